Context: an optimization exercise on an open-source flow, tuned for small area, a short achievable clock period and few clock cycles. The choices shown serve that exercise and are no tape-out recipe. Where RTL was checked, it was by simulation tests only, not by an equivalence proof against the original. The runs stand in the order in which they began. Some may have run side by side, so a run need not build on the results above it, and the first need not be the original design. The series may have gaps, and a smaller design here may also do less where the tests do not look. The RTL of runs 2 and 5 to 12 was laid out without a check of its function.

## flow/constraint.sdc

```tcl
create_clock -name core_clock -period 11.0 [get_ports {clk}]
set_input_delay 2.2000 -clock core_clock [delete_from_list [all_inputs] [get_ports {clk}]]
set_output_delay 2.2000 -clock core_clock [all_outputs]
set_load 0.01 [all_outputs]
```

## flow/design.v

```verilog
module mdu_sequencer (
    input  logic        clk,
    input  logic        rst,
    input  logic        startE,
    input  logic        mulOrdivE,
    input  logic        mdIsSignE,
    input  logic [31:0] srcaE,
    input  logic [31:0] srcbE,
    input  logic        flushE,
    input  logic        advE,
    output logic        stallMdE,
    output logic        readyE,
    output logic [31:0] hiE,
    output logic [31:0] loE
);
    localparam int unsigned W  = 32;
    localparam int unsigned CW = 5;
    typedef enum logic [1:0] {
        IDLE = 2'd0,
        MUL  = 2'd1,
        DIV  = 2'd2,
        DONE = 2'd3
    } state_t;
    state_t          state_q, state_d;
    logic [CW-1:0]   cnt_q, cnt_d;
    logic [W-1:0]    a_q, a_d;
    logic [W-1:0]    b_q, b_d;
    logic            sign_q, sign_d;
    logic [W-1:0]    rem_q, rem_d;
    logic [W-1:0]    quo_q, quo_d;
    logic [W-1:0]    hi_q, hi_d;
    logic [W-1:0]    lo_q, lo_d;
    logic            ready_q, ready_d;
    logic [W-1:0]    amag_in;
    logic [W-1:0]    bmag;
    logic [W:0]      trial;
    logic [W:0]      diff;
    logic            fits;
    logic [W-1:0]    rem_nx;
    logic [W-1:0]    quo_nx;
    logic [2*W-1:0]  a_ext;
    logic [2*W-1:0]  b_ext;
    logic [2*W-1:0]  prod;
    logic            q_neg;
    logic            r_neg;
    logic [W-1:0]    quo_fix;
    logic [W-1:0]    rem_fix;
    always_comb begin
        amag_in = (mdIsSignE && srcaE[W-1]) ? ((~srcaE) + W'(1)) : srcaE;
        bmag    = (sign_q && b_q[W-1]) ? ((~b_q) + W'(1)) : b_q;
        trial   = {rem_q, quo_q[W-1]};
        diff    = trial - {1'b0, bmag};
        fits    = ~diff[W];
        rem_nx  = fits ? diff[W-1:0] : trial[W-1:0];
        quo_nx  = {quo_q[W-2:0], fits};
        a_ext   = sign_q ? {{W{a_q[W-1]}}, a_q} : {{W{1'b0}}, a_q};
        b_ext   = sign_q ? {{W{b_q[W-1]}}, b_q} : {{W{1'b0}}, b_q};
        prod    = a_ext * b_ext;
        q_neg   = sign_q & (a_q[W-1] ^ b_q[W-1]);
        r_neg   = sign_q & a_q[W-1];
        quo_fix = q_neg ? ((~quo_nx) + W'(1)) : quo_nx;
        rem_fix = r_neg ? ((~rem_nx) + W'(1)) : rem_nx;
    end
    always_comb begin
        state_d  = state_q;
        cnt_d    = cnt_q;
        a_d      = a_q;
        b_d      = b_q;
        sign_d   = sign_q;
        rem_d    = rem_q;
        quo_d    = quo_q;
        hi_d     = hi_q;
        lo_d     = lo_q;
        ready_d  = 1'b0;
        stallMdE = 1'b0;
        case (state_q)
            IDLE: begin
                stallMdE = startE & ~flushE;
                if (startE && !flushE) begin
                    a_d     = srcaE;
                    b_d     = srcbE;
                    sign_d  = mdIsSignE;
                    cnt_d   = '0;
                    rem_d   = '0;
                    quo_d   = amag_in;
                    state_d = mulOrdivE ? DIV : MUL;
                end
            end
            MUL: begin
                stallMdE = 1'b1;
                if (flushE) begin
                    state_d = IDLE;
                end else begin
                    hi_d    = prod[2*W-1:W];
                    lo_d    = prod[W-1:0];
                    ready_d = 1'b1;
                    state_d = DONE;
                end
            end
            DIV: begin
                stallMdE = 1'b1;
                if (flushE) begin
                    cnt_d   = '0;
                    state_d = IDLE;
                end else begin
                    rem_d = rem_nx;
                    quo_d = quo_nx;
                    cnt_d = CW'(cnt_q + CW'(1));
                    if (cnt_q == CW'(W - 1)) begin
                        hi_d    = rem_fix;
                        lo_d    = quo_fix;
                        cnt_d   = '0;
                        ready_d = 1'b1;
                        state_d = DONE;
                    end
                end
            end
            DONE: begin
                if (flushE || advE) begin
                    state_d = IDLE;
                end else begin
                    ready_d = 1'b1;
                end
            end
            default: begin
                state_d = IDLE;
            end
        endcase
    end
    always_ff @(posedge clk or posedge rst) begin
        if (rst) begin
            state_q <= IDLE;
            cnt_q   <= '0;
            a_q     <= '0;
            b_q     <= '0;
            sign_q  <= 1'b0;
            rem_q   <= '0;
            quo_q   <= '0;
            hi_q    <= '0;
            lo_q    <= '0;
            ready_q <= 1'b0;
        end else begin
            state_q <= state_d;
            cnt_q   <= cnt_d;
            a_q     <= a_d;
            b_q     <= b_d;
            sign_q  <= sign_d;
            rem_q   <= rem_d;
            quo_q   <= quo_d;
            hi_q    <= hi_d;
            lo_q    <= lo_d;
            ready_q <= ready_d;
        end
    end
    assign readyE = ready_q;
    assign hiE    = hi_q;
    assign loE    = lo_q;
endmodule
```

## flow/config.mk

```make
export PLATFORM = sky130hd
export DESIGN_NAME = mdu_sequencer
export DESIGN_NICKNAME = mdu_sequencer
export VERILOG_FILES = /design/flow/design.v
export SDC_FILE = /design/flow/constraint.sdc
export NUM_CORES = 4
export LEC_CHECK = 0
export CAP_MARGIN = 20
export CORE_MARGIN = 2
export CORE_UTILIZATION = 40
export SLEW_MARGIN = 20
```

## flow/run.sh

```bash
#!/bin/bash
# synth_recipe.tcl (not shown) runs the flow's synth.tcl, then flattens the netlist and writes it again
# the make line also repeats each setting of config.mk as NAME=value (left out here)
make -C /OpenROAD-flow-scripts/flow DESIGN_CONFIG=/design/flow/config.mk WORK_HOME=/design/flow/orfs CLKGATE_MAP_FILE= SYNTH_SCRIPT=/design/flow/synth_recipe.tcl finish
```

==> reports/results.env, run 1 <==
WORST-ENDPOINT-ARRIVAL_NS=10.85
AVGROUTEDWIREPERCELL_UM=23.8
R2R_END='hi_q[29]'
FLOORPLAN.ROWS=144
RUN_STATUS='timing/DRC/antenna clean'
PATH_COMMON_CELL='sky130_fd_sc_hd__fa_1'
INITIAL_ANTENNA_VIOLATION_COUNT=14
MAX_STAGE_DELAY_NS=0.73
CRITICAL_PATH.SLOWEST_CELL='sky130_fd_sc_hd__fa_2'
CRIT_PATH_END='hi_q[29]'
BUFFER_PORTS.INSERTED=136
SYNTH_ENABLE_FLOP_CELLS=0
SYNTH_FLOP_CELL='sky130_fd_sc_hd__dfrtp_1'
TIMING.FINAL.CRIT_SHARE_PCT=94.1
TIMING.HOLD.WORST.START='hi_q[18]'
CTSROOTBUFFERMASTER='sky130_fd_sc_hd__clkbuf_16'
HOLD_CLASS='register to register'
FIRST_GLOBAL_VIAS=50192
PATH_CLASS='register to register'
DRTPASS1ITERATIONS=5
DRV_CAP=0
GLOBALROUTETOTALUTIL_PCT=27.1
NUMBER_OF_TOP_LEVEL_PINS=137
NUM_CTS_BUFFERS=27
MAPPEDNETLISTNETS=8598
ASYNCSETRESETFLOPFRACSYNTH_PCT=100
MAX_SLEW_MARGIN_PCT=25.4
DRT-VIAS-PER-INSTANCE=5.29
SYN2LAYOUT_AREA_GROWTH_PCT=7.47
REG2REG_FROM='a_q[31]'
MAX_SLEW.WORST_PIN.SLEW_NS=1.12
AREA_OF_ALL_PLACED_CELLS_WITHOUT_FILLERS_MM2=0.0662
CTS_HOLD_BUF=0
WL_UM=208000
PATH_CLK_SLEW_NS=0.07
INITIAL_CORE_UTIL_PCT=40.1
POST_ROUTE_CELLS_DRIVE_ABOVE_1_SHARE_PCT=4.42
ROUTE.DETAILED.DRC=0
CRITPATHREQUIREDTIME_NS=11.50
PLACEMENT.CELL_AREA_MM2=0.0652
WORSTPATHMAXFANOUT=22
DRT-INITIAL-DRC-COUNT=3068
VIA_COUNT=46346
GRT_SETUP_UNREPAIRED='false'
FINAL-HOLD-VIOLATION-COUNT=0
FINISH.NET_COUNT=8537
STARTPOINT_TYPE='register'
TIMING.FINAL.SETUP_VIOLATIONS=0
DIEAREA_MM2=0.157
REGTOREGSETUPSLACK_NS=0.65
FINAL_PERIOD_MINUS_WORST_SETUP_SLACK_NS=10.35
GRT_MAX_DEGREE=97
SYNTH_CELL_TYPES=80
WORSTSKEWPAIRLATENCY_NS=0.63
WORST_HOLD_PATH.NUM_CELLS=2
AVG_SYNTHESIZED_CELL_AREA_UM2=9.12
FINAL.SETUP.TNS_NS=0
CP-END-KIND='register'
WORST_CLOCK_SKEW_NS=0.0156
DETAILEDPLACEMENTHPWL_UM=173000
SYNTH-SEQ-CELLS=201
SYNTHESIS_WARNINGS=1
WORST_SETUP_PATH_STARTPOINT='a_q[31]'
GLOBALPLACE.CONGESTION=0.940
CTS.HTREE.LEVELS=1
MAX-CLOCK-PATH-BUFFERS=3
CTS_SINKS=201
FLOORPLAN.CORE_AREA_MM2=0.154
ANT_NETS=0
TRITONCTS='built'
GRT_OVERFLOW=0
WORST-R2R-CELL-COUNT=30
GRT_FIRST_PASS_WIRELENGTH_UM=319000
SYNTHESIS.AREA_MM2=0.0616
DIE_X_UM=396
FINALMAXSLEWVIOLATIONS=0
SYNTH_CELLS=6755
SEQUENTIAL_TO_TOTAL_AREA_SHARE_FROM_YOSYS_STAT_PCT=8.17
FLOORPLAN.DIE.HEIGHT_UM=396
MAX_FREQ_MHz=96.6
critical path, delay by kind of cell (launching register included):
family / cells / cell delay [ns]
xor+xnor: 1 / 0.20
simple gates: 3 / 0.54
fa+ha+maj: 11 / 5.87
compound gates: 9 / 2.45
buf+inv: 6 / 0.79
flops: 1 / 0.36
worst min path at each step:
stage	end	slack [ns]
final	hi_q[18]	0.48
after detailed placement	hi_q[18]	0.47
after global routing	hi_q[7]	0.51
after global placement	hi_q[6]	0.46
after floorplan	cnt_q[2]	0.46
after CTS	hi_q[18]	0.48
repair_timing:
action	4_1_cts	5_1_grt
gates resized for setup	0	1
endpoints found under the setup margin	0	2
setup buffers	0	0
cell type report:
type / instances / area [um2]
fillers: 15150 / 87300
multi-input cells: 4631 / 49400
inverters: 1572 / 5910
flip-flops and latches: 201 / 5050
well taps: 2044 / 2560
repair buffers: 261 / 2350
clock buffers: 33 / 748
clock inverters: 17 / 186
diodes: 7 / 17.5
cells in the final DEF, fill, tap and decap left out, drive strengths merged, types with 19 or more instances in the layout:
master | netlist | layout
a211oi | 22 | 22
a21o | 43 | 43
a21oi | 207 | 207
a31oi | 32 | 32
and2 | 582 | 582
and3 | 35 | 35
buf | 47 | 125
clkbuf | 304 | 33
clkdlybuf4s50 | 0 | 136
dfrtp | 201 | 201
fa | 1420 | 1420
ha | 352 | 352
inv | 1572 | 1578
mux2 | 67 | 67
mux2i | 38 | 38
nand2 | 761 | 761
nand2b | 19 | 19
nand3 | 39 | 39
nor2 | 190 | 190
nor3 | 50 | 50
o21a | 22 | 22
o21ai | 236 | 236
o31ai | 19 | 19
or3 | 28 | 28
xnor2 | 155 | 155
xor2 | 91 | 91
cell usage after synthesis (5+ instances only):
cell type / number / area, um2
sky130_fd_sc_hd__mux2_2: 67 / 754
sky130_fd_sc_hd__and3_1: 35 / 219
sky130_fd_sc_hd__o211ai_1: 18 / 135
sky130_fd_sc_hd__o31ai_1: 19 / 143
sky130_fd_sc_hd__a221oi_1: 6 / 52.6
sky130_fd_sc_hd__o311ai_0: 8 / 70.1
sky130_fd_sc_hd__or4_1: 10 / 75.1
sky130_fd_sc_hd__a211oi_1: 22 / 165
sky130_fd_sc_hd__or3_1: 27 / 169
sky130_fd_sc_hd__o41ai_1: 9 / 78.8
sky130_fd_sc_hd__nor2_1: 190 / 713
sky130_fd_sc_hd__a31o_2: 11 / 96.3
sky130_fd_sc_hd__xnor2_1: 155 / 1360
sky130_fd_sc_hd__o21a_1: 21 / 158
sky130_fd_sc_hd__o221ai_1: 6 / 52.6
sky130_fd_sc_hd__nand2b_1: 19 / 119
sky130_fd_sc_hd__o2111ai_1: 8 / 70.1
sky130_fd_sc_hd__a21oi_1: 207 / 1040
sky130_fd_sc_hd__nor4b_1: 5 / 43.8
sky130_fd_sc_hd__buf_2: 11 / 55.1
sky130_fd_sc_hd__buf_1: 36 / 135
sky130_fd_sc_hd__nor3_1: 48 / 240
sky130_fd_sc_hd__nor2b_1: 17 / 106
sky130_fd_sc_hd__a21o_1: 43 / 323
sky130_fd_sc_hd__and2_1: 581 / 3630
sky130_fd_sc_hd__o21ai_0: 232 / 1160
sky130_fd_sc_hd__xor2_1: 91 / 797
sky130_fd_sc_hd__nand4_1: 10 / 62.6
sky130_fd_sc_hd__mux2i_1: 38 / 380
sky130_fd_sc_hd__ha_1: 352 / 4400
sky130_fd_sc_hd__fa_1: 1420 / 28400
sky130_fd_sc_hd__clkbuf_1: 304 / 1140
sky130_fd_sc_hd__a31oi_1: 32 / 200
sky130_fd_sc_hd__or2_2: 7 / 43.8
sky130_fd_sc_hd__dfrtp_1: 201 / 5030
sky130_fd_sc_hd__nor3b_1: 7 / 52.6
sky130_fd_sc_hd__nor4_1: 18 / 113
sky130_fd_sc_hd__inv_1: 1571 / 5900
sky130_fd_sc_hd__nand2_1: 761 / 2860
sky130_fd_sc_hd__nand3_1: 39 / 195
sky130_fd_sc_hd__a22o_1: 5 / 43.8
sky130_fd_sc_hd__o21bai_1: 18 / 135
registers in the layout (all words and copies together) (netlist names), 2 cells and up:
name,cells
rem_q,32
state_q,2
quo_q,32
hi_q,32
a_q,32
cnt_q,5
b_q,32
lo_q,32
routing by layer:
layer,GRT usage (%),up-vias,routed length (um)
met2,43.9,1690,96200
met3,4.38,360,15500
met5,0,-,12
met1,36.4,24257,86700
li1,-,20037,-
met4,11.0,2,9940
kinds of logic after synthesis:
logic type,after synthesis,share of synthesized area [%]
buf+inv,1923,11.7
flops,201,8.17
fa+ha+maj,1776,53.4
mux,105,1.84
simple gates,1786,14.2
compound gates,718,7.16
xor+xnor,246,3.50
stage by stage:
stage	setup slack [ns]	util (%)	std cells	hold WS (ns)
finish	0.648	43.1	8766	0.477
floorplan	1.07	-	6755	0.465
detailed placement	0.573	42.5	8709	0.469
global route	0.0990	43.1	8760	0.505
CTS	0.534	43.1	8759	0.483
global placement	0.687	42.5	8709	0.463
Testbench counts, summed over its fixed seeds: cycles 147,163.
Power of run 1 is not shown: default switching activity piles up to over one toggle a cycle in this logic, so the estimate is an artifact.
==> run 2: changes to the inputs <==
==> flow/design.v (replaced) <==
module mdu_sequencer (
    input  logic        clk,
    input  logic        rst,
    input  logic        startE,
    input  logic        mulOrdivE,
    input  logic        mdIsSignE,
    input  logic [31:0] srcaE,
    input  logic [31:0] srcbE,
    input  logic        flushE,
    input  logic        advE,
    output logic        stallMdE,
    output logic        readyE,
    output logic [31:0] hiE,
    output logic [31:0] loE
);
    typedef enum logic [2:0] {
        S_IDLE = 3'd0,
        S_MUL  = 3'd1,
        S_NEGA = 3'd2,
        S_PREP = 3'd3,
        S_DIV  = 3'd4,
        S_NEGR = 3'd5,
        S_SWAP = 3'd6,
        S_DONE = 3'd7
    } state_t;
    state_t       st_q, st_d;
    logic [32:0]  h_q, h_d;       
    logic [31:0]  l_q, l_d;       
    logic [31:0]  y_q, y_d;       
    logic         pb_q, pb_d;     
    logic [4:0]   cnt_q, cnt_d;   
    logic [1:0]   mcls_q, mcls_d; 
    logic         sgn_q, sgn_d;
    logic         bneg_q, bneg_d;
    logic         rneg_q, rneg_d;
    logic         qneg_q, qneg_d;
    logic         sw2_q, sw2_d;   
    function automatic [2:0] bl4(input [3:0] x);
        bl4 = x[3] ? 3'd4 : x[2] ? 3'd3 : x[1] ? 3'd2 : x[0] ? 3'd1 : 3'd0;
    endfunction
    function automatic [3:0] bl8(input [7:0] x);
        bl8 = (x[7:4] != 4'd0) ? {1'b0, bl4(x[7:4])} + 4'd4 : {1'b0, bl4(x[3:0])};
    endfunction
    function automatic [4:0] bl16(input [15:0] x);
        bl16 = (x[15:8] != 8'd0) ? {1'b0, bl8(x[15:8])} + 5'd8 : {1'b0, bl8(x[7:0])};
    endfunction
    function automatic [5:0] bl32(input [31:0] x);
        bl32 = (x[31:16] != 16'd0) ? {1'b0, bl16(x[31:16])} + 6'd16 : {1'b0, bl16(x[15:0])};
    endfunction
    logic        a_neg, b_neg;
    logic [31:0] ua, ub;
    logic [1:0]  cls_a, cls_b;
    logic        swap;
    always_comb begin
        a_neg = mdIsSignE & srcaE[31];
        b_neg = mdIsSignE & srcbE[31];
        ua    = a_neg ? ~srcaE : srcaE;
        ub    = b_neg ? ~srcbE : srcbE;
        cls_a = (ua[31:9] == '0) ? 2'd0 : (ua[31:17] == '0) ? 2'd1 : 2'd2;
        cls_b = (ub[31:9] == '0) ? 2'd0 : (ub[31:17] == '0) ? 2'd1 : 2'd2;
        swap  = mulOrdivE | (cls_a < cls_b);     
    end
    logic [5:0]  la, lb;
    logic [6:0]  dlen;
    logic [4:0]  dsh;
    logic        dneg, bzero;
    logic [31:0] r0, r1, r2, r3, r4, r5;
    logic [31:0] lowmask;
    always_comb begin
        la    = bl32(h_q[31:0]);
        lb    = bl32(bneg_q ? ~y_q : y_q);
        bzero = (y_q == '0);
        dlen  = {1'b0, la} - {1'b0, lb};          
        dneg  = dlen[6];
        dsh   = dlen[5] ? 5'd31 : dlen[4:0];
        r0 = {h_q[0], h_q[31:1]};
        r1 = dsh[0] ? {r0[0],    r0[31:1]}  : r0;
        r2 = dsh[1] ? {r1[1:0],  r1[31:2]}  : r1;
        r3 = dsh[2] ? {r2[3:0],  r2[31:4]}  : r2;
        r4 = dsh[3] ? {r3[7:0],  r3[31:8]}  : r3;
        r5 = dsh[4] ? {r4[15:0], r4[31:16]} : r4;
        lowmask = 32'h7FFF_FFFF >> dsh;
    end
    logic        bd1, bd0;
    logic        bsel1, bsel2, bdn;
    logic [34:0] mext, mmag;
    logic [34:0] add_a, add_b;
    logic        add_c;
    logic [34:0] sum;
    logic        fits;
    logic        fneg;
    function automatic [34:0] add35(input [34:0] a, input [34:0] b, input c);
        logic [34:0] g, p;
        logic [35:0] cy;
        logic [8:0]  gg, gp;
        logic [9:0]  gc;
        integer i, j;
        begin
            g = a & b;
            p = a ^ b;
            for (i = 0; i < 9; i = i + 1) begin
                gg[i] = 1'b0;
                gp[i] = 1'b1;
                for (j = 0; j < 4; j = j + 1) begin
                    if (4 * i + j < 35) begin
                        gg[i] = g[4*i+j] | (p[4*i+j] & gg[i]);
                        gp[i] = gp[i] & p[4*i+j];
                    end
                end
            end
            gc[0] = c;
            for (i = 0; i < 9; i = i + 1) gc[i+1] = gg[i] | (gp[i] & gc[i]);
            for (i = 0; i < 35; i = i + 1) begin
                if (i % 4 == 0) cy[i] = gc[i/4];
                else            cy[i] = g[i-1] | (p[i-1] & cy[i-1]);
            end
            add35 = p ^ cy[34:0];
        end
    endfunction
    always_comb begin
        if (cnt_q == 5'd0 && mcls_q == 2'd2) begin
            bd1 = sgn_q & pb_q;
            bd0 = sgn_q & pb_q;
        end else begin
            bd1 = l_q[1];
            bd0 = l_q[0];
        end
        bsel1 = bd0 ^ pb_q;
        bsel2 = (bd1 & ~bd0 & ~pb_q) | (~bd1 & bd0 & pb_q);
        bdn   = bd1;
        mext  = {{3{sgn_q & y_q[31]}}, y_q};
        mmag  = bsel2 ? {mext[33:0], 1'b0} : (bsel1 ? mext : 35'd0);
        fneg  = (st_q == S_SWAP && sw2_q) ? qneg_q : rneg_q;
        case (st_q)
            S_MUL: begin
                add_a = {{2{h_q[32]}}, h_q};
                add_b = bdn ? ~mmag : mmag;
                add_c = bdn;
            end
            S_DIV: begin
                add_a = {2'b00, h_q[31:0], l_q[31]};
                add_b = bneg_q ? {{3{1'b1}}, y_q} : ~{3'b000, y_q};
                add_c = ~bneg_q;
            end
            default: begin
                add_a = {3'b000, fneg ? ~h_q[31:0] : h_q[31:0]};
                add_b = 35'd0;
                add_c = fneg;
            end
        endcase
        sum  = add35(add_a, add_b, add_c);
        fits = ~sum[34];
    end
    logic [66:0] pfull;
    logic [66:0] psh;
    state_t      fix_st;
    always_comb begin
        st_d    = st_q;
        h_d     = h_q;
        l_d     = l_q;
        y_d     = y_q;
        pb_d    = pb_q;
        cnt_d   = cnt_q;
        mcls_d  = mcls_q;
        sgn_d   = sgn_q;
        bneg_d  = bneg_q;
        rneg_d  = rneg_q;
        qneg_d  = qneg_q;
        sw2_d   = sw2_q;
        stallMdE = 1'b0;
        fix_st = qneg_q ? S_SWAP : (rneg_q ? S_NEGR : S_DONE);
        pfull = {sum, l_q};
        psh   = 'x;
        case (st_q)
            S_IDLE: begin
                stallMdE = startE & ~flushE;
                if (startE && !flushE) begin
                    sgn_d  = mdIsSignE;
                    bneg_d = b_neg;
                    rneg_d = a_neg & mulOrdivE;
                    qneg_d = (a_neg ^ b_neg) & mulOrdivE;
                    sw2_d  = 1'b0;
                    pb_d   = 1'b0;
                    h_d    = mulOrdivE ? {1'b0, srcaE} : 33'd0;
                    l_d    = swap ? srcaE : srcbE;
                    y_d    = swap ? srcbE : srcaE;
                    mcls_d = swap ? cls_a : cls_b;
                    cnt_d  = ((swap ? cls_a : cls_b) == 2'd0) ? 5'd4 :
                             ((swap ? cls_a : cls_b) == 2'd1) ? 5'd8 : 5'd16;
                    st_d   = !mulOrdivE ? S_MUL : (a_neg ? S_NEGA : S_PREP);
                end
            end
            S_MUL: begin
                stallMdE = 1'b1;
                if (cnt_q != 5'd0) begin
                    psh = {{2{pfull[66]}}, pfull[66:2]};
                    cnt_d = cnt_q - 5'd1;
                end else begin
                    case (mcls_q)
                        2'd0:    psh = {{24{pfull[66]}}, pfull[66:24]};
                        2'd1:    psh = {{16{pfull[66]}}, pfull[66:16]};
                        default: psh = pfull;
                    endcase
                    st_d = S_DONE;
                end
                h_d  = psh[64:32];
                l_d  = psh[31:0];
                pb_d = l_q[1];
                if (flushE) st_d = S_IDLE;
            end
            S_NEGA: begin
                stallMdE = 1'b1;
                h_d  = {1'b0, sum[31:0]};
                st_d = S_PREP;
                if (flushE) st_d = S_IDLE;
            end
            S_PREP: begin
                stallMdE = 1'b1;
                if (bzero || dneg) begin
                    l_d  = bzero ? 32'hFFFF_FFFF : 32'd0;
                    st_d = fix_st;
                end else begin
                    h_d   = {1'b0, r5 & lowmask};
                    l_d   = r5 & ~lowmask;
                    cnt_d = dsh;
                    st_d  = S_DIV;
                end
                if (flushE) st_d = S_IDLE;
            end
            S_DIV: begin
                stallMdE = 1'b1;
                h_d   = {1'b0, fits ? sum[31:0] : {h_q[30:0], l_q[31]}};
                l_d   = {l_q[30:0], fits};
                cnt_d = cnt_q - 5'd1;
                if (cnt_q == 5'd0) st_d = fix_st;
                if (flushE) st_d = S_IDLE;
            end
            S_NEGR: begin
                stallMdE = 1'b1;
                h_d  = {1'b0, sum[31:0]};
                st_d = S_DONE;
                if (flushE) st_d = S_IDLE;
            end
            S_SWAP: begin
                stallMdE = 1'b1;
                h_d   = {1'b0, l_q};
                l_d   = sum[31:0];
                sw2_d = 1'b1;
                st_d  = sw2_q ? S_DONE : S_SWAP;
                if (flushE) st_d = S_IDLE;
            end
            S_DONE: begin
                if (flushE || advE) st_d = S_IDLE;
            end
            default: st_d = S_IDLE;
        endcase
    end
    always_ff @(posedge clk or posedge rst) begin
        if (rst) st_q <= S_IDLE;
        else     st_q <= st_d;
    end
    always_ff @(posedge clk) begin
        h_q    <= h_d;
        l_q    <= l_d;
        y_q    <= y_d;
        pb_q   <= pb_d;
        cnt_q  <= cnt_d;
        mcls_q <= mcls_d;
        sgn_q  <= sgn_d;
        bneg_q <= bneg_d;
        rneg_q <= rneg_d;
        qneg_q <= qneg_d;
        sw2_q  <= sw2_d;
    end
    assign readyE = (st_q == S_DONE);
    assign hiE    = h_q[31:0];
    assign loE    = l_q;
endmodule
--- a/flow/config.mk
+++ b/flow/config.mk
@@ -5,6 +5,7 @@
 export SDC_FILE = /design/flow/constraint.sdc
 export NUM_CORES = 4
 export LEC_CHECK = 0
+export ABC_AREA = 1
 export CAP_MARGIN = 20
 export CORE_MARGIN = 2
 export CORE_UTILIZATION = 40
==> reports/results.env, run 2 <==
GRT_MAX_DEGREE=133  # +37%
DRT-VIAS-PER-INSTANCE=6.65  # +26%
GLOBALPLACE.CONGESTION=1.06  # +12%
MAX_STAGE_DELAY_NS=0.79  # +0.06 ns
HOLD_CLASS='register to register'
PATH_COMMON_CELL='sky130_fd_sc_hd__nand2_2'
MAPPEDNETLISTNETS=2421  # -72%
FIRST_GLOBAL_VIAS=16852  # -66%
WORSTPATHMAXFANOUT=25  # +14%
REGTOREGSETUPSLACK_NS=2.59  # +1.95 ns
ROUTE.DETAILED.DRC=0  # unchanged
TIMING.FINAL.CRIT_SHARE_PCT=76.4  # -18 points
SYNTH-SEQ-CELLS=113  # -44%
AREA_OF_ALL_PLACED_CELLS_WITHOUT_FILLERS_MM2=0.0172  # -74%
VIA_COUNT=18688  # -60%
SYN2LAYOUT_AREA_GROWTH_PCT=13.4
CTS_HOLD_BUF=0  # unchanged
NUM_CTS_BUFFERS=17  # -37%
MAX_SLEW_MARGIN_PCT=31.5  # +6.2 points
FINAL_PERIOD_MINUS_WORST_SETUP_SLACK_NS=8.41  # -1.95 ns
DIEAREA_MM2=0.0394  # -75%
NETLIST_TOP_CELLS_AREA='sky130_fd_sc_hd__edfxtp_1 22%, sky130_fd_sc_hd__nand3_1 11%, sky130_fd_sc_hd__nand2_1 9.9%'
WORST_SETUP_PATH_STARTPOINT='cnt_q[0]'
LOGIC_DEPTH_OF_THE_WORST_PATH_BUFFERS_INCLUDED=40  # +33%
DETAILEDPLACEMENTHPWL_UM=69300  # -60%
MOST-COMMON-LAYOUT-CELLS='399 x sky130_fd_sc_hd__nand2_1, 324 x sky130_fd_sc_hd__nand3_1, 243 x sky130_fd_sc_hd__inv_1, 217 x sky130_fd_sc_hd__o21ai_0, 149 x sky130_fd_sc_hd__nor2_1'
GRT_SETUP_UNREPAIRED='false'
NUMBER_OF_TOP_LEVEL_PINS=137  # unchanged
DPL.CELL_COUNT=2779  # -68%
WORST_CLOCK_SKEW_NS=0.0174  # +0.00179 ns
CTSROOTBUFFERMASTER='sky130_fd_sc_hd__clkbuf_16'
FINALMAXSLEWVIOLATIONS=0  # unchanged
WL_UM=88600  # -57%
TIMING.HOLD.WORST.START='cnt_q[0]'
CTS_SINKS=113  # -44%
INITIAL_ANTENNA_VIOLATION_COUNT=2  # -12
WORST-R2R-CELL-COUNT=40  # +33%
SYNTH_CELL_TYPES=54  # -33%
FINISH.NET_COUNT=2426  # -72%
PLACEMENT.CELL_AREA_MM2=0.0165  # -75%
CRITPATHTOPFAMILY='simple AND/OR/NAND/NOR gates'
GRT_OVERFLOW=0  # unchanged
COMMONEST_NON_FILL_NON_TAP_CELL_IN_THE_LAYOUT='sky130_fd_sc_hd__nand2_1'
CTS.REPAIR.RESIZED=0  # unchanged
PATH_CLK_SLEW_NS=0.07  # about the same
TRITONCTS='built'
FINAL_CORE_UTILIZATION_PCT=45.8  # +2.7 points
WORST-PATH-BUF-INV=5  # -1
NETLIST.AREA_LEADER.SHARE_PCT=21.8  # -24 points
ANT_NETS=0  # unchanged
CRITICAL_PATH.SLOWEST_CELL='sky130_fd_sc_hd__fa_1'
SYNTH_FLOP_CELL='sky130_fd_sc_hd__edfxtp_1'
FLOORPLAN.DIE.HEIGHT_UM=199  # -50%
WORSTSKEWPAIRLATENCY_NS=0.45  # -0.18 ns
MULTI_INPUT_AREA_MM2=0.00997  # -80%
PATH_CLASS='register to register'
SYNTH.LARGEST_AREA_CELL='sky130_fd_sc_hd__edfxtp_1'
DIE_X_UM=199  # -50%
WORST-ENDPOINT-ARRIVAL_NS=8.57  # -2.28 ns
FINAL-SEQ-AREA_MM2=0.00338  # -33%
CRIT_PATH_END='h_q[24]'
RUN_STATUS='timing/DRC/antenna clean'
REG2REG_FROM='cnt_q[0]'
GRT_FIRST_PASS_WIRELENGTH_UM=123000  # -62%
MAX-CLOCK-PATH-BUFFERS=2  # -1
LARGEST_REGISTER_FF_COUNT=33
SYNTH_COMMONEST_CELLS='399 x sky130_fd_sc_hd__nand2_1, 324 x sky130_fd_sc_hd__nand3_1, 246 x sky130_fd_sc_hd__inv_1'
DRV_CAP=0  # unchanged
INITIAL_CORE_UTIL_PCT=40.4  # +0.25 points
SYNTH_ENABLE_FLOP_CELLS=110  # +110
DRTPASS1ITERATIONS=7  # +2
SEQUENTIAL_TO_TOTAL_AREA_SHARE_FROM_YOSYS_STAT_PCT=22.3  # +14 points
FLOORPLAN.CORE_AREA_MM2=0.0375  # -76%
POST-SYNTH-TOP-COUNT-CELL='sky130_fd_sc_hd__nand2_1'
FINAL.SETUP.TNS_NS=0  # unchanged
MAX_SLEW.WORST_PIN.SLEW_NS=1.02  # -0.103 ns
AVGROUTEDWIREPERCELL_UM=31.5  # +33%
BUFFER_PORTS.INSERTED=136  # unchanged
SYNTHESIS.AREA_MM2=0.0151  # -75%
STARTPOINT_TYPE='register'
AVG_SYNTHESIZED_CELL_AREA_UM2=6.63  # -27%
FINAL-HOLD-VIOLATION-COUNT=0  # unchanged
REG.LARGEST.LIST='h_q (33), l_q (32), y_q (32)'
FLOORPLAN.ROWS=71  # -51%
R2R_END='h_q[24]'
SYNTH_CELLS=2282  # -66%
POST_ROUTE_CELLS_DRIVE_ABOVE_1_SHARE_PCT=5.00  # +0.58 points
CTS.HTREE.LEVELS=4  # +3
POST_LAYOUT_NONFILLER_INSTANCES=2812  # -68%
CTS.REPAIR_TIMING.SETUP_BUFFER_COUNT=0  # unchanged
DRT-INITIAL-DRC-COUNT=3113  # +1.5%
SYNTHESIS_WARNINGS=1  # unchanged
TIMING.FINAL.SETUP_VIOLATIONS=0  # unchanged
CRITPATHREQUIREDTIME_NS=11.17  # -0.33 ns
CP-END-KIND='register'
LAYOUT.FILLER_CELLS=4002  # -74%
ASYNCSETRESETFLOPFRACSYNTH_PCT=2.65  # -97 points
GLOBALROUTETOTALUTIL_PCT=44.3  # +17 points
MAX_FREQ_MHz=119  # +23%
REGMOSTFLOPS='h_q'
==> run 2: cell types whose count changed in the layout (fill, tap and decap cells not counted), sizes merged, moves of 198 or more <==
cell and delta:
inv -1315, nand2 -345, fa -1393, dfrtp -198
nand3 +288, and2 -580, ha -311
==> run 2: worst min-delay path by stage <==
| stage | cells past startpoint | slack [ns] | end |
|---|---|---|---|
| final | 1 | 0.64 | cnt_q[0] |
| after global routing | 1 | 0.66 | cnt_q[0] |
| after CTS | 1 | 0.65 | cnt_q[0] |
| after detailed placement | 2 | 0.64 | l_q[2] |
| after global placement | 1 | 0.60 | cnt_q[0] |
| after floorplan | 1 | 0.57 | cnt_q[0] |
==> run 2: logic make-up (layout without fill, tap and decap cells) <==
logic type,count (synthesis),in the layout,synth area share (%)
AOI/OAI and AO/OA,651,651,27.5
and+or+nand+nor,975,975,28.7
other,0,1,0
buffers and inverters,434,452,12.2
xor gates and xnor gates,41,41,2.37
DFF,113,113,22.3
adders and majority gates,68,68,6.96
==> run 2: through the flow <==
stage	setup slack, ns	hold WS (ns)
2_1_floorplan	4.65	0.572
3_3_place_gp	2.81	0.605
3_5_place_dp	2.58	0.637
4_1_cts	2.55	0.651
5_1_grt	2.07	0.656
6_report	2.59	0.642
==> run 2: final cells by class <==
| class | count | share of cell area, % |
|---|---|---|
| Antenna cell | 1 | 0.0146 |
| Clock buffer | 17 | 2.48 |
| Clock inverter | 15 | 1.28 |
| Inverter | 258 | 5.66 |
| Multi-Input combinational cell | 1735 | 58.1 |
| Sequential cell | 113 | 19.7 |
| Tap cell | 511 | 3.72 |
| Timing Repair Buffer | 162 | 9.07 |
==> run 2: metal layers <==
layer | share of wire (%) | track usage [%] | up-vias
li1 | - | - | 8180
met1 | 40 | 59.6 | 8816
met2 | 40 | 61.8 | 1422
met3 | 13 | 12.8 | 268
met4 | 7.5 | 28.2 | 2
met5 | 0.014 | 0 | -
Power of run 2 is left out for the same reason.
==> run 3: changes to the inputs <==
==> flow/design.v (replaced) <==
module mdu_sequencer (
    input  logic        clk,
    input  logic        rst,
    input  logic        startE,
    input  logic        mulOrdivE,
    input  logic        mdIsSignE,
    input  logic [31:0] srcaE,
    input  logic [31:0] srcbE,
    input  logic        flushE,
    input  logic        advE,
    output logic        stallMdE,
    output logic        readyE,
    output logic [31:0] hiE,
    output logic [31:0] loE
);
    typedef enum logic [2:0] {
        S_IDLE = 3'd0,
        S_MUL  = 3'd1,
        S_NEGA = 3'd2,
        S_PSUB = 3'd3,
        S_PREP = 3'd4,
        S_DIV  = 3'd5,
        S_NEGR = 3'd6,
        S_DONE = 3'd7
    } state_t;
    state_t       st_q, st_d;
    logic [32:0]  h_q, h_d;       
    logic [31:0]  l_q, l_d;       
    logic [32:0]  y_q, y_d;       
    logic         pb_q, pb_d;     
    logic [4:0]   cnt_q, cnt_d;   
    logic [1:0]   mcls_q, mcls_d; 
    logic         sgn_q, sgn_d;
    logic         bneg_q, bneg_d;
    logic         rneg_q, rneg_d;
    logic         qneg_q, qneg_d;
    function automatic [1:0] lz4(input [3:0] x);
        lz4 = x[3] ? 2'd0 : x[2] ? 2'd1 : x[1] ? 2'd2 : 2'd3;
    endfunction
    function automatic [2:0] lz8(input [7:0] x);
        lz8 = (x[7:4] != 4'd0) ? {1'b0, lz4(x[7:4])} : {1'b1, lz4(x[3:0])};
    endfunction
    function automatic [3:0] lz16(input [15:0] x);
        lz16 = (x[15:8] != 8'd0) ? {1'b0, lz8(x[15:8])} : {1'b1, lz8(x[7:0])};
    endfunction
    function automatic [5:0] lz32(input [31:0] x);
        if (x == 32'd0)                lz32 = 6'd32;
        else if (x[31:16] != 16'd0)    lz32 = {2'b00, lz16(x[31:16])};
        else                           lz32 = {2'b01, lz16(x[15:0])};
    endfunction
    logic        a_neg, b_neg;
    logic [31:0] ua, ub;
    logic [1:0]  cls_a, cls_b, cls;
    logic        swap;
    logic [31:0] ysrc;
    always_comb begin
        a_neg = mdIsSignE & srcaE[31];
        b_neg = mdIsSignE & srcbE[31];
        ua    = a_neg ? ~srcaE : srcaE;
        ub    = b_neg ? ~srcbE : srcbE;
        cls_a = (ua[31:9] == '0) ? 2'd0 : (ua[31:17] == '0) ? 2'd1 : 2'd2;
        cls_b = (ub[31:9] == '0) ? 2'd0 : (ub[31:17] == '0) ? 2'd1 : 2'd2;
        swap  = mulOrdivE | (cls_a < cls_b);     
        cls   = swap ? cls_a : cls_b;
        ysrc  = swap ? srcbE : srcaE;
    end
    logic [5:0]  lza, lzb;
    logic [6:0]  dlen;
    logic [4:0]  dsh;
    logic        dneg, bzero;
    logic [32:0] ysh;
    always_comb begin
        lza   = lz32(h_q[31:0]);
        lzb   = lz32(bneg_q ? ~y_q[31:0] : y_q[31:0]);
        bzero = (y_q[31:0] == '0);
        dlen  = {1'b0, lzb} - {1'b0, lza};       
        dneg  = dlen[6];
        dsh   = dlen[5] ? 5'd31 : dlen[4:0];
        ysh   = y_q << dsh;
    end
    logic        bd1, bd0;
    logic        bsel1, bsel2;
    logic [34:0] mag;
    logic        inv_a, inv_b;
    logic [34:0] add_a, add_b;
    logic [34:0] sum;
    logic        fits;
    function automatic [34:0] add35(input [34:0] a, input [34:0] b, input c);
        logic [34:0] g, p;
        logic [35:0] cy;
        logic [8:0]  gg, gp;
        logic [9:0]  gc;
        integer i, j;
        begin
            g = a & b;
            p = a ^ b;
            for (i = 0; i < 9; i = i + 1) begin
                gg[i] = 1'b0;
                gp[i] = 1'b1;
                for (j = 0; j < 4; j = j + 1) begin
                    if (4 * i + j < 35) begin
                        gg[i] = g[4*i+j] | (p[4*i+j] & gg[i]);
                        gp[i] = gp[i] & p[4*i+j];
                    end
                end
            end
            gc[0] = c;
            for (i = 0; i < 9; i = i + 1) gc[i+1] = gg[i] | (gp[i] & gc[i]);
            for (i = 0; i < 35; i = i + 1) begin
                if (i % 4 == 0) cy[i] = gc[i/4];
                else            cy[i] = g[i-1] | (p[i-1] & cy[i-1]);
            end
            add35 = p ^ cy[34:0];
        end
    endfunction
    always_comb begin
        if (cnt_q == 5'd0 && mcls_q == 2'd2) begin
            bd1 = sgn_q & pb_q;
            bd0 = sgn_q & pb_q;
        end else begin
            bd1 = l_q[1];
            bd0 = l_q[0];
        end
        bsel1 = bd0 ^ pb_q;
        bsel2 = (bd1 & ~bd0 & ~pb_q) | (~bd1 & bd0 & pb_q);
        inv_a = 1'b0;
        case (st_q)
            S_MUL: begin
                mag   = bsel2 ? {y_q[32], y_q, 1'b0} : (bsel1 ? {{2{y_q[32]}}, y_q} : 35'd0);
                inv_b = bd1;
            end
            S_PSUB, S_DIV: begin
                mag   = {{2{y_q[32]}}, y_q};
                inv_b = ~bneg_q;
            end
            default: begin
                mag   = 35'd0;
                inv_b = 1'b0;
                inv_a = 1'b1;
            end
        endcase
        add_a = {{2{h_q[32]}}, h_q} ^ {35{inv_a}};
        add_b = mag ^ {35{inv_b}};
        sum   = add35(add_a, add_b, inv_a | inv_b);
        fits  = ~sum[34];
    end
    logic [66:0] pfull;
    logic [66:0] psh;
    state_t      fix_st;
    always_comb begin
        st_d    = st_q;
        h_d     = h_q;
        l_d     = l_q;
        y_d     = y_q;
        pb_d    = pb_q;
        cnt_d   = cnt_q;
        mcls_d  = mcls_q;
        sgn_d   = sgn_q;
        bneg_d  = bneg_q;
        rneg_d  = rneg_q;
        qneg_d  = qneg_q;
        stallMdE = 1'b0;
        fix_st = rneg_q ? S_NEGR : S_DONE;
        pfull = {sum, l_q};
        psh   = 'x;
        case (st_q)
            S_IDLE: begin
                stallMdE = startE & ~flushE;
                if (startE && !flushE) begin
                    sgn_d  = mdIsSignE;
                    bneg_d = b_neg;
                    rneg_d = a_neg & mulOrdivE;
                    qneg_d = (a_neg ^ b_neg) & mulOrdivE;
                    pb_d   = 1'b0;
                    h_d    = mulOrdivE ? {1'b0, srcaE} : 33'd0;
                    l_d    = swap ? srcaE : srcbE;
                    y_d    = {mdIsSignE & ysrc[31], ysrc};
                    mcls_d = cls;
                    cnt_d  = (cls == 2'd0) ? 5'd4 : (cls == 2'd1) ? 5'd8 : 5'd16;
                    st_d   = !mulOrdivE ? S_MUL :
                             a_neg ? S_NEGA :
                             (a_neg ^ b_neg) ? S_PSUB : S_PREP;
                end
            end
            S_MUL: begin
                stallMdE = 1'b1;
                if (cnt_q != 5'd0) begin
                    psh = {{2{pfull[66]}}, pfull[66:2]};
                    cnt_d = cnt_q - 5'd1;
                end else begin
                    case (mcls_q)
                        2'd0:    psh = {{24{pfull[66]}}, pfull[66:24]};
                        2'd1:    psh = {{16{pfull[66]}}, pfull[66:16]};
                        default: psh = pfull;
                    endcase
                    st_d = S_DONE;
                end
                h_d  = psh[64:32];
                l_d  = psh[31:0];
                pb_d = l_q[1];
                if (flushE) st_d = S_IDLE;
            end
            S_NEGA: begin
                stallMdE = 1'b1;
                h_d  = {1'b0, sum[31:0]};
                st_d = qneg_q ? S_PSUB : S_PREP;
                if (flushE) st_d = S_IDLE;
            end
            S_PSUB: begin
                stallMdE = 1'b1;
                if (fits) begin
                    h_d  = {1'b0, sum[31:0]};
                    st_d = S_PREP;
                end else begin
                    l_d  = 32'd0;
                    st_d = fix_st;
                end
                if (flushE) st_d = S_IDLE;
            end
            S_PREP: begin
                stallMdE = 1'b1;
                if (bzero) begin
                    l_d  = qneg_q ? 32'd1 : 32'hFFFF_FFFF;
                    st_d = fix_st;
                end else if (dneg) begin
                    l_d  = {32{qneg_q}};
                    st_d = fix_st;
                end else begin
                    l_d   = {32{qneg_q}};
                    y_d   = ysh;
                    cnt_d = dsh;
                    st_d  = S_DIV;
                end
                if (flushE) st_d = S_IDLE;
            end
            S_DIV: begin
                stallMdE = 1'b1;
                if (fits) h_d = {1'b0, sum[31:0]};
                l_d   = {l_q[30:0], fits ^ qneg_q};
                y_d   = {y_q[32], y_q[32:1]};
                cnt_d = cnt_q - 5'd1;
                if (cnt_q == 5'd0) st_d = fix_st;
                if (flushE) st_d = S_IDLE;
            end
            S_NEGR: begin
                stallMdE = 1'b1;
                h_d  = {1'b0, sum[31:0]};
                st_d = S_DONE;
                if (flushE) st_d = S_IDLE;
            end
            S_DONE: begin
                if (flushE || advE) st_d = S_IDLE;
            end
            default: st_d = S_IDLE;
        endcase
    end
    always_ff @(posedge clk or posedge rst) begin
        if (rst) st_q <= S_IDLE;
        else     st_q <= st_d;
    end
    always_ff @(posedge clk) begin
        h_q    <= h_d;
        l_q    <= l_d;
        y_q    <= y_d;
        pb_q   <= pb_d;
        cnt_q  <= cnt_d;
        mcls_q <= mcls_d;
        sgn_q  <= sgn_d;
        bneg_q <= bneg_d;
        rneg_q <= rneg_d;
        qneg_q <= qneg_d;
    end
    assign readyE = (st_q == S_DONE);
    assign hiE    = h_q[31:0];
    assign loE    = l_q;
endmodule
==> reports/results.env, run 3 <==
HOLD_CLASS='register to register'
INITIAL_ANTENNA_VIOLATION_COUNT=1  # -1
WORST_SETUP_PATH_STARTPOINT='cnt_q[0]'
MOST-COMMON-LAYOUT-CELLS='397 x sky130_fd_sc_hd__nand2_1, 252 x sky130_fd_sc_hd__inv_1, 141 x sky130_fd_sc_hd__nand3_1, 136 x sky130_fd_sc_hd__clkdlybuf4s50_1, 135 x sky130_fd_sc_hd__nor2_1'
TRITONCTS='built'
MAX-CLOCK-PATH-BUFFERS=2  # unchanged
SYNTH_FLOP_CELL='sky130_fd_sc_hd__edfxtp_1'
NETLIST_TOP_CELLS_AREA='sky130_fd_sc_hd__edfxtp_1 24%, sky130_fd_sc_hd__nand2_1 11%, sky130_fd_sc_hd__inv_1 6.7%'
GLOBALROUTETOTALUTIL_PCT=33.7  # -11 points
NETLIST.AREA_LEADER.SHARE_PCT=23.6  # +1.7 points
NUM_CTS_BUFFERS=17  # unchanged
DRT-INITIAL-DRC-COUNT=2542  # -18%
WORST-ENDPOINT-ARRIVAL_NS=7.63  # -0.94 ns
CTS.HTREE.LEVELS=4  # unchanged
GLOBALPLACE.CONGESTION=1.03  # -2.3%
SYN2LAYOUT_AREA_GROWTH_PCT=14.0
FINAL.SETUP.TNS_NS=0  # unchanged
SYNTHESIS_WARNINGS=1  # unchanged
WL_UM=62600  # -29%
TIMING.FINAL.SETUP_VIOLATIONS=0  # unchanged
WORST_CLOCK_SKEW_NS=0.0157  # -0.00168 ns
RUN_STATUS='timing/DRC/antenna clean'
MAPPEDNETLISTNETS=2140  # -12%
SYNTHESIS.AREA_MM2=0.0140  # -7.4%
FINAL-HOLD-VIOLATION-COUNT=0  # unchanged
MAX_STAGE_DELAY_NS=0.48  # -0.31 ns
R2R_END='h_q[7]'
LAYOUT.FILLER_CELLS=3597  # -10%
PATH_CLASS='register to register'
REGTOREGSETUPSLACK_NS=3.54  # +0.95 ns
DIEAREA_MM2=0.0366  # -7.2%
GRT_OVERFLOW=0  # unchanged
GRT_FIRST_PASS_WIRELENGTH_UM=90700  # -26%
SYNTH_ENABLE_FLOP_CELLS=110  # unchanged
ANT_NETS=0  # unchanged
SEQUENTIAL_TO_TOTAL_AREA_SHARE_FROM_YOSYS_STAT_PCT=24.1  # +1.8 points
POST_ROUTE_CELLS_DRIVE_ABOVE_1_SHARE_PCT=7.46  # +2.5 points
CTS.REPAIR.RESIZED=0  # unchanged
AVGROUTEDWIREPERCELL_UM=25.1  # -20%
FIRST_GLOBAL_VIAS=13996  # -17%
MAX_SLEW_MARGIN_PCT=31.1  # -0.45 points
TIMING.FINAL.CRIT_SHARE_PCT=67.8  # -8.6 points
SYNTH_CELL_TYPES=56  # +3.7%
REG2REG_FROM='cnt_q[0]'
PATH_CLK_SLEW_NS=0.06  # about the same
STARTPOINT_TYPE='register'
NUMBER_OF_TOP_LEVEL_PINS=137  # unchanged
FLOORPLAN.DIE.HEIGHT_UM=191  # -3.7%
WORSTPATHMAXFANOUT=33  # +32%
CTS_HOLD_BUF=0  # unchanged
DIE_X_UM=191  # -3.7%
SYNTH_CELLS=1997  # -12%
COMMONEST_NON_FILL_NON_TAP_CELL_IN_THE_LAYOUT='sky130_fd_sc_hd__nand2_1'
DRV_CAP=0  # unchanged
GRT_SETUP_UNREPAIRED='false'
ASYNCSETRESETFLOPFRACSYNTH_PCT=2.65  # unchanged
SYNTH_COMMONEST_CELLS='400 x sky130_fd_sc_hd__nand2_1, 252 x sky130_fd_sc_hd__inv_1, 141 x sky130_fd_sc_hd__nand3_1'
FINALMAXSLEWVIOLATIONS=0  # unchanged
VIA_COUNT=15361  # -18%
CTS.REPAIR_TIMING.SETUP_BUFFER_COUNT=0  # unchanged
POST-SYNTH-TOP-COUNT-CELL='sky130_fd_sc_hd__nand2_1'
MAX_FREQ_MHz=134  # +13%
WORST-R2R-CELL-COUNT=42  # +5.0%
CRIT_PATH_END='h_q[7]'
INITIAL_CORE_UTIL_PCT=40.6  # +0.20 points
BUFFER_PORTS.INSERTED=136  # unchanged
SYNTH-SEQ-CELLS=113  # unchanged
DRTPASS1ITERATIONS=6  # -1
CTS_SINKS=113  # unchanged
FINISH.NET_COUNT=2168  # -11%
FLOORPLAN.CORE_AREA_MM2=0.0345  # -7.9%
AVG_SYNTHESIZED_CELL_AREA_UM2=7.02  # +5.8%
GRT_MAX_DEGREE=92  # -31%
ROUTE.DETAILED.DRC=0  # unchanged
DETAILEDPLACEMENTHPWL_UM=48400  # -30%
DRT-VIAS-PER-INSTANCE=6.16  # -7.3%
CP-END-KIND='register'
CRITICAL_PATH.SLOWEST_CELL='sky130_fd_sc_hd__nor2_4'
MAX_SLEW.WORST_PIN.SLEW_NS=1.03  # +0.0160 ns
SYNTH.LARGEST_AREA_CELL='sky130_fd_sc_hd__edfxtp_1'
CRITPATHREQUIREDTIME_NS=11.17  # about the same
PATH_COMMON_CELL='sky130_fd_sc_hd__nand2_1'
REG.LARGEST.LIST='h_q (33), y_q (33), l_q (32)'
FINAL_PERIOD_MINUS_WORST_SETUP_SLACK_NS=7.46  # -0.946 ns
FLOORPLAN.ROWS=68  # -4.2%
WORSTSKEWPAIRLATENCY_NS=0.45  # about the same
CTSROOTBUFFERMASTER='sky130_fd_sc_hd__clkbuf_16'
==> run 3: changes by cell type in the layout (fill, tap and decap cells not counted), sizes merged, moves of 33 or more <==
cell,delta
xor2,+73
a21oi,-33
o211ai,+60
o21ai,-69
nand3,-184
a221oi,-55
==> run 3: worst max-delay path: cells and delay by family, from the launching register on <==
kind                       cells  cell delay, ns
AOI/OAI and AO/OA              7            0.88
xor gates and xnor gates       2            0.48
adders and majority gates      5            1.83
buffers and inverters          6            0.74
DFF                            1            0.39
and+or+nand+nor               22            2.86
==> run 3: per-stage QoR <==
step,hold WS [ns],setup WS (ns),instances,util (%),instance area [um2]
finish,0.621,3.54,2494,46.3,16000
global route,0.634,2.69,2493,46.2,16000
CTS,0.613,3.66,2493,46.2,16000
detailed placement,0.604,3.72,2461,44.6,15400
global placement,0.587,3.78,2461,44.5,15400
floorplan,0.572,3.48,1997,-,14000
==> run 3: how the worst min path moves through the flow <==
stage | start | endpoint | slack [ns] | cells past startpoint
after floorplan | cnt_q[0] | cnt_q[0] | 0.57 | 1
after global placement | cnt_q[0] | cnt_q[0] | 0.59 | 1
after detailed placement | cnt_q[0] | cnt_q[0] | 0.60 | 1
after CTS | cnt_q[0] | cnt_q[0] | 0.61 | 1
after global routing | cnt_q[0] | cnt_q[0] | 0.63 | 1
final | cnt_q[0] | cnt_q[0] | 0.62 | 1
==> run 3: kinds of logic (layout without fill, tap and decap cells) <==
family | count (synthesis) | in the layout | share of synthesized area (%)
AO/OA/AOI/OAI | 500 | 500 | 23.6
XOR/XNOR | 95 | 95 | 6.90
adder cells (fa/ha/maj) | 72 | 72 | 7.87
buffers and inverters | 434 | 475 | 13.0
flip-flops | 113 | 113 | 24.1
multiplexers | 2 | 2 | 0.143
other | 0 | 1 | 0
AND/OR/NAND/NOR | 781 | 781 | 24.4
==> run 3: layer usage <==
layer / GRT usage [%] / part of all wire, % / vias to the layer above
met4: 13.0 / 4.1 / 2
met2: 50.1 / 43 / 1001
met5: 0 / 0.029 / -
li1: - / - / 6950
met3: 7.05 / 11 / 142
met1: 47.7 / 42 / 7266
==> run 3: area by class of cell <==
class	instances	area, um2	area share, %
Antenna cell	1	2.50	0.0157
Clock buffer	18	429	2.69
Clock inverter	14	154	0.963
Inverter	290	1090	6.81
Multi-Input combinational cell	1450	8870	55.5
Sequential cell	113	3380	21.1
Tap cell	455	569	3.56
Timing Repair Buffer	153	1490	9.32
Testbench counts for the RTL of run 3, summed over its fixed seeds: cycles 82,306.
Power of run 3 is left out for the same reason.
==> run 4: changes to the inputs <==
--- a/flow/config.mk
+++ b/flow/config.mk
@@ -9,4 +9,5 @@
 export CAP_MARGIN = 20
 export CORE_MARGIN = 2
 export CORE_UTILIZATION = 40
+export SETUP_SLACK_MARGIN = 5
 export SLEW_MARGIN = 20
==> reports/results.env, run 4 <==
WORSTSKEWPAIRLATENCY_NS=0.45  # about the same
TRITONCTS='built'
WORST-ENDPOINT-ARRIVAL_NS=3.75  # -3.88 ns
FINAL-HOLD-VIOLATION-COUNT=0  # unchanged
MAX_FREQ_MHz=168  # +25%
TIMING.FINAL.SETUP_VIOLATIONS=0  # unchanged
HOLD_CLASS='register to register'
FLOORPLAN.ROWS=68  # unchanged
SYN2LAYOUT_AREA_GROWTH_PCT=21.8
NETLIST_TOP_CELLS_AREA='sky130_fd_sc_hd__edfxtp_1 24%, sky130_fd_sc_hd__nand2_1 11%, sky130_fd_sc_hd__inv_1 6.7%'
ASYNCSETRESETFLOPFRACSYNTH_PCT=2.65  # unchanged
DRT-INITIAL-DRC-COUNT=2154  # -15%
POST-SYNTH-TOP-COUNT-CELL='sky130_fd_sc_hd__nand2_1'
MAX_SLEW_MARGIN_PCT=30.0  # -1.0 points
SYNTH.LARGEST_AREA_CELL='sky130_fd_sc_hd__edfxtp_1'
WORST_SETUP_PATH_STARTPOINT='flushE'
SYNTH_CELLS=1997  # unchanged
GRT_OVERFLOW=0  # unchanged
SYNTHESIS_WARNINGS=1  # unchanged
WORST_CLOCK_SKEW_NS=0.0188  # +0.00303 ns
PATH_CLK_SLEW_NS=0.05  # about the same
NUM_CTS_BUFFERS=17  # unchanged
CTS_SINKS=113  # unchanged
SYNTH_CELL_TYPES=56  # unchanged
POST_ROUTE_CELLS_DRIVE_ABOVE_1_SHARE_PCT=14.7  # +7.3 points
CTSROOTBUFFERMASTER='sky130_fd_sc_hd__clkbuf_16'
FLOORPLAN.CORE_AREA_MM2=0.0345  # unchanged
MOST-COMMON-LAYOUT-CELLS='380 x sky130_fd_sc_hd__nand2_1, 232 x sky130_fd_sc_hd__inv_1, 138 x sky130_fd_sc_hd__nand3_1, 135 x sky130_fd_sc_hd__clkdlybuf4s50_1, 129 x sky130_fd_sc_hd__nor2_1'
GRT_SETUP_UNREPAIRED='true'
SYNTH_ENABLE_FLOP_CELLS=110  # unchanged
INITIAL_CORE_UTIL_PCT=40.6  # unchanged
REG.LARGEST.LIST='h_q (33), y_q (33), l_q (32)'
MAX-CLOCK-PATH-BUFFERS=2  # unchanged
ANT_NETS=0  # unchanged
DRTPASS1ITERATIONS=7  # +1
N_ANTENNA_CELL=0  # -1
COMMONEST_NON_FILL_NON_TAP_CELL_IN_THE_LAYOUT='sky130_fd_sc_hd__nand2_1'
CP-END-KIND='primary output'
CTS.HTREE.LEVELS=4  # unchanged
SEQUENTIAL_TO_TOTAL_AREA_SHARE_FROM_YOSYS_STAT_PCT=24.1  # unchanged
GRT_MAX_DEGREE=90  # -2.2%
TIMING.FINAL.CRIT_SHARE_PCT=54.1  # -14 points
WL_UM=63900  # +2.0%
GLOBALROUTETOTALUTIL_PCT=34.1  # +0.35 points
FLOORPLAN.DIE.HEIGHT_UM=191  # unchanged
SYNTH_COMMONEST_CELLS='400 x sky130_fd_sc_hd__nand2_1, 252 x sky130_fd_sc_hd__inv_1, 141 x sky130_fd_sc_hd__nand3_1'
REG2REG_FROM='cnt_q[0]'
FINALMAXSLEWVIOLATIONS=0  # unchanged
DRT-VIAS-PER-INSTANCE=6.23  # +1.1%
NETLIST.AREA_LEADER.SHARE_PCT=23.6  # unchanged
BUFFER_PORTS.INSERTED=136  # unchanged
SYNTHESIS.AREA_MM2=0.0140  # unchanged
SYNTH-SEQ-CELLS=113  # unchanged
RUN_STATUS='timing/DRC/antenna clean'
DRV_CAP=0  # unchanged
AVGROUTEDWIREPERCELL_UM=25.1  # -0.13%
FIRST_GLOBAL_VIAS=14116  # +0.86%
SYNTH_FLOP_CELL='sky130_fd_sc_hd__edfxtp_1'
DIEAREA_MM2=0.0366  # unchanged
PATH_CLASS='input pin to primary output'
FINISH.NET_COUNT=2223  # +2.5%
FINAL_PERIOD_MINUS_WORST_SETUP_SLACK_NS=5.95  # -1.51 ns
NUMBER_OF_TOP_LEVEL_PINS=137  # unchanged
FINAL.SETUP.TNS_NS=0  # unchanged
MAX_SLEW.WORST_PIN.SLEW_NS=1.05  # +0.0158 ns
DETAILEDPLACEMENTHPWL_UM=48200  # -0.34%
ROUTE.DETAILED.DRC=0  # unchanged
AVG_SYNTHESIZED_CELL_AREA_UM2=7.02  # unchanged
DIE_X_UM=191  # unchanged
TIMING.HOLD.WORST.START='cnt_q[0]'
WORSTPATHMAXFANOUT=6  # -82%
VIA_COUNT=15868  # +3.3%
INITIAL_ANTENNA_VIOLATION_COUNT=1  # unchanged
CTS_HOLD_BUF=0  # unchanged
GLOBALPLACE.CONGESTION=1.01  # -2.6%
GRT_FIRST_PASS_WIRELENGTH_UM=91500  # +0.91%
STARTPOINT_TYPE='input pin'
CRITPATHREQUIREDTIME_NS=8.80  # -2.37 ns
MAPPEDNETLISTNETS=2140  # unchanged
run 4: changes by cell type in the layout (fill, tap and decap cells not counted), moves of 7 or more:
cell / previous run / this run
sky130_fd_sc_hd__o221ai_2: 0 / 12
sky130_fd_sc_hd__fa_1: 27 / 13
sky130_fd_sc_hd__buf_4: 17 / 55
sky130_fd_sc_hd__a221oi_1: 10 / 3
sky130_fd_sc_hd__inv_2: 33 / 46
sky130_fd_sc_hd__inv_1: 252 / 232
sky130_fd_sc_hd__fa_2: 0 / 14
sky130_fd_sc_hd__nand2_2: 7 / 18
sky130_fd_sc_hd__o221ai_1: 60 / 48
sky130_fd_sc_hd__nand2_1: 397 / 380
run 4: per-stage QoR:
| stage | util (%) | hold WS (ns) | std cells | setup WS, ns | cell area, um2 |
|---|---|---|---|---|---|
| 2_1_floorplan | - | 0.572 | 1997 | 4.97 | 14000 |
| 3_3_place_gp | 44.5 | 0.587 | 2460 | 3.96 | 15400 |
| 3_5_place_dp | 44.5 | 0.597 | 2460 | 3.77 | 15400 |
| 4_1_cts | 47.8 | 0.628 | 2527 | 4.99 | 16500 |
| 5_1_grt | 49.4 | 0.650 | 2548 | 4.86 | 17100 |
| 6_report | 49.4 | 0.622 | 2548 | 5.05 | 17100 |
run 4: logic make-up (layout without fill, tap and decap cells):
group                    count (synthesis)  in the layout  share of synthesized area, %
AND/OR/NAND/NOR                        781            785                          24.4
XOR/XNOR                                95             95                          6.90
adder cells (fa/ha/maj)                 72             72                          7.87
AO/OA/AOI/OAI                          500            500                          23.6
buffers and inverters                  434            526                          13.0
flip-flops                             113            113                          24.1
multiplexers                             2              2                         0.143
run 4: path summary, 6_finish.rpt:
path                             to  slack (ns)  depth (start not counted)
max in group asynchronous   st_q[1]        8.91                          2
setup reg to reg             h_q[6]        5.12                         38
min in group asynchronous   st_q[0]        1.93                          2
hold / removal             cnt_q[0]        0.62                          1
hold reg to reg            cnt_q[0]        0.62                          1
setup / recovery           stallMdE        5.05                          7
run 4: worst max-delay path, cell delays in order:
cell                              delay [ns]
sky130_fd_sc_hd__dlygate4sd2_1          0.40
sky130_fd_sc_hd__inv_2                  0.15
sky130_fd_sc_hd__a21oi_4                0.18
sky130_fd_sc_hd__inv_1                  0.07
sky130_fd_sc_hd__nand2_1                0.20
sky130_fd_sc_hd__inv_1                  0.07
sky130_fd_sc_hd__clkdlybuf4s50_1        0.49
run 4: what timing repair did:
action	CTS	global route
endpoints found under the setup margin	117	133
gates cloned	6	2
pin swaps	10	41
setup buffers	29	19
gates resized for setup	45	108
run 4: cell type report:
| class | count | area (um2) |
|---|---|---|
| fill | 3480 | 17500 |
| timing repair buffer | 201 | 1920 |
| tap | 455 | 569 |
| clock inverter | 13 | 209 |
| sequential | 113 | 3380 |
| multi-input combinational | 1454 | 9390 |
| inverter | 290 | 1140 |
| clock buffer | 19 | 433 |
| timing repair inverter | 3 | 25.0 |
run 4: per-layer routing:
| layer | up-vias | global-route usage (%) | routed length, um | part of all wire, % |
|---|---|---|---|---|
| met1 | 7490 | 47.5 | 25800 | 40 |
| met3 | 172 | 7.86 | 7750 | 12 |
| met5 | - | 0 | 12 | 0.019 |
| met4 | 2 | 14.2 | 2970 | 4.7 |
| li1 | 7075 | - | - | - |
| met2 | 1129 | 50.5 | 27300 | 43 |
Power of run 4 is left out for the same reason.
==> run 5: changes to the inputs <==
--- a/flow/design.v
+++ b/flow/design.v
@@ -27,7 +27,12 @@
     logic [32:0]  h_q, h_d;       
     logic [31:0]  l_q, l_d;       
     logic [32:0]  y_q, y_d;       
-    logic         pb_q, pb_d;     
+    logic         bs1_q, bs1_d;   
+    logic         bs2_q, bs2_d;   
+    logic         bn_q, bn_d;     
+    logic         last_q, last_d; 
+    logic         busy_q, idle_q, done_q;
+    logic         m_mul_q, m_sub_q;    
     logic [4:0]   cnt_q, cnt_d;   
     logic [1:0]   mcls_q, mcls_d; 
     logic         sgn_q, sgn_d;
@@ -78,8 +83,7 @@
         dsh   = dlen[5] ? 5'd31 : dlen[4:0];
         ysh   = y_q << dsh;
     end
-    logic        bd1, bd0;
-    logic        bsel1, bsel2;
+    logic        nb1, nb0, npb;
     logic [34:0] mag;
     logic        inv_a, inv_b;
     logic [34:0] add_a, add_b;
@@ -88,9 +92,9 @@
     function automatic [34:0] add35(input [34:0] a, input [34:0] b, input c);
         logic [34:0] g, p;
         logic [35:0] cy;
-        logic [8:0]  gg, gp;
+        logic [8:0]  gg, gp, pg, pp, tg, tp;
         logic [9:0]  gc;
-        integer i, j;
+        integer i, j, k;
         begin
             g = a & b;
             p = a ^ b;
@@ -104,8 +108,19 @@
                     end
                 end
             end
+            gg[0] = gg[0] | (gp[0] & c);
+            gp[0] = 1'b0;
+            pg = gg; pp = gp;
+            for (k = 1; k < 9; k = k * 2) begin
+                tg = pg; tp = pp;
+                for (i = k; i < 9; i = i + 1) begin
+                    tg[i] = pg[i] | (pp[i] & pg[i-k]);
+                    tp[i] = pp[i] & pp[i-k];
+                end
+                pg = tg; pp = tp;
+            end
             gc[0] = c;
-            for (i = 0; i < 9; i = i + 1) gc[i+1] = gg[i] | (gp[i] & gc[i]);
+            for (i = 0; i < 9; i = i + 1) gc[i+1] = pg[i];
             for (i = 0; i < 35; i = i + 1) begin
                 if (i % 4 == 0) cy[i] = gc[i/4];
                 else            cy[i] = g[i-1] | (p[i-1] & cy[i-1]);
@@ -114,22 +129,21 @@
         end
     endfunction
     always_comb begin
-        if (cnt_q == 5'd0 && mcls_q == 2'd2) begin
-            bd1 = sgn_q & pb_q;
-            bd0 = sgn_q & pb_q;
+        if (cnt_q == 5'd1 && mcls_q == 2'd2) begin
+            nb1 = sgn_q & l_q[1];
+            nb0 = sgn_q & l_q[1];
         end else begin
-            bd1 = l_q[1];
-            bd0 = l_q[0];
+            nb1 = l_q[3];
+            nb0 = l_q[2];
         end
-        bsel1 = bd0 ^ pb_q;
-        bsel2 = (bd1 & ~bd0 & ~pb_q) | (~bd1 & bd0 & pb_q);
+        npb = l_q[1];
         inv_a = 1'b0;
-        case (st_q)
-            S_MUL: begin
-                mag   = bsel2 ? {y_q[32], y_q, 1'b0} : (bsel1 ? {{2{y_q[32]}}, y_q} : 35'd0);
-                inv_b = bd1;
-            end
-            S_PSUB, S_DIV: begin
+        case ({m_mul_q, m_sub_q})
+            2'b10: begin
+                mag   = bs2_q ? {y_q[32], y_q, 1'b0} : (bs1_q ? {{2{y_q[32]}}, y_q} : 35'd0);
+                inv_b = bn_q;
+            end
+            2'b01: begin
                 mag   = {{2{y_q[32]}}, y_q};
                 inv_b = ~bneg_q;
             end
@@ -152,26 +166,30 @@
         h_d     = h_q;
         l_d     = l_q;
         y_d     = y_q;
-        pb_d    = pb_q;
+        bs1_d   = bs1_q;
+        bs2_d   = bs2_q;
+        bn_d    = bn_q;
+        last_d  = last_q;
         cnt_d   = cnt_q;
         mcls_d  = mcls_q;
         sgn_d   = sgn_q;
         bneg_d  = bneg_q;
         rneg_d  = rneg_q;
         qneg_d  = qneg_q;
-        stallMdE = 1'b0;
         fix_st = rneg_q ? S_NEGR : S_DONE;
         pfull = {sum, l_q};
         psh   = 'x;
         case (st_q)
             S_IDLE: begin
-                stallMdE = startE & ~flushE;
                 if (startE && !flushE) begin
                     sgn_d  = mdIsSignE;
                     bneg_d = b_neg;
                     rneg_d = a_neg & mulOrdivE;
                     qneg_d = (a_neg ^ b_neg) & mulOrdivE;
-                    pb_d   = 1'b0;
+                    bs1_d  = (swap ? srcaE[0] : srcbE[0]);
+                    bs2_d  = (swap ? srcaE[1] & ~srcaE[0] : srcbE[1] & ~srcbE[0]);
+                    bn_d   = (swap ? srcaE[1] : srcbE[1]);
+                    last_d = 1'b0;
                     h_d    = mulOrdivE ? {1'b0, srcaE} : 33'd0;
                     l_d    = swap ? srcaE : srcbE;
                     y_d    = {mdIsSignE & ysrc[31], ysrc};
@@ -183,8 +201,11 @@
                 end
             end
             S_MUL: begin
-                stallMdE = 1'b1;
-                if (cnt_q != 5'd0) begin
+                bs1_d  = nb0 ^ npb;
+                bs2_d  = (nb1 & ~nb0 & ~npb) | (~nb1 & nb0 & npb);
+                bn_d   = nb1;
+                last_d = (cnt_q == 5'd1);
+                if (!last_q) begin
                     psh = {{2{pfull[66]}}, pfull[66:2]};
                     cnt_d = cnt_q - 5'd1;
                 end else begin
@@ -197,28 +218,24 @@
                 end
                 h_d  = psh[64:32];
                 l_d  = psh[31:0];
-                pb_d = l_q[1];
                 if (flushE) st_d = S_IDLE;
             end
             S_NEGA: begin
-                stallMdE = 1'b1;
                 h_d  = {1'b0, sum[31:0]};
                 st_d = qneg_q ? S_PSUB : S_PREP;
                 if (flushE) st_d = S_IDLE;
             end
             S_PSUB: begin
-                stallMdE = 1'b1;
+                l_d = 32'd0;
                 if (fits) begin
                     h_d  = {1'b0, sum[31:0]};
                     st_d = S_PREP;
                 end else begin
-                    l_d  = 32'd0;
                     st_d = fix_st;
                 end
                 if (flushE) st_d = S_IDLE;
             end
             S_PREP: begin
-                stallMdE = 1'b1;
                 if (bzero) begin
                     l_d  = qneg_q ? 32'd1 : 32'hFFFF_FFFF;
                     st_d = fix_st;
@@ -234,7 +251,6 @@
                 if (flushE) st_d = S_IDLE;
             end
             S_DIV: begin
-                stallMdE = 1'b1;
                 if (fits) h_d = {1'b0, sum[31:0]};
                 l_d   = {l_q[30:0], fits ^ qneg_q};
                 y_d   = {y_q[32], y_q[32:1]};
@@ -243,7 +259,6 @@
                 if (flushE) st_d = S_IDLE;
             end
             S_NEGR: begin
-                stallMdE = 1'b1;
                 h_d  = {1'b0, sum[31:0]};
                 st_d = S_DONE;
                 if (flushE) st_d = S_IDLE;
@@ -255,14 +270,30 @@
         endcase
     end
     always_ff @(posedge clk or posedge rst) begin
-        if (rst) st_q <= S_IDLE;
-        else     st_q <= st_d;
+        if (rst) begin
+            st_q   <= S_IDLE;
+            idle_q <= 1'b1;
+            busy_q <= 1'b0;
+            done_q <= 1'b0;
+            m_mul_q <= 1'b0;
+            m_sub_q <= 1'b0;
+        end else begin
+            m_mul_q <= (st_d == S_MUL);
+            m_sub_q <= (st_d == S_PSUB) || (st_d == S_DIV);
+            st_q   <= st_d;
+            idle_q <= (st_d == S_IDLE);
+            busy_q <= (st_d != S_IDLE) && (st_d != S_DONE);
+            done_q <= (st_d == S_DONE);
+        end
     end
     always_ff @(posedge clk) begin
         h_q    <= h_d;
         l_q    <= l_d;
         y_q    <= y_d;
-        pb_q   <= pb_d;
+        bs1_q  <= bs1_d;
+        bs2_q  <= bs2_d;
+        bn_q   <= bn_d;
+        last_q <= last_d;
         cnt_q  <= cnt_d;
         mcls_q <= mcls_d;
         sgn_q  <= sgn_d;
@@ -270,7 +301,8 @@
         rneg_q <= rneg_d;
         qneg_q <= qneg_d;
     end
-    assign readyE = (st_q == S_DONE);
+    assign stallMdE = busy_q | (idle_q & startE & ~flushE);
+    assign readyE   = done_q;
     assign hiE    = h_q[31:0];
     assign loE    = l_q;
 endmodule
==> reports/results.env, run 5 <==
FINAL_PERIOD_MINUS_WORST_SETUP_SLACK_NS=5.80  # -0.156 ns
SYNTH-SEQ-CELLS=121  # +7.1%
PATH_CELLS='clkdlybuf4s50_1 -> inv_1 -> a31o_2 -> clkdlybuf4s50_1'
PATH_COMMON_CELL='sky130_fd_sc_hd__clkdlybuf4s50_1'
DRV_CAP=0  # unchanged
TIMING.FINAL.CRIT_SHARE_PCT=52.7  # -1.4 points
CRITPATHREQUIREDTIME_NS=8.80  # about the same
SYNTH_ENABLE_FLOP_CELLS=113  # +2.7%
WL_UM=61600  # -3.7%
NUM_CTS_BUFFERS=17  # unchanged
STARTPOINT_TYPE='input pin'
GRT_MAX_DEGREE=107  # +19%
TRITONCTS='built'
MOST-COMMON-LAYOUT-CELLS='432 x sky130_fd_sc_hd__nand2_1, 269 x sky130_fd_sc_hd__nand3_1, 266 x sky130_fd_sc_hd__inv_1, 154 x sky130_fd_sc_hd__nor2_1, 136 x sky130_fd_sc_hd__clkdlybuf4s50_1'
GRT_FIRST_PASS_WIRELENGTH_UM=89900  # -1.8%
PRE_CTS_SLACK_NS=4.11  # +0.336 ns
WORST-ENDPOINT-ARRIVAL_NS=3.60  # -0.15 ns
REG.LARGEST.LIST='h_q (33), y_q (33), l_q (32)'
GRT_OVERFLOW=0  # unchanged
INITIAL_CORE_UTIL_PCT=40.3  # -0.30 points
SYNTH_FLOP_CELL='sky130_fd_sc_hd__edfxtp_1'
GLOBALPLACE.CONGESTION=0.995  # -1.1%
AVG_SYNTHESIZED_CELL_AREA_UM2=6.78  # -3.3%
FINAL_CORE_UTILIZATION_PCT=46.4  # -3.1 points
COMMONEST_NON_FILL_NON_TAP_CELL_IN_THE_LAYOUT='sky130_fd_sc_hd__nand2_1'
WORST_SLACK_NS=5.20  # +0.156 ns
PATH_CLASS='input pin to primary output'
TIMING.FINAL.SETUP_VIOLATIONS=0  # unchanged
HOLD_CLASS='register to register'
INITIAL_ANTENNA_VIOLATION_COUNT=0  # -1
ROUTE.DETAILED.DRC=0  # unchanged
WORST_CLOCK_SKEW_NS=0.0177  # -0.00110 ns
SEQUENTIAL_TO_TOTAL_AREA_SHARE_FROM_YOSYS_STAT_PCT=25.3  # +1.2 points
CTS.HTREE.LEVELS=4  # unchanged
SYNTH_CELLS=2096  # +5.0%
NETLIST_TOP_CELLS_AREA='sky130_fd_sc_hd__edfxtp_1 24%, sky130_fd_sc_hd__nand2_1 11%, sky130_fd_sc_hd__nand3_1 9.5%'
DIE_X_UM=193  # +0.71%
POST-SYNTH-TOP-COUNT-CELL='sky130_fd_sc_hd__nand2_1'
MAX_FREQ_MHz=172  # +2.7%
MAX_SLEW_MARGIN_PCT=24.4  # -5.6 points
GLOBALROUTETOTALUTIL_PCT=33.0  # -1.1 points
FINAL-HOLD-VIOLATION-COUNT=0  # unchanged
DRTPASS1ITERATIONS=8  # +1
NUMBER_OF_TOP_LEVEL_PINS=137  # unchanged
NETLIST.AREA_LEADER.SHARE_PCT=23.9  # +0.30 points
FINALMAXSLEWVIOLATIONS=0  # unchanged
CRITICAL_PATH.SLOWEST_CELL='sky130_fd_sc_hd__clkdlybuf4s50_1'
MAX-CLOCK-PATH-BUFFERS=2  # unchanged
DETAILEDPLACEMENTHPWL_UM=47300  # -1.9%
CTSROOTBUFFERMASTER='sky130_fd_sc_hd__clkbuf_16'
AVGROUTEDWIREPERCELL_UM=23.6  # -5.8%
DRT-VIAS-PER-INSTANCE=6.20  # -0.51%
ANT_NETS=0  # unchanged
BUFFER_PORTS.INSERTED=136  # unchanged
FINAL.SETUP.TNS_NS=0  # unchanged
CP-END-KIND='primary output'
RUN_STATUS='timing/DRC/antenna clean'
FINISH.NET_COUNT=2277  # +2.4%
WORSTSKEWPAIRLATENCY_NS=0.46  # about the same
FLOORPLAN.CORE_AREA_MM2=0.0353  # +2.2%
MAPPEDNETLISTNETS=2241  # +4.7%
FLOORPLAN.DIE.HEIGHT_UM=193  # +0.71%
MAX_SLEW.WORST_PIN.SLEW_NS=1.13  # +0.0845 ns
GRT_SETUP_UNREPAIRED='false'
FIRST_GLOBAL_VIAS=14535  # +3.0%
CTS_SINKS=121  # +7.1%
SYNTHESIS.AREA_MM2=0.0142  # +1.5%
SYNTH.LARGEST_AREA_CELL='sky130_fd_sc_hd__edfxtp_1'
FLOORPLAN.ROWS=69  # +1.5%
SYN2LAYOUT_AREA_GROWTH_PCT=15.1
DIEAREA_MM2=0.0371  # +1.4%
SYNTHESIS_WARNINGS=1  # unchanged
DRT-INITIAL-DRC-COUNT=2529  # +17%
POST_ROUTE_CELLS_DRIVE_ABOVE_1_SHARE_PCT=5.13  # -9.6 points
POST_LAYOUT_NONFILLER_INSTANCES=2607  # +2.3%
PATH_CLK_SLEW_NS=0.06  # about the same
VIA_COUNT=16153  # +1.8%
ASYNCSETRESETFLOPFRACSYNTH_PCT=6.61  # +4.0 points
SYNTH_CELL_TYPES=54  # -3.6%
MAX_STAGE_DELAY_NS=0.56  # +0.07 ns
SYNTH_COMMONEST_CELLS='435 x sky130_fd_sc_hd__nand2_1, 269 x sky130_fd_sc_hd__inv_1, 269 x sky130_fd_sc_hd__nand3_1'
DPL.CELL_COUNT=2559  # +4.0%
WORSTPATHMAXFANOUT=5  # -1
run 5: changes by cell type after synthesis, moves of 18 or more:
cell	delta
sky130_fd_sc_hd__nand2_1	+35
sky130_fd_sc_hd__xor2_2	-18
sky130_fd_sc_hd__xor2_1	-35
sky130_fd_sc_hd__nand3_1	+128
sky130_fd_sc_hd__o21ai_1	-39
sky130_fd_sc_hd__nor4_1	-18
sky130_fd_sc_hd__o21ai_2	-19
sky130_fd_sc_hd__nor2_1	+22
sky130_fd_sc_hd__a21oi_1	+30
sky130_fd_sc_hd__o211ai_1	-69
sky130_fd_sc_hd__inv_2	-23
sky130_fd_sc_hd__a221oi_1	+25
sky130_fd_sc_hd__o21ai_0	+21
sky130_fd_sc_hd__xnor2_1	+24
run 5: metal layers:
metal / vias to the layer above / global-route usage (%) / routed length (um)
met5: - / 0 / 0
met4: 0 / 14.7 / 3030
met3: 180 / 8.02 / 7830
met2: 1205 / 48.1 / 25600
met1: 7457 / 45.9 / 25100
li1: 7311 / - / -
run 5: worst max-delay path, delay by kind of cell:
kind	cells	cell delay, ns
compound gates	1	0.22
buf+inv	3	1.18
run 5: logic make-up (layout without fill, tap and decap cells):
kind of cell / after synthesis / in the layout / synth area share [%]
xor gates and xnor gates: 66 / 66 / 4.06
and+or+nand+nor: 961 / 961 / 29.5
DFF: 121 / 121 / 25.3
other: 0 / 1 / 0
adders and majority gates: 74 / 74 / 7.94
AOI/OAI and AO/OA: 448 / 448 / 20.3
buffers and inverters: 426 / 475 / 12.9
run 5: final timing paths:
path,startpoint,to,slack [ns],depth (start not counted)
worst min-delay path,l_q[28],l_q[29],0.63,2
worst max register to register,bneg_q,y_q[23],5.35,24
max in group asynchronous,rst,idle_q,8.60,2
worst min register to register,l_q[28],l_q[29],0.63,2
min in group asynchronous,rst,m_mul_q,2.06,2
worst max-delay path,flushE,stallMdE,5.20,4
run 5: cell type report:
type | count | area, um2
inverter | 281 | 1060
timing repair buffer | 159 | 1610
clock inverter | 12 | 149
tap | 461 | 577
multi-input combinational | 1549 | 8910
fill | 3600 | 18900
clock buffer | 20 | 437
sequential | 121 | 3590
antenna | 1 | 2.50
timing repair inverter | 3 | 22.5
run 5: metrics by stage:
step,area [um2],hold slack [ns]
floorplan,14200,0.561
global placement,15500,0.628
detailed placement,15500,0.627
CTS,16100,0.643
global route,16400,0.676
finish,16400,0.631
run 5: what timing repair did:
| item | CTS | global route |
|---|---|---|
| gates cloned | 0 | 3 |
| pin swaps | 1 | 2 |
| resized for setup | 4 | 28 |
| setup buffers | 1 | 8 |
| hold buffers | 0 | 0 |
| endpoints found under the setup margin | 83 | 99 |
| hold endpoints to repair | 0 | 0 |
Power of run 5 is left out for the same reason.
==> run 6: changes to the inputs <==
--- a/flow/design.v
+++ b/flow/design.v
@@ -16,11 +16,11 @@
     typedef enum logic [2:0] {
         S_IDLE = 3'd0,
         S_MUL  = 3'd1,
-        S_NEGA = 3'd2,
+        S_FR2  = 3'd2,
         S_PSUB = 3'd3,
-        S_PREP = 3'd4,
+        S_FREE = 3'd4,
         S_DIV  = 3'd5,
-        S_NEGR = 3'd6,
+        S_FR6  = 3'd6,
         S_DONE = 3'd7
     } state_t;
     state_t       st_q, st_d;
@@ -33,11 +33,15 @@
     logic         last_q, last_d; 
     logic         busy_q, idle_q, done_q;
     logic         m_mul_q, m_sub_q;    
+    logic         first_q, first_d;    
+    logic         dneg_q, dneg_d;      
+    logic         bzero_q, bzero_d;    
     logic [4:0]   cnt_q, cnt_d;   
     logic [1:0]   mcls_q, mcls_d; 
     logic         sgn_q, sgn_d;
     logic         bneg_q, bneg_d;
-    logic         rneg_q, rneg_d;
+    logic         aneg_q, aneg_d;       
+    logic         dsub_q, dsub_d;       
     logic         qneg_q, qneg_d;
     function automatic [1:0] lz4(input [3:0] x);
         lz4 = x[3] ? 2'd0 : x[2] ? 2'd1 : x[1] ? 2'd2 : 2'd3;
@@ -73,19 +77,21 @@
     logic [6:0]  dlen;
     logic [4:0]  dsh;
     logic        dneg, bzero;
+    logic [4:0]  ysa;
     logic [32:0] ysh;
     always_comb begin
-        lza   = lz32(h_q[31:0]);
-        lzb   = lz32(bneg_q ? ~y_q[31:0] : y_q[31:0]);
-        bzero = (y_q[31:0] == '0);
+        lza   = lz32(ua) - {5'd0, a_neg};
+        lzb   = lz32(ub);
+        bzero = (srcbE == '0);
         dlen  = {1'b0, lzb} - {1'b0, lza};       
         dneg  = dlen[6];
         dsh   = dlen[5] ? 5'd31 : dlen[4:0];
-        ysh   = y_q << dsh;
+        ysa   = first_q ? cnt_q : 5'd0;
+        ysh   = y_q << ysa;
     end
     logic        nb1, nb0, npb;
     logic [34:0] mag;
-    logic        inv_a, inv_b;
+    logic        inv_b;
     logic [34:0] add_a, add_b;
     logic [34:0] sum;
     logic        fits;
@@ -137,26 +143,20 @@
             nb0 = l_q[2];
         end
         npb = l_q[1];
-        inv_a = 1'b0;
         case ({m_mul_q, m_sub_q})
             2'b10: begin
                 mag   = bs2_q ? {y_q[32], y_q, 1'b0} : (bs1_q ? {{2{y_q[32]}}, y_q} : 35'd0);
                 inv_b = bn_q;
             end
-            2'b01: begin
-                mag   = {{2{y_q[32]}}, y_q};
-                inv_b = ~bneg_q;
-            end
             default: begin
-                mag   = 35'd0;
-                inv_b = 1'b0;
-                inv_a = 1'b1;
+                mag   = {{2{ysh[32]}}, ysh};
+                inv_b = dsub_q;
             end
         endcase
-        add_a = {{2{h_q[32]}}, h_q} ^ {35{inv_a}};
+        add_a = {{2{h_q[32]}}, h_q};
         add_b = mag ^ {35{inv_b}};
-        sum   = add35(add_a, add_b, inv_a | inv_b);
-        fits  = ~sum[34];
+        sum   = add35(add_a, add_b, inv_b);
+        fits  = aneg_q ? (sum[34] | (sum == 35'd0)) : ~sum[34];
     end
     logic [66:0] pfull;
     logic [66:0] psh;
@@ -174,9 +174,13 @@
         mcls_d  = mcls_q;
         sgn_d   = sgn_q;
         bneg_d  = bneg_q;
-        rneg_d  = rneg_q;
+        aneg_d  = aneg_q;
+        dsub_d  = dsub_q;
         qneg_d  = qneg_q;
-        fix_st = rneg_q ? S_NEGR : S_DONE;
+        first_d = 1'b0;
+        dneg_d  = dneg_q;
+        bzero_d = bzero_q;
+        fix_st = S_DONE;
         pfull = {sum, l_q};
         psh   = 'x;
         case (st_q)
@@ -184,20 +188,32 @@
                 if (startE && !flushE) begin
                     sgn_d  = mdIsSignE;
                     bneg_d = b_neg;
-                    rneg_d = a_neg & mulOrdivE;
+                    aneg_d = a_neg;
+                    dsub_d = ~(a_neg ^ b_neg);
                     qneg_d = (a_neg ^ b_neg) & mulOrdivE;
                     bs1_d  = (swap ? srcaE[0] : srcbE[0]);
                     bs2_d  = (swap ? srcaE[1] & ~srcaE[0] : srcbE[1] & ~srcbE[0]);
                     bn_d   = (swap ? srcaE[1] : srcbE[1]);
                     last_d = 1'b0;
-                    h_d    = mulOrdivE ? {1'b0, srcaE} : 33'd0;
-                    l_d    = swap ? srcaE : srcbE;
+                    dneg_d  = dneg;
+                    bzero_d = bzero;
+                    h_d    = mulOrdivE ? {a_neg, srcaE} : 33'd0;
                     y_d    = {mdIsSignE & ysrc[31], ysrc};
                     mcls_d = cls;
-                    cnt_d  = (cls == 2'd0) ? 5'd4 : (cls == 2'd1) ? 5'd8 : 5'd16;
-                    st_d   = !mulOrdivE ? S_MUL :
-                             a_neg ? S_NEGA :
-                             (a_neg ^ b_neg) ? S_PSUB : S_PREP;
+                    if (!mulOrdivE) begin
+                        l_d   = swap ? srcaE : srcbE;
+                        cnt_d = (cls == 2'd0) ? 5'd4 : (cls == 2'd1) ? 5'd8 : 5'd16;
+                        st_d  = S_MUL;
+                    end else begin
+                        l_d   = {32{bzero & ~(a_neg ^ b_neg)}};
+                        cnt_d = dsh;
+                        if (a_neg ^ b_neg)        st_d = S_PSUB;
+                        else if (bzero || dneg)   st_d = S_DONE;
+                        else begin
+                            st_d    = S_DIV;
+                            first_d = 1'b1;
+                        end
+                    end
                 end
             end
             S_MUL: begin
@@ -220,49 +236,28 @@
                 l_d  = psh[31:0];
                 if (flushE) st_d = S_IDLE;
             end
-            S_NEGA: begin
-                h_d  = {1'b0, sum[31:0]};
-                st_d = qneg_q ? S_PSUB : S_PREP;
-                if (flushE) st_d = S_IDLE;
-            end
             S_PSUB: begin
-                l_d = 32'd0;
+                l_d = {{31{fits & ~bzero_q}}, fits};
                 if (fits) begin
-                    h_d  = {1'b0, sum[31:0]};
-                    st_d = S_PREP;
+                    h_d  = sum[32:0];
+                    if (bzero_q) st_d = fix_st;
+                    else begin
+                        st_d    = S_DIV;
+                        first_d = 1'b1;
+                    end
                 end else begin
                     st_d = fix_st;
                 end
                 if (flushE) st_d = S_IDLE;
             end
-            S_PREP: begin
-                if (bzero) begin
-                    l_d  = qneg_q ? 32'd1 : 32'hFFFF_FFFF;
-                    st_d = fix_st;
-                end else if (dneg) begin
-                    l_d  = {32{qneg_q}};
-                    st_d = fix_st;
-                end else begin
-                    l_d   = {32{qneg_q}};
-                    y_d   = ysh;
-                    cnt_d = dsh;
-                    st_d  = S_DIV;
-                end
-                if (flushE) st_d = S_IDLE;
-            end
             S_DIV: begin
-                if (fits) h_d = {1'b0, sum[31:0]};
+                if (fits) h_d = sum[32:0];
                 l_d   = {l_q[30:0], fits ^ qneg_q};
-                y_d   = {y_q[32], y_q[32:1]};
+                y_d   = {ysh[32], ysh[32:1]};
                 cnt_d = cnt_q - 5'd1;
                 if (cnt_q == 5'd0) st_d = fix_st;
                 if (flushE) st_d = S_IDLE;
             end
-            S_NEGR: begin
-                h_d  = {1'b0, sum[31:0]};
-                st_d = S_DONE;
-                if (flushE) st_d = S_IDLE;
-            end
             S_DONE: begin
                 if (flushE || advE) st_d = S_IDLE;
             end
@@ -298,8 +293,12 @@
         mcls_q <= mcls_d;
         sgn_q  <= sgn_d;
         bneg_q <= bneg_d;
-        rneg_q <= rneg_d;
+        aneg_q <= aneg_d;
+        dsub_q <= dsub_d;
         qneg_q <= qneg_d;
+        first_q <= first_d;
+        dneg_q <= dneg_d;
+        bzero_q <= bzero_d;
     end
     assign stallMdE = busy_q | (idle_q & startE & ~flushE);
     assign readyE   = done_q;
==> reports/results.env, run 6 <==
AVGROUTEDWIREPERCELL_UM=25.1  # +6.3%
REG.LARGEST.LIST='h_q (33), y_q (33), l_q (32)'
NUMBER_OF_TOP_LEVEL_PINS=137  # unchanged
FINALMAXSLEWVIOLATIONS=0  # unchanged
GLOBALPLACE.CONGESTION=0.997  # +0.28%
SYNTH_ENABLE_FLOP_CELLS=114  # +0.88%
POST_ROUTE_CELLS_DRIVE_ABOVE_1_SHARE_PCT=16.9  # +12 points
N_ANTENNA_CELL=0  # -1
CRITICAL_PATH.SLOWEST_CELL='sky130_fd_sc_hd__fa_2'
GRT_SETUP_UNREPAIRED='true'
SYNTH.LARGEST_AREA_CELL='sky130_fd_sc_hd__edfxtp_1'
ROUTE.DETAILED.DRC=0  # unchanged
DRT-INITIAL-DRC-COUNT=2450  # -3.1%
MAPPEDNETLISTNETS=2242  # +0.045%
MOST-COMMON-LAYOUT-CELLS='454 x sky130_fd_sc_hd__nand2_1, 229 x sky130_fd_sc_hd__inv_1, 190 x sky130_fd_sc_hd__o21ai_0, 121 x sky130_fd_sc_hd__nor2_1, 114 x sky130_fd_sc_hd__edfxtp_1'
DRTPASS1ITERATIONS=5  # -3
GRT_OVERFLOW=0  # unchanged
SYN2LAYOUT_AREA_GROWTH_PCT=25.6
CTS_SINKS=123  # +1.7%
WORSTSKEWPAIRLATENCY_NS=0.44  # -0.02 ns
SYNTHESIS_WARNINGS=1  # unchanged
PATH_COMMON_CELL='sky130_fd_sc_hd__nand2_2'
NETLIST_TOP_CELLS_AREA='sky130_fd_sc_hd__edfxtp_1 24%, sky130_fd_sc_hd__nand2_1 13%, sky130_fd_sc_hd__o21ai_0 9.0%'
TIMING.FINAL.SETUP_VIOLATIONS=0  # unchanged
CRITPATHREQUIREDTIME_NS=11.28  # +2.48 ns
WORST-ENDPOINT-ARRIVAL_NS=6.41  # +2.81 ns
SEQUENTIAL_TO_TOTAL_AREA_SHARE_FROM_YOSYS_STAT_PCT=25.7  # +0.41 points
NETLIST.AREA_LEADER.SHARE_PCT=24.1  # +0.27 points
FINAL.SETUP.TNS_NS=0  # unchanged
FLOORPLAN.DIE.HEIGHT_UM=192  # -0.12%
MAX_FREQ_MHz=163  # -5.4%
INITIAL_ANTENNA_VIOLATION_COUNT=0  # unchanged
BUFFER_PORTS.INSERTED=136  # unchanged
REG2REG_FROM='cnt_q[1]'
TRITONCTS='built'
FINISH.NET_COUNT=2335  # +2.5%
SYNTH_FLOP_CELL='sky130_fd_sc_hd__edfxtp_1'
FLOORPLAN.ROWS=68  # -1.4%
WORSTPATHMAXFANOUT=7  # +2
DIEAREA_MM2=0.0370  # -0.23%
LAYOUT.FILLER_CELLS=3582  # -0.50%
WORST_SETUP_PATH_STARTPOINT='cnt_q[1]'
GRT_MAX_DEGREE=91  # -15%
FLOORPLAN.CORE_AREA_MM2=0.0347  # -1.7%
SYNTH_COMMONEST_CELLS='476 x sky130_fd_sc_hd__nand2_1, 254 x sky130_fd_sc_hd__o21ai_0, 253 x sky130_fd_sc_hd__inv_1'
FIRST_GLOBAL_VIAS=14836  # +2.1%
MAX_SLEW.WORST_PIN.SLEW_NS=1.17  # +0.0411 ns
FINAL-HOLD-VIOLATION-COUNT=0  # unchanged
POST-SYNTH-TOP-COUNT-CELL='sky130_fd_sc_hd__nand2_1'
PLACEMENT.CELL_AREA_MM2=0.0154  # -0.40%
NUM_CTS_BUFFERS=17  # unchanged
TIMING.FINAL.CRIT_SHARE_PCT=55.7  # +3.0 points
TIMING.HOLD.WORST.START='l_q[15]'
AVG_SYNTHESIZED_CELL_AREA_UM2=6.75  # -0.47%
WORST_CLOCK_SKEW_NS=0.0181  # +0.000443 ns
DRT-VIAS-PER-INSTANCE=6.22  # +0.46%
CTS.HTREE.LEVELS=4  # unchanged
SYNTH-SEQ-CELLS=123  # +1.7%
COMMONEST_NON_FILL_NON_TAP_CELL_IN_THE_LAYOUT='sky130_fd_sc_hd__nand2_1'
MAX-CLOCK-PATH-BUFFERS=2  # unchanged
MAX_STAGE_DELAY_NS=0.58  # +0.02 ns
ANT_NETS=0  # unchanged
PATH_CLK_SLEW_NS=0.07  # about the same
GRT_FIRST_PASS_WIRELENGTH_UM=96100  # +6.9%
RUN_STATUS='timing/DRC/antenna clean'
STARTPOINT_TYPE='register'
MAX_SLEW_MARGIN_PCT=21.7  # -2.7 points
CP-END-KIND='register'
SYNTH_CELL_TYPES=55  # +1.9%
CTSROOTBUFFERMASTER='sky130_fd_sc_hd__clkbuf_16'
INITIAL_CORE_UTIL_PCT=40.9  # +0.60 points
HOLD_CLASS='register to register'
FINAL_PERIOD_MINUS_WORST_SETUP_SLACK_NS=6.13  # +0.329 ns
DRV_CAP=0  # unchanged
PATH_CLASS='register to register'
SYNTH_CELLS=2101  # +0.24%
VIA_COUNT=16569  # +2.6%
AREA_OF_ALL_PLACED_CELLS_WITHOUT_FILLERS_MM2=0.0178  # +8.9%
DIE_X_UM=192  # -0.12%
GLOBALROUTETOTALUTIL_PCT=35.5  # +2.5 points
DETAILEDPLACEMENTHPWL_UM=49300  # +4.2%
WL_UM=66800  # +8.6%
ASYNCSETRESETFLOPFRACSYNTH_PCT=6.50  # -0.11 points
CTS_HOLD_BUF=0  # unchanged
SYNTHESIS.AREA_MM2=0.0142  # -0.24%
==> run 6: metrics by stage <==
stage	setup slack [ns]	cells	util [%]	hold slack, ns
final	4.87	2662	51.3	0.752
after global routing	4.60	2662	51.3	0.793
after CTS	4.96	2631	49.0	0.755
after detailed placement	2.94	2549	44.4	0.707
after global placement	3.00	2549	44.4	0.724
after floorplan	5.09	2101	-	0.534
==> run 6: cell families after synthesis <==
family	share of synthesized area (%)
AOI/OAI and AO/OA	27.5
xor gates and xnor gates	3.15
adders and majority gates	7.60
buffers and inverters	13.1
DFF	25.7
muxes	0.291
and+or+nand+nor	22.6
==> run 6: routing by layer <==
metal	part of all wire [%]	wire length (um)	up-vias	global-route usage [%]
met3	10	6940	181	6.60
met1	41	27400	7889	49.4
met2	43	28900	1093	52.7
met4	5.4	3610	0	17.3
met5	0	0	-	0
li1	-	-	7406	-
==> run 6: final timing paths <==
kind                       endpoint  depth (start not counted)  slack (ns)
max in group asynchronous    idle_q                          2        8.73
hold / removal              l_q[16]                          4        0.75
setup / recovery            first_q                         37        4.87
hold reg to reg             l_q[16]                          4        0.75
setup reg to reg            first_q                         37        4.87
min in group asynchronous    done_q                          2        2.00
==> run 6: worst max-delay path, delay by kind of cell (launching register included) <==
| kind | cells | cell delay [ns] |
|---|---|---|
| simple gates | 16 | 1.78 |
| xor+xnor | 1 | 0.11 |
| fa+ha+maj | 4 | 1.43 |
| buf+inv | 10 | 1.33 |
| flops | 1 | 0.47 |
| compound gates | 6 | 0.82 |
==> run 6: what timing repair did <==
action | CTS | global route
setup buffers | 37 | 29
resized for setup | 193 | 184
pin swaps | 33 | 44
gates cloned | 13 | 1
endpoints found under the hold margin | 0 | 0
setup endpoints to repair | 146 | 97
==> run 6: layout make-up <==
type | count | area [um2] | share of cell area [%]
Sequential cell | 123 | 3650 | 20.5
Timing Repair inverter | 4 | 25.0 | 0.140
Clock buffer | 18 | 429 | 2.41
Timing Repair Buffer | 221 | 2240 | 12.6
Inverter | 266 | 1040 | 5.84
Tap cell | 455 | 569 | 3.19
Clock inverter | 14 | 120 | 0.674
Multi-Input combinational cell | 1561 | 9750 | 54.7
Power of run 6 is not shown: the default activity estimate is doubtful for this run.
==> run 7: changes to the inputs <==
==> flow/flow/run.sh (new file) <==
#!/bin/bash
set -euo pipefail
MARGIN=5.8
sed 's/"\${@:-finish}"/SETUP_SLACK_MARGIN='"$MARGIN"' "${@:-finish}"/' standard.sh > standard_margin.sh
grep -q "SETUP_SLACK_MARGIN=$MARGIN" standard_margin.sh
bash standard_margin.sh > flow_standard.log 2>&1
==> flow/standard.sh (new file) <==
#!/bin/bash
# synth_recipe.tcl (not shown) runs the flow's synth.tcl, then flattens the netlist and writes it again
# the make line also repeats each setting of config.mk as NAME=value (left out here)
make -C /OpenROAD-flow-scripts/flow DESIGN_CONFIG=/design/flow/config.mk WORK_HOME=/design/flow/orfs CLKGATE_MAP_FILE= SYNTH_SCRIPT=/design/flow/synth_recipe.tcl "${@:-finish}"
--- a/flow/config.mk
+++ b/flow/config.mk
@@ -9,5 +9,4 @@
 export CAP_MARGIN = 20
 export CORE_MARGIN = 2
 export CORE_UTILIZATION = 40
-export SETUP_SLACK_MARGIN = 5
 export SLEW_MARGIN = 20
removed: flow/run.sh
==> reports/results.env, run 7 <==
RUN_STATUS='timing/DRC/antenna clean'
FINALMAXSLEWVIOLATIONS=0  # unchanged
ROUTE.DETAILED.DRC=0  # unchanged
DR_WL_MET2_UM=31300  # +8.5%
AREA_OF_ALL_PLACED_CELLS_WITHOUT_FILLERS_MM2=0.0195  # +9.3%
FLOORPLAN.ROWS=68  # unchanged
GRT_FIRST_PASS_WIRELENGTH_UM=101000  # +5.4%
TIMING.FINAL.CRIT_SHARE_PCT=56.1  # +0.42 points
FINAL.SETUP.TNS_NS=0  # unchanged
WL_UM=72600  # +8.6%
MAX_SLEW_MARGIN_PCT=25.7  # +3.9 points
SYNTH_ENABLE_FLOP_CELLS=114  # unchanged
MOST-COMMON-LAYOUT-CELLS='419 x sky130_fd_sc_hd__nand2_1, 198 x sky130_fd_sc_hd__inv_1, 149 x sky130_fd_sc_hd__o21ai_0, 136 x sky130_fd_sc_hd__buf_4, 124 x sky130_fd_sc_hd__nor2_1'
R2R_END='h_q[2]'
CRITPATHREQUIREDTIME_NS=11.24  # -0.04 ns
GRT_SETUP_UNREPAIRED='true'
NETLIST.AREA_LEADER.SHARE_PCT=24.1  # unchanged
SYNTHESIS_WARNINGS=1  # unchanged
CTS.HTREE.LEVELS=4  # unchanged
HOLD_CLASS='register to register'
WORST_HOLD_PATH.NUM_CELLS=2  # -2
POST_LAYOUT_NONFILLER_INSTANCES=2763  # +3.8%
GRT_MAX_DEGREE=90  # -1.1%
DIE_X_UM=192  # unchanged
SYNTH.LARGEST_AREA_CELL='sky130_fd_sc_hd__edfxtp_1'
MAX_SLEW.WORST_PIN.SLEW_NS=1.11  # -0.0631 ns
WORSTHOLDENDPOINT='cnt_q[3]'
ANT_NETS=0  # unchanged
N_ANTENNA_CELL=0  # unchanged
BUFFER_PORTS.INSERTED=136  # unchanged
CTS_HOLD_BUF=0  # unchanged
MAPPEDNETLISTNETS=2242  # unchanged
DRT-VIAS-PER-INSTANCE=6.18  # -0.68%
FLOORPLAN.DIE.HEIGHT_UM=192  # unchanged
DIEAREA_MM2=0.0370  # unchanged
INITIAL_CORE_UTIL_PCT=40.9  # unchanged
WORST-ENDPOINT-ARRIVAL_NS=6.41  # about the same
REG2REG_FROM='cnt_q[1]'
SYNTH_FLOP_CELL='sky130_fd_sc_hd__edfxtp_1'
PATH_CLASS='register to register'
DPL.CELL_COUNT=2552  # +0.12%
WORSTPATHMAXFANOUT=7  # unchanged
SYNTH_COMMONEST_CELLS='476 x sky130_fd_sc_hd__nand2_1, 254 x sky130_fd_sc_hd__o21ai_0, 253 x sky130_fd_sc_hd__inv_1'
MET3WIRELENGTH_UM=7950  # +15%
INITIAL_ANTENNA_VIOLATION_COUNT=1  # +1
WORST-R2R-CELL-COUNT=38  # +2.7%
GLOBALROUTETOTALUTIL_PCT=38.2  # +2.7 points
DRT-MET1-WL_UM=29100  # +6.4%
GLOBALPLACE.CONGESTION=1.06  # +6.2%
FINISH.NET_COUNT=2436  # +4.3%
SYNTHESIS.AREA_MM2=0.0142  # unchanged
PATH_COMMON_CELL='sky130_fd_sc_hd__buf_6'
GRT_OVERFLOW=0  # unchanged
TRITONCTS='built'
POST-SYNTH-TOP-COUNT-CELL='sky130_fd_sc_hd__nand2_1'
ASYNCSETRESETFLOPFRACSYNTH_PCT=6.50  # unchanged
CTS_SINKS=123  # unchanged
NETLIST_TOP_CELLS_AREA='sky130_fd_sc_hd__edfxtp_1 24%, sky130_fd_sc_hd__nand2_1 13%, sky130_fd_sc_hd__o21ai_0 9.0%'
WORSTSKEWPAIRLATENCY_NS=0.44  # about the same
CP-END-KIND='register'
CRITICAL_PATH.SLOWEST_CELL='sky130_fd_sc_hd__fa_2'
REG.LARGEST.LIST='h_q (33), y_q (33), l_q (32)'
DRV_CAP=0  # unchanged
POST_ROUTE_CELLS_DRIVE_ABOVE_1_SHARE_PCT=28.1  # +11 points
SYNTH-SEQ-CELLS=123  # unchanged
FINAL_PERIOD_MINUS_WORST_SETUP_SLACK_NS=6.17  # +0.0458 ns
DETAILEDPLACEMENTHPWL_UM=52200  # +5.9%
FLOORPLAN.CORE_AREA_MM2=0.0347  # unchanged
NUMBER_OF_TOP_LEVEL_PINS=137  # unchanged
SYNTH_CELL_TYPES=55  # unchanged
FINAL-HOLD-VIOLATION-COUNT=0  # unchanged
TOPROUTINGLAYERUSED='met5'
CTSROOTBUFFERMASTER='sky130_fd_sc_hd__clkbuf_16'
DRTPASS1ITERATIONS=6  # +1
DRT-INITIAL-DRC-COUNT=2186  # -11%
VIA_COUNT=17080  # +3.1%
AVG_SYNTHESIZED_CELL_AREA_UM2=6.75  # unchanged
LAYOUT.FILLER_CELLS=3361  # -6.2%
WORST_CLOCK_SKEW_NS=0.0141  # -0.00397 ns
TIMING.HOLD.WORST.START='cnt_q[3]'
SYN2LAYOUT_AREA_GROWTH_PCT=37.3
AVGROUTEDWIREPERCELL_UM=26.3  # +4.6%
COMMONEST_NON_FILL_NON_TAP_CELL_IN_THE_LAYOUT='sky130_fd_sc_hd__nand2_1'
MAX_STAGE_DELAY_NS=0.46  # -0.12 ns
TIMING.FINAL.SETUP_VIOLATIONS=0  # unchanged
NUM_CTS_BUFFERS=17  # unchanged
MAX_FREQ_MHz=162  # -0.74%
REGTOREGSETUPSLACK_NS=4.83  # -0.05 ns
STARTPOINT_TYPE='register'
SEQUENTIAL_TO_TOTAL_AREA_SHARE_FROM_YOSYS_STAT_PCT=25.7  # unchanged
PLACEMENT.CELL_AREA_MM2=0.0155  # +0.79%
SYNTH_CELLS=2101  # unchanged
MAX-CLOCK-PATH-BUFFERS=2  # unchanged
PATH_CLK_SLEW_NS=0.06  # about the same
FIRST_GLOBAL_VIAS=15250  # +2.8%
==> run 7: worst max-delay path, delay by kind of cell (launching register included) <==
family                     cells  cell delay, ns
AOI/OAI and AO/OA              8            1.34
and+or+nand+nor                6            0.47
DFF                            1            0.44
buffers and inverters         19            2.23
xor gates and xnor gates       1            0.22
adders and majority gates      4            1.27
==> run 7: how the worst max path moves through the flow <==
stage              start       to  cells after the start
4_1_cts         cnt_q[1]   l_q[0]                     38
3_5_place_dp   mdIsSignE  y_q[28]                     15
3_3_place_gp   mdIsSignE  y_q[28]                     15
6_report        cnt_q[1]   h_q[2]                     38
5_1_grt         cnt_q[1]  l_q[25]                     39
2_1_floorplan   cnt_q[0]   h_q[0]                     37
==> run 7: area by class of cell <==
cell class	instances	area (um2)	area share (%)
clock buffer	17	425	2.18
clock inverter	15	149	0.764
inverter	266	1080	5.52
multi-input combinational	1569	10600	54.4
sequential	123	3650	18.7
tap	455	569	2.92
timing repair buffer	312	2970	15.2
timing repair inverter	6	50.0	0.257
==> run 7: per-stage QoR <==
stage	utilization, %	worst slack [ns]	hold WS (ns)
5_1_grt	56.1	4.72	0.784
6_report	56.1	4.83	0.753
4_1_cts	52.1	5.09	0.763
2_1_floorplan	-	5.49	0.557
3_3_place_gp	44.8	3.08	0.703
3_5_place_dp	44.8	2.97	0.744
==> run 7: what timing repair did <==
| action | in CTS | in global routing |
|---|---|---|
| setup endpoints to repair | 148 | 121 |
| setup buffers | 91 | 59 |
| hold endpoints to repair | 0 | 0 |
| pin swaps | 79 | 62 |
| gates resized for setup | 465 | 258 |
| gates cloned | 19 | 7 |
==> run 7: logic make-up after synthesis <==
family / share of synthesized area [%]
multiplexers: 0.291
buffers and inverters: 13.1
AO/OA/AOI/OAI: 27.5
adder cells (fa/ha/maj): 7.60
flip-flops: 25.7
XOR/XNOR: 3.15
AND/OR/NAND/NOR: 22.6
==> run 7: metal layers <==
metal	up-vias	global-route usage, %
li1	7626	-
met1	8080	51.6
met2	1162	57.7
met3	210	7.97
met4	2	19.1
met5	-	0
Power of run 7 is not shown: the default activity estimate is doubtful for this run.
==> run 8: changes to the inputs <==
==> flow/design.v (replaced) <==
module mdu_sequencer (
    input  logic        clk,
    input  logic        rst,
    input  logic        startE,
    input  logic        mulOrdivE,
    input  logic        mdIsSignE,
    input  logic [31:0] srcaE,
    input  logic [31:0] srcbE,
    input  logic        flushE,
    input  logic        advE,
    output logic        stallMdE,
    output logic        readyE,
    output logic [31:0] hiE,
    output logic [31:0] loE
);
    typedef enum logic [2:0] {
        S_IDLE = 3'd0,
        S_MUL  = 3'd1,
        S_NEGA = 3'd2,
        S_PSUB = 3'd3,
        S_PREP = 3'd4,
        S_DIV  = 3'd5,
        S_NEGR = 3'd6,
        S_DONE = 3'd7
    } state_t;
    state_t       st_q, st_d;
    logic         busy_q, idle_q, done_q;
    logic         m_mul_q, m_sub_q;    
    logic [32:0]  h_q, h_d;       
    logic [31:0]  l_q, l_d;       
    logic [32:0]  y_q, y_d;       
    logic [2:0]   d0_q, d0_d;     
    logic [2:0]   d1_q, d1_d;
    logic         last_q, last_d; 
    logic [4:0]   cnt_q, cnt_d;   
    logic [1:0]   mcls_q, mcls_d; 
    logic         sgn_q, sgn_d;
    logic         bneg_q, bneg_d;      
    logic         rneg_q, rneg_d;      
    logic         qneg_q, qneg_d;      
    logic [5:0]   lzb_q, lzb_d;        
    function automatic [1:0] lz4(input [3:0] x);
        lz4 = x[3] ? 2'd0 : x[2] ? 2'd1 : x[1] ? 2'd2 : 2'd3;
    endfunction
    function automatic [2:0] lz8(input [7:0] x);
        lz8 = (x[7:4] != 4'd0) ? {1'b0, lz4(x[7:4])} : {1'b1, lz4(x[3:0])};
    endfunction
    function automatic [3:0] lz16(input [15:0] x);
        lz16 = (x[15:8] != 8'd0) ? {1'b0, lz8(x[15:8])} : {1'b1, lz8(x[7:0])};
    endfunction
    function automatic [5:0] lz32(input [31:0] x);
        if (x == 32'd0)                lz32 = 6'd32;
        else if (x[31:16] != 16'd0)    lz32 = {2'b00, lz16(x[31:16])};
        else                           lz32 = {2'b01, lz16(x[15:0])};
    endfunction
    function automatic [2:0] booth(input b1, input b0, input bm);
        booth = {b1, (b1 & ~b0 & ~bm) | (~b1 & b0 & bm), b0 ^ bm};
    endfunction
    logic        a_neg, b_neg;
    logic [31:0] ua, ub;
    logic [1:0]  cls_a, cls_b, cls;
    logic        swap;
    logic [31:0] msrc, ysrc;
    always_comb begin
        a_neg = mdIsSignE & srcaE[31];
        b_neg = mdIsSignE & srcbE[31];
        ua    = a_neg ? ~srcaE : srcaE;
        ub    = b_neg ? ~srcbE : srcbE;
        cls_a = (ua[31:9] == '0) ? 2'd0 : (ua[31:17] == '0) ? 2'd1 : 2'd2;
        cls_b = (ub[31:9] == '0) ? 2'd0 : (ub[31:17] == '0) ? 2'd1 : 2'd2;
        swap  = mulOrdivE | (cls_a < cls_b);     
        cls   = swap ? cls_a : cls_b;
        msrc  = swap ? srcaE : srcbE;
        ysrc  = swap ? srcbE : srcaE;
    end
    logic [5:0]  lza_in, lzb_in;
    logic        dneg_in, bzero;
    logic [5:0]  lza;
    logic [6:0]  dlen;
    logic [4:0]  dsh;
    logic        dneg;
    logic [32:0] ysh;
    always_comb begin
        lza_in  = lz32(ua) - {5'd0, a_neg};
        lzb_in  = lz32(ub);
        bzero   = (srcbE == '0);
        dneg_in = lzb_in < lza_in;                
        lza   = lz32(h_q[31:0]);
        dlen  = {1'b0, lzb_q} - {1'b0, lza};      
        dneg  = dlen[6];
        dsh   = dlen[5] ? 5'd31 : dlen[4:0];
        ysh   = y_q << dsh;
    end
    logic [34:0] mag0, mag1;
    logic [36:0] op_a, op_b, op_e;
    logic [36:0] csa_s, csa_c;
    logic        cin;
    logic [36:0] sum;
    logic        fits;
    function automatic [36:0] add37(input [36:0] a, input [36:0] b, input c);
        logic [36:0] g, p;
        logic [37:0] cy;
        logic [9:0]  gg, gp, pg, pp, tg, tp;
        integer i, j, k;
        begin
            g = a & b;
            p = a ^ b;
            for (i = 0; i < 10; i = i + 1) begin
                gg[i] = 1'b0;
                gp[i] = 1'b1;
                for (j = 0; j < 4; j = j + 1) begin
                    if (4 * i + j < 37) begin
                        gg[i] = g[4*i+j] | (p[4*i+j] & gg[i]);
                        gp[i] = gp[i] & p[4*i+j];
                    end
                end
            end
            gg[0] = gg[0] | (gp[0] & c);
            gp[0] = 1'b0;
            pg = gg;
            pp = gp;
            for (k = 1; k < 10; k = k * 2) begin
                tg = pg;
                tp = pp;
                for (i = k; i < 10; i = i + 1) begin
                    tg[i] = pg[i] | (pp[i] & pg[i-k]);
                    tp[i] = pp[i] & pp[i-k];
                end
                pg = tg;
                pp = tp;
            end
            for (i = 0; i < 37; i = i + 1) begin
                if (i == 0)          cy[i] = c;
                else if (i % 4 == 0) cy[i] = pg[i/4-1];
                else                 cy[i] = g[i-1] | (p[i-1] & cy[i-1]);
            end
            add37 = p ^ cy[36:0];
        end
    endfunction
    always_comb begin
        mag0 = d0_q[1] ? {y_q[32], y_q, 1'b0} : (d0_q[0] ? {{2{y_q[32]}}, y_q} : 35'd0);
        mag1 = d1_q[1] ? {y_q[32], y_q, 1'b0} : (d1_q[0] ? {{2{y_q[32]}}, y_q} : 35'd0);
        op_a = {{4{h_q[32]}}, h_q} ^ {37{~m_mul_q & ~m_sub_q}};
        if (m_mul_q) begin
            op_b = {{2{mag0[34] ^ d0_q[2]}}, mag0 ^ {35{d0_q[2]}}};
            op_e = {mag1 ^ {35{d1_q[2]}}, {2{d1_q[2]}}};
            cin  = d0_q[2];
        end else if (m_sub_q) begin
            op_b = {{4{y_q[32]}}, y_q} ^ {37{~bneg_q}};
            op_e = 37'd0;
            cin  = ~bneg_q;
        end else begin
            op_b = 37'd0;
            op_e = 37'd0;
            cin  = 1'b1;
        end
        csa_s = op_a ^ op_b ^ op_e;
        csa_c = {(op_a[35:0] & op_b[35:0]) | (op_a[35:0] & op_e[35:0]) | (op_b[35:0] & op_e[35:0]),
                 m_mul_q & d1_q[2]};
        sum   = csa_s + csa_c + {36'd0, cin};
        fits  = ~sum[36];
    end
    logic [66:0] pfull;
    logic [66:0] psh;
    logic        ne;
    always_comb begin
        st_d    = st_q;
        h_d     = h_q;
        l_d     = l_q;
        y_d     = y_q;
        d0_d    = d0_q;
        d1_d    = d1_q;
        last_d  = last_q;
        cnt_d   = cnt_q;
        mcls_d  = mcls_q;
        sgn_d   = sgn_q;
        bneg_d  = bneg_q;
        rneg_d  = rneg_q;
        qneg_d  = qneg_q;
        lzb_d   = lzb_q;
        pfull = {sum[34:0], l_q};
        psh   = 'x;
        ne    = sgn_q & l_q[3];
        case (st_q)
            S_IDLE: begin
                if (startE && !flushE) begin
                    sgn_d   = mdIsSignE;
                    bneg_d  = b_neg;
                    rneg_d  = a_neg;
                    qneg_d  = a_neg ^ b_neg;
                    lzb_d   = lzb_in;
                    d0_d    = booth(msrc[1], msrc[0], 1'b0);
                    d1_d    = booth(msrc[3], msrc[2], msrc[1]);
                    last_d  = 1'b0;
                    h_d     = mulOrdivE ? {1'b0, srcaE} : 33'd0;
                    y_d     = {mdIsSignE & ysrc[31], ysrc};
                    mcls_d  = cls;
                    cnt_d   = (cls == 2'd0) ? 5'd2 : (cls == 2'd1) ? 5'd4 : 5'd8;
                    if (!mulOrdivE) begin
                        l_d  = msrc;
                        st_d = S_MUL;
                    end else if (bzero) begin
                        l_d  = a_neg ? 32'd1 : 32'hFFFF_FFFF;
                        st_d = S_DONE;
                    end else if (dneg_in) begin
                        l_d  = 32'd0;
                        st_d = S_DONE;
                    end else begin
                        st_d = a_neg ? S_NEGA : (a_neg ^ b_neg) ? S_PSUB : S_PREP;
                    end
                end
            end
            S_MUL: begin
                d0_d   = booth(l_q[5], l_q[4], l_q[3]);
                d1_d   = booth(l_q[7], l_q[6], l_q[5]);
                if (cnt_q == 5'd1) begin
                    d1_d = 3'b000;
                    if (mcls_q == 2'd2) d0_d = booth(ne, ne, l_q[3]);
                end
                last_d = (cnt_q == 5'd1);
                if (!last_q) begin
                    h_d = sum[36:4];
                    l_d = {sum[3:0], l_q[31:4]};
                    cnt_d = cnt_q - 5'd1;
                end else begin
                    case (mcls_q)
                        2'd0:    psh = {{24{pfull[66]}}, pfull[66:24]};
                        2'd1:    psh = {{16{pfull[66]}}, pfull[66:16]};
                        default: psh = pfull;
                    endcase
                    h_d  = psh[64:32];
                    l_d  = psh[31:0];
                    st_d = S_DONE;
                end
                if (flushE) st_d = S_IDLE;
            end
            S_NEGA: begin
                h_d  = {1'b0, sum[31:0]};
                st_d = qneg_q ? S_PSUB : S_PREP;
                if (flushE) st_d = S_IDLE;
            end
            S_PSUB: begin
                l_d = 32'd0;
                if (fits) begin
                    h_d  = {1'b0, sum[31:0]};
                    st_d = S_PREP;
                end else begin
                    st_d = rneg_q ? S_NEGR : S_DONE;
                end
                if (flushE) st_d = S_IDLE;
            end
            S_PREP: begin
                l_d = {32{qneg_q}};
                if (dneg) begin
                    st_d = rneg_q ? S_NEGR : S_DONE;
                end else begin
                    y_d   = ysh;
                    cnt_d = dsh;
                    st_d  = S_DIV;
                end
                if (flushE) st_d = S_IDLE;
            end
            S_DIV: begin
                if (fits) h_d = {1'b0, sum[31:0]};
                l_d   = {l_q[30:0], fits ^ qneg_q};
                y_d   = {y_q[32], y_q[32:1]};
                cnt_d = cnt_q - 5'd1;
                if (cnt_q == 5'd0) st_d = rneg_q ? S_NEGR : S_DONE;
                if (flushE) st_d = S_IDLE;
            end
            S_NEGR: begin
                h_d  = {1'b0, sum[31:0]};
                st_d = S_DONE;
                if (flushE) st_d = S_IDLE;
            end
            S_DONE: begin
                if (flushE || advE) st_d = S_IDLE;
            end
            default: st_d = S_IDLE;
        endcase
    end
    always_ff @(posedge clk or posedge rst) begin
        if (rst) begin
            st_q    <= S_IDLE;
            idle_q  <= 1'b1;
            busy_q  <= 1'b0;
            done_q  <= 1'b0;
            m_mul_q <= 1'b0;
            m_sub_q <= 1'b0;
        end else begin
            st_q    <= st_d;
            idle_q  <= (st_d == S_IDLE);
            busy_q  <= (st_d != S_IDLE) && (st_d != S_DONE);
            done_q  <= (st_d == S_DONE);
            m_mul_q <= (st_d == S_MUL);
            m_sub_q <= (st_d == S_PSUB) || (st_d == S_DIV);
        end
    end
    always_ff @(posedge clk) begin
        h_q     <= h_d;
        l_q     <= l_d;
        y_q     <= y_d;
        d0_q    <= d0_d;
        d1_q    <= d1_d;
        last_q  <= last_d;
        cnt_q   <= cnt_d;
        mcls_q  <= mcls_d;
        sgn_q   <= sgn_d;
        bneg_q  <= bneg_d;
        rneg_q  <= rneg_d;
        qneg_q  <= qneg_d;
        lzb_q   <= lzb_d;
    end
    assign stallMdE = busy_q | (idle_q & startE & ~flushE);
    assign readyE   = done_q;
    assign hiE      = h_q[31:0];
    assign loE      = l_q;
endmodule
==> flow/run.sh (new file) <==
#!/bin/bash
# synth_recipe.tcl (not shown) runs the flow's synth.tcl, then flattens the netlist and writes it again
# the make line also repeats each setting of config.mk as NAME=value (left out here)
make -C /OpenROAD-flow-scripts/flow DESIGN_CONFIG=/design/flow/config.mk WORK_HOME=/design/flow/orfs CLKGATE_MAP_FILE= SYNTH_SCRIPT=/design/flow/synth_recipe.tcl finish
--- a/flow/config.mk
+++ b/flow/config.mk
@@ -9,4 +9,5 @@
 export CAP_MARGIN = 20
 export CORE_MARGIN = 2
 export CORE_UTILIZATION = 40
+export SETUP_SLACK_MARGIN = 5
 export SLEW_MARGIN = 20
removed: flow/flow/run.sh
removed: flow/standard.sh
==> reports/results.env, run 8 <==
RUN_STATUS='timing/DRC/antenna clean'
FINAL.SETUP.TNS_NS=0  # unchanged
DIEAREA_MM2=0.0471  # +27%
DRT-INITIAL-DRC-COUNT=2776  # +27%
POST_ROUTE_CELLS_DRIVE_ABOVE_1_SHARE_PCT=7.04  # -21 points
FLOORPLAN.CORE_AREA_MM2=0.0451  # +30%
HOLD_CLASS='register to register'
GRT_SETUP_UNREPAIRED='true'
ASYNCSETRESETFLOPFRACSYNTH_PCT=6.15  # -0.35 points
MOST-COMMON-LAYOUT-CELLS='664 x sky130_fd_sc_hd__nand2_1, 308 x sky130_fd_sc_hd__inv_1, 237 x sky130_fd_sc_hd__o21ai_0, 224 x sky130_fd_sc_hd__a21oi_1, 203 x sky130_fd_sc_hd__nor2_1'
FIRST_GLOBAL_VIAS=19416  # +27%
WORSTPATHMAXFANOUT=8  # +1
TIMING.FINAL.SETUP_VIOLATIONS=0  # unchanged
WORSTSKEWPAIRLATENCY_NS=0.45  # about the same
WL_UM=84900  # +17%
CTS.HTREE.LEVELS=4  # unchanged
FLOORPLAN.DIE.HEIGHT_UM=217  # +13%
MAX_FREQ_MHz=169  # +4.5%
GRT_OVERFLOW=0  # unchanged
GRT_FIRST_PASS_WIRELENGTH_UM=124000  # +22%
ANT_NETS=0  # unchanged
STARTPOINT_TYPE='input pin'
POST-SYNTH-TOP-COUNT-CELL='sky130_fd_sc_hd__nand2_1'
CRITPATHREQUIREDTIME_NS=11.17  # -0.07 ns
AVG_SYNTHESIZED_CELL_AREA_UM2=6.47  # -4.1%
PATH_CLASS='input pin to register'
DIE_X_UM=217  # +13%
DRT-VIAS-PER-INSTANCE=6.04  # -2.3%
GLOBALPLACE.CONGESTION=1.06  # -0.39%
SYNTH_CELL_TYPES=64  # +16%
SYNTH.LARGEST_AREA_CELL='sky130_fd_sc_hd__edfxtp_1'
NETLIST.AREA_LEADER.SHARE_PCT=20.2  # -4.0 points
FINAL-HOLD-VIOLATION-COUNT=0  # unchanged
MAX-CLOCK-PATH-BUFFERS=2  # unchanged
FINALMAXSLEWVIOLATIONS=0  # unchanged
TRITONCTS='built'
SYNTH_ENABLE_FLOP_CELLS=122  # +7.0%
SYNTH-SEQ-CELLS=130  # +5.7%
NETLIST_TOP_CELLS_AREA='sky130_fd_sc_hd__edfxtp_1 20%, sky130_fd_sc_hd__nand2_1 14%, sky130_fd_sc_hd__o21ai_0 6.7%'
N_ANTENNA_CELL=0  # unchanged
COMMONEST_NON_FILL_NON_TAP_CELL_IN_THE_LAYOUT='sky130_fd_sc_hd__nand2_1'
FINAL_CORE_UTILIZATION_PCT=46.4  # -9.8 points
SYNTHESIS.AREA_MM2=0.0182  # +28%
DETAILEDPLACEMENTHPWL_UM=67000  # +28%
VIA_COUNT=20868  # +22%
SYNTH_FLOP_CELL='sky130_fd_sc_hd__edfxtp_1'
PATH_CLK_SLEW_NS=0.06  # about the same
SYNTH_COMMONEST_CELLS='666 x sky130_fd_sc_hd__nand2_1, 317 x sky130_fd_sc_hd__inv_1, 243 x sky130_fd_sc_hd__o21ai_0'
BUFFER_PORTS.INSERTED=136  # unchanged
FINAL_PERIOD_MINUS_WORST_SETUP_SLACK_NS=5.91  # -0.266 ns
WORST_CLOCK_SKEW_NS=0.0162  # +0.00209 ns
SYN2LAYOUT_AREA_GROWTH_PCT=15.2
CP-END-KIND='register'
NUMBER_OF_TOP_LEVEL_PINS=137  # unchanged
GLOBALROUTETOTALUTIL_PCT=35.4  # -2.8 points
INITIAL_ANTENNA_VIOLATION_COUNT=1  # unchanged
REG.LARGEST.LIST='h_q (33), y_q (33), l_q (32)'
SEQUENTIAL_TO_TOTAL_AREA_SHARE_FROM_YOSYS_STAT_PCT=21.3  # -4.4 points
INITIAL_CORE_UTIL_PCT=40.3  # -0.60 points
DRV_CAP=0  # unchanged
CTSROOTBUFFERMASTER='sky130_fd_sc_hd__clkbuf_16'
TIMING.FINAL.CRIT_SHARE_PCT=53.7  # -2.4 points
NUM_CTS_BUFFERS=17  # unchanged
MAPPEDNETLISTNETS=2969  # +32%
SYNTHESIS_WARNINGS=1  # unchanged
FINISH.NET_COUNT=3007  # +23%
ROUTE.DETAILED.DRC=0  # unchanged
GRT_MAX_DEGREE=70  # -22%
SYNTH_CELLS=2805  # +34%
WORST-ENDPOINT-ARRIVAL_NS=6.07  # -0.34 ns
CTS_SINKS=130  # +5.7%
MAX_SLEW_MARGIN_PCT=25.7  # +0.060 points
AVGROUTEDWIREPERCELL_UM=24.6  # -6.4%
REGTOREGSETUPSLACK_NS=5.26  # +0.43 ns
FLOORPLAN.ROWS=78  # +15%
MAX_SLEW.WORST_PIN.SLEW_NS=1.11  # +0.00198 ns
DRTPASS1ITERATIONS=7  # +1
run 8: area by class of cell:
class | instances | area (um2)
clock inverters | 14 | 130
repair inverters | 2 | 12.5
well taps | 600 | 751
clock buffers | 18 | 429
repair buffers | 195 | 2010
multi-input cells | 2167 | 12500
inverters | 330 | 1250
flip-flops and latches | 130 | 3860
fillers | 4811 | 24200
run 8: routing by layer:
metal	up-vias	GRT usage, %	share of wire [%]
li1	9670	-	-
met1	9826	47.3	41
met2	1184	56.6	45
met3	186	5.49	9.0
met4	2	15.4	4.9
met5	-	0	0.015
run 8: metrics by stage:
stage | setup slack (ns) | area, um2 | hold slack [ns] | instances
2_1_floorplan | 5.00 | 18200 | 0.567 | 2805
3_3_place_gp | 3.47 | 19600 | 0.628 | 3391
3_5_place_dp | 3.44 | 19600 | 0.649 | 3392
4_1_cts | 5.00 | 20400 | 0.665 | 3439
5_1_grt | 4.94 | 20900 | 0.716 | 3456
6_report | 5.09 | 20900 | 0.661 | 3456
run 8: worst paths after layout:
check,end,startpoint,cells after the start
max reg2reg,h_q[13],m_mul_q,18
min in group asynchronous,busy_q,rst,2
min reg2reg,cnt_q[4],cnt_q[4],4
min,cnt_q[4],cnt_q[4],4
max in group asynchronous,idle_q,rst,2
max,l_q[30],srcaE[31],28
run 8: cell families after synthesis:
| kind of cell | synth area share [%] |
|---|---|
| buf+inv | 12.0 |
| flops | 21.3 |
| fa+ha+maj | 7.98 |
| compound gates | 26.3 |
| xor+xnor | 5.04 |
| simple gates | 27.4 |
run 8: worst max-delay path, stage by stage:
cell and delay (ns):
sky130_fd_sc_hd__buf_4 0.19, sky130_fd_sc_hd__nand2_8 0.11, sky130_fd_sc_hd__buf_12 0.17, sky130_fd_sc_hd__xnor2_4 0.13
sky130_fd_sc_hd__nor2_2 0.17, sky130_fd_sc_hd__nand3_4 0.12, sky130_fd_sc_hd__nand3_2 0.10, sky130_fd_sc_hd__o211ai_1 0.08
sky130_fd_sc_hd__nand2_1 0.07, sky130_fd_sc_hd__inv_1 0.04, sky130_fd_sc_hd__nor2_1 0.09, sky130_fd_sc_hd__o21ai_1 0.08
sky130_fd_sc_hd__nand2_1 0.08, sky130_fd_sc_hd__a21oi_2 0.07, sky130_fd_sc_hd__a31oi_1 0.17, sky130_fd_sc_hd__ha_2 0.24
sky130_fd_sc_hd__ha_4 0.15, sky130_fd_sc_hd__nand3_2 0.09, sky130_fd_sc_hd__xor2_2 0.18, sky130_fd_sc_hd__ha_1 0.29
sky130_fd_sc_hd__nand2_1 0.09, sky130_fd_sc_hd__nor2_1 0.06, sky130_fd_sc_hd__a211oi_2 0.21, sky130_fd_sc_hd__nand2_2 0.09
sky130_fd_sc_hd__nand4_1 0.12, sky130_fd_sc_hd__o2111ai_4 0.22, sky130_fd_sc_hd__clkinvlp_4 0.24, sky130_fd_sc_hd__clkbuf_16 0.19
run 8: timing repair:
item                                    in CTS  in global routing
pin swaps                                    2                 20
endpoints found under the hold margin        0                  0
setup buffers                               12                 13
hold buffers                                 0                  0
resized for setup                           23                 93
endpoints found under the setup margin      48                125
gates cloned                                 3                  3
Power of run 8 is not shown: default switching activity piles up to over one toggle a cycle in this logic, so the estimate is an artifact.
==> run 9: changes to the inputs <==
--- a/flow/design.v
+++ b/flow/design.v
@@ -157,7 +157,7 @@
         csa_s = op_a ^ op_b ^ op_e;
         csa_c = {(op_a[35:0] & op_b[35:0]) | (op_a[35:0] & op_e[35:0]) | (op_b[35:0] & op_e[35:0]),
                  m_mul_q & d1_q[2]};
-        sum   = csa_s + csa_c + {36'd0, cin};
+        sum   = add37(csa_s, csa_c, cin);
         fits  = ~sum[36];
     end
     logic [66:0] pfull;
==> reports/results.env, run 9 <==
RUN_STATUS='timing/DRC/antenna clean'
WL_UM=86800  # +2.2%
GLOBALROUTETOTALUTIL_PCT=37.2  # +1.8 points
MAPPEDNETLISTNETS=2767  # -6.8%
GRT_SETUP_UNREPAIRED='true'
TIMING.HOLD.WORST.START='y_q[22]'
MOST-COMMON-LAYOUT-CELLS='511 x sky130_fd_sc_hd__nand2_1, 330 x sky130_fd_sc_hd__inv_1, 213 x sky130_fd_sc_hd__o21ai_0, 185 x sky130_fd_sc_hd__nand3_1, 156 x sky130_fd_sc_hd__nor2_1'
CTS.HTREE.LEVELS=4  # unchanged
WORST_CLOCK_SKEW_NS=0.0149  # -0.00128 ns
GLOBAL_ROUTE.USAGE.MET1_PCT=48.8  # +1.6 points
WORST-ENDPOINT-ARRIVAL_NS=6.13  # +0.06 ns
TRITONCTS='built'
INITIAL_CORE_UTIL_PCT=40.6  # +0.30 points
NUMBER_OF_TOP_LEVEL_PINS=137  # unchanged
SYNTHESIS_WARNINGS=1  # unchanged
NETLIST.AREA_LEADER.SHARE_PCT=21.0  # +0.79 points
AREA_SHARE_OF_XOR_XNOR_CELLS_IN_THE_SYNTHESIZED_DESIGN_PCT=3.49  # -1.6 points
SYNTH.LARGEST_AREA_CELL='sky130_fd_sc_hd__edfxtp_1'
FLOORPLAN.ROWS=76  # -2.6%
WORST_SETUP_PATH_STARTPOINT='srcaE[26]'
VIA_COUNT=20350  # -2.5%
PATH_CLK_SLEW_NS=0.06  # about the same
GLOBALPLACE.CONGESTION=1.04  # -1.0%
POST_SYNTH_FA_HA_MAJ_AREA_FRACTION_PCT=11.2  # +3.2 points
GRT_USE_MET3_PCT=6.49  # +0.99 points
HOLD_CLASS='register to register'
TIMING.FINAL.CRIT_SHARE_PCT=54.1  # +0.42 points
MAX-CLOCK-PATH-BUFFERS=2  # unchanged
GRT_MAX_DEGREE=79  # +13%
DIE_X_UM=213  # -1.9%
SYNTH_COMMONEST_CELLS='517 x sky130_fd_sc_hd__nand2_1, 345 x sky130_fd_sc_hd__inv_1, 226 x sky130_fd_sc_hd__o21ai_0'
POST_ROUTE_CELLS_DRIVE_ABOVE_1_SHARE_PCT=11.5  # +4.5 points
DRV_CAP=0  # unchanged
CP-END-KIND='register'
REG2REG_FROM='d0_q[1]'
FINALMAXSLEWVIOLATIONS=0  # unchanged
MAX_SLEW.WORST_PIN.SLEW_NS=1.09  # -0.0194 ns
SYNTH_FLOP_CELL='sky130_fd_sc_hd__edfxtp_1'
CTS_SINKS=130  # unchanged
AVGROUTEDWIREPERCELL_UM=26.6  # +8.3%
SYNTH_CELL_TYPES=63  # -1.6%
MAX_SLEW_MARGIN_PCT=27.0  # +1.3 points
GRT_OVERFLOW=0  # unchanged
SYNTH-COMPOUND-AREA-SHARE_PCT=26.5  # +0.15 points
SYNTH_ENABLE_FLOP_CELLS=122  # unchanged
WORSTSKEWPAIRLATENCY_NS=0.46  # about the same
FINAL-HOLD-VIOLATION-COUNT=0  # unchanged
CTS_HOLD_BUF=0  # unchanged
AVG_SYNTHESIZED_CELL_AREA_UM2=6.78  # +4.8%
FINAL.SETUP.TNS_NS=0  # unchanged
SYNTH-SEQ-CELLS=130  # unchanged
WORSTPATHMAXFANOUT=8  # unchanged
TIMING.FINAL.SETUP_VIOLATIONS=0  # unchanged
CTSROOTBUFFERMASTER='sky130_fd_sc_hd__clkbuf_16'
FINISH.NET_COUNT=2854  # -5.1%
YOSYS-MUX-AREA-FRACTION_PCT=0  # unchanged
N_ANTENNA_CELL=0  # unchanged
SYNTH-SIMPLE-AREA-SHARE_PCT=23.8  # -3.6 points
BUFFER_PORTS.INSERTED=136  # unchanged
POST-SYNTH-TOP-COUNT-CELL='sky130_fd_sc_hd__nand2_1'
STARTPOINT_TYPE='input pin'
GRT_FIRST_PASS_WIRELENGTH_UM=122000  # -1.5%
PATH_CLASS='input pin to register'
ROUTE.DETAILED.DRC=0  # unchanged
FIRST_GLOBAL_VIAS=18503  # -4.7%
DRT-INITIAL-DRC-COUNT=3081  # +11%
ASYNCSETRESETFLOPFRACSYNTH_PCT=6.15  # unchanged
NUM_CTS_BUFFERS=17  # unchanged
REG.LARGEST.LIST='h_q (33), y_q (33), l_q (32)'
SYNTH_CELLS=2577  # -8.1%
COMMONEST_NON_FILL_NON_TAP_CELL_IN_THE_LAYOUT='sky130_fd_sc_hd__nand2_1'
SYNTH_COMB_AREA_LEADER='compound AO/OA/AOI/OAI gates'
MAX_FREQ_MHz=168  # -0.78%
INITIAL_ANTENNA_VIOLATION_COUNT=0  # -1
ANT_NETS=0  # unchanged
DETAILEDPLACEMENTHPWL_UM=65000  # -3.0%
SYNTHESIS.AREA_MM2=0.0175  # -3.7%
REGTOREGSETUPSLACK_NS=5.17  # -0.09 ns
GRT_BUSIEST_LAYER='met2'
CRITPATHREQUIREDTIME_NS=11.17  # about the same
SEQUENTIAL_TO_TOTAL_AREA_SHARE_FROM_YOSYS_STAT_PCT=22.1  # +0.83 points
GLOBAL_ROUTE.USAGE.MET2_PCT=59.7  # +3.1 points
NETLIST_TOP_CELLS_AREA='sky130_fd_sc_hd__edfxtp_1 21%, sky130_fd_sc_hd__nand2_1 11%, sky130_fd_sc_hd__inv_1 7.4%'
SYN2LAYOUT_AREA_GROWTH_PCT=20.3
FLOORPLAN.CORE_AREA_MM2=0.0431  # -4.5%
FLOORPLAN.DIE.HEIGHT_UM=213  # -1.9%
FINAL_PERIOD_MINUS_WORST_SETUP_SLACK_NS=5.95  # +0.0463 ns
DIEAREA_MM2=0.0454  # -3.7%
DRTPASS1ITERATIONS=6  # -1
DRT-VIAS-PER-INSTANCE=6.24  # +3.3%
==> run 9: worst max-delay path, cell delays in order <==
cell and delay (ns):
sky130_fd_sc_hd__dlygate4sd2_1 0.59, sky130_fd_sc_hd__xor2_2 0.20, sky130_fd_sc_hd__nand2_1 0.10, sky130_fd_sc_hd__nor2_2 0.13, sky130_fd_sc_hd__nand4_2 0.13, sky130_fd_sc_hd__nor2_2 0.17, sky130_fd_sc_hd__inv_2 0.07, sky130_fd_sc_hd__nor2_4 0.16
sky130_fd_sc_hd__nand2_2 0.11, sky130_fd_sc_hd__nand3_1 0.11, sky130_fd_sc_hd__ha_2 0.23, sky130_fd_sc_hd__inv_1 0.06, sky130_fd_sc_hd__nor2_2 0.14, sky130_fd_sc_hd__a21oi_1 0.09, sky130_fd_sc_hd__a31oi_1 0.21, sky130_fd_sc_hd__ha_1 0.31
sky130_fd_sc_hd__nand2_2 0.09, sky130_fd_sc_hd__nor2_2 0.05, sky130_fd_sc_hd__a211oi_2 0.14, sky130_fd_sc_hd__nand2_1 0.12, sky130_fd_sc_hd__nand4_1 0.15, sky130_fd_sc_hd__nand3_4 0.16, sky130_fd_sc_hd__clkinvlp_4 0.21, sky130_fd_sc_hd__clkbuf_16 0.19
==> run 9: area by class of cell <==
cell class | instances | area [um2]
fillers | 4338 | 22000
multi-input cells | 1905 | 12000
flip-flops and latches | 130 | 3870
repair buffers | 240 | 2390
inverters | 360 | 1400
well taps | 585 | 732
clock buffers | 20 | 437
clock inverters | 12 | 92.6
repair inverters | 10 | 70.1
==> run 9: routing by layer <==
metal  wire (um)  vias up
li1            -     9106
met1       34300     9689
met2       39300     1320
met3        8540      235
met4        4660        0
met5           0        -
==> run 9: final timing paths <==
| kind | end | depth (start not counted) |
|---|---|---|
| worst max-delay path | l_q[22] | 24 |
| min in group asynchronous | done_q | 2 |
| worst min-delay path | y_q[21] | 2 |
| worst max register to register | h_q[7] | 26 |
| max in group asynchronous | idle_q | 2 |
| worst min register to register | y_q[21] | 2 |
==> run 9: cell families after synthesis <==
| family | after synthesis |
|---|---|
| and+or+nand+nor | 977 |
| adders and majority gates | 119 |
| DFF | 130 |
| buffers and inverters | 545 |
| xor gates and xnor gates | 68 |
| AOI/OAI and AO/OA | 738 |
==> run 9: stage by stage <==
stage	hold slack [ns]	cell area (um2)	setup slack (ns)	utilization (%)	instances
after detailed placement	0.618	18900	3.26	43.9	3140
final	0.639	21000	5.05	48.8	3262
after global routing	0.667	21000	4.93	48.8	3262
after CTS	0.635	20100	4.95	46.7	3210
after floorplan	0.561	17500	5.11	-	2577
after global placement	0.621	18900	3.42	43.9	3140
==> run 9: what timing repair did <==
action | CTS | global route
gates cloned | 11 | 7
endpoints found under the hold margin | 0 | 0
setup buffers | 27 | 44
pin swaps | 11 | 32
endpoints found under the setup margin | 146 | 143
gates resized for setup | 93 | 119
Power of run 9 is left out for the same reason.
==> run 10: changes to the inputs <==
==> flow/design.v: back to that of run 5 <==
==> flow/flow/run.sh (new file) <==
#!/bin/bash
# The standard layout, with the port buffers made from the smallest buffer cell.
set -euo pipefail
ARGS='BUFFER_PORTS_ARGS=-buffer_cell sky130_fd_sc_hd__buf_1'
sed "s/\"\\\${@:-finish}\"/'$ARGS' \"\${@:-finish}\"/" standard.sh > standard_ports.sh
grep -q "buffer_cell" standard_ports.sh
bash standard_ports.sh > flow_standard.log 2>&1
==> flow/standard.sh (new file) <==
#!/bin/bash
# synth_recipe.tcl (not shown) runs the flow's synth.tcl, then flattens the netlist and writes it again
# the make line also repeats each setting of config.mk as NAME=value (left out here)
make -C /OpenROAD-flow-scripts/flow DESIGN_CONFIG=/design/flow/config.mk WORK_HOME=/design/flow/orfs CLKGATE_MAP_FILE= SYNTH_SCRIPT=/design/flow/synth_recipe.tcl "${@:-finish}"
--- a/flow/config.mk
+++ b/flow/config.mk
@@ -8,6 +8,7 @@
 export ABC_AREA = 1
 export CAP_MARGIN = 20
 export CORE_MARGIN = 2
-export CORE_UTILIZATION = 40
+export CORE_UTILIZATION = 65
+export CTS_BUF_LIST = sky130_fd_sc_hd__clkbuf_4 sky130_fd_sc_hd__clkbuf_8
 export SETUP_SLACK_MARGIN = 5
 export SLEW_MARGIN = 20
removed: flow/run.sh
==> reports/results.env, run 10 <==
RUN_STATUS='timing/DRC/antenna clean'
CRITICAL_PATH.SLOWEST_CELL='sky130_fd_sc_hd__fa_1'
WORSTSKEWPAIRLATENCY_NS=0.47  # about the same
SEQUENTIAL_TO_TOTAL_AREA_SHARE_FROM_YOSYS_STAT_PCT=25.3  # +3.2 points
FINALMAXSLEWVIOLATIONS=0  # unchanged
TRITONCTS='built'
POST_LAYOUT_NONFILLER_INSTANCES=2421  # -26%
WL_UM=57800  # -33%
SYNTHESIS.AREA_MM2=0.0142  # -19%
REG.LARGEST.LIST='h_q (33), y_q (33), l_q (32)'
MAX_FREQ_MHz=168  # +0.28%
FINISH.NET_COUNT=2270  # -20%
SYNTH_COMMONEST_CELLS='435 x sky130_fd_sc_hd__nand2_1, 269 x sky130_fd_sc_hd__inv_1, 269 x sky130_fd_sc_hd__nand3_1'
WORSTPATHMAXFANOUT=18  # +10
STARTPOINT_TYPE='register'
BUFFER_PORTS.INSERTED=136  # unchanged
DRT-INITIAL-DRC-COUNT=3185  # +3.4%
PATH_CLK_SLEW_NS=0.08  # +0.02 ns
POST_ROUTE_CELLS_DRIVE_ABOVE_1_SHARE_PCT=5.66  # -5.9 points
FLOORPLAN.DIE.HEIGHT_UM=152  # -29%
SYNTH-SEQ-CELLS=121  # -6.9%
FINAL_PERIOD_MINUS_WORST_SETUP_SLACK_NS=5.94  # -0.0165 ns
MAX_SLEW.WORST_PIN.SLEW_NS=1.12  # +0.0269 ns
WORST_SETUP_PATH_STARTPOINT='m_mul_q'
MAX_STAGE_DELAY_NS=0.43  # -0.16 ns
SYNTH_ENABLE_FLOP_CELLS=113  # -7.4%
SYNTH_FLOP_CELL='sky130_fd_sc_hd__edfxtp_1'
SYN2LAYOUT_AREA_GROWTH_PCT=6.15
AREA_OF_ALL_PLACED_CELLS_WITHOUT_FILLERS_MM2=0.0151  # -28%
NETLIST_TOP_CELLS_AREA='sky130_fd_sc_hd__edfxtp_1 24%, sky130_fd_sc_hd__nand2_1 11%, sky130_fd_sc_hd__nand3_1 9.5%'
POST-SYNTH-TOP-COUNT-CELL='sky130_fd_sc_hd__nand2_1'
INITIAL_CORE_UTIL_PCT=65.8  # +25 points
GRT_OVERFLOW=0  # unchanged
VIA_COUNT=16742  # -18%
MOST-COMMON-LAYOUT-CELLS='430 x sky130_fd_sc_hd__nand2_1, 269 x sky130_fd_sc_hd__nand3_1, 265 x sky130_fd_sc_hd__inv_1, 154 x sky130_fd_sc_hd__nor2_1, 136 x sky130_fd_sc_hd__buf_1'
AVG_SYNTHESIZED_CELL_AREA_UM2=6.78  # about the same
REGTOREGSETUPSLACK_NS=5.06  # -0.11 ns
WORST_SLACK_NS=5.06  # +0.0165 ns
DETAILEDPLACEMENTHPWL_UM=44000  # -32%
GRT_MAX_DEGREE=107  # +35%
HOLD_CLASS='register to register'
AVGROUTEDWIREPERCELL_UM=23.9  # -10%
SYNTHESIS_WARNINGS=1  # unchanged
TIMING.FINAL.CRIT_SHARE_PCT=54.0  # -0.15 points
WORST-R2R-CELL-COUNT=28  # +7.7%
WORST_CLOCK_SKEW_NS=0.0140  # -0.000976 ns
GLOBALROUTETOTALUTIL_PCT=48.1  # +11 points
MAPPEDNETLISTNETS=2241  # -19%
CP-END-KIND='register'
SYNTH_CELLS=2096  # -19%
FINAL.SETUP.TNS_NS=0  # unchanged
MAX-CLOCK-PATH-BUFFERS=2  # unchanged
WORST-ENDPOINT-ARRIVAL_NS=6.10  # -0.03 ns
INITIAL_ANTENNA_VIOLATION_COUNT=5  # +5
REG2REG_FROM='m_mul_q'
CTS_HOLD_BUF=0  # unchanged
CRITPATHREQUIREDTIME_NS=11.16  # about the same
LAYOUT.FILLER_CELLS=1919  # -56%
SYNTH.LARGEST_AREA_CELL='sky130_fd_sc_hd__edfxtp_1'
FINAL-HOLD-VIOLATION-COUNT=0  # unchanged
CRIT_PATH_END='h_q[15]'
FLOORPLAN.ROWS=54  # -29%
DIEAREA_MM2=0.0231  # -49%
GLOBALPLACE.CONGESTION=1.12  # +7.4%
ASYNCSETRESETFLOPFRACSYNTH_PCT=6.61  # +0.46 points
DRV_CAP=0  # unchanged
NUMBER_OF_TOP_LEVEL_PINS=137  # unchanged
R2R_END='h_q[15]'
PATH_CLASS='register to register'
MAX_SLEW_MARGIN_PCT=24.9  # -2.2 points
FIRST_GLOBAL_VIAS=14812  # -20%
DRT-VIAS-PER-INSTANCE=6.92  # +11%
DIE_X_UM=152  # -29%
DPL.CELL_COUNT=2377  # -24%
ANT_NETS=0  # unchanged
CTS_SINKS=121  # -6.9%
NUM_CTS_BUFFERS=17  # unchanged
NETLIST.AREA_LEADER.SHARE_PCT=23.9  # +2.9 points
PRE_CTS_SLACK_NS=4.47  # +1.21 ns
FLOORPLAN.CORE_AREA_MM2=0.0216  # -50%
GRT_SETUP_UNREPAIRED='true'
CTSROOTBUFFERMASTER='sky130_fd_sc_hd__clkbuf_8'
ROUTE.DETAILED.DRC=0  # unchanged
SYNTH_CELL_TYPES=54  # -14%
PLACEMENT.CELL_AREA_MM2=0.0144  # -24%
GRT_FIRST_PASS_WIRELENGTH_UM=85800  # -30%
DRTPASS1ITERATIONS=9  # +3
CTS.HTREE.LEVELS=4  # unchanged
PATH_COMMON_CELL='sky130_fd_sc_hd__inv_1'
TIMING.FINAL.SETUP_VIOLATIONS=0  # unchanged
COMMONEST_NON_FILL_NON_TAP_CELL_IN_THE_LAYOUT='sky130_fd_sc_hd__nand2_1'
## run 10: routing by layer
metal	vias up	GRT usage, %	share of wire, %
met5	-	0	0.014
met4	2	27.0	7.3
met3	359	16.4	18
met2	1598	67.6	40
met1	7493	64.8	35
li1	7290	-	-
## run 10: what timing repair did
action,4_1_cts,5_1_grt
endpoints found under the setup margin,35,83
endpoints found under the hold margin,0,0
setup buffers,1,4
gates cloned,2,2
pin swaps,0,2
resized for setup,13,35
## run 10: worst min path at each step
stage          cells past startpoint    start  slack [ns]  endpoint
5_1_grt                            2   l_q[6]        0.66    l_q[7]
2_1_floorplan                      2   y_q[8]        0.56    y_q[7]
3_5_place_dp                       2   l_q[6]        0.62    l_q[7]
4_1_cts                            2   l_q[6]        0.63    l_q[7]
6_report                           2  l_q[12]        0.63   l_q[13]
3_3_place_gp                       2  l_q[25]        0.60   l_q[26]
## run 10: cells by family after synthesis
family / synth area share (%)
fa+ha+maj: 7.94
xor+xnor: 4.06
buf+inv: 12.9
compound gates: 20.3
simple gates: 29.5
flops: 25.3
## run 10: final cells by class
cell class | instances | area (um2) | share of cell area (%)
Clock buffer | 20 | 263 | 1.74
Timing Repair inverter | 3 | 22.5 | 0.149
Antenna cell | 3 | 7.51 | 0.0497
Tap cell | 280 | 350 | 2.32
Timing Repair Buffer | 152 | 673 | 4.46
Multi-Input combinational cell | 1549 | 8970 | 59.4
Clock inverter | 12 | 150 | 0.995
Inverter | 281 | 1060 | 7.05
Sequential cell | 121 | 3590 | 23.8
## run 10: worst max-delay path: cells and delay by family, from the launching register on
| family | cells | cell delay (ns) |
|---|---|---|
| AOI/OAI and AO/OA | 8 | 1.36 |
| adders and majority gates | 4 | 1.61 |
| DFF | 1 | 0.37 |
| and+or+nand+nor | 6 | 0.85 |
| buffers and inverters | 10 | 1.43 |
## run 10: per-stage QoR
stage | util [%] | hold WS, ns
6_report | 69.8 | 0.634
3_3_place_gp | 66.6 | 0.603
5_1_grt | 69.8 | 0.656
4_1_cts | 68.7 | 0.629
3_5_place_dp | 66.6 | 0.618
2_1_floorplan | - | 0.561
Power of run 10 is left out for the same reason.
==> run 11: changes to the inputs <==
==> flow/run.sh (new file) <==
#!/bin/bash
# synth_recipe.tcl (not shown) runs the flow's synth.tcl, then flattens the netlist and writes it again
# the make line also repeats each setting of config.mk as NAME=value (left out here)
make -C /OpenROAD-flow-scripts/flow DESIGN_CONFIG=/design/flow/config.mk WORK_HOME=/design/flow/orfs CLKGATE_MAP_FILE= SYNTH_SCRIPT=/design/flow/synth_recipe.tcl finish
removed: flow/flow/run.sh
removed: flow/standard.sh
==> reports/results.env, run 11 <==
RUN_STATUS='timing/DRC/antenna clean'
N_ANTENNA_CELL=0  # -3
SYNTH_CELLS=2096  # unchanged
SYNTH-COMPOUND-AREA-SHARE_PCT=20.3  # unchanged
DRTPASS1ITERATIONS=11  # +2
COMMONEST_NON_FILL_NON_TAP_CELL_IN_THE_LAYOUT='sky130_fd_sc_hd__nand2_1'
SYNTH-SIMPLE-AREA-SHARE_PCT=29.5  # unchanged
AVG_SYNTHESIZED_CELL_AREA_UM2=6.78  # unchanged
GRT_OVERFLOW=0  # unchanged
WORST-R2R-CELL-COUNT=28  # unchanged
ASYNCSETRESETFLOPFRACSYNTH_PCT=6.61  # unchanged
DRT-INITIAL-DRC-COUNT=3447  # +8.2%
AREA_SHARE_OF_XOR_XNOR_CELLS_IN_THE_SYNTHESIZED_DESIGN_PCT=4.06  # unchanged
CTS_SINKS=121  # unchanged
DPL.CELL_COUNT=2379  # +0.084%
FLOORPLAN.CORE_AREA_MM2=0.0216  # unchanged
SYNTH.LARGEST_AREA_CELL='sky130_fd_sc_hd__edfxtp_1'
POST_SYNTH_FA_HA_MAJ_AREA_FRACTION_PCT=7.94  # unchanged
VIA_COUNT=16915  # +1.0%
MAX_FREQ_MHz=172  # +2.0%
CTS.HTREE.LEVELS=4  # unchanged
ROUTE.DETAILED.DRC=0  # unchanged
WORST_CLOCK_SKEW_NS=0.0179  # +0.00397 ns
WORSTPATHMAXFANOUT=5  # -13
DETAILEDPLACEMENTHPWL_UM=43700  # -0.74%
TIMING.HOLD.WORST.START='l_q[13]'
MAPPEDNETLISTNETS=2241  # unchanged
INITIAL_CORE_UTIL_PCT=65.8  # unchanged
SYN2LAYOUT_AREA_GROWTH_PCT=11.6
CP-END-KIND='primary output'
SYNTH_COMB_AREA_LEADER='simple AND/OR/NAND/NOR gates'
SEQUENTIAL_TO_TOTAL_AREA_SHARE_FROM_YOSYS_STAT_PCT=25.3  # unchanged
R2R_END='h_q[3]'
WORSTSKEWPAIRLATENCY_NS=0.45  # -0.02 ns
YOSYS-MUX-AREA-FRACTION_PCT=0  # unchanged
POST_LAYOUT_NONFILLER_INSTANCES=2420  # -0.041%
MAX_SLEW_MARGIN_PCT=22.8  # -2.0 points
TRITONCTS='built'
REGTOREGSETUPSLACK_NS=5.20  # +0.14 ns
SYNTHESIS.AREA_MM2=0.0142  # unchanged
PATH_CLASS='input pin to primary output'
SYNTH_FLOP_CELL='sky130_fd_sc_hd__edfxtp_1'
LAYOUT.FILLER_CELLS=1762  # -8.2%
GLOBALPLACE.CONGESTION=1.13  # +0.27%
MOST-COMMON-LAYOUT-CELLS='432 x sky130_fd_sc_hd__nand2_1, 269 x sky130_fd_sc_hd__nand3_1, 267 x sky130_fd_sc_hd__inv_1, 154 x sky130_fd_sc_hd__nor2_1, 136 x sky130_fd_sc_hd__clkdlybuf4s50_1'
SYNTH_CELL_TYPES=54  # unchanged
GRT_MAX_DEGREE=107  # unchanged
SYNTHESIS_WARNINGS=1  # unchanged
REG.LARGEST.LIST='h_q (33), y_q (33), l_q (32)'
TIMING.FINAL.CRIT_SHARE_PCT=52.9  # -1.1 points
WORST_SETUP_PATH_STARTPOINT='flushE'
NETLIST_TOP_CELLS_AREA='sky130_fd_sc_hd__edfxtp_1 24%, sky130_fd_sc_hd__nand2_1 11%, sky130_fd_sc_hd__nand3_1 9.5%'
ANT_NETS=0  # unchanged
POST_ROUTE_CELLS_DRIVE_ABOVE_1_SHARE_PCT=5.51  # -0.15 points
FLOORPLAN.ROWS=54  # unchanged
PLACEMENT.CELL_AREA_MM2=0.0153  # +6.0%
FLOORPLAN.DIE.HEIGHT_UM=152  # unchanged
FINALMAXSLEWVIOLATIONS=0  # unchanged
PATH_CLK_SLEW_NS=0.09  # about the same
CRITPATHREQUIREDTIME_NS=8.80  # -2.36 ns
FINAL-HOLD-VIOLATION-COUNT=0  # unchanged
DIE_X_UM=152  # unchanged
NUMBER_OF_TOP_LEVEL_PINS=137  # unchanged
TIMING.FINAL.SETUP_VIOLATIONS=0  # unchanged
POST-SYNTH-TOP-COUNT-CELL='sky130_fd_sc_hd__nand2_1'
NUM_CTS_BUFFERS=17  # unchanged
SYNTH-SEQ-CELLS=121  # unchanged
WORSTHOLDENDPOINT='l_q[14]'
FINAL_PERIOD_MINUS_WORST_SETUP_SLACK_NS=5.82  # -0.117 ns
FINAL.SETUP.TNS_NS=0  # unchanged
FINISH.NET_COUNT=2272  # +0.088%
MAX-CLOCK-PATH-BUFFERS=2  # unchanged
SYNTH_COMMONEST_CELLS='435 x sky130_fd_sc_hd__nand2_1, 269 x sky130_fd_sc_hd__inv_1, 269 x sky130_fd_sc_hd__nand3_1'
DRT-VIAS-PER-INSTANCE=6.99  # +1.1%
CTSROOTBUFFERMASTER='sky130_fd_sc_hd__clkbuf_8'
SYNTH_ENABLE_FLOP_CELLS=113  # unchanged
NETLIST.AREA_LEADER.SHARE_PCT=23.9  # unchanged
WL_UM=57700  # -0.32%
INITIAL_ANTENNA_VIOLATION_COUNT=1  # -4
REG2REG_FROM='m_mul_q'
BUFFER_PORTS.INSERTED=136  # unchanged
GRT_FIRST_PASS_WIRELENGTH_UM=84200  # -1.9%
FIRST_GLOBAL_VIAS=14682  # -0.88%
WORST_HOLD_PATH.NUM_CELLS=2  # unchanged
HOLD_CLASS='register to register'
AVGROUTEDWIREPERCELL_UM=23.8  # -0.28%
AREA_OF_ALL_PLACED_CELLS_WITHOUT_FILLERS_MM2=0.0159  # +5.2%
DRV_CAP=0  # unchanged
STARTPOINT_TYPE='input pin'
GRT_SETUP_UNREPAIRED='true'
DIEAREA_MM2=0.0231  # unchanged
MAX_SLEW.WORST_PIN.SLEW_NS=1.16  # +0.0360 ns
WORST-ENDPOINT-ARRIVAL_NS=3.62  # -2.48 ns
GLOBALROUTETOTALUTIL_PCT=46.9  # -1.2 points
run 11: changes by cell type in the layout (fill, tap and decap cells not counted), moves of 3 or more:
cell,before,now
sky130_fd_sc_hd__inv_6,1,8
sky130_fd_sc_hd__o21ai_2,2,5
sky130_fd_sc_hd__diode_2,3,0
sky130_fd_sc_hd__clkinvlp_4,8,5
sky130_fd_sc_hd__clkdlybuf4s50_1,0,136
sky130_fd_sc_hd__o21ai_4,3,0
sky130_fd_sc_hd__buf_1,136,0
run 11: worst max-delay path by stage:
stage,to,slack (ns),cells after the start
after floorplan,h_q[0],5.43,22
after global placement,h_q[18],4.83,25
after detailed placement,h_q[20],4.48,25
after CTS,h_q[3],5.00,29
after global routing,h_q[3],4.94,29
final,stallMdE,5.18,4
run 11: cells by family (layout without fill, tap and decap cells):
family          count (synthesis)  after routing
buf+inv                       426            470
compound gates                448            448
flops                         121            121
simple gates                  961            961
xor+xnor                       66             66
fa+ha+maj                      74             74
run 11: critical path, stage by stage:
cell	delay, ns
sky130_fd_sc_hd__clkdlybuf4s50_1	0.58
sky130_fd_sc_hd__inv_1	0.15
sky130_fd_sc_hd__a31o_2	0.22
sky130_fd_sc_hd__clkdlybuf4s50_1	0.47
run 11: stage by stage:
| step | hold WS (ns) | worst slack, ns | utilization, % |
|---|---|---|---|
| CTS | 0.647 | 5.00 | 72.6 |
| floorplan | 0.561 | 5.43 | - |
| global placement | 0.623 | 4.83 | 70.6 |
| global route | 0.673 | 4.94 | 73.4 |
| finish | 0.649 | 5.18 | 73.4 |
| detailed placement | 0.626 | 4.48 | 70.6 |
run 11: metal layers:
| layer | share of wire (%) | global-route usage, % | wire, um |
|---|---|---|---|
| met5 | 0.023 | 0 | 13 |
| met3 | 18 | 14.9 | 10600 |
| met4 | 6.9 | 22.7 | 3970 |
| met2 | 40 | 67.8 | 23200 |
| met1 | 35 | 63.8 | 19900 |
run 11: cell type report:
class	instances	area (um2)	area share [%]
timing repair inverter	2	15.0	0.0946
clock inverter	15	149	0.938
sequential	121	3590	22.6
timing repair buffer	155	1550	9.76
multi-input combinational	1549	8920	56.2
inverter	281	1060	6.70
tap	280	350	2.21
clock buffer	17	234	1.47
run 11: repair_timing:
item                                    4_1_cts  5_1_grt
pin swaps                                     0        1
hold buffers                                  0        0
endpoints found under the setup margin       35       83
setup buffers                                 1        5
gates resized for setup                      10       28
cloned                                        1        2
Power of run 11 is left out for the same reason.
==> run 12: changes to the inputs <==
==> flow/design.v (replaced) <==
module mdu_sequencer (
    input  logic        clk,
    input  logic        rst,
    input  logic        startE,
    input  logic        mulOrdivE,
    input  logic        mdIsSignE,
    input  logic [31:0] srcaE,
    input  logic [31:0] srcbE,
    input  logic        flushE,
    input  logic        advE,
    output logic        stallMdE,
    output logic        readyE,
    output logic [31:0] hiE,
    output logic [31:0] loE
);
    typedef enum logic [2:0] {
        S_IDLE = 3'd0,
        S_MUL  = 3'd1,
        S_NEGA = 3'd2,
        S_PSUB = 3'd3,
        S_PREP = 3'd4,
        S_DIV  = 3'd5,
        S_NEGR = 3'd6,
        S_DONE = 3'd7
    } state_t;
    state_t       st_q, st_d;
    logic         busy_q, idle_q, done_q;
    logic         m_mul_q, m_sub_q;    
    logic [32:0]  h_q, h_d;       
    logic [31:0]  l_q, l_d;       
    logic [32:0]  y_q, y_d;       
    logic [2:0]   d0_q, d0_d;     
    logic [2:0]   d1_q, d1_d;
    logic         last_q, last_d; 
    logic [4:0]   cnt_q, cnt_d;   
    logic [1:0]   mcls_q, mcls_d; 
    logic         sgn_q, sgn_d;
    logic         bneg_q, bneg_d;      
    logic         rneg_q, rneg_d;      
    logic         qneg_q, qneg_d;      
    logic [5:0]   lzb_q, lzb_d;        
    function automatic [1:0] lz4(input [3:0] x);
        lz4 = x[3] ? 2'd0 : x[2] ? 2'd1 : x[1] ? 2'd2 : 2'd3;
    endfunction
    function automatic [2:0] lz8(input [7:0] x);
        lz8 = (x[7:4] != 4'd0) ? {1'b0, lz4(x[7:4])} : {1'b1, lz4(x[3:0])};
    endfunction
    function automatic [3:0] lz16(input [15:0] x);
        lz16 = (x[15:8] != 8'd0) ? {1'b0, lz8(x[15:8])} : {1'b1, lz8(x[7:0])};
    endfunction
    function automatic [5:0] lz32(input [31:0] x);
        if (x == 32'd0)                lz32 = 6'd32;
        else if (x[31:16] != 16'd0)    lz32 = {2'b00, lz16(x[31:16])};
        else                           lz32 = {2'b01, lz16(x[15:0])};
    endfunction
    function automatic [2:0] booth(input b1, input b0, input bm);
        booth = {b1, (b1 & ~b0 & ~bm) | (~b1 & b0 & bm), b0 ^ bm};
    endfunction
    logic        a_neg, b_neg;
    logic [31:0] ua, ub;
    logic [1:0]  cls_a, cls_b, cls;
    logic        swap;
    logic [31:0] msrc, ysrc;
    always_comb begin
        a_neg = mdIsSignE & srcaE[31];
        b_neg = mdIsSignE & srcbE[31];
        ua    = a_neg ? ~srcaE : srcaE;
        ub    = b_neg ? ~srcbE : srcbE;
        cls_a = (ua[31:9] == '0) ? 2'd0 : (ua[31:17] == '0) ? 2'd1 : 2'd2;
        cls_b = (ub[31:9] == '0) ? 2'd0 : (ub[31:17] == '0) ? 2'd1 : 2'd2;
        swap  = mulOrdivE | (cls_a < cls_b);     
        cls   = swap ? cls_a : cls_b;
        msrc  = swap ? srcaE : srcbE;
        ysrc  = swap ? srcbE : srcaE;
    end
    logic [5:0]  lzb_in;
    logic        bzero;
    logic [5:0]  lza;
    logic [6:0]  dlen;
    logic [4:0]  dsh;
    logic        dneg;
    logic [32:0] ysh;
    always_comb begin
        lzb_in  = lz32(ub);
        bzero   = (srcbE == '0);
        lza   = lz32(h_q[31:0]);
        dlen  = {1'b0, lzb_q} - {1'b0, lza};      
        dneg  = dlen[6];
        dsh   = dlen[5] ? 5'd31 : dlen[4:0];
        ysh   = y_q << dsh;
    end
    logic [34:0] mag0, mag1;
    logic [36:0] op_a, op_b, op_e;
    logic [36:0] csa_s, csa_c;
    logic        cin;
    logic [36:0] sum;
    logic        fits;
    function automatic [36:0] add37(input [36:0] a, input [36:0] b, input c);
        logic [36:0] g, p;
        logic [37:0] cy;
        logic [9:0]  gg, gp, pg, pp, tg, tp;
        integer i, j, k;
        begin
            g = a & b;
            p = a ^ b;
            for (i = 0; i < 10; i = i + 1) begin
                gg[i] = 1'b0;
                gp[i] = 1'b1;
                for (j = 0; j < 4; j = j + 1) begin
                    if (4 * i + j < 37) begin
                        gg[i] = g[4*i+j] | (p[4*i+j] & gg[i]);
                        gp[i] = gp[i] & p[4*i+j];
                    end
                end
            end
            gg[0] = gg[0] | (gp[0] & c);
            gp[0] = 1'b0;
            pg = gg;
            pp = gp;
            for (k = 1; k < 10; k = k * 2) begin
                tg = pg;
                tp = pp;
                for (i = k; i < 10; i = i + 1) begin
                    tg[i] = pg[i] | (pp[i] & pg[i-k]);
                    tp[i] = pp[i] & pp[i-k];
                end
                pg = tg;
                pp = tp;
            end
            for (i = 0; i < 37; i = i + 1) begin
                if (i == 0)          cy[i] = c;
                else if (i % 4 == 0) cy[i] = pg[i/4-1];
                else                 cy[i] = g[i-1] | (p[i-1] & cy[i-1]);
            end
            add37 = p ^ cy[36:0];
        end
    endfunction
    always_comb begin
        mag0 = d0_q[1] ? {y_q[32], y_q, 1'b0} : (d0_q[0] ? {{2{y_q[32]}}, y_q} : 35'd0);
        mag1 = d1_q[1] ? {y_q[32], y_q, 1'b0} : (d1_q[0] ? {{2{y_q[32]}}, y_q} : 35'd0);
        op_a = {{4{h_q[32]}}, h_q} ^ {37{~m_mul_q & ~m_sub_q}};
        if (m_mul_q) begin
            op_b = {{2{mag0[34] ^ d0_q[2]}}, mag0 ^ {35{d0_q[2]}}};
            op_e = {mag1 ^ {35{d1_q[2]}}, {2{d1_q[2]}}};
            cin  = d0_q[2];
        end else if (m_sub_q) begin
            op_b = {{4{y_q[32]}}, y_q} ^ {37{~bneg_q}};
            op_e = 37'd0;
            cin  = ~bneg_q;
        end else begin
            op_b = 37'd0;
            op_e = 37'd0;
            cin  = 1'b1;
        end
        csa_s = op_a ^ op_b ^ op_e;
        csa_c = {(op_a[35:0] & op_b[35:0]) | (op_a[35:0] & op_e[35:0]) | (op_b[35:0] & op_e[35:0]),
                 m_mul_q & d1_q[2]};
        sum   = add37(csa_s, csa_c, cin);
        fits  = ~sum[36];
    end
    logic [66:0] pfull;
    logic [66:0] psh;
    logic        ne;
    always_comb begin
        st_d    = st_q;
        h_d     = h_q;
        l_d     = l_q;
        y_d     = y_q;
        d0_d    = d0_q;
        d1_d    = d1_q;
        last_d  = last_q;
        cnt_d   = cnt_q;
        mcls_d  = mcls_q;
        sgn_d   = sgn_q;
        bneg_d  = bneg_q;
        rneg_d  = rneg_q;
        qneg_d  = qneg_q;
        lzb_d   = lzb_q;
        pfull = {sum[34:0], l_q};
        psh   = 'x;
        ne    = sgn_q & l_q[3];
        case (st_q)
            S_IDLE: begin
                sgn_d   = mdIsSignE;
                bneg_d  = b_neg;
                rneg_d  = a_neg;
                qneg_d  = a_neg ^ b_neg;
                lzb_d   = lzb_in;
                d0_d    = booth(msrc[1], msrc[0], 1'b0);
                d1_d    = booth(msrc[3], msrc[2], msrc[1]);
                last_d  = 1'b0;
                h_d     = mulOrdivE ? {1'b0, srcaE} : 33'd0;
                y_d     = {mdIsSignE & ysrc[31], ysrc};
                mcls_d  = cls;
                cnt_d   = (cls == 2'd0) ? 5'd2 : (cls == 2'd1) ? 5'd4 : 5'd8;
                l_d     = !mulOrdivE ? msrc :
                          a_neg      ? 32'd1 : 32'hFFFF_FFFF;
                if (!startE || flushE)       st_d = S_IDLE;
                else if (!mulOrdivE)         st_d = S_MUL;
                else if (bzero)              st_d = S_DONE;
                else                         st_d = a_neg ? S_NEGA :
                                                    (a_neg ^ b_neg) ? S_PSUB : S_PREP;
            end
            S_MUL: begin
                d0_d   = booth(l_q[5], l_q[4], l_q[3]);
                d1_d   = booth(l_q[7], l_q[6], l_q[5]);
                if (cnt_q == 5'd1) begin
                    d1_d = 3'b000;
                    if (mcls_q == 2'd2) d0_d = booth(ne, ne, l_q[3]);
                end
                last_d = (cnt_q == 5'd1);
                if (!last_q) begin
                    h_d = sum[36:4];
                    l_d = {sum[3:0], l_q[31:4]};
                    cnt_d = cnt_q - 5'd1;
                end else begin
                    case (mcls_q)
                        2'd0:    psh = {{24{pfull[66]}}, pfull[66:24]};
                        2'd1:    psh = {{16{pfull[66]}}, pfull[66:16]};
                        default: psh = pfull;
                    endcase
                    h_d  = psh[64:32];
                    l_d  = psh[31:0];
                    st_d = S_DONE;
                end
                if (flushE) st_d = S_IDLE;
            end
            S_NEGA: begin
                h_d  = {1'b0, sum[31:0]};
                st_d = qneg_q ? S_PSUB : S_PREP;
                if (flushE) st_d = S_IDLE;
            end
            S_PSUB: begin
                l_d = 32'd0;
                if (fits) begin
                    h_d  = {1'b0, sum[31:0]};
                    st_d = S_PREP;
                end else begin
                    st_d = rneg_q ? S_NEGR : S_DONE;
                end
                if (flushE) st_d = S_IDLE;
            end
            S_PREP: begin
                l_d = {32{qneg_q}};
                if (dneg) begin
                    st_d = rneg_q ? S_NEGR : S_DONE;
                end else begin
                    y_d   = ysh;
                    cnt_d = dsh;
                    st_d  = S_DIV;
                end
                if (flushE) st_d = S_IDLE;
            end
            S_DIV: begin
                if (fits) h_d = {1'b0, sum[31:0]};
                l_d   = {l_q[30:0], fits ^ qneg_q};
                y_d   = {y_q[32], y_q[32:1]};
                cnt_d = cnt_q - 5'd1;
                if (cnt_q == 5'd0) st_d = rneg_q ? S_NEGR : S_DONE;
                if (flushE) st_d = S_IDLE;
            end
            S_NEGR: begin
                h_d  = {1'b0, sum[31:0]};
                st_d = S_DONE;
                if (flushE) st_d = S_IDLE;
            end
            S_DONE: begin
                if (flushE || advE) st_d = S_IDLE;
            end
            default: st_d = S_IDLE;
        endcase
    end
    always_ff @(posedge clk or posedge rst) begin
        if (rst) begin
            st_q    <= S_IDLE;
            idle_q  <= 1'b1;
            busy_q  <= 1'b0;
            done_q  <= 1'b0;
            m_mul_q <= 1'b0;
            m_sub_q <= 1'b0;
        end else begin
            st_q    <= st_d;
            idle_q  <= (st_d == S_IDLE);
            busy_q  <= (st_d != S_IDLE) && (st_d != S_DONE);
            done_q  <= (st_d == S_DONE);
            m_mul_q <= (st_d == S_MUL);
            m_sub_q <= (st_d == S_PSUB) || (st_d == S_DIV);
        end
    end
    always_ff @(posedge clk) begin
        h_q     <= h_d;
        l_q     <= l_d;
        y_q     <= y_d;
        d0_q    <= d0_d;
        d1_q    <= d1_d;
        last_q  <= last_d;
        cnt_q   <= cnt_d;
        mcls_q  <= mcls_d;
        sgn_q   <= sgn_d;
        bneg_q  <= bneg_d;
        rneg_q  <= rneg_d;
        qneg_q  <= qneg_d;
        lzb_q   <= lzb_d;
    end
    assign stallMdE = busy_q | (idle_q & startE & ~flushE);
    assign readyE   = done_q;
    assign hiE      = h_q[31:0];
    assign loE      = l_q;
endmodule
==> flow/flow/run.sh (new file) <==
#!/bin/bash
# The standard layout, with the port buffers made from the smallest buffer cell.
set -euo pipefail
ARGS='BUFFER_PORTS_ARGS=-buffer_cell sky130_fd_sc_hd__buf_1'
sed "s/\"\\\${@:-finish}\"/'$ARGS' \"\${@:-finish}\"/" standard.sh > standard_ports.sh
grep -q "buffer_cell" standard_ports.sh
bash standard_ports.sh > flow_standard.log 2>&1
==> flow/standard.sh (new file) <==
#!/bin/bash
# synth_recipe.tcl (not shown) runs the flow's synth.tcl, then flattens the netlist and writes it again
# the make line also repeats each setting of config.mk as NAME=value (left out here)
make -C /OpenROAD-flow-scripts/flow DESIGN_CONFIG=/design/flow/config.mk WORK_HOME=/design/flow/orfs CLKGATE_MAP_FILE= SYNTH_SCRIPT=/design/flow/synth_recipe.tcl "${@:-finish}"
--- a/flow/config.mk
+++ b/flow/config.mk
@@ -8,7 +8,7 @@
 export ABC_AREA = 1
 export CAP_MARGIN = 20
 export CORE_MARGIN = 2
-export CORE_UTILIZATION = 65
+export CORE_UTILIZATION = 50
 export CTS_BUF_LIST = sky130_fd_sc_hd__clkbuf_4 sky130_fd_sc_hd__clkbuf_8
 export SETUP_SLACK_MARGIN = 5
 export SLEW_MARGIN = 20
removed: flow/run.sh
==> reports/results.env, run 12 <==
MAX-CLOCK-PATH-BUFFERS=2  # unchanged
CP-END-KIND='register'
INITIAL_CORE_UTIL_PCT=51.0  # -15 points
TIMING.FINAL.SETUP_VIOLATIONS=0  # unchanged
DIEAREA_MM2=0.0348  # +51%
WORSTPATHMAXFANOUT=16  # +11
PRE_CTS_SLACK_NS=3.33  # -1.15 ns
FLOORPLAN.DIE.HEIGHT_UM=186  # +23%
SYNTH_COMB_AREA_LEADER='compound AO/OA/AOI/OAI gates'
WORST-ENDPOINT-ARRIVAL_NS=6.11  # +2.49 ns
WORST_CLOCK_SKEW_NS=0.0200  # +0.00211 ns
CRITPATHREQUIREDTIME_NS=11.19  # +2.39 ns
NETLIST.AREA_LEADER.SHARE_PCT=22.0  # -1.8 points
GRT_OVERFLOW=0  # unchanged
SYNTH-SEQ-CELLS=130  # +7.4%
REG.LARGEST.LIST='h_q (33), y_q (33), l_q (32)'
FINAL-HOLD-VIOLATION-COUNT=0  # unchanged
CRITICAL_PATH.SLOWEST_CELL='sky130_fd_sc_hd__fa_1'
POST_LAYOUT_NONFILLER_INSTANCES=2916  # +20%
POST_ROUTE_CELLS_DRIVE_ABOVE_1_SHARE_PCT=8.45  # +2.9 points
PATH_CLK_SLEW_NS=0.09  # about the same
TIMING.HOLD.WORST.START='cnt_q[0]'
HOLD_CLASS='register to register'
GRT_FIRST_PASS_WIRELENGTH_UM=110000  # +31%
PATH_CLASS='register to register'
FIRST_GLOBAL_VIAS=17249  # +17%
GLOBALPLACE.CONGESTION=1.02  # -9.1%
WORST_HOLD_PATH.NUM_CELLS=1  # -1
MAX_SLEW_MARGIN_PCT=36.0  # +13 points
WL_UM=75900  # +32%
CTS_SINKS=130  # +7.4%
POST-SYNTH-TOP-COUNT-CELL='sky130_fd_sc_hd__nand2_1'
TRITONCTS='built'
SYNTH_CELLS=2413  # +15%
FINISH.NET_COUNT=2644  # +16%
R2R_END='h_q[6]'
SYN2LAYOUT_AREA_GROWTH_PCT=9.66
WORST_SLACK_NS=5.08  # -0.0950 ns
ASYNCSETRESETFLOPFRACSYNTH_PCT=6.15  # -0.46 points
ANT_NETS=0  # unchanged
REG2REG_FROM='d0_q[1]'
N_ANTENNA_CELL=0  # unchanged
REGTOREGSETUPSLACK_NS=5.08  # -0.12 ns
SYNTH_COMMONEST_CELLS='415 x sky130_fd_sc_hd__nand2_1, 316 x sky130_fd_sc_hd__inv_1, 200 x sky130_fd_sc_hd__nand3_1'
GRT_SETUP_UNREPAIRED='true'
PATH_CELLS='nor2_4 -> clkinvlp_4 -> buf_4 -> o21ai_0 -> nand2_1 -> a31oi_1 -> fa_1 -> inv_1 -> nand3_1 -> nand2_1 -> nand4_1 -> nand2_1 -> nand2_1 -> nand3_2 -> a21oi_1 -> fa_1 -> fa_1 -> fa_1 -> inv_1 -> o21ai_0 -> o21ai_0 -> o211ai_1 -> o211ai_1'
MAX_STAGE_DELAY_NS=0.70  # +0.12 ns
YOSYS-MUX-AREA-FRACTION_PCT=0  # unchanged
FLOORPLAN.CORE_AREA_MM2=0.0326  # +51%
SYNTH_CELL_TYPES=57  # +5.6%
TIMING.FINAL.CRIT_SHARE_PCT=53.8  # +0.86 points
SYNTH-COMPOUND-AREA-SHARE_PCT=27.4  # +7.1 points
DRT-VIAS-PER-INSTANCE=6.52  # -6.7%
NUM_CTS_BUFFERS=17  # unchanged
CTS.HTREE.LEVELS=4  # unchanged
FINALMAXSLEWVIOLATIONS=0  # unchanged
AVGROUTEDWIREPERCELL_UM=26.0  # +9.3%
FINAL_PERIOD_MINUS_WORST_SETUP_SLACK_NS=5.92  # +0.0950 ns
FINAL.SETUP.TNS_NS=0  # unchanged
DIE_X_UM=186  # +23%
SYNTHESIS_WARNINGS=1  # unchanged
SEQUENTIAL_TO_TOTAL_AREA_SHARE_FROM_YOSYS_STAT_PCT=23.2  # -2.1 points
SYNTH-SIMPLE-AREA-SHARE_PCT=22.0  # -7.5 points
MAX_FREQ_MHz=169  # -1.6%
SYNTHESIS.AREA_MM2=0.0166  # +17%
AVG_SYNTHESIZED_CELL_AREA_UM2=6.90  # +1.7%
ROUTE.DETAILED.DRC=0  # unchanged
DETAILEDPLACEMENTHPWL_UM=57100  # +31%
SYNTH_FLOP_CELL='sky130_fd_sc_hd__edfxtp_1'
SYNTH_ENABLE_FLOP_CELLS=122  # +8.0%
WORSTSKEWPAIRLATENCY_NS=0.49  # +0.04 ns
COMMONEST_NON_FILL_NON_TAP_CELL_IN_THE_LAYOUT='sky130_fd_sc_hd__nand2_1'
DRTPASS1ITERATIONS=9  # -2
BUFFER_PORTS.INSERTED=136  # unchanged
MOST-COMMON-LAYOUT-CELLS='415 x sky130_fd_sc_hd__nand2_1, 306 x sky130_fd_sc_hd__inv_1, 199 x sky130_fd_sc_hd__nand3_1, 185 x sky130_fd_sc_hd__a21oi_1, 184 x sky130_fd_sc_hd__o21ai_0'
DRT-INITIAL-DRC-COUNT=3078  # -11%
VIA_COUNT=19017  # +12%
STARTPOINT_TYPE='register'
AREA_SHARE_OF_XOR_XNOR_CELLS_IN_THE_SYNTHESIZED_DESIGN_PCT=3.51  # -0.55 points
INITIAL_ANTENNA_VIOLATION_COUNT=1  # unchanged
NUMBER_OF_TOP_LEVEL_PINS=137  # unchanged
MAPPEDNETLISTNETS=2596  # +16%
POST_SYNTH_FA_HA_MAJ_AREA_FRACTION_PCT=11.3  # +3.3 points
DPL.CELL_COUNT=2834  # +19%
WORSTHOLDENDPOINT='cnt_q[0]'
NETLIST_TOP_CELLS_AREA='sky130_fd_sc_hd__edfxtp_1 22%, sky130_fd_sc_hd__nand2_1 9.4%, sky130_fd_sc_hd__fa_1 7.6%'
DRV_CAP=0  # unchanged
MAX_SLEW.WORST_PIN.SLEW_NS=0.956  # -0.200 ns
RUN_STATUS='timing/DRC/antenna clean'
GRT_MAX_DEGREE=80  # -25%
WORST-R2R-CELL-COUNT=23  # -18%
CTSROOTBUFFERMASTER='sky130_fd_sc_hd__clkbuf_8'
FLOORPLAN.ROWS=66  # +22%
GLOBALROUTETOTALUTIL_PCT=42.2  # -4.7 points
SYNTH.LARGEST_AREA_CELL='sky130_fd_sc_hd__edfxtp_1'
==> run 12: final cells by class <==
cell class,instances,area (um2)
fill,3254,14400
sequential,130,3870
timing repair buffer,198,1060
inverter,324,1250
multi-input combinational,1780,11000
clock inverter,14,155
timing repair inverter,10,75.1
clock buffer,18,241
tap,442,553
==> run 12: logic make-up (layout without fill, tap and decap cells) <==
| kind of cell | after synthesis | after routing |
|---|---|---|
| simple gates | 866 | 866 |
| flops | 130 | 130 |
| fa+ha+maj | 112 | 112 |
| buf+inv | 503 | 564 |
| compound gates | 737 | 737 |
| xor+xnor | 65 | 65 |
==> run 12: worst max-delay path: cells and delay by family, from the launching register on <==
family                   cells  cell delay (ns)
adder cells (fa/ha/maj)      4             2.18
buffers and inverters        4             0.59
AND/OR/NAND/NOR              8             0.98
flip-flops                   1             0.50
AO/OA/AOI/OAI                7             1.36
==> run 12: worst max path at each step <==
stage | cells past startpoint | endpoint | slack, ns | startpoint
5_1_grt | 25 | h_q[15] | 4.89 | d1_q[1]
6_report | 23 | h_q[6] | 5.08 | d0_q[1]
4_1_cts | 25 | h_q[15] | 5.01 | d0_q[1]
2_1_floorplan | 24 | h_q[23] | 5.49 | bneg_q
3_5_place_dp | 23 | h_q[25] | 3.33 | m_mul_q
3_3_place_gp | 23 | h_q[19] | 3.41 | m_mul_q
==> run 12: timing repair <==
action / in CTS / in global routing
gates cloned: 9 / 1
pin swaps: 2 / 2
setup buffers: 27 / 13
hold buffers: 0 / 0
endpoints found under the setup margin: 83 / 64
gates resized for setup: 38 / 56
==> run 12: metrics by stage <==
stage	util, %	cell area [um2]	hold slack [ns]
finish	55.9	18300	0.670
global route	55.9	18300	0.726
CTS	54.8	17900	0.667
detailed placement	52.2	17000	0.655
global placement	52.2	17000	0.656
floorplan	-	16600	0.561
==> run 12: routing by layer <==
| metal | GRT usage [%] | share of wire, % |
|---|---|---|
| met1 | 56.5 | 38 |
| met2 | 63.0 | 43 |
| met3 | 7.84 | 11 |
| met4 | 26.2 | 7.5 |
| met5 | 0 | 0.017 |
Power of run 12 is left out for the same reason.
==> run 13: changes to the inputs <==
--- a/flow/design.v
+++ b/flow/design.v
@@ -95,46 +95,6 @@
     logic        cin;
     logic [36:0] sum;
     logic        fits;
-    function automatic [36:0] add37(input [36:0] a, input [36:0] b, input c);
-        logic [36:0] g, p;
-        logic [37:0] cy;
-        logic [9:0]  gg, gp, pg, pp, tg, tp;
-        integer i, j, k;
-        begin
-            g = a & b;
-            p = a ^ b;
-            for (i = 0; i < 10; i = i + 1) begin
-                gg[i] = 1'b0;
-                gp[i] = 1'b1;
-                for (j = 0; j < 4; j = j + 1) begin
-                    if (4 * i + j < 37) begin
-                        gg[i] = g[4*i+j] | (p[4*i+j] & gg[i]);
-                        gp[i] = gp[i] & p[4*i+j];
-                    end
-                end
-            end
-            gg[0] = gg[0] | (gp[0] & c);
-            gp[0] = 1'b0;
-            pg = gg;
-            pp = gp;
-            for (k = 1; k < 10; k = k * 2) begin
-                tg = pg;
-                tp = pp;
-                for (i = k; i < 10; i = i + 1) begin
-                    tg[i] = pg[i] | (pp[i] & pg[i-k]);
-                    tp[i] = pp[i] & pp[i-k];
-                end
-                pg = tg;
-                pp = tp;
-            end
-            for (i = 0; i < 37; i = i + 1) begin
-                if (i == 0)          cy[i] = c;
-                else if (i % 4 == 0) cy[i] = pg[i/4-1];
-                else                 cy[i] = g[i-1] | (p[i-1] & cy[i-1]);
-            end
-            add37 = p ^ cy[36:0];
-        end
-    endfunction
     always_comb begin
         mag0 = d0_q[1] ? {y_q[32], y_q, 1'b0} : (d0_q[0] ? {{2{y_q[32]}}, y_q} : 35'd0);
         mag1 = d1_q[1] ? {y_q[32], y_q, 1'b0} : (d1_q[0] ? {{2{y_q[32]}}, y_q} : 35'd0);
@@ -155,7 +115,7 @@
         csa_s = op_a ^ op_b ^ op_e;
         csa_c = {(op_a[35:0] & op_b[35:0]) | (op_a[35:0] & op_e[35:0]) | (op_b[35:0] & op_e[35:0]),
                  m_mul_q & d1_q[2]};
-        sum   = add37(csa_s, csa_c, cin);
+        sum   = csa_s + csa_c + {36'd0, cin};
         fits  = ~sum[36];
     end
     logic [66:0] pfull;
==> flow/flow/run.sh (replaced) <==
#!/bin/bash
set -euo pipefail
ARGS='BUFFER_PORTS_ARGS=-buffer_cell sky130_fd_sc_hd__buf_1'
MARGIN='SETUP_SLACK_MARGIN=5.9'
sed "s/\"\\\${@:-finish}\"/'$ARGS' $MARGIN \"\${@:-finish}\"/" standard.sh > standard_tuned.sh
grep -q "buffer_cell" standard_tuned.sh
grep -q "SETUP_SLACK_MARGIN=5.9" standard_tuned.sh
bash standard_tuned.sh > flow_standard.log 2>&1
--- a/flow/config.mk
+++ b/flow/config.mk
@@ -10,5 +10,4 @@
 export CORE_MARGIN = 2
 export CORE_UTILIZATION = 50
 export CTS_BUF_LIST = sky130_fd_sc_hd__clkbuf_4 sky130_fd_sc_hd__clkbuf_8
-export SETUP_SLACK_MARGIN = 5
 export SLEW_MARGIN = 20
==> reports/results.env, run 13 <==
MAX-CLOCK-PATH-BUFFERS=2  # unchanged
WORST_HOLD_PATH.NUM_CELLS=1  # unchanged
COMMONEST_NON_FILL_NON_TAP_CELL_IN_THE_LAYOUT='sky130_fd_sc_hd__nand2_1'
CP-END-KIND='register'
SYNTH_ENABLE_FLOP_CELLS=122  # unchanged
MOST-COMMON-LAYOUT-CELLS='663 x sky130_fd_sc_hd__nand2_1, 324 x sky130_fd_sc_hd__inv_1, 311 x sky130_fd_sc_hd__nand3_1, 237 x sky130_fd_sc_hd__nor2_1'
INITIAL_CORE_UTIL_PCT=50.6  # -0.42 points
VIA_COUNT=21924  # +15%
NUMBER_OF_TOP_LEVEL_PINS=137  # unchanged
FINAL_CORE_UTILIZATION_PCT=54.7  # -1.2 points
DETAILEDPLACEMENTHPWL_UM=66000  # +16%
STARTPOINT_TYPE='input pin'
SYNTH.LARGEST_AREA_CELL='sky130_fd_sc_hd__edfxtp_1'
CTSROOTBUFFERMASTER='sky130_fd_sc_hd__clkbuf_8'
WORSTPATHMAXFANOUT=32  # +16
SYNTH_CELL_TYPES=61  # +7.0%
FLOORPLAN.CORE_AREA_MM2=0.0355  # +8.8%
SYN2LAYOUT_AREA_GROWTH_PCT=8.11
NETLIST.AREA_LEADER.SHARE_PCT=20.4  # -1.6 points
ANT_NETS=0  # unchanged
BUFFER_PORTS.INSERTED=136  # unchanged
GLOBALROUTETOTALUTIL_PCT=44.0  # +1.8 points
CTS_HOLD_BUF=0  # unchanged
FINALMAXSLEWVIOLATIONS=0  # unchanged
FINAL_PERIOD_MINUS_WORST_SETUP_SLACK_NS=5.00  # -0.910 ns
INITIAL_ANTENNA_VIOLATION_COUNT=3  # +2
AVGROUTEDWIREPERCELL_UM=25.6  # -1.6%
REG2REG_FROM='m_mul_q'
WORST_CLOCK_SKEW_NS=0.0227  # +0.00261 ns
WL_UM=86000  # +13%
ROUTE.DETAILED.DRC=0  # unchanged
TIMING.FINAL.SETUP_VIOLATIONS=0  # unchanged
DIEAREA_MM2=0.0374  # +7.7%
REG.LARGEST.LIST='h_q (33), y_q (33), l_q (32)'
MAPPEDNETLISTNETS=2998  # +15%
TIMING.FINAL.CRIT_SHARE_PCT=45.5  # -8.3 points
GLOBALPLACE.CONGESTION=1.05  # +3.0%
GRT_FIRST_PASS_WIRELENGTH_UM=124000  # +12%
ASYNCSETRESETFLOPFRACSYNTH_PCT=6.15  # unchanged
GRT_MAX_DEGREE=64  # -20%
MAX_SLEW.WORST_PIN.SLEW_NS=1.03  # +0.0777 ns
DRT-INITIAL-DRC-COUNT=3064  # -0.45%
POST_ROUTE_CELLS_DRIVE_ABOVE_1_SHARE_PCT=6.50  # -1.9 points
PATH_CLK_SLEW_NS=0.09  # about the same
RUN_STATUS='timing/DRC/antenna clean'
SYNTHESIS_WARNINGS=1  # unchanged
POST-SYNTH-TOP-COUNT-CELL='sky130_fd_sc_hd__nand2_1'
NETLIST_TOP_CELLS_AREA='sky130_fd_sc_hd__edfxtp_1 20%, sky130_fd_sc_hd__nand2_1 14%, sky130_fd_sc_hd__nand3_1 8.7%'
SYNTH-SEQ-CELLS=130  # unchanged
CTS_SINKS=130  # unchanged
WORST-ENDPOINT-ARRIVAL_NS=5.24  # -0.87 ns
SYNTH_FLOP_CELL='sky130_fd_sc_hd__edfxtp_1'
CTS.HTREE.LEVELS=4  # unchanged
DRTPASS1ITERATIONS=7  # -2
FLOORPLAN.DIE.HEIGHT_UM=194  # +3.8%
SYNTH_COMMONEST_CELLS='671 x sky130_fd_sc_hd__nand2_1, 332 x sky130_fd_sc_hd__inv_1, 312 x sky130_fd_sc_hd__nand3_1'
WORST-R2R-CELL-COUNT=20  # -13%
REGTOREGSETUPSLACK_NS=6.03  # +0.95 ns
MAX_FREQ_MHz=200  # +18%
FLOORPLAN.ROWS=69  # +4.5%
FINISH.NET_COUNT=3037  # +15%
DIE_X_UM=194  # +3.8%
PATH_CLASS='input pin to register'
HOLD_CLASS='register to register'
FINAL-HOLD-VIOLATION-COUNT=0  # unchanged
AVG_SYNTHESIZED_CELL_AREA_UM2=6.32  # -8.4%
SYNTH_CELLS=2841  # +18%
GRT_SETUP_UNREPAIRED='true'
WORSTSKEWPAIRLATENCY_NS=0.49  # about the same
SEQUENTIAL_TO_TOTAL_AREA_SHARE_FROM_YOSYS_STAT_PCT=21.5  # -1.7 points
MAX_SLEW_MARGIN_PCT=31.1  # -4.9 points
DRT-VIAS-PER-INSTANCE=6.53  # +0.20%
FINAL.SETUP.TNS_NS=0  # unchanged
CRITPATHREQUIREDTIME_NS=11.24  # +0.05 ns
R2R_END='h_q[20]'
NUM_CTS_BUFFERS=17  # unchanged
GRT_OVERFLOW=0  # unchanged
SYNTHESIS.AREA_MM2=0.0180  # +7.9%
DRV_CAP=0  # unchanged
WORST_SETUP_PATH_STARTPOINT='mdIsSignE'
FIRST_GLOBAL_VIAS=19502  # +13%
TRITONCTS='built'
CRIT_PATH_END='y_q[24]'
run 13: cell types whose count changed in the layout (fill, tap and decap cells not counted), moves of 18 or more:
cell | before | now
sky130_fd_sc_hd__a21o_1 | 20 | 2
sky130_fd_sc_hd__fa_1 | 61 | 37
sky130_fd_sc_hd__inv_1 | 306 | 324
sky130_fd_sc_hd__nand2_1 | 415 | 663
sky130_fd_sc_hd__nand3_1 | 199 | 311
sky130_fd_sc_hd__nor2_1 | 176 | 237
sky130_fd_sc_hd__o211ai_1 | 56 | 37
sky130_fd_sc_hd__o21ai_1 | 42 | 15
sky130_fd_sc_hd__o221ai_1 | 60 | 13
sky130_fd_sc_hd__o22ai_1 | 68 | 97
sky130_fd_sc_hd__xor2_1 | 50 | 96
run 13: timing repair:
action | in CTS | in global routing
resized for setup | 36 | 50
setup buffers | 10 | 9
cloned | 4 | 3
pin swaps | 2 | 3
setup endpoints to repair | 140 | 133
run 13: worst max-delay path: stages:
cell,delay [ns]
sky130_fd_sc_hd__buf_2,0.29
sky130_fd_sc_hd__nand2_4,0.30
sky130_fd_sc_hd__inv_2,0.25
sky130_fd_sc_hd__nand2_1,0.10
sky130_fd_sc_hd__nand3_1,0.10
sky130_fd_sc_hd__nor2_1,0.05
sky130_fd_sc_hd__nand2_1,0.10
sky130_fd_sc_hd__nor2_4,0.06
sky130_fd_sc_hd__ha_1,0.29
sky130_fd_sc_hd__nand2_2,0.11
sky130_fd_sc_hd__a21oi_1,0.35
sky130_fd_sc_hd__buf_4,0.29
sky130_fd_sc_hd__o21ai_0,0.27
sky130_fd_sc_hd__a21oi_1,0.37
sky130_fd_sc_hd__nand2_1,0.09
run 13: worst min path at each step:
| stage | startpoint | to | slack, ns |
|---|---|---|---|
| 3_3_place_gp | cnt_q[0] | cnt_q[0] | 0.64 |
| 2_1_floorplan | y_q[32] | y_q[31] | 0.54 |
| 4_1_cts | cnt_q[0] | cnt_q[0] | 0.65 |
| 6_report | cnt_q[0] | cnt_q[0] | 0.67 |
| 5_1_grt | cnt_q[0] | cnt_q[0] | 0.68 |
| 3_5_place_dp | cnt_q[0] | cnt_q[0] | 0.64 |
run 13: cells by family after synthesis:
| group | Yosys count | share of synthesized area, % |
|---|---|---|
| adders and majority gates | 86 | 7.58 |
| xor gates and xnor gates | 106 | 5.17 |
| AOI/OAI and AO/OA | 655 | 21.5 |
| and+or+nand+nor | 1348 | 32.3 |
| buffers and inverters | 516 | 12.0 |
| DFF | 130 | 21.5 |
run 13: area by class of cell:
type,instances,area (um2)
fillers,3673,16100
multi-input cells,2196,12200
flip-flops and latches,130,3870
inverters,345,1340
repair buffers,184,967
well taps,461,577
clock buffers,17,234
clock inverters,15,206
repair inverters,6,45.0
diodes,1,2.50
run 13: through the flow:
stage	hold WS [ns]	cell area [um2]	cells	setup WS (ns)
after floorplan	0.543	18000	2841	6.34
after global placement	0.640	18400	3296	4.66
after detailed placement	0.644	18400	3296	4.77
after CTS	0.654	19100	3342	5.91
after global routing	0.677	19400	3354	5.86
final	0.665	19400	3355	6.00
run 13: layer usage:
layer	wire (um)	vias to the layer above	global-route usage [%]
met5	104	-	0
met4	5680	6	22.9
met3	12000	335	10.5
met2	35500	1750	65.1
met1	32600	10124	59.5
li1	-	9709	-
Testbench counts for the RTL of run 13, summed over its fixed seeds: cycles 66,941.
Power of run 13 is left out for the same reason.
==> run 14: changes to the inputs <==
--- a/flow/design.v
+++ b/flow/design.v
@@ -126,10 +126,7 @@
         h_d     = h_q;
         l_d     = l_q;
         y_d     = y_q;
-        d0_d    = d0_q;
-        d1_d    = d1_q;
-        last_d  = last_q;
-        cnt_d   = cnt_q;
+        cnt_d   = cnt_q - 5'd1;
         mcls_d  = mcls_q;
         sgn_d   = sgn_q;
         bneg_d  = bneg_q;
@@ -139,6 +136,13 @@
         pfull = {sum[34:0], l_q};
         psh   = 'x;
         ne    = sgn_q & l_q[3];
+        d0_d   = booth(l_q[5], l_q[4], l_q[3]);
+        d1_d   = booth(l_q[7], l_q[6], l_q[5]);
+        if (cnt_q == 5'd1) begin
+            d1_d = 3'b000;
+            if (mcls_q == 2'd2) d0_d = booth(ne, ne, l_q[3]);
+        end
+        last_d = (cnt_q == 5'd1);
         case (st_q)
             S_IDLE: begin
                 sgn_d   = mdIsSignE;
@@ -162,17 +166,9 @@
                                                     (a_neg ^ b_neg) ? S_PSUB : S_PREP;
             end
             S_MUL: begin
-                d0_d   = booth(l_q[5], l_q[4], l_q[3]);
-                d1_d   = booth(l_q[7], l_q[6], l_q[5]);
-                if (cnt_q == 5'd1) begin
-                    d1_d = 3'b000;
-                    if (mcls_q == 2'd2) d0_d = booth(ne, ne, l_q[3]);
-                end
-                last_d = (cnt_q == 5'd1);
                 if (!last_q) begin
                     h_d = sum[36:4];
                     l_d = {sum[3:0], l_q[31:4]};
-                    cnt_d = cnt_q - 5'd1;
                 end else begin
                     case (mcls_q)
                         2'd0:    psh = {{24{pfull[66]}}, pfull[66:24]};
==> flow/flow/run.sh (replaced) <==
#!/bin/bash
set -euo pipefail
ARGS='BUFFER_PORTS_ARGS=-buffer_cell sky130_fd_sc_hd__buf_1'
MARGIN='SETUP_SLACK_MARGIN=6.1'
sed "s/\"\\\${@:-finish}\"/'$ARGS' $MARGIN \"\${@:-finish}\"/" standard.sh > standard_tuned.sh
grep -q "buffer_cell" standard_tuned.sh
grep -q "SETUP_SLACK_MARGIN=6.1" standard_tuned.sh
bash standard_tuned.sh > flow_standard.log 2>&1
--- a/flow/config.mk
+++ b/flow/config.mk
@@ -5,7 +5,6 @@
 export SDC_FILE = /design/flow/constraint.sdc
 export NUM_CORES = 4
 export LEC_CHECK = 0
-export ABC_AREA = 1
 export CAP_MARGIN = 20
 export CORE_MARGIN = 2
 export CORE_UTILIZATION = 50
==> reports/results.env, run 14 <==
AVG_SYNTHESIZED_CELL_AREA_UM2=8.25  # +30%
MAX_SLEW.WORST_PIN.SLEW_NS=1.21  # +0.181 ns
ROUTE.DETAILED.DRC=0  # unchanged
SEQUENTIAL_TO_TOTAL_AREA_SHARE_FROM_YOSYS_STAT_PCT=22.2  # +0.71 points
CP-END-KIND='register'
HOLD_CLASS='register to register'
MAX_STAGE_DELAY_NS=0.37  # about the same
DIEAREA_MM2=0.0352  # -6.1%
GRT_MAX_DEGREE=49  # -23%
POST_ROUTE_CELLS_DRIVE_ABOVE_1_SHARE_PCT=16.4  # +9.9 points
MET3WIRELENGTH_UM=10400  # -14%
DRTPASS1ITERATIONS=10  # +3
SYNTH_CELLS=2043  # -28%
GLOBALPLACE.CONGESTION=0.979  # -7.1%
PATH_CELLS='nor2b_4 -> buf_12 -> nand2_2 -> xnor2_1 -> a22o_1 -> ha_4 -> mux2_4 -> a22o_1 -> fa_2 -> a211oi_2 -> o211ai_1 -> buf_4 -> a32o_2 -> o31ai_4 -> o22ai_2 -> nor4_2 -> nor3_2 -> clkdlybuf4s15_2 -> a221o_1'
FINAL-HOLD-VIOLATION-COUNT=0  # unchanged
CTS.HTREE.LEVELS=4  # unchanged
MAX-CLOCK-PATH-BUFFERS=2  # unchanged
PATH_CLK_SLEW_NS=0.09  # about the same
R2R_END='h_q[21]'
HOLD-WORST-SLACK_NS=0.547  # -0.119 ns
SYNTH_COMMONEST_CELLS='175 x sky130_fd_sc_hd__nand2_1, 157 x sky130_fd_sc_hd__mux2i_1, 152 x sky130_fd_sc_hd__nor2_1'
MAX_FREQ_MHz=203  # +1.4%
CTS_SINKS=130  # unchanged
COMMONEST_NON_FILL_NON_TAP_CELL_IN_THE_LAYOUT='sky130_fd_sc_hd__nand2_1'
LAYOUT.FILLER_CELLS=3117  # -15%
SYNTHESIS.AREA_MM2=0.0168  # -6.2%
TIMING.FINAL.CRIT_SHARE_PCT=44.9  # -0.65 points
MOST-COMMON-LAYOUT-CELLS='169 x sky130_fd_sc_hd__nand2_1, 145 x sky130_fd_sc_hd__nor2_1, 144 x sky130_fd_sc_hd__mux2i_1, 129 x sky130_fd_sc_hd__xnor2_1'
NUM_CTS_BUFFERS=17  # unchanged
SYN2LAYOUT_AREA_GROWTH_PCT=16.3
SYNTH_ENABLE_FLOP_CELLS=110  # -9.8%
GRT_OVERFLOW=0  # unchanged
ASYNCSETRESETFLOPFRACSYNTH_PCT=6.15  # unchanged
CRITPATHREQUIREDTIME_NS=11.24  # about the same
DIE_X_UM=188  # -3.1%
NUMBER_OF_TOP_LEVEL_PINS=137  # unchanged
AVGROUTEDWIREPERCELL_UM=30.5  # +19%
WORST-PATH-BUF-INV=3  # unchanged
DR_WL_MET2_UM=32800  # -7.6%
DETAILEDPLACEMENTHPWL_UM=55800  # -15%
WORST-ENDPOINT-ARRIVAL_NS=5.18  # -0.06 ns
PLACEMENT.CELL_AREA_MM2=0.0172  # -6.5%
CRITPATHTOPFAMILY='compound AO/OA/AOI/OAI gates'
POST-SYNTH-TOP-COUNT-CELL='sky130_fd_sc_hd__nand2_1'
DRV_CAP=0  # unchanged
WORSTSKEWPAIRLATENCY_NS=0.49  # about the same
WORSTPATHMAXFANOUT=6  # -81%
SYNTH_FLOP_CELL='sky130_fd_sc_hd__edfxtp_1'
WORST-R2R-CELL-COUNT=19  # -5.0%
NETLIST.AREA_LEADER.SHARE_PCT=19.6  # -0.79 points
GLOBALROUTETOTALUTIL_PCT=42.7  # -1.3 points
DRT-INITIAL-DRC-COUNT=3024  # -1.3%
PATH_COMMON_CELL='sky130_fd_sc_hd__a22o_1'
AREA_OF_ALL_PLACED_CELLS_WITHOUT_FILLERS_MM2=0.0196  # +0.93%
INITIAL_ANTENNA_VIOLATION_COUNT=1  # -2
WL_UM=78300  # -9.0%
DRT-MET1-WL_UM=30500  # -6.5%
ANT_NETS=0  # unchanged
SYNTH.LARGEST_AREA_CELL='sky130_fd_sc_hd__edfxtp_1'
FLOORPLAN.DIE.HEIGHT_UM=188  # -3.1%
REGTOREGSETUPSLACK_NS=6.07  # +0.04 ns
DRT-VIAS-PER-INSTANCE=7.11  # +8.8%
FLOORPLAN.CORE_AREA_MM2=0.0334  # -6.0%
WORST_HOLD_PATH.NUM_CELLS=1  # unchanged
FINAL_PERIOD_MINUS_WORST_SETUP_SLACK_NS=4.93  # -0.0713 ns
WORST_CLOCK_SKEW_NS=0.0176  # -0.00508 ns
CTSROOTBUFFERMASTER='sky130_fd_sc_hd__clkbuf_8'
WORSTHOLDENDPOINT='cnt_q[0]'
RUN_STATUS='timing/DRC/antenna clean'
MAPPEDNETLISTNETS=2200  # -27%
LOGIC_DEPTH_OF_THE_WORST_PATH_BUFFERS_INCLUDED=19  # +4
REG.LARGEST.LIST='h_q (33), y_q (33), l_q (32)'
REG2REG_FROM='d0_q[0]'
TOPROUTINGLAYERUSED='met5'
NETLIST_TOP_CELLS_AREA='sky130_fd_sc_hd__edfxtp_1 20%, sky130_fd_sc_hd__mux2i_1 9.3%, sky130_fd_sc_hd__xnor2_1 7.2%'
GRT_SETUP_UNREPAIRED='true'
FINAL_CORE_UTILIZATION_PCT=58.7  # +4.0 points
TIMING.HOLD.WORST.START='cnt_q[0]'
VIA_COUNT=18256  # -17%
PATH_CLASS='register to register'
TIMING.FINAL.SETUP_VIOLATIONS=0  # unchanged
FINALMAXSLEWVIOLATIONS=0  # unchanged
CRITICAL_PATH.SLOWEST_CELL='sky130_fd_sc_hd__fa_2'
SYNTH-SEQ-CELLS=130  # unchanged
INITIAL_CORE_UTIL_PCT=50.5  # -0.11 points
BUFFER_PORTS.INSERTED=136  # unchanged
TRITONCTS='built'
GRT_FIRST_PASS_WIRELENGTH_UM=111000  # -9.9%
FIRST_GLOBAL_VIAS=16424  # -16%
FLOORPLAN.ROWS=67  # -2.9%
FINISH.NET_COUNT=2263  # -25%
STARTPOINT_TYPE='register'
SYNTHESIS_WARNINGS=1  # unchanged
SYNTH_CELL_TYPES=92  # +51%
MAX_SLEW_MARGIN_PCT=18.7  # -12 points
FINAL.SETUP.TNS_NS=0  # unchanged
-- run 14: changes by cell type after synthesis, moves of 75 or more --
cell / delta
sky130_fd_sc_hd__nand2_1: -496
sky130_fd_sc_hd__mux2i_1: +157
sky130_fd_sc_hd__inv_1: -257
sky130_fd_sc_hd__a21oi_1: -98
sky130_fd_sc_hd__nor2_1: -95
sky130_fd_sc_hd__o21ai_0: -107
sky130_fd_sc_hd__xnor2_1: +130
sky130_fd_sc_hd__nand3_1: -282
sky130_fd_sc_hd__o22ai_1: -75
-- run 14: per-stage QoR --
| stage | instances | setup WS (ns) |
|---|---|---|
| final | 2568 | 6.07 |
| after global routing | 2567 | 5.98 |
| after CTS | 2522 | 6.09 |
| after detailed placement | 2444 | 4.46 |
| after global placement | 2444 | 4.60 |
| after floorplan | 2043 | 6.11 |
-- run 14: cell type report --
class / instances / area, um2 / area share (%)
Antenna cell: 1 / 2.50 / 0.0128
Clock buffer: 17 / 234 / 1.19
Tap cell: 448 / 561 / 2.86
Clock inverter: 15 / 135 / 0.690
Timing Repair Buffer: 246 / 1740 / 8.88
Multi-Input combinational cell: 1632 / 12900 / 65.6
Inverter: 79 / 309 / 1.58
Sequential cell: 130 / 3760 / 19.2
-- run 14: how the worst max path moves through the flow --
stage / from / to / slack (ns)
2_1_floorplan: d0_q[1] / h_q[0] / 6.11
3_3_place_gp: srcbE[31] / y_q[28] / 4.60
3_5_place_dp: srcbE[31] / y_q[19] / 4.46
4_1_cts: startE / stallMdE / 6.09
5_1_grt: d0_q[0] / h_q[19] / 5.98
6_report: d0_q[0] / h_q[21] / 6.07
-- run 14: cells by family after synthesis --
logic type / synth area share, %
muxes: 10.1
adders and majority gates: 8.08
buffers and inverters: 7.48
and+or+nand+nor: 15.5
xor gates and xnor gates: 9.25
DFF: 22.2
AOI/OAI and AO/OA: 27.4
-- run 14: metal layers --
metal  global-route usage (%)  up-vias
met2                     62.0     1435
met5                        0        -
met4                     20.6        2
li1                         -     7706
met1                     59.2     8858
met3                     10.5      255
-- run 14: what timing repair did --
| action | 4_1_cts | 5_1_grt |
|---|---|---|
| pin swaps | 27 | 47 |
| cloned | 12 | 3 |
| resized for setup | 113 | 144 |
| setup buffers | 34 | 42 |
| hold buffers | 0 | 0 |
| endpoints found under the setup margin | 186 | 168 |
Testbench counts for the RTL of run 14, summed over its fixed seeds: cycles 66,941.
Power of run 14 is left out for the same reason.
==> run 15: changes to the inputs <==
==> flow/flow/run.sh (replaced) <==
#!/bin/bash
set -euo pipefail
ARGS='BUFFER_PORTS_ARGS=-buffer_cell sky130_fd_sc_hd__buf_1'
MARGIN='SETUP_SLACK_MARGIN=6.3'
sed "s/\"\\\${@:-finish}\"/'$ARGS' $MARGIN \"\${@:-finish}\"/" standard.sh > standard_tuned.sh
grep -q "buffer_cell" standard_tuned.sh
grep -q "SETUP_SLACK_MARGIN=6.3" standard_tuned.sh
bash standard_tuned.sh > flow_standard.log 2>&1
==> reports/results.env, run 15 <==
MAX_SLEW_MARGIN_PCT=19.0  # +0.26 points
RUN_STATUS='timing/DRC/antenna clean'
MAX-CLOCK-PATH-BUFFERS=2  # unchanged
ANT_NETS=0  # unchanged
CTS_SINKS=130  # unchanged
SYNTH_FLOP_CELL='sky130_fd_sc_hd__edfxtp_1'
WORST_CLOCK_SKEW_NS=0.0187  # +0.00108 ns
POST_ROUTE_CELLS_DRIVE_ABOVE_1_SHARE_PCT=23.3  # +6.9 points
DRT-VIAS-PER-INSTANCE=7.10  # -0.15%
GLOBALROUTETOTALUTIL_PCT=43.0  # +0.29 points
DRT-INITIAL-DRC-COUNT=2906  # -3.9%
GRT_SETUP_UNREPAIRED='true'
SYNTH_CELLS=2043  # unchanged
SYNTH_COMMONEST_CELLS='175 x sky130_fd_sc_hd__nand2_1, 157 x sky130_fd_sc_hd__mux2i_1, 152 x sky130_fd_sc_hd__nor2_1'
SEQUENTIAL_TO_TOTAL_AREA_SHARE_FROM_YOSYS_STAT_PCT=22.2  # unchanged
BUFFER_PORTS.INSERTED=136  # unchanged
DRTPASS1ITERATIONS=9  # -1
MAX_SLEW.WORST_PIN.SLEW_NS=1.21  # -0.00756 ns
FINALMAXSLEWVIOLATIONS=0  # unchanged
MAX_FREQ_MHz=204  # +0.68%
TIMING.FINAL.SETUP_VIOLATIONS=0  # unchanged
N_ANTENNA_CELL=0  # -1
FLOORPLAN.CORE_AREA_MM2=0.0334  # unchanged
AVGROUTEDWIREPERCELL_UM=30.4  # -0.33%
WORSTPATHMAXFANOUT=2  # -4
TRITONCTS='built'
CTSROOTBUFFERMASTER='sky130_fd_sc_hd__clkbuf_8'
FLOORPLAN.ROWS=67  # unchanged
SYN2LAYOUT_AREA_GROWTH_PCT=26.5
GRT_OVERFLOW=0  # unchanged
NUMBER_OF_TOP_LEVEL_PINS=137  # unchanged
CRITICAL_PATH.SLOWEST_CELL='sky130_fd_sc_hd__a21o_1'
SYNTH.LARGEST_AREA_CELL='sky130_fd_sc_hd__edfxtp_1'
MULTI_INPUT_AREA_MM2=0.0137  # +6.5%
GLOBALPLACE.CONGESTION=1.01  # +2.7%
FLOORPLAN.DIE.HEIGHT_UM=188  # unchanged
REG.LARGEST.LIST='h_q (33), y_q (33), l_q (32)'
SYNTHESIS.AREA_MM2=0.0168  # unchanged
WORSTSKEWPAIRLATENCY_NS=0.49  # about the same
STARTPOINT_TYPE='input pin'
CTS.HTREE.LEVELS=4  # unchanged
DETAILEDPLACEMENTHPWL_UM=55100  # -1.2%
ASYNCSETRESETFLOPFRACSYNTH_PCT=6.15  # unchanged
MAPPEDNETLISTNETS=2200  # unchanged
WL_UM=79900  # +2.1%
AVG_SYNTHESIZED_CELL_AREA_UM2=8.25  # unchanged
CRITPATHREQUIREDTIME_NS=8.80  # -2.44 ns
PATH_CLASS='input pin to primary output'
SYNTHESIS_WARNINGS=1  # unchanged
FINAL_PERIOD_MINUS_WORST_SETUP_SLACK_NS=4.90  # -0.0334 ns
NETLIST_TOP_CELLS_AREA='sky130_fd_sc_hd__edfxtp_1 20%, sky130_fd_sc_hd__mux2i_1 9.3%, sky130_fd_sc_hd__xnor2_1 7.2%'
VIA_COUNT=18675  # +2.3%
GRT_FIRST_PASS_WIRELENGTH_UM=112000  # +0.56%
ROUTE.DETAILED.DRC=0  # unchanged
LAYOUT.FILLER_CELLS=2935  # -5.8%
FIRST_GLOBAL_VIAS=16425  # +0.0061%
INITIAL_CORE_UTIL_PCT=50.5  # unchanged
DRV_CAP=0  # unchanged
SYNTH_CELL_TYPES=92  # unchanged
POST-SYNTH-TOP-COUNT-CELL='sky130_fd_sc_hd__nand2_1'
CRITPATHTOPFAMILY='buffers and inverters'
MAX_STAGE_DELAY_NS=0.17  # -0.20 ns
WORST-ENDPOINT-ARRIVAL_NS=2.70  # -2.48 ns
TIMING.FINAL.CRIT_SHARE_PCT=44.5  # -0.30 points
FINAL.SETUP.TNS_NS=0  # unchanged
SYNTH_ENABLE_FLOP_CELLS=110  # unchanged
HOLD-WORST-SLACK_NS=0.561  # +0.0138 ns
PATH_CLK_SLEW_NS=0.08  # about the same
MOST-COMMON-LAYOUT-CELLS='169 x sky130_fd_sc_hd__nand2_1, 134 x sky130_fd_sc_hd__nor2_1, 128 x sky130_fd_sc_hd__buf_4, 126 x sky130_fd_sc_hd__xnor2_1, 120 x sky130_fd_sc_hd__mux2i_1'
DIEAREA_MM2=0.0352  # unchanged
FINAL-SEQ-AREA_MM2=0.00377  # +0.20%
CP-END-KIND='primary output'
PATH_CELLS='buf_1 -> nor2b_4 -> a21o_1 -> buf_2'
WORST-PATH-BUF-INV=2  # -1
HOLD_CLASS='register to register'
NETLIST.AREA_LEADER.SHARE_PCT=19.6  # unchanged
INITIAL_ANTENNA_VIOLATION_COUNT=2  # +1
WORST_SLACK_NS=6.10  # +0.0334 ns
SYNTH-SEQ-CELLS=130  # unchanged
FINAL-HOLD-VIOLATION-COUNT=0  # unchanged
DIE_X_UM=188  # unchanged
NUM_CTS_BUFFERS=17  # unchanged
COMMONEST_NON_FILL_NON_TAP_CELL_IN_THE_LAYOUT='sky130_fd_sc_hd__nand2_1'
PRE_CTS_SLACK_NS=4.46  # -0.00247 ns
FINISH.NET_COUNT=2327  # +2.8%
GRT_MAX_DEGREE=49  # unchanged
[run 15: cell counts after synthesis]
Identical to the previous run, type by type.
[run 15: final cells by class]
type                            count  area share [%]
Multi-Input combinational cell   1633            64.2
Sequential cell                   130            17.7
Inverter                           79            1.45
Clock buffer                       24            1.37
Timing Repair inverter              1          0.0411
Timing Repair Buffer              308            12.1
Tap cell                          448            2.63
Clock inverter                      8           0.528
[run 15: logic make-up after synthesis]
family	synth area share (%)
compound gates	27.4
simple gates	15.5
buf+inv	7.48
xor+xnor	9.25
mux	10.1
flops	22.2
fa+ha+maj	8.08
[run 15: through the flow]
stage	util, %	cell area (um2)	instances
final	63.9	21300	2631
after global routing	63.9	21300	2631
after CTS	58.8	19600	2552
after detailed placement	51.8	17300	2441
after global placement	51.7	17300	2440
after floorplan	-	16900	2043
[run 15: routing by layer]
layer,global-route usage (%),wire [um]
met4,23.7,5770
met2,60.6,32400
met1,58.7,30300
met5,0,63
met3,12.7,11400
[run 15: path summary, 6_finish.rpt]
path                               start  slack (ns)  depth (start not counted)        to
worst max register to register   d0_q[0]        6.21                         18   h_q[24]
max in group asynchronous            rst        8.99                          2    idle_q
min in group asynchronous            rst        1.66                          2    busy_q
worst max-delay path              startE        6.10                          4  stallMdE
worst min-delay path            cnt_q[0]        0.56                          1  cnt_q[0]
worst min register to register  cnt_q[0]        0.56                          1  cnt_q[0]
[run 15: worst register-to-register path, stage by stage, from the launching register on]
cell and delay, ns:
sky130_fd_sc_hd__dfxtp_4 0.36, sky130_fd_sc_hd__nor2b_4 0.18, sky130_fd_sc_hd__nand2_2 0.09, sky130_fd_sc_hd__xnor2_2 0.13, sky130_fd_sc_hd__a22o_4 0.26, sky130_fd_sc_hd__ha_4 0.27
sky130_fd_sc_hd__mux2_4 0.31, sky130_fd_sc_hd__a22o_1 0.23, sky130_fd_sc_hd__fa_2 0.36, sky130_fd_sc_hd__a211oi_2 0.22, sky130_fd_sc_hd__o211ai_1 0.13, sky130_fd_sc_hd__buf_4 0.16
sky130_fd_sc_hd__a311o_2 0.38, sky130_fd_sc_hd__a2111oi_4 0.38, sky130_fd_sc_hd__o31a_1 0.30, sky130_fd_sc_hd__o31ai_4 0.12, sky130_fd_sc_hd__xor2_4 0.20, sky130_fd_sc_hd__a222oi_1 0.34
sky130_fd_sc_hd__nand2_1 0.10
[run 15: what timing repair did]
| item | 4_1_cts | 5_1_grt |
|---|---|---|
| gates cloned | 18 | 5 |
| pin swaps | 45 | 86 |
| resized for setup | 216 | 213 |
| setup endpoints to repair | 189 | 169 |
| hold buffers | 0 | 0 |
| setup buffers | 61 | 74 |
Power of run 15 is left out for the same reason.
==> run 16: changes to the inputs <==
--- a/flow/design.v
+++ b/flow/design.v
@@ -126,7 +126,10 @@
         h_d     = h_q;
         l_d     = l_q;
         y_d     = y_q;
-        cnt_d   = cnt_q - 5'd1;
+        d0_d    = d0_q;
+        d1_d    = d1_q;
+        last_d  = last_q;
+        cnt_d   = cnt_q;
         mcls_d  = mcls_q;
         sgn_d   = sgn_q;
         bneg_d  = bneg_q;
@@ -136,13 +139,6 @@
         pfull = {sum[34:0], l_q};
         psh   = 'x;
         ne    = sgn_q & l_q[3];
-        d0_d   = booth(l_q[5], l_q[4], l_q[3]);
-        d1_d   = booth(l_q[7], l_q[6], l_q[5]);
-        if (cnt_q == 5'd1) begin
-            d1_d = 3'b000;
-            if (mcls_q == 2'd2) d0_d = booth(ne, ne, l_q[3]);
-        end
-        last_d = (cnt_q == 5'd1);
         case (st_q)
             S_IDLE: begin
                 sgn_d   = mdIsSignE;
@@ -166,9 +162,17 @@
                                                     (a_neg ^ b_neg) ? S_PSUB : S_PREP;
             end
             S_MUL: begin
+                d0_d   = booth(l_q[5], l_q[4], l_q[3]);
+                d1_d   = booth(l_q[7], l_q[6], l_q[5]);
+                if (cnt_q == 5'd1) begin
+                    d1_d = 3'b000;
+                    if (mcls_q == 2'd2) d0_d = booth(ne, ne, l_q[3]);
+                end
+                last_d = (cnt_q == 5'd1);
                 if (!last_q) begin
                     h_d = sum[36:4];
                     l_d = {sum[3:0], l_q[31:4]};
+                    cnt_d = cnt_q - 5'd1;
                 end else begin
                     case (mcls_q)
                         2'd0:    psh = {{24{pfull[66]}}, pfull[66:24]};
==> flow/flow/run.sh (replaced) <==
#!/bin/bash
set -euo pipefail
ARGS='BUFFER_PORTS_ARGS=-buffer_cell sky130_fd_sc_hd__buf_1'
MARGIN='SETUP_SLACK_MARGIN=6.1'
sed "s/\"\\\${@:-finish}\"/'$ARGS' $MARGIN \"\${@:-finish}\"/" standard.sh > standard_tuned.sh
grep -q "buffer_cell" standard_tuned.sh
grep -q "SETUP_SLACK_MARGIN=6.1" standard_tuned.sh
bash standard_tuned.sh > flow_standard.log 2>&1
--- a/flow/config.mk
+++ b/flow/config.mk
@@ -5,6 +5,7 @@
 export SDC_FILE = /design/flow/constraint.sdc
 export NUM_CORES = 4
 export LEC_CHECK = 0
+export ABC_AREA = 1
 export CAP_MARGIN = 20
 export CORE_MARGIN = 2
 export CORE_UTILIZATION = 50
==> reports/results.env, run 16 <==
FINAL-HOLD-VIOLATION-COUNT=0  # unchanged
DRV_CAP=0  # unchanged
SYNTH_ENABLE_FLOP_CELLS=122  # +11%
FINISH.NET_COUNT=3045  # +31%
WL_UM=86700  # +8.5%
WORSTPATHMAXFANOUT=5  # +3
HOLD_CLASS='register to register'
POST_ROUTE_CELLS_DRIVE_ABOVE_1_SHARE_PCT=7.45  # -16 points
CTS_SINKS=130  # unchanged
GLOBAL_ROUTE.USAGE.MET1_PCT=59.7  # +0.96 points
COMMONEST_NON_FILL_NON_TAP_CELL_IN_THE_LAYOUT='sky130_fd_sc_hd__nand2_1'
PATH_CLASS='input pin to primary output'
LAYOUT.FILLER_CELLS=3659  # +25%
DRT-VIAS-PER-INSTANCE=6.53  # -8.0%
WORST_CLOCK_SKEW_NS=0.0212  # +0.00251 ns
CTS.HTREE.LEVELS=4  # unchanged
GRT_FIRST_PASS_WIRELENGTH_UM=124000  # +10%
TIMING.FINAL.CRIT_SHARE_PCT=44.4  # -0.18 points
WORSTSKEWPAIRLATENCY_NS=0.49  # about the same
FIRST_GLOBAL_VIAS=19521  # +19%
INITIAL_CORE_UTIL_PCT=50.6  # +0.11 points
WORSTHOLDENDPOINT='cnt_q[0]'
SYNTH_CELL_TYPES=61  # -34%
DIEAREA_MM2=0.0374  # +6.4%
TIMING.HOLD.WORST.START='cnt_q[0]'
FLOORPLAN.CORE_AREA_MM2=0.0355  # +6.3%
POST-SYNTH-TOP-COUNT-CELL='sky130_fd_sc_hd__nand2_1'
GRT_MAX_DEGREE=64  # +31%
SYNTHESIS_WARNINGS=1  # unchanged
TRITONCTS='built'
BUFFER_PORTS.INSERTED=136  # unchanged
INITIAL_ANTENNA_VIOLATION_COUNT=3  # +1
GLOBALPLACE.CONGESTION=1.05  # +4.8%
DRT-INITIAL-DRC-COUNT=3181  # +9.5%
GLOBAL_ROUTE.USAGE.MET2_PCT=65.1  # +4.5 points
FLOORPLAN.DIE.HEIGHT_UM=194  # +3.2%
CTSROOTBUFFERMASTER='sky130_fd_sc_hd__clkbuf_8'
FINAL-SEQ-AREA_MM2=0.00387  # +2.6%
AREA_OF_ALL_PLACED_CELLS_WITHOUT_FILLERS_MM2=0.0196  # -7.9%
MAX_FREQ_MHz=205  # +0.40%
TIMING.FINAL.SETUP_VIOLATIONS=0  # unchanged
REGTOREGSETUPSLACK_NS=6.16  # -0.05 ns
NETLIST_TOP_CELLS_AREA='sky130_fd_sc_hd__edfxtp_1 20%, sky130_fd_sc_hd__nand2_1 14%, sky130_fd_sc_hd__nand3_1 8.7%'
NUM_CTS_BUFFERS=17  # unchanged
SYNTH-SEQ-CELLS=130  # unchanged
AVG_SYNTHESIZED_CELL_AREA_UM2=6.32  # -23%
WORST-R2R-CELL-COUNT=20  # +2
VIA_COUNT=21962  # +18%
MAX_SLEW.WORST_PIN.SLEW_NS=1.03  # -0.178 ns
RUN_STATUS='timing/DRC/antenna clean'
R2R_END='h_q[20]'
SYNTH_COMMONEST_CELLS='671 x sky130_fd_sc_hd__nand2_1, 332 x sky130_fd_sc_hd__inv_1, 312 x sky130_fd_sc_hd__nand3_1'
MOST-COMMON-LAYOUT-CELLS='662 x sky130_fd_sc_hd__nand2_1, 323 x sky130_fd_sc_hd__inv_1, 311 x sky130_fd_sc_hd__nand3_1, 235 x sky130_fd_sc_hd__nor2_1, 194 x sky130_fd_sc_hd__o21ai_0'
STARTPOINT_TYPE='input pin'
CTS_HOLD_BUF=0  # unchanged
SYNTH.LARGEST_AREA_CELL='sky130_fd_sc_hd__edfxtp_1'
REG2REG_FROM='m_mul_q'
NETLIST.AREA_LEADER.SHARE_PCT=20.4  # +0.79 points
FINAL.SETUP.TNS_NS=0  # unchanged
SYNTH_FLOP_CELL='sky130_fd_sc_hd__edfxtp_1'
ASYNCSETRESETFLOPFRACSYNTH_PCT=6.15  # unchanged
DIE_X_UM=194  # +3.2%
MAX-CLOCK-PATH-BUFFERS=2  # unchanged
GRT_BUSIEST_LAYER='met2'
FINAL_PERIOD_MINUS_WORST_SETUP_SLACK_NS=4.88  # -0.0195 ns
ANT_NETS=0  # unchanged
NUMBER_OF_TOP_LEVEL_PINS=137  # unchanged
ROUTE.DETAILED.DRC=0  # unchanged
REG.LARGEST.LIST='h_q (33), y_q (33), l_q (32)'
GRT_USE_MET3_PCT=10.4  # -2.3 points
GRT_SETUP_UNREPAIRED='true'
CP-END-KIND='primary output'
DRTPASS1ITERATIONS=6  # -3
WORST-ENDPOINT-ARRIVAL_NS=2.68  # -0.02 ns
SYN2LAYOUT_AREA_GROWTH_PCT=9.27
WORST_HOLD_PATH.NUM_CELLS=1  # unchanged
FINALMAXSLEWVIOLATIONS=0  # unchanged
GRT_OVERFLOW=0  # unchanged
SEQUENTIAL_TO_TOTAL_AREA_SHARE_FROM_YOSYS_STAT_PCT=21.5  # -0.71 points
MAPPEDNETLISTNETS=2998  # +36%
PLACEMENT.CELL_AREA_MM2=0.0184  # +6.7%
MAX_SLEW_MARGIN_PCT=31.4  # +12 points
FLOORPLAN.ROWS=69  # +3.0%
MULTI_INPUT_AREA_MM2=0.0123  # -10%
CRITPATHREQUIREDTIME_NS=8.80  # about the same
DETAILEDPLACEMENTHPWL_UM=66000  # +20%
SYNTH_CELLS=2841  # +39%
AVGROUTEDWIREPERCELL_UM=25.8  # -15%
GLOBALROUTETOTALUTIL_PCT=44.0  # +1.0 points
PATH_CLK_SLEW_NS=0.08  # about the same
SYNTHESIS.AREA_MM2=0.0180  # +6.6%
-- run 16: cell types whose count changed in the layout (fill, tap and decap cells not counted), moves of 30 or more --
cell	before	now
sky130_fd_sc_hd__mux2i_1	120	0
sky130_fd_sc_hd__buf_4	128	43
sky130_fd_sc_hd__o21ai_0	75	194
sky130_fd_sc_hd__a221oi_1	42	12
sky130_fd_sc_hd__nor2_1	134	235
sky130_fd_sc_hd__inv_1	74	323
sky130_fd_sc_hd__xnor2_1	126	6
sky130_fd_sc_hd__nand2_1	169	662
sky130_fd_sc_hd__nand3_1	25	311
sky130_fd_sc_hd__a21oi_1	91	190
sky130_fd_sc_hd__buf_1	101	132
sky130_fd_sc_hd__a22oi_1	75	17
sky130_fd_sc_hd__xor2_1	31	96
sky130_fd_sc_hd__o22ai_1	21	95
-- run 16: worst max-delay path, stage by stage --
cell,delay [ns]
sky130_fd_sc_hd__buf_6,0.11
sky130_fd_sc_hd__inv_4,0.05
sky130_fd_sc_hd__a31o_2,0.19
sky130_fd_sc_hd__buf_2,0.14
-- run 16: layout make-up --
cell class	instances	share of cell area [%]
Tap cell	461	2.94
Multi-Input combinational cell	2197	62.5
Timing Repair inverter	6	0.230
Timing Repair Buffer	191	5.44
Antenna cell	1	0.0128
Clock buffer	17	1.19
Inverter	345	6.89
Sequential cell	130	19.7
Clock inverter	15	1.05
-- run 16: cells by family (layout without fill, tap and decap cells) --
group                      Yosys count  count (layout)  share of synthesized area (%)
DFF                                130             130                           21.5
other                                0               1                              0
adders and majority gates           86              86                           7.58
and+or+nand+nor                   1348            1350                           32.3
xor gates and xnor gates           106             106                           5.17
buffers and inverters              516             574                           12.0
AOI/OAI and AO/OA                  655             655                           21.5
-- run 16: worst max path at each step --
stage / start / end / slack, ns / cells after the start
after floorplan: flushE / stallMdE / 6.34 / 2
after global placement: h_q[30] / y_q[20] / 4.66 / 24
after detailed placement: h_q[30] / y_q[23] / 4.77 / 21
after CTS: h_q[30] / y_q[23] / 6.10 / 24
after global routing: d1_q[1] / h_q[4] / 6.04 / 20
final: flushE / stallMdE / 6.12 / 4
-- run 16: per-stage QoR --
stage / std cells / hold slack, ns / setup WS, ns / utilization (%)
2_1_floorplan: 2841 / 0.543 / 6.34 / -
3_3_place_gp: 3296 / 0.640 / 4.66 / 51.9
3_5_place_dp: 3296 / 0.644 / 4.77 / 51.9
4_1_cts: 3344 / 0.654 / 6.10 / 54.1
5_1_grt: 3362 / 0.677 / 6.04 / 55.3
6_report: 3363 / 0.665 / 6.12 / 55.3
-- run 16: what timing repair did --
action                                  in CTS  in global routing
cloned                                       5                  4
pin swaps                                    2                  6
endpoints found under the setup margin     151                126
setup buffers                               11                 14
resized for setup                           52                 69
hold endpoints to repair                     0                  0
-- run 16: per-layer routing --
layer / routed length, um / part of all wire, %
met4: 5670 / 6.5
met5: 100 / 0.12
met2: 35800 / 41
met3: 12500 / 14
met1: 32600 / 38
Testbench counts for the RTL of run 16, summed over its fixed seeds: cycles 66,941.
Power of run 16 is left out for the same reason.
==> run 17: changes to the inputs <==
--- a/flow/design.v
+++ b/flow/design.v
@@ -126,10 +126,7 @@
         h_d     = h_q;
         l_d     = l_q;
         y_d     = y_q;
-        d0_d    = d0_q;
-        d1_d    = d1_q;
-        last_d  = last_q;
-        cnt_d   = cnt_q;
+        cnt_d   = cnt_q - 5'd1;
         mcls_d  = mcls_q;
         sgn_d   = sgn_q;
         bneg_d  = bneg_q;
@@ -139,6 +136,13 @@
         pfull = {sum[34:0], l_q};
         psh   = 'x;
         ne    = sgn_q & l_q[3];
+        d0_d   = booth(l_q[5], l_q[4], l_q[3]);
+        d1_d   = booth(l_q[7], l_q[6], l_q[5]);
+        if (cnt_q == 5'd1) begin
+            d1_d = 3'b000;
+            if (mcls_q == 2'd2) d0_d = booth(ne, ne, l_q[3]);
+        end
+        last_d = (cnt_q == 5'd1);
         case (st_q)
             S_IDLE: begin
                 sgn_d   = mdIsSignE;
@@ -162,17 +166,9 @@
                                                     (a_neg ^ b_neg) ? S_PSUB : S_PREP;
             end
             S_MUL: begin
-                d0_d   = booth(l_q[5], l_q[4], l_q[3]);
-                d1_d   = booth(l_q[7], l_q[6], l_q[5]);
-                if (cnt_q == 5'd1) begin
-                    d1_d = 3'b000;
-                    if (mcls_q == 2'd2) d0_d = booth(ne, ne, l_q[3]);
-                end
-                last_d = (cnt_q == 5'd1);
                 if (!last_q) begin
                     h_d = sum[36:4];
                     l_d = {sum[3:0], l_q[31:4]};
-                    cnt_d = cnt_q - 5'd1;
                 end else begin
                     case (mcls_q)
                         2'd0:    psh = {{24{pfull[66]}}, pfull[66:24]};
==> reports/results.env, run 17 <==
POST-SYNTH-TOP-COUNT-CELL='sky130_fd_sc_hd__nand2_1'
INITIAL_CORE_UTIL_PCT=50.7  # +0.13 points
STARTPOINT_TYPE='input pin'
GLOBALPLACE.CONGESTION=1.08  # +2.4%
PATH_CLASS='input pin to primary output'
SYNTH_CELLS=2846  # +0.18%
ROUTE.DETAILED.DRC=0  # unchanged
FINAL-SEQ-AREA_MM2=0.00375  # -3.1%
LAYOUT.FILLER_CELLS=3601  # -1.6%
FLOORPLAN.CORE_AREA_MM2=0.0345  # -2.6%
WORSTSKEWPAIRLATENCY_NS=0.49  # about the same
MAX_SLEW.WORST_PIN.SLEW_NS=1.09  # +0.0633 ns
TIMING.FINAL.SETUP_VIOLATIONS=0  # unchanged
CRITPATHREQUIREDTIME_NS=8.80  # about the same
NUMBER_OF_TOP_LEVEL_PINS=137  # unchanged
MAPPEDNETLISTNETS=3003  # +0.17%
COMMONEST_NON_FILL_NON_TAP_CELL_IN_THE_LAYOUT='sky130_fd_sc_hd__nand2_1'
FINISH.NET_COUNT=3059  # +0.46%
DRT-INITIAL-DRC-COUNT=3489  # +9.7%
SYNTH_CELL_TYPES=50  # -18%
FINAL_CORE_UTILIZATION_PCT=55.3  # about the same
FINAL_PERIOD_MINUS_WORST_SETUP_SLACK_NS=4.88  # -0.00188 ns
TRITONCTS='built'
DRV_CAP=0  # unchanged
BUFFER_PORTS.INSERTED=136  # unchanged
AVG_SYNTHESIZED_CELL_AREA_UM2=6.16  # -2.6%
CTS_HOLD_BUF=0  # unchanged
MAX_STAGE_DELAY_NS=0.19  # about the same
GRT_SETUP_UNREPAIRED='true'
SYNTH_ENABLE_FLOP_CELLS=110  # -9.8%
HOLD_CLASS='register to register'
DIEAREA_MM2=0.0366  # -2.4%
GRT_MAX_DEGREE=70  # +9.4%
WORST-ENDPOINT-ARRIVAL_NS=2.68  # about the same
SYNTH_FLOP_CELL='sky130_fd_sc_hd__edfxtp_1'
FINALMAXSLEWVIOLATIONS=0  # unchanged
MAX_SLEW_MARGIN_PCT=27.1  # -4.3 points
PATH_CELLS='buf_6 -> inv_4 -> a31o_2 -> buf_2'
SYN2LAYOUT_AREA_GROWTH_PCT=8.92
DETAILEDPLACEMENTHPWL_UM=64900  # -1.8%
CRITPATHTOPFAMILY='buffers and inverters'
GLOBALROUTETOTALUTIL_PCT=45.4  # +1.4 points
FLOORPLAN.DIE.HEIGHT_UM=191  # -1.2%
POST_LAYOUT_NONFILLER_INSTANCES=3372  # +0.27%
ANT_NETS=0  # unchanged
VIA_COUNT=22119  # +0.71%
DPL.CELL_COUNT=3297  # +0.030%
GRT_FIRST_PASS_WIRELENGTH_UM=123000  # -0.95%
ASYNCSETRESETFLOPFRACSYNTH_PCT=6.15  # unchanged
FIRST_GLOBAL_VIAS=19642  # +0.62%
SYNTHESIS_WARNINGS=1  # unchanged
WL_UM=85900  # -0.91%
RUN_STATUS='timing/DRC/antenna clean'
SYNTH_COMMONEST_CELLS='678 x sky130_fd_sc_hd__nand2_1, 324 x sky130_fd_sc_hd__inv_1, 320 x sky130_fd_sc_hd__nand3_1'
SYNTHESIS.AREA_MM2=0.0175  # -2.4%
FINAL-HOLD-VIOLATION-COUNT=0  # unchanged
MOST-COMMON-LAYOUT-CELLS='673 x sky130_fd_sc_hd__nand2_1, 319 x sky130_fd_sc_hd__nand3_1, 315 x sky130_fd_sc_hd__inv_1, 236 x sky130_fd_sc_hd__o21ai_0, 231 x sky130_fd_sc_hd__nor2_1'
INITIAL_ANTENNA_VIOLATION_COUNT=4  # +1
CRITICAL_PATH.SLOWEST_CELL='sky130_fd_sc_hd__a31o_2'
TIMING.FINAL.CRIT_SHARE_PCT=44.4  # about the same
NUM_CTS_BUFFERS=17  # unchanged
SYNTH-SEQ-CELLS=130  # unchanged
REG.LARGEST.LIST='h_q (33), y_q (33), l_q (32)'
CTS.HTREE.LEVELS=4  # unchanged
POST_ROUTE_CELLS_DRIVE_ABOVE_1_SHARE_PCT=5.69  # -1.8 points
MULTI_INPUT_AREA_MM2=0.0120  # -2.6%
WORST-PATH-BUF-INV=3  # unchanged
CTSROOTBUFFERMASTER='sky130_fd_sc_hd__clkbuf_8'
NETLIST.AREA_LEADER.SHARE_PCT=18.8  # -1.6 points
DRTPASS1ITERATIONS=9  # +3
AREA_OF_ALL_PLACED_CELLS_WITHOUT_FILLERS_MM2=0.0191  # -2.7%
MAX_FREQ_MHz=205  # about the same
AVGROUTEDWIREPERCELL_UM=25.5  # -1.2%
CP-END-KIND='primary output'
MAX-CLOCK-PATH-BUFFERS=2  # unchanged
WORST_CLOCK_SKEW_NS=0.0221  # +0.000875 ns
SEQUENTIAL_TO_TOTAL_AREA_SHARE_FROM_YOSYS_STAT_PCT=21.4  # -0.16 points
CTS_SINKS=130  # unchanged
WORSTPATHMAXFANOUT=5  # unchanged
FINAL.SETUP.TNS_NS=0  # unchanged
DRT-VIAS-PER-INSTANCE=6.56  # +0.45%
PATH_CLK_SLEW_NS=0.08  # about the same
PLACEMENT.CELL_AREA_MM2=0.0181  # -2.0%
REGTOREGSETUPSLACK_NS=6.20  # +0.04 ns
SYNTH.LARGEST_AREA_CELL='sky130_fd_sc_hd__edfxtp_1'
GRT_OVERFLOW=0  # unchanged
FLOORPLAN.ROWS=68  # -1.4%
NETLIST_TOP_CELLS_AREA='sky130_fd_sc_hd__edfxtp_1 19%, sky130_fd_sc_hd__nand2_1 15%, sky130_fd_sc_hd__nand3_1 9.1%'
DIE_X_UM=191  # -1.2%
==> run 17: changes by cell type in the layout (fill, tap and decap cells not counted), sizes merged, moves of 10 or more <==
cell,before,now
a21o,2,12
a21oi,199,231
dfxtp,0,12
edfxtp,122,110
inv,334,324
nor2,255,242
o21ai,217,253
o22ai,99,87
xor2,98,68
==> run 17: what timing repair did <==
action,in CTS,in global routing
gates cloned,5,7
setup endpoints to repair,138,134
setup buffers,11,18
pin swaps,1,8
resized for setup,31,63
==> run 17: area by class of cell <==
cell class	instances	area share, %
repair buffers	196	5.60
multi-input cells	2211	62.6
well taps	455	2.98
clock inverters	14	0.728
repair inverters	7	0.275
clock buffers	18	1.27
diodes	2	0.0262
inverters	339	6.86
flip-flops and latches	130	19.6
==> run 17: path summary, 6_finish.rpt <==
| check | startpoint | to | cells after the start |
|---|---|---|---|
| hold / removal | cnt_q[0] | cnt_q[0] | 1 |
| max in group asynchronous | rst | idle_q | 2 |
| hold reg to reg | cnt_q[0] | cnt_q[0] | 1 |
| setup / recovery | flushE | stallMdE | 4 |
| min in group asynchronous | rst | done_q | 2 |
| setup reg to reg | d0_q[0] | h_q[29] | 21 |
==> run 17: kinds of logic after synthesis <==
family	Yosys count	synth area share, %
flip-flops	130	21.4
XOR/XNOR	79	3.95
AO/OA/AOI/OAI	704	22.7
buffers and inverters	509	11.8
AND/OR/NAND/NOR	1338	32.4
adder cells (fa/ha/maj)	86	7.77
==> run 17: metal layers <==
layer	track usage, %	part of all wire [%]	up-vias
li1	-	-	9745
met3	12.8	15	367
met5	2.20	0.20	-
met2	66.1	41	1853
met1	59.8	37	10148
met4	26.4	6.9	6
==> run 17: stage by stage <==
stage | hold slack, ns | worst slack [ns]
CTS | 0.529 | 6.09
global route | 0.566 | 6.07
finish | 0.542 | 6.12
global placement | 0.494 | 4.35
floorplan | 0.459 | 6.33
detailed placement | 0.506 | 4.27
Testbench counts for the RTL of run 17, summed over its fixed seeds: cycles 66,941.
Power of run 17 is left out for the same reason.

static timing again, ports no longer ideal:
The flow's constraints put no driver on any port. The routed layouts listed below were extracted and timed again, unchanged, in two steps. Step 1, drivers: a clkbuf_16 drives clk and a buf_2 each remaining input, both assumed. Step 2, shift: input delay + t, output delay - t, t = (earliest + latest rising clock arrival at the registers) / 2. This alone moves slack from input paths to output paths. Slacks: no drivers / after step 1 / after step 2; pairs: no drivers / after step 1.
| run | shift t [ns] | setup slack, ns | worst slew at a driven data input, ns | pins driven straight from the clock port |
|---|---|---|---|---|
| run 1 | 0.692 | 0.648 / 0.648 / 0.648 | 0.12 | 1 |
| run 2 | 0.497 | 2.594 / 2.594 / 2.594 | 0.05 | 1 |
| run 3 | 0.485 | 3.540 / 3.540 / 3.540 | 0.04 | 1 |
| run 4 | 0.486 | 5.045 / 5.027 / 4.826 | 0.04 | 1 |
| run 5 | 0.499 | 5.201 / 5.178 / 4.810 | 0.04 | 1 |
| run 6 | 0.484 | 4.872 / 4.872 / 4.692 | 0.05 | 1 |
| run 7 | 0.483 | 4.827 / 4.827 / 4.827 | 0.13 | 1 |
| run 8 | 0.504 | 5.093 / 5.121 / 4.617 | 0.06 | 1 |
| run 9 | 0.510 | 5.047 / 5.060 / 4.577 | 0.05 | 1 |
| run 10 | 0.506 | 5.063 / 5.063 / 5.063 | 0.04 | 1 |
| run 11 | 0.485 | 5.180 / 5.147 / 4.796 | 0.05 | 1 |
| run 12 | 0.524 | 5.085 / 5.085 / 4.641 | 0.04 | 1 |
| run 13 | 0.524 | 5.995 / 5.984 / 5.497 | 0.04 | 1 |
| run 14 | 0.535 | 6.066 / 6.060 / 5.613 | 0.06 | 1 |
| run 15 | 0.536 | 6.100 / 6.064 / 5.649 | 0.09 | 1 |
| run 16 | 0.530 | 6.119 / 6.081 / 5.759 | 0.04 | 1 |
| run 17 | 0.532 | 6.121 / 6.084 / 5.763 | 0.04 | 1 |
After both steps setup and hold are still met in every run listed. The setup slack of run 13, which loses most, moves by -0.011 ns with the drivers and by -0.498 ns with both steps.
